Background: an optimization exercise with open tools, aiming at small area, a short achievable clock period and few clock cycles per item. Do not read the settings as production practice.
At most, simulation tests tie the RTL to the original design; equivalence was not proved.
Runs are listed by start time; runs that overlapped did not see each other's results, and the first one shown may already differ from the original design.
Some runs may be left out. An edit can pass the tests and still lose a function that they never use.
Function not checked in runs 2, 3, 5 to 8, 10, 12, 15 and 16: the RTL went through the layout flow alone.
Power is estimated from default activity; no workload was simulated.

==> flow/config.mk <==
export PLATFORM = sky130hd
export DESIGN_NAME = cpu6502_load_store_core
export DESIGN_NICKNAME = cpu6502_load_store_core
export VERILOG_FILES = /design/flow/design.v
export SDC_FILE = /design/flow/constraint.sdc
export NUM_CORES = 4
export LEC_CHECK = 0
export CAP_MARGIN = 20
export CORE_MARGIN = 2
export CORE_UTILIZATION = 40
export PLACE_DENSITY = 0.6
export SLEW_MARGIN = 20
==> flow/constraint.sdc <==
create_clock -name core_clock -period 5.0 [get_ports {clk_i}]
set_input_delay 1.0000 -clock core_clock [delete_from_list [all_inputs] [get_ports {clk_i}]]
set_output_delay 1.0000 -clock core_clock [all_outputs]
set_load 0.01 [all_outputs]
==> flow/design.v <==
`default_nettype none
module cpu6502_load_store_core (
  input  wire           clk_i,
  input  wire           rst_ni,
  input  wire           in_valid_i,
  output logic          in_ready_o,
  input  wire  [1:0]    in_kind_i,
  input  wire  [7:0]    in_read_data_i,
  output logic          out_valid_o,
  input  wire           out_ready_i,
  output logic [15:0]   out_bus_address_o,
  output logic          out_bus_write_o,
  output logic [7:0]    out_write_data_o,
  output logic          out_at_boundary_o,
  output logic [3:0]    out_cycle_count_o,
  output logic          out_illegal_opcode_o,
  output logic [7:0]    out_reg_a_o,
  output logic [7:0]    out_reg_x_o,
  output logic [7:0]    out_reg_y_o,
  output logic [7:0]    out_reg_sp_o,
  output logic [7:0]    out_reg_status_o,
  output logic [15:0]   out_reg_pc_o
);
  localparam logic [15:0] VecReset  = 16'hFFFC;
  localparam logic [15:0] VecIrq    = 16'hFFFE;
  localparam logic [15:0] VecNmi    = 16'hFFFA;
  localparam logic [7:0]  StackHi   = 8'h01;
  localparam logic [7:0]  SpReset   = 8'hFD;
  localparam logic [7:0]  FlagN     = 8'h80;
  localparam logic [7:0]  FlagU     = 8'h20;
  localparam logic [7:0]  FlagB     = 8'h10;
  localparam logic [7:0]  FlagI     = 8'h04;
  localparam logic [7:0]  FlagZ     = 8'h02;
  typedef enum logic [1:0] {
    KIND_DONE = 2'd0,
    KIND_IRQ  = 2'd1,
    KIND_NMI  = 2'd2,
    KIND_RST  = 2'd3
  } kind_e;
  typedef enum logic [3:0] {
    M_IMP, M_IMM, M_ZP, M_ZPX, M_ZPY, M_ABS, M_ABX, M_ABY, M_IDX, M_IDY, M_STK
  } mode_e;
  typedef enum logic [3:0] {
    O_LDA, O_LDX, O_LDY, O_STA, O_STX, O_STY, O_TAX, O_TAY, O_TXA, O_TYA,
    O_TSX, O_TXS, O_PHA, O_PHP, O_PLA, O_PLP
  } oper_e;
  typedef enum logic [3:0] {
    P_RST_LO, P_RST_HI, P_FETCH, P_OPER, P_ABS_HI, P_PTR_LO, P_PTR_HI, P_DATA,
    P_INT_PCH, P_INT_PCL, P_INT_P, P_INT_VLO, P_INT_VHI
  } phase_e;
  typedef struct packed {
    logic       valid;
    mode_e      mode;
    oper_e      oper;
    logic [3:0] cyc;
  } op_entry_t;
  function automatic op_entry_t decode(input logic [7:0] op);
    op_entry_t e;
    e.valid = 1'b1; e.mode = M_IMP; e.oper = O_LDA; e.cyc = 4'd2;
    unique case (op)
      8'hA9: begin e.valid = 1'b1; e.mode = M_IMM; e.oper = O_LDA; e.cyc = 4'd2; end
      8'hA5: begin e.valid = 1'b1; e.mode = M_ZP;  e.oper = O_LDA; e.cyc = 4'd3; end
      8'hB5: begin e.valid = 1'b1; e.mode = M_ZPX; e.oper = O_LDA; e.cyc = 4'd4; end
      8'hAD: begin e.valid = 1'b1; e.mode = M_ABS; e.oper = O_LDA; e.cyc = 4'd4; end
      8'hBD: begin e.valid = 1'b1; e.mode = M_ABX; e.oper = O_LDA; e.cyc = 4'd4; end
      8'hB9: begin e.valid = 1'b1; e.mode = M_ABY; e.oper = O_LDA; e.cyc = 4'd4; end
      8'hA1: begin e.valid = 1'b1; e.mode = M_IDX; e.oper = O_LDA; e.cyc = 4'd6; end
      8'hB1: begin e.valid = 1'b1; e.mode = M_IDY; e.oper = O_LDA; e.cyc = 4'd5; end
      8'hA2: begin e.valid = 1'b1; e.mode = M_IMM; e.oper = O_LDX; e.cyc = 4'd2; end
      8'hA6: begin e.valid = 1'b1; e.mode = M_ZP;  e.oper = O_LDX; e.cyc = 4'd3; end
      8'hB6: begin e.valid = 1'b1; e.mode = M_ZPY; e.oper = O_LDX; e.cyc = 4'd4; end
      8'hAE: begin e.valid = 1'b1; e.mode = M_ABS; e.oper = O_LDX; e.cyc = 4'd4; end
      8'hBE: begin e.valid = 1'b1; e.mode = M_ABY; e.oper = O_LDX; e.cyc = 4'd4; end
      8'hA0: begin e.valid = 1'b1; e.mode = M_IMM; e.oper = O_LDY; e.cyc = 4'd2; end
      8'hA4: begin e.valid = 1'b1; e.mode = M_ZP;  e.oper = O_LDY; e.cyc = 4'd3; end
      8'hB4: begin e.valid = 1'b1; e.mode = M_ZPX; e.oper = O_LDY; e.cyc = 4'd4; end
      8'hAC: begin e.valid = 1'b1; e.mode = M_ABS; e.oper = O_LDY; e.cyc = 4'd4; end
      8'hBC: begin e.valid = 1'b1; e.mode = M_ABX; e.oper = O_LDY; e.cyc = 4'd4; end
      8'h85: begin e.valid = 1'b1; e.mode = M_ZP;  e.oper = O_STA; e.cyc = 4'd3; end
      8'h95: begin e.valid = 1'b1; e.mode = M_ZPX; e.oper = O_STA; e.cyc = 4'd4; end
      8'h8D: begin e.valid = 1'b1; e.mode = M_ABS; e.oper = O_STA; e.cyc = 4'd4; end
      8'h9D: begin e.valid = 1'b1; e.mode = M_ABX; e.oper = O_STA; e.cyc = 4'd5; end
      8'h99: begin e.valid = 1'b1; e.mode = M_ABY; e.oper = O_STA; e.cyc = 4'd5; end
      8'h81: begin e.valid = 1'b1; e.mode = M_IDX; e.oper = O_STA; e.cyc = 4'd6; end
      8'h91: begin e.valid = 1'b1; e.mode = M_IDY; e.oper = O_STA; e.cyc = 4'd6; end
      8'h86: begin e.valid = 1'b1; e.mode = M_ZP;  e.oper = O_STX; e.cyc = 4'd3; end
      8'h96: begin e.valid = 1'b1; e.mode = M_ZPY; e.oper = O_STX; e.cyc = 4'd4; end
      8'h8E: begin e.valid = 1'b1; e.mode = M_ABS; e.oper = O_STX; e.cyc = 4'd4; end
      8'h84: begin e.valid = 1'b1; e.mode = M_ZP;  e.oper = O_STY; e.cyc = 4'd3; end
      8'h94: begin e.valid = 1'b1; e.mode = M_ZPX; e.oper = O_STY; e.cyc = 4'd4; end
      8'h8C: begin e.valid = 1'b1; e.mode = M_ABS; e.oper = O_STY; e.cyc = 4'd4; end
      8'hAA: begin e.valid = 1'b1; e.mode = M_IMP; e.oper = O_TAX; e.cyc = 4'd2; end
      8'hA8: begin e.valid = 1'b1; e.mode = M_IMP; e.oper = O_TAY; e.cyc = 4'd2; end
      8'h8A: begin e.valid = 1'b1; e.mode = M_IMP; e.oper = O_TXA; e.cyc = 4'd2; end
      8'h98: begin e.valid = 1'b1; e.mode = M_IMP; e.oper = O_TYA; e.cyc = 4'd2; end
      8'hBA: begin e.valid = 1'b1; e.mode = M_IMP; e.oper = O_TSX; e.cyc = 4'd2; end
      8'h9A: begin e.valid = 1'b1; e.mode = M_IMP; e.oper = O_TXS; e.cyc = 4'd2; end
      8'h48: begin e.valid = 1'b1; e.mode = M_STK; e.oper = O_PHA; e.cyc = 4'd3; end
      8'h08: begin e.valid = 1'b1; e.mode = M_STK; e.oper = O_PHP; e.cyc = 4'd3; end
      8'h68: begin e.valid = 1'b1; e.mode = M_STK; e.oper = O_PLA; e.cyc = 4'd4; end
      8'h28: begin e.valid = 1'b1; e.mode = M_STK; e.oper = O_PLP; e.cyc = 4'd4; end
      default: e.valid = 1'b0;
    endcase
    decode = e;
  endfunction
  logic [15:0] pc_q, pc_d;
  logic [7:0]  a_q, a_d, x_q, x_d, y_q, y_d, sp_q, sp_d, p_q, p_d, op_q, op_d;
  phase_e      ph_q;
  phase_e      ph_d;
  logic [15:0] ea_q, ea_d, ba_q, ba_d;
  logic        pcx_q, pcx_d;
  logic [15:0] adr_q, adr_d;
  logic        wr_q, wr_d;
  logic [7:0]  wd_q, wd_d;
  logic        ov_q;
  logic        bnd_q, bnd_d, ill_q, ill_d;
  logic [3:0]  cyc_q, cyc_d;
  logic        take;
  assign in_ready_o = !ov_q || out_ready_i;
  assign take       = in_valid_i && in_ready_o;
  op_entry_t e_cur;
  op_entry_t e_new;
  logic [7:0]  d;
  logic [15:0] t, stk;
  assign d     = in_read_data_i;
  assign e_cur = decode(op_q);
  assign e_new = decode(d);
  assign stk   = {StackHi, sp_q};
  function automatic logic [7:0] nz(input logic [7:0] s, input logic [7:0] v);
    logic [7:0] r;
    r = (s & ~(FlagN | FlagZ)) | (v & FlagN);
    if (v == 8'h00) r = r | FlagZ;
    nz = r;
  endfunction
  logic [7:0] sp1;
  always_comb begin
    pc_d = pc_q; a_d = a_q; x_d = x_q; y_d = y_q; sp_d = sp_q; p_d = p_q; op_d = op_q;
    ph_d = ph_q; ea_d = ea_q; ba_d = ba_q; pcx_d = pcx_q;
    adr_d = adr_q; wr_d = wr_q; wd_d = wd_q;
    bnd_d = 1'b0; cyc_d = 4'd0; ill_d = 1'b0;
    t = 16'h0000; sp1 = 8'h00;
    unique case (in_kind_i)
      KIND_RST: begin
        a_d = 8'h00; x_d = 8'h00; y_d = 8'h00; sp_d = SpReset; p_d = 8'h00;
        ph_d = P_RST_LO; adr_d = VecReset; wr_d = 1'b0; wd_d = 8'h00;
      end
      KIND_IRQ, KIND_NMI: begin
        if (ph_q == P_FETCH && (in_kind_i == KIND_NMI || (p_q & FlagI) == 8'h00)) begin
          ba_d = (in_kind_i == KIND_NMI) ? VecNmi : VecIrq;
          ph_d = P_INT_PCH; adr_d = stk; wr_d = 1'b1; wd_d = pc_q[15:8];
        end
      end
      default: begin
        unique case (ph_q)
          P_RST_LO: begin
            ea_d = {8'h00, d}; ph_d = P_RST_HI; adr_d = VecReset + 16'd1; wr_d = 1'b0;
            wd_d = 8'h00;
          end
          P_RST_HI: begin
            pc_d = {d, ea_q[7:0]}; bnd_d = 1'b1; cyc_d = 4'd8;
            ph_d = P_FETCH; adr_d = pc_d; wr_d = 1'b0; wd_d = 8'h00;
          end
          P_FETCH: begin
            op_d = d; pc_d = pc_q + 16'd1; pcx_d = 1'b0; wr_d = 1'b0; wd_d = 8'h00;
            adr_d = pc_d;
            if (!e_new.valid) begin
              bnd_d = 1'b1; cyc_d = 4'd2; ill_d = 1'b1;
            end else if (e_new.mode == M_IMP) begin
              unique case (e_new.oper)
                O_TAX:   begin x_d = a_q;  p_d = nz(p_q, a_q);  end
                O_TAY:   begin y_d = a_q;  p_d = nz(p_q, a_q);  end
                O_TXA:   begin a_d = x_q;  p_d = nz(p_q, x_q);  end
                O_TYA:   begin a_d = y_q;  p_d = nz(p_q, y_q);  end
                O_TSX:   begin x_d = sp_q; p_d = nz(p_q, sp_q); end
                default: sp_d = x_q;
              endcase
              bnd_d = 1'b1; cyc_d = e_new.cyc;
            end else if (e_new.mode == M_STK) begin
              ph_d = P_DATA;
              if (e_new.oper == O_PHA) begin
                adr_d = stk; wr_d = 1'b1; wd_d = a_q;
              end else if (e_new.oper == O_PHP) begin
                adr_d = stk; wr_d = 1'b1; wd_d = p_q;
              end else begin
                sp1 = sp_q + 8'd1; sp_d = sp1; adr_d = {StackHi, sp1};
              end
            end else if (e_new.mode == M_IMM) begin
              ea_d = pc_d; pc_d = pc_q + 16'd2; ph_d = P_DATA; adr_d = ea_d;
            end else begin
              ph_d = P_OPER;
            end
          end
          P_OPER: begin
            pc_d = pc_q + 16'd1; wr_d = 1'b0; wd_d = 8'h00;
            if (!e_cur.valid) begin
              ph_d = P_FETCH; adr_d = pc_d;
            end else begin
              unique case (e_cur.mode)
                M_ZP:  begin ea_d = {8'h00, d}; ph_d = P_DATA; end
                M_ZPX: begin ea_d = {8'h00, d + x_q}; ph_d = P_DATA; end
                M_ZPY: begin ea_d = {8'h00, d + y_q}; ph_d = P_DATA; end
                M_IDX: begin ba_d = {8'h00, d + x_q}; ph_d = P_PTR_LO; end
                M_IDY: begin ba_d = {8'h00, d}; ph_d = P_PTR_LO; end
                default: begin ba_d = {8'h00, d}; ph_d = P_ABS_HI; end
              endcase
              if (ph_d == P_PTR_LO) adr_d = ba_d;
              else if (ph_d == P_ABS_HI) adr_d = pc_d;
              else adr_d = ea_d;
            end
          end
          P_ABS_HI: begin
            pc_d = pc_q + 16'd1; wr_d = 1'b0; wd_d = 8'h00;
            if (!e_cur.valid) begin
              ph_d = P_FETCH; adr_d = pc_d;
            end else begin
              t = {d, ba_q[7:0]};
              if (e_cur.mode == M_ABX) ea_d = t + {8'h00, x_q};
              else if (e_cur.mode == M_ABY) ea_d = t + {8'h00, y_q};
              else ea_d = t;
              pcx_d = (ea_d[15:8] != t[15:8]);
              ph_d = P_DATA; adr_d = ea_d;
            end
          end
          P_PTR_LO: begin
            ea_d = {8'h00, d}; ph_d = P_PTR_HI; wr_d = 1'b0; wd_d = 8'h00;
            adr_d = {8'h00, ba_q[7:0] + 8'd1};
          end
          P_PTR_HI: begin
            wr_d = 1'b0; wd_d = 8'h00;
            if (!e_cur.valid) begin
              ph_d = P_FETCH; adr_d = pc_q;
            end else begin
              t = {d, ea_q[7:0]};
              ea_d = t;
              if (e_cur.mode == M_IDY) begin
                ea_d = t + {8'h00, y_q};
                pcx_d = (ea_d[15:8] != t[15:8]);
              end
              ph_d = P_DATA; adr_d = ea_d;
            end
          end
          P_DATA: begin
            if (e_cur.valid) begin
              unique case (e_cur.oper)
                O_LDA, O_PLA: begin a_d = d; p_d = nz(p_q, d); end
                O_LDX:        begin x_d = d; p_d = nz(p_q, d); end
                O_LDY:        begin y_d = d; p_d = nz(p_q, d); end
                O_PLP:        p_d = d;
                O_PHA, O_PHP: sp_d = sp_q - 8'd1;
                default:      ;
              endcase
              cyc_d = e_cur.cyc;
              if (!(e_cur.oper == O_STA || e_cur.oper == O_STX || e_cur.oper == O_STY)
                  && pcx_q) cyc_d = e_cur.cyc + 4'd1;
            end
            bnd_d = 1'b1; ph_d = P_FETCH; adr_d = pc_q; wr_d = 1'b0; wd_d = 8'h00;
          end
          P_INT_PCH: begin
            sp_d = sp_q - 8'd1; ph_d = P_INT_PCL;
            adr_d = {StackHi, sp_d}; wr_d = 1'b1; wd_d = pc_q[7:0];
          end
          P_INT_PCL: begin
            sp_d = sp_q - 8'd1;
            p_d = p_q | FlagI | FlagU;
            if (ba_q == VecNmi) p_d = p_d & ~FlagB;
            else p_d = p_d | FlagB;
            ph_d = P_INT_P; adr_d = {StackHi, sp_d}; wr_d = 1'b1; wd_d = p_d;
          end
          P_INT_P: begin
            sp_d = sp_q - 8'd1; ph_d = P_INT_VLO; adr_d = ba_q; wr_d = 1'b0; wd_d = 8'h00;
          end
          P_INT_VLO: begin
            ea_d = {8'h00, d}; ph_d = P_INT_VHI; adr_d = ba_q + 16'd1;
            wr_d = 1'b0; wd_d = 8'h00;
          end
          P_INT_VHI: begin
            pc_d = {d, ea_q[7:0]}; bnd_d = 1'b1;
            cyc_d = (ba_q == VecNmi) ? 4'd8 : 4'd7;
            ph_d = P_FETCH; adr_d = pc_d; wr_d = 1'b0; wd_d = 8'h00;
          end
          default: begin
            ph_d = P_FETCH; adr_d = pc_q; wr_d = 1'b0; wd_d = 8'h00;
          end
        endcase
      end
    endcase
    if (in_kind_i == KIND_DONE && ph_d == P_DATA && ph_q != P_FETCH) begin
      unique case (e_cur.oper)
        O_STA:   begin wr_d = 1'b1; wd_d = a_q; end
        O_STX:   begin wr_d = 1'b1; wd_d = x_q; end
        O_STY:   begin wr_d = 1'b1; wd_d = y_q; end
        default: ;
      endcase
    end
    if (in_kind_i == KIND_DONE && ph_q == P_FETCH && e_new.valid && e_new.mode == M_IMM) begin
      unique case (e_new.oper)
        O_STA:   begin wr_d = 1'b1; wd_d = a_q; end
        O_STX:   begin wr_d = 1'b1; wd_d = x_q; end
        O_STY:   begin wr_d = 1'b1; wd_d = y_q; end
        default: ;
      endcase
    end
  end
  always_ff @(posedge clk_i or negedge rst_ni) begin
    if (!rst_ni) begin
      pc_q <= 16'h0000; a_q <= 8'h00; x_q <= 8'h00; y_q <= 8'h00; sp_q <= SpReset;
      p_q <= 8'h00; op_q <= 8'h00; ph_q <= P_RST_LO; ea_q <= 16'h0000; ba_q <= 16'h0000;
      pcx_q <= 1'b0; adr_q <= VecReset; wr_q <= 1'b0; wd_q <= 8'h00;
      ov_q <= 1'b0; bnd_q <= 1'b0; cyc_q <= 4'd0; ill_q <= 1'b0;
    end else begin
      if (take) begin
        pc_q <= pc_d; a_q <= a_d; x_q <= x_d; y_q <= y_d; sp_q <= sp_d; p_q <= p_d;
        op_q <= op_d; ph_q <= ph_d; ea_q <= ea_d; ba_q <= ba_d; pcx_q <= pcx_d;
        adr_q <= adr_d; wr_q <= wr_d; wd_q <= wd_d;
        bnd_q <= bnd_d; cyc_q <= cyc_d; ill_q <= ill_d;
        ov_q <= 1'b1;
      end else if (out_ready_i) begin
        ov_q <= 1'b0;
      end
    end
  end
  assign out_valid_o          = ov_q;
  assign out_bus_address_o    = adr_q;
  assign out_bus_write_o      = wr_q;
  assign out_write_data_o     = wr_q ? wd_q : 8'h00;
  assign out_at_boundary_o    = bnd_q;
  assign out_cycle_count_o    = cyc_q;
  assign out_illegal_opcode_o = ill_q;
  assign out_reg_a_o          = a_q;
  assign out_reg_x_o          = x_q;
  assign out_reg_y_o          = y_q;
  assign out_reg_sp_o         = sp_q;
  assign out_reg_status_o     = p_q;
  assign out_reg_pc_o         = pc_q;
endmodule
`default_nettype wire
==> flow/run.sh <==
#!/bin/bash
# synth_recipe.tcl (not shown) runs the flow's synth.tcl, then flattens the netlist and writes it again
# the make line also repeats each setting of config.mk as NAME=value (left out here)
make -C /OpenROAD-flow-scripts/flow DESIGN_CONFIG=/design/flow/config.mk WORK_HOME=/design/flow/orfs CLKGATE_MAP_FILE= SYNTH_SCRIPT=/design/flow/synth_recipe.tcl finish
==> summary.txt, run 1 <==
Outcome = timing/DRC/antenna clean
Clock power share = 17.9%
Leakage = 0.006252 uW
Detailed-route via count = 16,262
Clock Root Buffer = clkbuf_16
Crit-path max FO = 16
Post-CTS setup repair buffer count = 0
Place WS = 0.5861 ns
Final net count = 1,950
Critical path class = reg -> reg
Seq pwr share = 29.5%
Post-CTS Resized = 0
CTS HTree Levels = 4
Syn nets = 1,896
Die X-Extent = 188.4 um
Mean Syn Cell Area = 7.448 um2
Max Freq = 244.1 MHz
Area of the die = 35,510 um2
Antenna Nets Post-Route = 0
Max-slew headroom = 28.23%
HP Class = reg -> reg
Number of core rows = 67
Die span in y = 188.4 um
Congestion Overflow GR = 0
Final WL = 72,930 um
Synthesized area = 13,610 um2
Sw frac = 51.91%
Global-route usage over all layers = 40.60%
IO buf count = 102
I/O pin cnt = 103
Max Cap Viol = 0
Largest net degree at the start of global routing = 66
Starting Density = 40.58%
Syn Inst Count = 1,827
Switch Pwr = 4232 uW
DRT iter0 DRCs = 2,325
Commonest non-fill, non-tap cell in the layout = nand2_1
Synth cell types = 88
Post-CTS Hold Fix Bufs = 0
Clk sink count = 125
Warnings, synthesis = 1
Vias per cell = 6.944
Final WS setup = 0.9029 ns
First-pass GRT wire length = 106,400 um
Top_reg_cell synth = dfrtp_1
Buffers & Inverters on Critical Path = 1
CP Cell Sequence = inv_1, nor3_4, a21oi_1, and3_1, a31oi_1, nor3b_1, nand2_1, mux2_1
Post-synth ARST share = 100.0%
Crit share post-route = 81.94%
Vias in the first global route = 15,234
CTS max path bufs = 2
Proportion of synthesized chip area in sequential cells = 23.18%
Seq cells post-synth = 125
Pwr/cell area = 514.0 nW/um2
Area grow syn2layout = 16.56%
Worst-margin pin slew = 1.068 ns
Highest-count cells in the layout ignoring fill and taps = nand2_1 (207), o21ai_0 (166), nor2_1 (152)
CTS tree = built
Max Clock Skew = 0.01305 ns
Drt pass-1 iters = 9
Final hold vios = 0
Core Area = 33,530 um2
Reg clk slew, reported paths = 0.07 ns
Startpoint types = flip-flop
Final Non-Filler Cells = 2,342
Internal Power = 3921 uW
Ratio of cells with drive above 1 in the final layout = 9.398%
DP Wirelength = 55,120 um
Critical Path End Type = flip-flop
CP Data Arrival Time = 4.44 ns
Final min period = 4.097 ns
Post-placement cell count = 2,310
Total Power = 8153 uW
# DRC = 0
TNS Setup = 0 ns
Avg WL per Cell = 31.14 um
Number of enable flip-flop cells after synthesis = 0
CTS Buf Count = 17
Critical path required time = 5.34 ns
Slew Viols, Final = 0
Slowest-stage cell, CP = dfrtp_1
Routability cong. = 1.028
Initial antenna violation count = 1
Combinational share of power = 52.5%
Top cell family by delay on the critical path = simple AND/OR/NAND/NOR gates
Worst VDD drop = 270.2 uV
RSZ-0062 raised after global routing = no
CP max stage delay = 0.78 ns
Skew-Pair Late Insertion Delay = 0.46 ns
# setup viols final = 0
Antenna Cells = 0
Yosys cell counts (all sizes together), types with 19 or more instances:
library cell / n / area [um2]
o22ai: 28 / 175.2
buf: 32 / 176.4
xnor2: 45 / 394.1
mux2i: 42 / 420.4
a221oi: 25 / 219.0
dfstp: 21 / 551.8
a31oi: 28 / 175.2
a22o: 20 / 175.2
nand3: 64 / 330.3
dfrtp: 104 / 2603
nor2: 152 / 570.6
mux2: 34 / 382.9
xor2: 32 / 280.3
o21ai: 174 / 870.8
nand4: 22 / 137.6
nor3: 58 / 311.5
ha: 50 / 625.6
clkbuf: 111 / 417.9
o221ai: 19 / 166.4
nand2: 207 / 777.0
o211ai: 32 / 240.2
a21oi: 138 / 694.4
inv: 44 / 165.2
a211oi: 29 / 217.7
kinds of logic (layout without fill, tap and decap cells):
group | Yosys count | in the layout | share of synthesized area [%]
AO/OA/AOI/OAI | 660 | 660 | 32.11
buffers and inverters | 189 | 256 | 5.637
adder cells (fa/ha/maj) | 56 | 56 | 5.407
AND/OR/NAND/NOR | 644 | 644 | 22.80
multiplexers | 76 | 76 | 5.903
flip-flops | 125 | 125 | 23.18
XOR/XNOR | 77 | 77 | 4.956
registers in the layout (all words and copies together) (netlist names):
name / flops
sp_q: 8
cyc_q: 4
ph_q: 4
pcx_q: 1
y_q: 8
ill_q: 1
wd_q: 8
ea_q: 8
x_q: 8
wr_q: 1
a_q: 8
ba_q: 16
pc_q: 16
op_q: 8
adr_q: 16
p_q: 8
bnd_q: 1
ov_q: 1
stage by stage:
stage	util, %	cell area (um2)	hold slack [ns]
after floorplan	-	13610	0.4620
after global placement	45.34	15200	0.4728
after detailed placement	45.34	15200	0.4816
after CTS	47.30	15860	0.4903
after global routing	47.30	15860	0.5195
final	47.30	15860	0.4942
routing by layer:
layer | share of wire (%) | routed length, um | up-vias | GRT usage, %
li1 | - | - | 6995 | -
met4 | 5.1 | 3721 | 2 | 18.84
met3 | 10 | 7582 | 231 | 9.387
met2 | 44 | 32070 | 1103 | 63.13
met1 | 41 | 29550 | 7931 | 53.44
met5 | 0.018 | 13 | - | 0
power groups by stage:
stage          logic [uW]  registers (uW)  clock network (uW)
5_1_grt              4590            2420                1510
3_5_place_dp         4130            2360                   0
6_report             4280            2410                1460
3_3_place_gp         4130            2360                   0
4_1_cts              4150            2340                1460
2_1_floorplan        2840            1770                   0
final cells by class:
cell class	count	area [um2]
Inverter	46	172.7
Fill cell	3431	17670
Tap cell	448	560.5
Clock inverter	12	190.2
Clock buffer	20	466.7
Multi-Input combinational cell	1513	9698
Timing Repair Buffer	178	1618
Sequential cell	125	3154
path summary, 6_finish.rpt:
path	startpoint	end	slack, ns	cells after the start
min in group asynchronous	rst_ni	ea_q[2]	0.56	1
worst min register to register	adr_q[8]	adr_q[8]	0.49	2
worst max-delay path	op_q[4]	p_q[7]	0.90	8
worst max register to register	op_q[4]	p_q[7]	0.90	8
max in group asynchronous	rst_ni	adr_q[13]	3.45	2
worst min-delay path	adr_q[8]	adr_q[8]	0.49	2
worst min-delay path: cells and delay by family, from the launching register on:
family | cells | cell delay, ns
flops | 1 | 0.38
compound gates | 1 | 0.06
simple gates | 1 | 0.05
Testbench counts, summed over its fixed seeds: cycles 32,008, beats 32,000.
==> run 2: changes to the inputs <==
==> flow/design.v (replaced) <==
`default_nettype none
module cpu6502_load_store_core (
  input  wire           clk_i,
  input  wire           rst_ni,
  input  wire           in_valid_i,
  output logic          in_ready_o,
  input  wire  [1:0]    in_kind_i,
  input  wire  [7:0]    in_read_data_i,
  output logic          out_valid_o,
  input  wire           out_ready_i,
  output logic [15:0]   out_bus_address_o,
  output logic          out_bus_write_o,
  output logic [7:0]    out_write_data_o,
  output logic          out_at_boundary_o,
  output logic [3:0]    out_cycle_count_o,
  output logic          out_illegal_opcode_o,
  output logic [7:0]    out_reg_a_o,
  output logic [7:0]    out_reg_x_o,
  output logic [7:0]    out_reg_y_o,
  output logic [7:0]    out_reg_sp_o,
  output logic [7:0]    out_reg_status_o,
  output logic [15:0]   out_reg_pc_o
);
  localparam logic [7:0] SpReset = 8'hFD;
  localparam logic [1:0] KIND_DONE = 2'd0, KIND_IRQ = 2'd1, KIND_NMI = 2'd2, KIND_RST = 2'd3;
  localparam logic [3:0] P_VLO = 4'd0, P_VHI = 4'd1, P_FETCH = 4'd2, P_OPER = 4'd3,
                         P_AHI = 4'd4, P_PLO = 4'd5, P_PHI = 4'd6, P_DATA = 4'd7,
                         P_PCH = 4'd8, P_PCL = 4'd9, P_PP = 4'd10;
  localparam logic [1:0] V_RST = 2'b10, V_IRQ = 2'b11, V_NMI = 2'b01;
  localparam logic [2:0] W_NONE = 3'd0, W_A = 3'd1, W_X = 3'd2, W_Y = 3'd3, W_P = 3'd4,
                         W_PCH = 3'd5, W_PCL = 3'd6;
  logic [15:0] pc_q, pc_d;
  logic [7:0]  a_q, a_d, x_q, x_d, y_q, y_d, sp_q, sp_d, p_q, p_d;
  logic [7:0]  op_q, op_d;
  logic [3:0]  ph_q, ph_d;
  logic [7:0]  tmp_q, tmp_d;
  logic        c_q, c_d;
  logic [1:0]  vec_q, vec_d;
  logic [7:0]  ah_q, ah_d, al_q, al_d;
  logic [2:0]  ws_q, ws_d;
  logic        ov_q;
  logic        bnd_q, bnd_d, ill_q, ill_d;
  logic [3:0]  cyc_q, cyc_d;
  logic        adv;
  assign in_ready_o = !ov_q || out_ready_i;
  assign adv        = in_valid_i && in_ready_o;
  logic [1:0] k;
  logic [7:0] d;
  assign k = in_kind_i;
  assign d = in_read_data_i;
  logic n_ill, n_imp, n_stk, n_imm;
  always_comb begin
    n_ill = 1'b0; n_imp = 1'b0; n_stk = 1'b0; n_imm = 1'b0;
    case (d)
      8'hA9, 8'hA2, 8'hA0:                               n_imm = 1'b1;
      8'hAA, 8'hA8, 8'h8A, 8'h98, 8'hBA, 8'h9A:         n_imp = 1'b1;
      8'h48, 8'h08, 8'h68, 8'h28:                        n_stk = 1'b1;
      8'hA5, 8'hB5, 8'hAD, 8'hBD, 8'hB9, 8'hA1, 8'hB1,
      8'hA6, 8'hB6, 8'hAE, 8'hBE, 8'hA4, 8'hB4, 8'hAC, 8'hBC,
      8'h85, 8'h95, 8'h8D, 8'h9D, 8'h99, 8'h81, 8'h91,
      8'h86, 8'h96, 8'h8E, 8'h84, 8'h94, 8'h8C:          ;
      default:                                           n_ill = 1'b1;
    endcase
  end
  logic [2:0] bbb;
  logic [1:0] cc;
  logic o_abs, o_ptr, o_ix, o_iy, o_st, o_ldx, o_ldy, o_plp, o_push;
  logic [3:0] o_cyc;
  assign bbb = op_q[4:2];
  assign cc  = op_q[1:0];
  always_comb begin
    o_abs  = bbb[1];
    o_ptr  = (cc == 2'b01) && (bbb[1:0] == 2'b00);
    o_ix   = (bbb == 3'b101 || bbb == 3'b111 || (cc == 2'b01 && bbb == 3'b000)) && cc != 2'b10;
    o_iy   = (cc == 2'b10 && bbb[2]) || (cc == 2'b01 && bbb == 3'b110);
    o_st   = (op_q[7:5] == 3'b100);
    o_ldx  = (op_q[7:5] == 3'b101) && cc == 2'b10;
    o_ldy  = (op_q[7:5] == 3'b101) && cc == 2'b00;
    o_plp  = (op_q == 8'h28);
    o_push = (op_q[7:6] == 2'b00 || op_q[7:5] == 3'b010) && !op_q[5];
    case (op_q)
      8'hA9, 8'hA2, 8'hA0:                               o_cyc = 4'd2;
      8'hA5, 8'hA6, 8'hA4, 8'h85, 8'h86, 8'h84,
      8'h48, 8'h08:                                      o_cyc = 4'd3;
      8'hBD, 8'hB9, 8'hBE, 8'hBC:                        o_cyc = c_q ? 4'd5 : 4'd4;
      8'h9D, 8'h99:                                      o_cyc = 4'd5;
      8'hB1:                                             o_cyc = c_q ? 4'd6 : 4'd5;
      8'hA1, 8'h81, 8'h91:                               o_cyc = 4'd6;
      default:                                           o_cyc = 4'd4;
    endcase
  end
  logic [15:0] pc1, pc2;
  logic [7:0]  spn;
  logic        sp_dec;
  logic [7:0]  idx;
  logic [8:0]  bsum;
  logic [7:0]  hsum, al1;
  assign pc1  = pc_q + 16'd1;
  assign pc2  = pc_q + 16'd2;
  assign spn  = sp_q + {{7{sp_dec}}, 1'b1};
  assign hsum = d + {7'd0, c_q};
  assign al1  = al_q + 8'd1;
  logic [7:0] tv;
  logic       wa, wx, wy, wsp, wnz;
  always_comb begin
    pc_d = pc_q; a_d = a_q; x_d = x_q; y_d = y_q; sp_d = sp_q; p_d = p_q; op_d = op_q;
    ph_d = ph_q; tmp_d = tmp_q; c_d = c_q; vec_d = vec_q;
    ah_d = ah_q; al_d = al_q; ws_d = ws_q;
    bnd_d = 1'b0; cyc_d = 4'd0; ill_d = 1'b0;
    tv = d; wa = 1'b0; wx = 1'b0; wy = 1'b0; wsp = 1'b0; wnz = 1'b0;
    sp_dec = (ph_q != P_FETCH);
    if (ph_q == P_PLO) idx = op_q[4] ? y_q : 8'h00;
    else idx = o_ix ? x_q : (o_iy ? y_q : 8'h00);
    bsum = {1'b0, d} + {1'b0, idx};
    case (k)
      KIND_RST: begin
        tv = 8'h00; wa = 1'b1; wx = 1'b1; wy = 1'b1;
        sp_d = SpReset; p_d = 8'h00; vec_d = V_RST;
        ph_d = P_VLO; ah_d = 8'hFF; al_d = 8'hFC; ws_d = W_NONE;
      end
      KIND_IRQ, KIND_NMI: begin
        if (ph_q == P_FETCH && (k == KIND_NMI || !p_q[2])) begin
          vec_d = (k == KIND_NMI) ? V_NMI : V_IRQ;
          ph_d = P_PCH; ah_d = 8'h01; al_d = sp_q; ws_d = W_PCH;
        end
      end
      default: begin
        ws_d = W_NONE;
        case (ph_q)
          P_VLO: begin
            tmp_d = d; c_d = 1'b0; ph_d = P_VHI; ah_d = 8'hFF; al_d = {5'b11111, vec_q, 1'b1};
          end
          P_VHI: begin
            pc_d = {hsum, tmp_q}; bnd_d = 1'b1; cyc_d = (vec_q == V_IRQ) ? 4'd7 : 4'd8;
            ph_d = P_FETCH; ah_d = hsum; al_d = tmp_q;
          end
          P_FETCH: begin
            op_d = d; pc_d = pc1; ah_d = pc1[15:8]; al_d = pc1[7:0];
            if (n_ill) begin
              bnd_d = 1'b1; cyc_d = 4'd2; ill_d = 1'b1;
            end else if (n_imp) begin
              case (d)
                8'hAA:   begin tv = a_q;  wx = 1'b1; wnz = 1'b1; end
                8'hA8:   begin tv = a_q;  wy = 1'b1; wnz = 1'b1; end
                8'h8A:   begin tv = x_q;  wa = 1'b1; wnz = 1'b1; end
                8'h98:   begin tv = y_q;  wa = 1'b1; wnz = 1'b1; end
                8'hBA:   begin tv = sp_q; wx = 1'b1; wnz = 1'b1; end
                default: begin tv = x_q;  wsp = 1'b1; end
              endcase
              bnd_d = 1'b1; cyc_d = 4'd2;
            end else if (n_stk) begin
              ph_d = P_DATA; ah_d = 8'h01;
              if (d == 8'h48) begin
                al_d = sp_q; ws_d = W_A;
              end else if (d == 8'h08) begin
                al_d = sp_q; ws_d = W_P;
              end else begin
                sp_d = spn; al_d = spn;
              end
            end else if (n_imm) begin
              pc_d = pc2; ph_d = P_DATA;
            end else begin
              ph_d = P_OPER;
            end
          end
          P_OPER: begin
            pc_d = pc1; tmp_d = bsum[7:0]; c_d = bsum[8];
            if (o_abs) begin
              ph_d = P_AHI; ah_d = pc1[15:8]; al_d = pc1[7:0];
            end else begin
              ph_d = o_ptr ? P_PLO : P_DATA; ah_d = 8'h00; al_d = bsum[7:0];
            end
          end
          P_AHI: begin
            pc_d = pc1; ph_d = P_DATA; ah_d = hsum; al_d = tmp_q;
          end
          P_PLO: begin
            tmp_d = bsum[7:0]; c_d = bsum[8]; ph_d = P_PHI; ah_d = 8'h00; al_d = al1;
          end
          P_PHI: begin
            ph_d = P_DATA; ah_d = hsum; al_d = tmp_q;
          end
          P_DATA: begin
            if (o_push)      sp_d = spn;
            else if (o_plp)  p_d = d;
            else if (o_ldx)  begin wx = 1'b1; wnz = 1'b1; end
            else if (o_ldy)  begin wy = 1'b1; wnz = 1'b1; end
            else if (!o_st)  begin wa = 1'b1; wnz = 1'b1; end
            cyc_d = o_cyc;
            bnd_d = 1'b1; ph_d = P_FETCH; ah_d = pc_q[15:8]; al_d = pc_q[7:0];
          end
          P_PCH: begin
            sp_d = spn; ph_d = P_PCL; ah_d = 8'h01; al_d = spn; ws_d = W_PCL;
          end
          P_PCL: begin
            sp_d = spn;
            p_d = {p_q[7:6], 1'b1, vec_q[1], p_q[3], 1'b1, p_q[1:0]};
            ph_d = P_PP; ah_d = 8'h01; al_d = spn; ws_d = W_P;
          end
          P_PP: begin
            sp_d = spn; ph_d = P_VLO; ah_d = 8'hFF; al_d = {5'b11111, vec_q, 1'b0};
          end
          default: begin
            ph_d = P_FETCH; ah_d = pc_q[15:8]; al_d = pc_q[7:0];
          end
        endcase
        if (o_st && (ph_q == P_AHI || ph_q == P_PHI || (ph_q == P_OPER && !o_abs && !o_ptr))) begin
          if (cc == 2'b01)      ws_d = W_A;
          else if (cc == 2'b10) ws_d = W_X;
          else                  ws_d = W_Y;
        end
      end
    endcase
    if (wa)  a_d = tv;
    if (wx)  x_d = tv;
    if (wy)  y_d = tv;
    if (wsp) sp_d = tv;
    if (wnz) p_d = {tv[7], p_q[6:2], (tv == 8'h00), p_q[0]};
  end
  always_ff @(posedge clk_i or negedge rst_ni) begin
    if (!rst_ni) begin
      ov_q <= 1'b0;
      pc_q <= 16'h0000; a_q <= 8'h00; x_q <= 8'h00; y_q <= 8'h00; sp_q <= SpReset;
      p_q <= 8'h00; ph_q <= P_VLO; vec_q <= V_RST;
      ah_q <= 8'hFF; al_q <= 8'hFC; ws_q <= W_NONE;
    end else begin
      if (adv) begin
        pc_q <= pc_d; a_q <= a_d; x_q <= x_d; y_q <= y_d; sp_q <= sp_d; p_q <= p_d;
        ph_q <= ph_d; vec_q <= vec_d;
        ah_q <= ah_d; al_q <= al_d; ws_q <= ws_d;
        ov_q <= 1'b1;
      end else if (out_ready_i) begin
        ov_q <= 1'b0;
      end
    end
  end
  always_ff @(posedge clk_i) begin
    if (adv) begin
      op_q <= op_d; tmp_q <= tmp_d; c_q <= c_d;
      bnd_q <= bnd_d; cyc_q <= cyc_d; ill_q <= ill_d;
    end
  end
  logic [7:0] wd;
  always_comb begin
    case (ws_q)
      W_A:     wd = a_q;
      W_X:     wd = x_q;
      W_Y:     wd = y_q;
      W_P:     wd = p_q;
      W_PCH:   wd = pc_q[15:8];
      W_PCL:   wd = pc_q[7:0];
      default: wd = 8'h00;
    endcase
  end
  assign out_valid_o          = ov_q;
  assign out_bus_address_o    = {ah_q, al_q};
  assign out_bus_write_o      = (ws_q != W_NONE);
  assign out_write_data_o     = wd;
  assign out_at_boundary_o    = bnd_q;
  assign out_cycle_count_o    = cyc_q;
  assign out_illegal_opcode_o = ill_q;
  assign out_reg_a_o          = a_q;
  assign out_reg_x_o          = x_q;
  assign out_reg_y_o          = y_q;
  assign out_reg_sp_o         = sp_q;
  assign out_reg_status_o     = p_q;
  assign out_reg_pc_o         = pc_q;
endmodule
`default_nettype wire
--- a/flow/config.mk
+++ b/flow/config.mk
@@ -10,3 +10,4 @@
 export CORE_UTILIZATION = 40
 export PLACE_DENSITY = 0.6
+export SETUP_SLACK_MARGIN = 2.5
 export SLEW_MARGIN = 20
==> summary.txt, run 2 <==
Outcome = timing/DRC/antenna clean
CP Cell Sequence = inv_2, nand2_4, nor3b_4, o31a_1, buf_6, a22o_4, ha_4, inv_2, fa_2, nor2b_1, o21a_1, o21a_1, o31a_1, a211oi_4, a2111oi_2, a21oi_2
Proportion of synthesized chip area in sequential cells = 32.37%
TNS Setup = 0 ns
Top cell family by delay on the critical path = compound AO/OA/AOI/OAI gates
Area grow syn2layout = 54.39%
Commonest non-fill, non-tap cell in the layout = buf_4
Final min period = 3.173 ns
Startpoint types = flip-flop
# setup viols final = 0
Initial antenna violation count = 0
CTS max path bufs = 2
Leakage = 0.005288 uW
Largest family of logic cells by synthesized area = compound AO/OA/AOI/OAI gates
HP Class = reg -> reg
Max Cap Viol = 0
Seq cells post-synth = 105
Routability cong. = 0.9894
XOR/XNOR Fraction of Synth Area = 3.787%
Post-synthesis simple-gate area fraction = 20.78%
CTS tree = built
Clock Root Buffer = clkbuf_16
Synthesized area = 8557 um2
Drt pass-1 iters = 6
Final net count = 1,334
Max Freq = 315.1 MHz
Post-synth top area share = 17.55%
Clk sink count = 105
Reg clk slew, reported paths = 0.08 ns
Vias in the first global route = 9,509
DP Wirelength = 26,380 um
Global-route usage over all layers = 35.56%
CTS HTree Levels = 3
Critical Path End Type = flip-flop
Highest-count cells in the layout ignoring fill and taps = buf_4 (162), nand2_1 (101), nor2_1 (77)
Critical path class = reg -> reg
Final WL = 41,180 um
Largest net degree at the start of global routing = 50
Ratio of cells with drive above 1 in the final layout = 40.49%
Avg WL per Cell = 26.16 um
Post-synthesis compound-gate area fraction = 28.35%
Buffers & Inverters on Critical Path = 3
Post-synth ARST share = 78.10%
Final WS setup = 1.827 ns
Final hold vios = 0
First-pass GRT wire length = 59,530 um
Congestion Overflow GR = 0
Crit-path max FO = 5
Max Clock Skew = 0.009110 ns
CP Data Arrival Time = 3.47 ns
Detailed-route via count = 10,309
Synth cell count leaders = nand2_1 (115), a21oi_1 (93), o21ai_0 (92)
CP max stage delay = 0.40 ns
CTS Buf Count = 9
Top_reg_cell synth = dfrtp_1
Area of the die = 22,580 um2
Number of enable flip-flop cells after synthesis = 23
Post-synth top area cell = dfrtp_1
Warnings, synthesis = 1
Die span in y = 150.3 um
Die X-Extent = 150.3 um
Worst hold slack = 0.4962 ns
DRT iter0 DRCs = 1,327
Vias per cell = 6.550
Antenna Nets Post-Route = 0
Place WS = 0.9097 ns
DP Area = 10,090 um2
Top cells by area, synth = dfrtp_1 (18%), edfxtp_1 (8.1%), dfstp_2 (6.8%), a21oi_1 (5.4%), o21ai_0 (5.4%)
Starting Density = 40.71%
Final Instance Area = 13,210 um2
Worst-margin pin slew = 0.9584 ns
Mean Syn Cell Area = 8.220 um2
Max FFs per register = 16
IO buf count = 102
RSZ-0062 raised after global routing = yes
Syn nets = 1,081
Pwr/cell area = 397.6 nW/um2
# DRC = 0
Critical path required time = 5.30 ns
Slew Viols, Final = 0
Synth cell types = 92
Syn Inst Count = 1,041
Top reg by flops = pc_q
Number of core rows = 53
Max-slew headroom = 35.97%
Core Area = 21,020 um2
Antenna Cells = 0
Crit share post-route = 63.47%
Slowest-stage cell, CP = dfrtp_1
Worst VDD drop = 211.1 uV
Adder-cell area share of the yosys netlist = 3.977%
I/O pin cnt = 103
Cell with the most instances after synthesis = nand2_1
Post-synthesis mux area share = 5.922%
Skew-Pair Late Insertion Delay = 0.38 ns
[run 2: through the flow]
stage / power (uW) / cells / utilization (%)
finish: 5253 / 1574 / 62.85
detailed placement: 3723 / 1364 / 48.00
global placement: 3728 / 1364 / 48.00
global route: 5442 / 1574 / 62.85
CTS: 4918 / 1509 / 58.44
floorplan: 2675 / 1041 / -
[run 2: worst paths after layout]
path                       cells past startpoint     from  slack [ns]      end
max                                           16  ph_q[1]        1.83  al_q[6]
min                                            2  ah_q[3]        0.50  ah_q[3]
max reg2reg                                   16  ph_q[1]        1.83  al_q[6]
min reg2reg                                    2  ah_q[3]        0.50  ah_q[3]
max in group asynchronous                      2   rst_ni        3.33  ws_q[2]
min in group asynchronous                      1   rst_ni        0.66     ov_q
[run 2: per-layer routing]
metal  wire, um  share of wire, %  vias up  global-route usage (%)
met5          0                 0        -                       0
met4       2877               7.0        0                   19.95
met3       4118                10      199                   6.455
met2      18150                44      708                   54.23
met1      16030                39     4979                   47.49
li1           -                 -     4423                       -
[run 2: logic make-up after synthesis]
| kind of cell | after synthesis |
|---|---|
| mux | 47 |
| buf+inv | 103 |
| xor+xnor | 37 |
| simple gates | 357 |
| flops | 105 |
| fa+ha+maj | 26 |
| compound gates | 366 |
[run 2: report_power, final]
part	internal (uW)	total, uW	switching, uW
Sequential	1150	1520	375
Combinational	1400	2970	1570
Clock	358	764	406
Total	2900	5250	2350
[run 2: final cells by class]
cell class | instances | area [um2]
fill | 1705 | 7810
multi-input combinational | 835 | 6595
timing repair buffer | 313 | 3004
sequential | 105 | 2811
tap | 275 | 344.1
clock buffer | 9 | 225.2
inverter | 30 | 151.4
clock inverter | 7 | 80.08
[run 2: worst reg2reg max path, cell delays in order (launching register included)]
cell and delay (ns):
dfrtp_1 0.40, inv_2 0.08, nand2_4 0.06, nor3b_4 0.32
o31a_1 0.22, buf_6 0.14, a22o_4 0.16, ha_4 0.14
inv_2 0.04, fa_2 0.33, nor2b_1 0.13, o21a_1 0.14
o21a_1 0.18, o31a_1 0.26, a211oi_4 0.09, a2111oi_2 0.30
a21oi_2 0.10
[run 2: timing repair]
action,4_1_cts,5_1_grt
hold buffers,0,0
resized for setup,311,115
cloned,6,1
setup endpoints to repair,149,115
setup buffers,123,64
pin swaps,70,46
hold endpoints to repair,0,0
==> run 3: changes to the inputs <==
--- a/flow/design.v
+++ b/flow/design.v
@@ -28,6 +28,4 @@
                          P_PCH = 4'd8, P_PCL = 4'd9, P_PP = 4'd10;
   localparam logic [1:0] V_RST = 2'b10, V_IRQ = 2'b11, V_NMI = 2'b01;
-  localparam logic [2:0] W_NONE = 3'd0, W_A = 3'd1, W_X = 3'd2, W_Y = 3'd3, W_P = 3'd4,
-                         W_PCH = 3'd5, W_PCL = 3'd6;
   logic [15:0] pc_q, pc_d;
   logic [7:0]  a_q, a_d, x_q, x_d, y_q, y_d, sp_q, sp_d, p_q, p_d;
@@ -36,17 +34,24 @@
   logic [7:0]  tmp_q, tmp_d;
   logic        c_q, c_d;
+  logic        sx_q, sx_d, sy_q, sy_d;    
   logic [1:0]  vec_q, vec_d;
   logic [7:0]  ah_q, ah_d, al_q, al_d;
-  logic [2:0]  ws_q, ws_d;
+  logic        wr_q, wr_d;
+  logic [7:0]  wd_q, wd_d;
   logic        ov_q;
   logic        bnd_q, bnd_d, ill_q, ill_d;
   logic [3:0]  cyc_q, cyc_d;
   logic        adv;
-  assign in_ready_o = !ov_q || out_ready_i;
-  assign adv        = in_valid_i && in_ready_o;
+  logic        sv_q;
+  logic [1:0]  sk_q;
+  logic [7:0]  sd_q;
+  logic        go;
+  assign in_ready_o = !sv_q;
+  assign go         = !ov_q || out_ready_i;
+  assign adv        = (sv_q || in_valid_i) && go;
   logic [1:0] k;
   logic [7:0] d;
-  assign k = in_kind_i;
-  assign d = in_read_data_i;
+  assign k = sv_q ? sk_q : in_kind_i;
+  assign d = sv_q ? sd_q : in_read_data_i;
   logic n_ill, n_imp, n_stk, n_imm;
   always_comb begin
@@ -65,5 +70,5 @@
   logic [2:0] bbb;
   logic [1:0] cc;
-  logic o_abs, o_ptr, o_ix, o_iy, o_st, o_ldx, o_ldy, o_plp, o_push;
+  logic o_abs, o_ptr, o_st, o_ldx, o_ldy, o_plp, o_push;
   logic [3:0] o_cyc;
   assign bbb = op_q[4:2];
@@ -72,6 +77,4 @@
     o_abs  = bbb[1];
     o_ptr  = (cc == 2'b01) && (bbb[1:0] == 2'b00);
-    o_ix   = (bbb == 3'b101 || bbb == 3'b111 || (cc == 2'b01 && bbb == 3'b000)) && cc != 2'b10;
-    o_iy   = (cc == 2'b10 && bbb[2]) || (cc == 2'b01 && bbb == 3'b110);
     o_st   = (op_q[7:5] == 3'b100);
     o_ldx  = (op_q[7:5] == 3'b101) && cc == 2'b10;
@@ -105,11 +108,10 @@
   always_comb begin
     pc_d = pc_q; a_d = a_q; x_d = x_q; y_d = y_q; sp_d = sp_q; p_d = p_q; op_d = op_q;
-    ph_d = ph_q; tmp_d = tmp_q; c_d = c_q; vec_d = vec_q;
-    ah_d = ah_q; al_d = al_q; ws_d = ws_q;
+    ph_d = ph_q; tmp_d = tmp_q; c_d = c_q; vec_d = vec_q; sx_d = sx_q; sy_d = sy_q;
+    ah_d = ah_q; al_d = al_q; wr_d = wr_q; wd_d = wd_q;
     bnd_d = 1'b0; cyc_d = 4'd0; ill_d = 1'b0;
     tv = d; wa = 1'b0; wx = 1'b0; wy = 1'b0; wsp = 1'b0; wnz = 1'b0;
     sp_dec = (ph_q != P_FETCH);
-    if (ph_q == P_PLO) idx = op_q[4] ? y_q : 8'h00;
-    else idx = o_ix ? x_q : (o_iy ? y_q : 8'h00);
+    idx = (x_q & {8{sx_q}}) | (y_q & {8{sy_q}});
     bsum = {1'b0, d} + {1'b0, idx};
     case (k)
@@ -117,14 +119,14 @@
         tv = 8'h00; wa = 1'b1; wx = 1'b1; wy = 1'b1;
         sp_d = SpReset; p_d = 8'h00; vec_d = V_RST;
-        ph_d = P_VLO; ah_d = 8'hFF; al_d = 8'hFC; ws_d = W_NONE;
+        ph_d = P_VLO; ah_d = 8'hFF; al_d = 8'hFC; wr_d = 1'b0; wd_d = 8'h00;
       end
       KIND_IRQ, KIND_NMI: begin
         if (ph_q == P_FETCH && (k == KIND_NMI || !p_q[2])) begin
           vec_d = (k == KIND_NMI) ? V_NMI : V_IRQ;
-          ph_d = P_PCH; ah_d = 8'h01; al_d = sp_q; ws_d = W_PCH;
+          ph_d = P_PCH; ah_d = 8'h01; al_d = sp_q; wr_d = 1'b1; wd_d = pc_q[15:8];
         end
       end
       default: begin
-        ws_d = W_NONE;
+        wr_d = 1'b0; wd_d = 8'h00;
         case (ph_q)
           P_VLO: begin
@@ -137,4 +139,7 @@
           P_FETCH: begin
             op_d = d; pc_d = pc1; ah_d = pc1[15:8]; al_d = pc1[7:0];
+            sx_d = (d[4:2] == 3'b101 || d[4:2] == 3'b111 || (d[1:0] == 2'b01 && d[4:2] == 3'b000))
+                   && d[1:0] != 2'b10;
+            sy_d = (d[1:0] == 2'b10 && d[4]) || (d[1:0] == 2'b01 && d[4:2] == 3'b110);
             if (n_ill) begin
               bnd_d = 1'b1; cyc_d = 4'd2; ill_d = 1'b1;
@@ -152,7 +157,7 @@
               ph_d = P_DATA; ah_d = 8'h01;
               if (d == 8'h48) begin
-                al_d = sp_q; ws_d = W_A;
+                al_d = sp_q; wr_d = 1'b1; wd_d = a_q;
               end else if (d == 8'h08) begin
-                al_d = sp_q; ws_d = W_P;
+                al_d = sp_q; wr_d = 1'b1; wd_d = p_q;
               end else begin
                 sp_d = spn; al_d = spn;
@@ -166,4 +171,5 @@
           P_OPER: begin
             pc_d = pc1; tmp_d = bsum[7:0]; c_d = bsum[8];
+            sx_d = 1'b0; sy_d = op_q[4];
             if (o_abs) begin
               ph_d = P_AHI; ah_d = pc1[15:8]; al_d = pc1[7:0];
@@ -191,10 +197,10 @@
           end
           P_PCH: begin
-            sp_d = spn; ph_d = P_PCL; ah_d = 8'h01; al_d = spn; ws_d = W_PCL;
+            sp_d = spn; ph_d = P_PCL; ah_d = 8'h01; al_d = spn; wr_d = 1'b1; wd_d = pc_q[7:0];
           end
           P_PCL: begin
             sp_d = spn;
             p_d = {p_q[7:6], 1'b1, vec_q[1], p_q[3], 1'b1, p_q[1:0]};
-            ph_d = P_PP; ah_d = 8'h01; al_d = spn; ws_d = W_P;
+            ph_d = P_PP; ah_d = 8'h01; al_d = spn; wr_d = 1'b1; wd_d = p_d;
           end
           P_PP: begin
@@ -206,7 +212,8 @@
         endcase
         if (o_st && (ph_q == P_AHI || ph_q == P_PHI || (ph_q == P_OPER && !o_abs && !o_ptr))) begin
-          if (cc == 2'b01)      ws_d = W_A;
-          else if (cc == 2'b10) ws_d = W_X;
-          else                  ws_d = W_Y;
+          wr_d = 1'b1;
+          if (cc == 2'b01)      wd_d = a_q;
+          else if (cc == 2'b10) wd_d = x_q;
+          else                  wd_d = y_q;
         end
       end
@@ -223,38 +230,35 @@
       pc_q <= 16'h0000; a_q <= 8'h00; x_q <= 8'h00; y_q <= 8'h00; sp_q <= SpReset;
       p_q <= 8'h00; ph_q <= P_VLO; vec_q <= V_RST;
-      ah_q <= 8'hFF; al_q <= 8'hFC; ws_q <= W_NONE;
+      ah_q <= 8'hFF; al_q <= 8'hFC; wr_q <= 1'b0; wd_q <= 8'h00;
+      sv_q <= 1'b0;
     end else begin
       if (adv) begin
         pc_q <= pc_d; a_q <= a_d; x_q <= x_d; y_q <= y_d; sp_q <= sp_d; p_q <= p_d;
         ph_q <= ph_d; vec_q <= vec_d;
-        ah_q <= ah_d; al_q <= al_d; ws_q <= ws_d;
+        ah_q <= ah_d; al_q <= al_d; wr_q <= wr_d; wd_q <= wd_d;
         ov_q <= 1'b1;
       end else if (out_ready_i) begin
         ov_q <= 1'b0;
       end
+      if (sv_q) begin
+        if (go) sv_q <= 1'b0;
+      end else if (in_valid_i && !go) begin
+        sv_q <= 1'b1;
+      end
     end
   end
   always_ff @(posedge clk_i) begin
+    if (!sv_q) begin
+      sk_q <= in_kind_i; sd_q <= in_read_data_i;
+    end
     if (adv) begin
-      op_q <= op_d; tmp_q <= tmp_d; c_q <= c_d;
+      op_q <= op_d; tmp_q <= tmp_d; c_q <= c_d; sx_q <= sx_d; sy_q <= sy_d;
       bnd_q <= bnd_d; cyc_q <= cyc_d; ill_q <= ill_d;
     end
   end
-  logic [7:0] wd;
-  always_comb begin
-    case (ws_q)
-      W_A:     wd = a_q;
-      W_X:     wd = x_q;
-      W_Y:     wd = y_q;
-      W_P:     wd = p_q;
-      W_PCH:   wd = pc_q[15:8];
-      W_PCL:   wd = pc_q[7:0];
-      default: wd = 8'h00;
-    endcase
-  end
   assign out_valid_o          = ov_q;
   assign out_bus_address_o    = {ah_q, al_q};
-  assign out_bus_write_o      = (ws_q != W_NONE);
-  assign out_write_data_o     = wd;
+  assign out_bus_write_o      = wr_q;
+  assign out_write_data_o     = wd_q;
   assign out_at_boundary_o    = bnd_q;
   assign out_cycle_count_o    = cyc_q;
--- a/flow/config.mk
+++ b/flow/config.mk
@@ -10,4 +10,4 @@
 export CORE_UTILIZATION = 40
 export PLACE_DENSITY = 0.6
-export SETUP_SLACK_MARGIN = 2.5
+export SETUP_SLACK_MARGIN = 2.7
 export SLEW_MARGIN = 20
==> summary.txt, run 3 <==
Highest-count cells in the layout ignoring fill and taps = buf_4 (168), nand2_1 (102), nor2_1 (94)
Worst-margin pin slew = 0.9914 ns
Critical path origin = in_read_data_i[2]
Global-route usage over all layers = 36.16%
Mean Syn Cell Area = 8.326 um2
Seq cells post-synth = 124
Post-synth top area cell = dfrtp_1
HP Class = reg -> reg
Detailed-route via count = 11,647
Max FFs per register = 16
Post-CTS Hold Fix Bufs = 0
Final hold vios = 0
Place WS = 0.5644 ns
Congestion Overflow GR = 0
Number of enable flip-flop cells after synthesis = 25
Pwr/cell area = 504.8 nW/um2
Area grow syn2layout = 65.57%
Synth cell count leaders = nor2_1 (119), nand2_1 (118), o21ai_0 (99)
Number of core rows = 55
Core Area = 22,710 um2
Final min period = 3.544 ns
Proportion of synthesized chip area in sequential cells = 34.62%
Warnings, synthesis = 1
Reg2Reg Depth = 10
Skew-Pair Late Insertion Delay = 0.44 ns
Outcome = timing/DRC/antenna clean
Worst hold slack = 0.4922 ns
Slew Viols, Final = 0
IO buf count = 102
Die span in y = 156.1 um
Worst VDD drop = 353.3 uV
Critical path class = in -> reg
Slowest-stage cell, CP = a222oi_1
Ratio of cells with drive above 1 in the final layout = 46.08%
Worst setup path end = p_q[1]
Avg WL per Cell = 27.38 um
Area of the die = 24,380 um2
TNS Setup = 0 ns
Fill cell count = 1,713
Routability cong. = 0.9931
DRT iter0 DRCs = 1,802
Clock Root Buffer = clkbuf_16
Commonest non-fill, non-tap cell in the layout = buf_4
Vias per cell = 6.694
Internal reg-to-reg setup slack = 1.47 ns
CP max stage delay = 0.51 ns
First-pass GRT wire length = 65,640 um
Seq pwr share = 24.1%
Post-synth top area share = 18.11%
Internal Power = 4237 uW
Syn nets = 1,152
Core Util, Final = 67.50%
# DRC = 0
Synthesized area = 9259 um2
Reg2reg end = p_q[1]
CP Cell Sequence = buf_6, or3b_4, a222oi_1, a22oi_2, buf_4, a21o_1, o311a_4, a211o_1, or4_4, o41ai_2
Switch Pwr = 3501 uW
CP Data Arrival Time = 3.88 ns
Max-slew headroom = 33.91%
Max Clock Skew = 0.01404 ns
CTS tree = built
Reg clk slew, reported paths = 0.06 ns
Top reg by flops = pc_q
Critical Path End Type = flip-flop
Post-synth ARST share = 71.77%
Max Freq = 282.1 MHz
Cell with the most instances after synthesis = nor2_1
RSZ-0062 raised after global routing = yes
Crit share post-route = 70.89%
Final net count = 1,481
DP Wirelength = 28,370 um
Startpoint types = input pin
Die X-Extent = 156.1 um
Final WS setup = 1.456 ns
Leakage = 0.006303 uW
Total Power = 7738 uW
Drt pass-1 iters = 9
Starting Density = 40.77%
Vias in the first global route = 10,711
Syn Inst Count = 1,112
Initial antenna violation count = 1
Largest net degree at the start of global routing = 60
Top_reg_cell synth = dfrtp_1
Crit-path max FO = 4
Clk sink count = 124
Combinational share of power = 59.4%
Clock power share = 16.5%
Sw frac = 45.25%
# setup viols final = 0
CTS Buf Count = 17
Top cells by area, synth = dfrtp_1 (18%), edfxtp_1 (8.1%), dfstp_2 (6.2%), o21ai_0 (5.4%), mux2_2 (5.0%)
Antenna Nets Post-Route = 0
CTS HTree Levels = 4
Synth cell types = 79
Max Cap Viol = 0
Reg2reg start = sv_q
Critical path required time = 5.34 ns
Final WL = 47,640 um
CTS max path bufs = 2
I/O pin cnt = 103
==> run 3: final cells by class <==
| type | instances | area (um2) | area share (%) |
|---|---|---|---|
| flip-flops and latches | 124 | 3273 | 21.35 |
| inverters | 40 | 220.2 | 1.436 |
| clock inverters | 13 | 138.9 | 0.9060 |
| multi-input cells | 887 | 7371 | 48.08 |
| well taps | 285 | 356.6 | 2.326 |
| diodes | 1 | 2.502 | 0.01632 |
| repair buffers | 371 | 3525 | 22.99 |
| clock buffers | 19 | 442.9 | 2.889 |
==> run 3: logic make-up after synthesis <==
| logic type | share of synthesized area (%) |
|---|---|
| and+or+nand+nor | 18.50 |
| adders and majority gates | 3.676 |
| xor gates and xnor gates | 3.500 |
| AOI/OAI and AO/OA | 26.69 |
| buffers and inverters | 4.338 |
| muxes | 8.676 |
| DFF | 34.62 |
==> run 3: through the flow <==
stage	instances	area, um2
after global placement	1463	11000
after floorplan	1112	9786
final	1740	15330
after detailed placement	1463	11000
after CTS	1670	14080
after global routing	1740	15330
==> run 3: critical path: cells and delay by family <==
family | cells | cell delay (ns)
buf+inv | 2 | 0.30
simple gates | 2 | 0.87
compound gates | 6 | 1.71
==> run 3: repair_timing <==
item / 4_1_cts / 5_1_grt
resized for setup: 422 / 176
setup buffers: 169 / 68
endpoints found under the setup margin: 214 / 142
gates cloned: 6 / 1
pin swaps: 89 / 104
==> run 3: layer usage <==
metal  track usage [%]  vias to the layer above  share of wire (%)
met5                 0                        -                  0
met4             21.36                        0                8.0
met3             9.083                      345                 11
met2             56.57                      949                 44
met1             45.24                     5540                 37
li1                  -                     4813                  -
==> run 3: how the worst min path moves through the flow <==
stage,slack (ns),depth (start not counted),to,start
3_3_place_gp,0.49,2,ah_q[7],ah_q[7]
6_report,0.49,2,wd_q[0],wd_q[0]
4_1_cts,0.50,2,ah_q[5],ah_q[5]
3_5_place_dp,0.50,2,ah_q[1],ah_q[1]
5_1_grt,0.51,2,ah_q[2],ah_q[2]
2_1_floorplan,0.49,2,vec_q[1],vec_q[1]
==> run 3: power groups by stage <==
stage          Combinational [uW]  Sequential [uW]  Clock [uW]
2_1_floorplan                1870             1900           0
3_3_place_gp                 3170             2110           0
3_5_place_dp                 3180             2100           0
4_1_cts                      4020             1830        1260
5_1_grt                      4810             1890        1320
6_report                     4600             1870        1270
==> run 4: changes to the inputs <==
--- a/flow/design.v
+++ b/flow/design.v
@@ -28,4 +28,6 @@
                          P_PCH = 4'd8, P_PCL = 4'd9, P_PP = 4'd10;
   localparam logic [1:0] V_RST = 2'b10, V_IRQ = 2'b11, V_NMI = 2'b01;
+  localparam logic [2:0] W_NONE = 3'd0, W_A = 3'd1, W_X = 3'd2, W_Y = 3'd3, W_P = 3'd4,
+                         W_PCH = 3'd5, W_PCL = 3'd6;
   logic [15:0] pc_q, pc_d;
   logic [7:0]  a_q, a_d, x_q, x_d, y_q, y_d, sp_q, sp_d, p_q, p_d;
@@ -37,21 +39,15 @@
   logic [1:0]  vec_q, vec_d;
   logic [7:0]  ah_q, ah_d, al_q, al_d;
-  logic        wr_q, wr_d;
-  logic [7:0]  wd_q, wd_d;
+  logic [2:0]  ws_q, ws_d;
   logic        ov_q;
   logic        bnd_q, bnd_d, ill_q, ill_d;
   logic [3:0]  cyc_q, cyc_d;
   logic        adv;
-  logic        sv_q;
-  logic [1:0]  sk_q;
-  logic [7:0]  sd_q;
-  logic        go;
-  assign in_ready_o = !sv_q;
-  assign go         = !ov_q || out_ready_i;
-  assign adv        = (sv_q || in_valid_i) && go;
+  assign in_ready_o = !ov_q || out_ready_i;
+  assign adv        = in_valid_i && in_ready_o;
   logic [1:0] k;
   logic [7:0] d;
-  assign k = sv_q ? sk_q : in_kind_i;
-  assign d = sv_q ? sd_q : in_read_data_i;
+  assign k = in_kind_i;
+  assign d = in_read_data_i;
   logic n_ill, n_imp, n_stk, n_imm;
   always_comb begin
@@ -109,5 +105,5 @@
     pc_d = pc_q; a_d = a_q; x_d = x_q; y_d = y_q; sp_d = sp_q; p_d = p_q; op_d = op_q;
     ph_d = ph_q; tmp_d = tmp_q; c_d = c_q; vec_d = vec_q; sx_d = sx_q; sy_d = sy_q;
-    ah_d = ah_q; al_d = al_q; wr_d = wr_q; wd_d = wd_q;
+    ah_d = ah_q; al_d = al_q; ws_d = ws_q;
     bnd_d = 1'b0; cyc_d = 4'd0; ill_d = 1'b0;
     tv = d; wa = 1'b0; wx = 1'b0; wy = 1'b0; wsp = 1'b0; wnz = 1'b0;
@@ -119,14 +115,14 @@
         tv = 8'h00; wa = 1'b1; wx = 1'b1; wy = 1'b1;
         sp_d = SpReset; p_d = 8'h00; vec_d = V_RST;
-        ph_d = P_VLO; ah_d = 8'hFF; al_d = 8'hFC; wr_d = 1'b0; wd_d = 8'h00;
+        ph_d = P_VLO; ah_d = 8'hFF; al_d = 8'hFC; ws_d = W_NONE;
       end
       KIND_IRQ, KIND_NMI: begin
         if (ph_q == P_FETCH && (k == KIND_NMI || !p_q[2])) begin
           vec_d = (k == KIND_NMI) ? V_NMI : V_IRQ;
-          ph_d = P_PCH; ah_d = 8'h01; al_d = sp_q; wr_d = 1'b1; wd_d = pc_q[15:8];
+          ph_d = P_PCH; ah_d = 8'h01; al_d = sp_q; ws_d = W_PCH;
         end
       end
       default: begin
-        wr_d = 1'b0; wd_d = 8'h00;
+        ws_d = W_NONE;
         case (ph_q)
           P_VLO: begin
@@ -157,7 +153,7 @@
               ph_d = P_DATA; ah_d = 8'h01;
               if (d == 8'h48) begin
-                al_d = sp_q; wr_d = 1'b1; wd_d = a_q;
+                al_d = sp_q; ws_d = W_A;
               end else if (d == 8'h08) begin
-                al_d = sp_q; wr_d = 1'b1; wd_d = p_q;
+                al_d = sp_q; ws_d = W_P;
               end else begin
                 sp_d = spn; al_d = spn;
@@ -197,10 +193,10 @@
           end
           P_PCH: begin
-            sp_d = spn; ph_d = P_PCL; ah_d = 8'h01; al_d = spn; wr_d = 1'b1; wd_d = pc_q[7:0];
+            sp_d = spn; ph_d = P_PCL; ah_d = 8'h01; al_d = spn; ws_d = W_PCL;
           end
           P_PCL: begin
             sp_d = spn;
             p_d = {p_q[7:6], 1'b1, vec_q[1], p_q[3], 1'b1, p_q[1:0]};
-            ph_d = P_PP; ah_d = 8'h01; al_d = spn; wr_d = 1'b1; wd_d = p_d;
+            ph_d = P_PP; ah_d = 8'h01; al_d = spn; ws_d = W_P;
           end
           P_PP: begin
@@ -212,8 +208,7 @@
         endcase
         if (o_st && (ph_q == P_AHI || ph_q == P_PHI || (ph_q == P_OPER && !o_abs && !o_ptr))) begin
-          wr_d = 1'b1;
-          if (cc == 2'b01)      wd_d = a_q;
-          else if (cc == 2'b10) wd_d = x_q;
-          else                  wd_d = y_q;
+          if (cc == 2'b01)      ws_d = W_A;
+          else if (cc == 2'b10) ws_d = W_X;
+          else                  ws_d = W_Y;
         end
       end
@@ -230,26 +225,17 @@
       pc_q <= 16'h0000; a_q <= 8'h00; x_q <= 8'h00; y_q <= 8'h00; sp_q <= SpReset;
       p_q <= 8'h00; ph_q <= P_VLO; vec_q <= V_RST;
-      ah_q <= 8'hFF; al_q <= 8'hFC; wr_q <= 1'b0; wd_q <= 8'h00;
-      sv_q <= 1'b0;
+      ah_q <= 8'hFF; al_q <= 8'hFC; ws_q <= W_NONE;
     end else begin
       if (adv) begin
         pc_q <= pc_d; a_q <= a_d; x_q <= x_d; y_q <= y_d; sp_q <= sp_d; p_q <= p_d;
         ph_q <= ph_d; vec_q <= vec_d;
-        ah_q <= ah_d; al_q <= al_d; wr_q <= wr_d; wd_q <= wd_d;
+        ah_q <= ah_d; al_q <= al_d; ws_q <= ws_d;
         ov_q <= 1'b1;
       end else if (out_ready_i) begin
         ov_q <= 1'b0;
       end
-      if (sv_q) begin
-        if (go) sv_q <= 1'b0;
-      end else if (in_valid_i && !go) begin
-        sv_q <= 1'b1;
-      end
     end
   end
   always_ff @(posedge clk_i) begin
-    if (!sv_q) begin
-      sk_q <= in_kind_i; sd_q <= in_read_data_i;
-    end
     if (adv) begin
       op_q <= op_d; tmp_q <= tmp_d; c_q <= c_d; sx_q <= sx_d; sy_q <= sy_d;
@@ -257,8 +243,20 @@
     end
   end
+  logic [7:0] wd;
+  always_comb begin
+    case (ws_q)
+      W_A:     wd = a_q;
+      W_X:     wd = x_q;
+      W_Y:     wd = y_q;
+      W_P:     wd = p_q;
+      W_PCH:   wd = pc_q[15:8];
+      W_PCL:   wd = pc_q[7:0];
+      default: wd = 8'h00;
+    endcase
+  end
   assign out_valid_o          = ov_q;
   assign out_bus_address_o    = {ah_q, al_q};
-  assign out_bus_write_o      = wr_q;
-  assign out_write_data_o     = wd_q;
+  assign out_bus_write_o      = (ws_q != W_NONE);
+  assign out_write_data_o     = wd;
   assign out_at_boundary_o    = bnd_q;
   assign out_cycle_count_o    = cyc_q;
--- a/flow/config.mk
+++ b/flow/config.mk
@@ -10,4 +10,4 @@
 export CORE_UTILIZATION = 40
 export PLACE_DENSITY = 0.6
-export SETUP_SLACK_MARGIN = 2.7
+export SETUP_SLACK_MARGIN = 2.5
 export SLEW_MARGIN = 20
==> summary.txt, run 4 <==
Die span in y = 149.3 um
Highest-count cells in the layout ignoring fill and taps = buf_4 (134), nand2_1 (114), clkdlybuf4s50_1 (74)
Core Area = 20,890 um2
CTS HTree Levels = 3
Ratio of cells with drive above 1 in the final layout = 39.98%
Final hold vios = 0
DP Wirelength = 25,360 um
Starting Density = 40.40%
Post-synthesis compound-gate area fraction = 26.85%
Critical Path End Type = primary output
Post-synthesis simple-gate area fraction = 20.36%
Crit-path max FO = 5
Post-synth top area cell = dfrtp_1
Avg WL per Cell = 25.67 um
# setup viols final = 0
Clock Root Buffer = clkbuf_16
Vias per cell = 6.492
DRT iter0 DRCs = 1,334
Number of enable flip-flop cells after synthesis = 25
Proportion of synthesized chip area in sequential cells = 33.54%
Synth cell types = 74
Worst-margin pin slew = 0.8468 ns
Slew Viols, Final = 0
Top cells by area, synth = dfrtp_1 (18%), edfxtp_1 (8.9%), dfstp_2 (6.8%), nand2_1 (5.9%), a21oi_1 (5.5%)
Seq cells post-synth = 107
Critical path class = reg -> out
Synth cell count leaders = nand2_1 (133), a21oi_1 (92), nor2_1 (85)
Global-route usage over all layers = 34.50%
XOR/XNOR Fraction of Synth Area = 4.463%
Initial antenna violation count = 0
Syn nets = 1,083
Outcome = timing/DRC/antenna clean
Leakage = 0.005124 uW
Congestion Overflow GR = 0
Reg clk slew, reported paths = 0.09 ns
Final WL = 39,740 um
Max FFs per register = 16
TNS Setup = 0 ns
Drt pass-1 iters = 7
Post-synth top area share = 17.79%
Detailed-route via count = 10,050
CTS Buf Count = 9
Post-synth ARST share = 76.64%
Max-slew headroom = 42.95%
Skew-Pair Late Insertion Delay = 0.37 ns
Critical path required time = 4.00 ns
Crit share post-route = 57.06%
IO buf count = 102
Routability cong. = 1.028
First-pass GRT wire length = 57,920 um
Area of the die = 22,280 um2
I/O pin cnt = 103
Place WS = 1.028 ns
Startpoint types = flip-flop
Clk sink count = 107
Number of core rows = 53
Antenna Cells = 0
Warnings, synthesis = 1
Max Cap Viol = 0
Max Clock Skew = 0.01596 ns
Final net count = 1,309
Vias in the first global route = 9,486
Syn Inst Count = 1,042
CP Data Arrival Time = 1.85 ns
CTS max path bufs = 2
Worst VDD drop = 247.1 uV
Max Freq = 350.5 MHz
Largest family of logic cells by synthesized area = compound AO/OA/AOI/OAI gates
RSZ-0062 raised after global routing = yes
HP Class = reg -> reg
Area grow syn2layout = 53.40%
Final min period = 2.853 ns
Commonest non-fill, non-tap cell in the layout = buf_4
Mean Syn Cell Area = 8.099 um2
Antenna Nets Post-Route = 0
Post-synthesis mux area share = 5.782%
Top reg by flops = pc_q
Top_reg_cell synth = dfrtp_1
Pwr/cell area = 455.7 nW/um2
Adder-cell area share of the yosys netlist = 4.181%
Die X-Extent = 149.3 um
CTS tree = built
Synthesized area = 8439 um2
Final WS setup = 2.147 ns
Largest net degree at the start of global routing = 46
# DRC = 0
Cell with the most instances after synthesis = nand2_1
==> run 4: layer usage <==
layer,part of all wire (%),routed length [um],vias up,GRT usage [%]
met4,6.8,2703,0,20.57
met1,39,15590,4852,45.65
met2,44,17530,670,52.72
li1,-,-,4330,-
met3,9.9,3917,198,6.116
met5,0,0,-,0
==> run 4: logic make-up (layout without fill, tap and decap cells) <==
family	Yosys count	after routing
multiplexers	46	46
AO/OA/AOI/OAI	352	353
AND/OR/NAND/NOR	360	361
XOR/XNOR	43	43
adder cells (fa/ha/maj)	27	27
flip-flops	107	107
buffers and inverters	107	336
==> run 4: power breakdown <==
| part | total, uW | internal, uW | switching [uW] | leakage [uW] |
|---|---|---|---|---|
| Clock | 798 | 403 | 395 | 0.000155 |
| Combinational | 3480 | 1630 | 1850 | 0.00378 |
| Sequential | 1630 | 1190 | 435 | 0.00118 |
| Total | 5900 | 3220 | 2680 | 0.00512 |
==> run 4: timing repair <==
item / in CTS / in global routing
endpoints found under the setup margin: 151 / 90
hold buffers: 0 / 0
cloned: 3 / 0
setup buffers: 126 / 35
pin swaps: 88 / 82
endpoints found under the hold margin: 0 / 0
resized for setup: 296 / 128
==> run 4: cell type report <==
cell class	count	area, um2
clock buffers	9	225.2
clock inverters	7	92.59
fillers	1767	7943
inverters	34	153.9
multi-input cells	830	6555
flip-flops and latches	107	2883
well taps	275	344.1
repair buffers	286	2693
==> run 4: worst max-delay path, cell delays in order (launching register included) <==
cell and delay (ns):
dfrtp_4 0.48, buf_6 0.15, mux2_2 0.36, a221oi_4 0.28
a21oi_2 0.07, buf_2 0.15
==> run 4: worst paths after layout <==
path                                       end  slack (ns)  cells past startpoint     from
min in group asynchronous              pc_q[2]        0.65                      1   rst_ni
setup reg to reg                      tmp_q[6]        2.33                     11     sx_q
setup / recovery           out_write_data_o[2]        2.15                      5  ws_q[1]
max in group asynchronous              ws_q[2]        3.33                      2   rst_ni
hold / removal                         ah_q[7]        0.48                      2  ah_q[7]
hold reg to reg                        ah_q[7]        0.48                      2  ah_q[7]
==> run 4: per-stage QoR <==
| stage | utilization, % | cells | power [uW] | hold WS (ns) | area (um2) |
|---|---|---|---|---|---|
| 6_report | 61.98 | 1548 | 5900 | 0.4802 | 12950 |
| 3_5_place_dp | 47.75 | 1368 | 4073 | 0.4728 | 9975 |
| 3_3_place_gp | 47.73 | 1368 | 4066 | 0.4675 | 9971 |
| 5_1_grt | 61.98 | 1548 | 6113 | 0.5010 | 12950 |
| 4_1_cts | 58.00 | 1513 | 5425 | 0.4836 | 12120 |
| 2_1_floorplan | - | 1042 | 2916 | 0.4732 | 8827 |
Testbench counts for the RTL of run 4, summed over its fixed seeds: cycles 32,008, beats 32,000.
==> run 5: changes to the inputs <==
==> flow/design.v (replaced) <==
`default_nettype none
module cpu6502_load_store_core (
  input  wire           clk_i,
  input  wire           rst_ni,
  input  wire           in_valid_i,
  output logic          in_ready_o,
  input  wire  [1:0]    in_kind_i,
  input  wire  [7:0]    in_read_data_i,
  output logic          out_valid_o,
  input  wire           out_ready_i,
  output logic [15:0]   out_bus_address_o,
  output logic          out_bus_write_o,
  output logic [7:0]    out_write_data_o,
  output logic          out_at_boundary_o,
  output logic [3:0]    out_cycle_count_o,
  output logic          out_illegal_opcode_o,
  output logic [7:0]    out_reg_a_o,
  output logic [7:0]    out_reg_x_o,
  output logic [7:0]    out_reg_y_o,
  output logic [7:0]    out_reg_sp_o,
  output logic [7:0]    out_reg_status_o,
  output logic [15:0]   out_reg_pc_o
);
  localparam logic [7:0] SpReset = 8'hFD;
  localparam int VLO = 0, VHI = 1, FET = 2, OPR = 3, AHI = 4, PLO = 5, PHI = 6, DAT = 7,
                 PCH = 8, PCL = 9, PPS = 10;
  localparam logic [1:0] V_RST = 2'b10, V_IRQ = 2'b11, V_NMI = 2'b01;
  logic [15:0] pc_q, pc_d;
  logic [7:0]  a_q, a_d, x_q, x_d, y_q, y_d, sp_q, sp_d, p_q, p_d;
  logic [7:0]  op_q;
  logic [10:0] ph_q, ph_d;
  logic [7:0]  tmp_q, tmp_d;
  logic        c_q, c_d;
  logic        sx_q, sx_d, sy_q, sy_d;    
  logic [1:0]  vec_q, vec_d;
  logic [7:0]  ah_q, ah_d, al_q, al_d;
  logic        wr_q, wr_d;
  logic [7:0]  wd_q, wd_d;
  logic        ov_q;
  logic        bnd_q, bnd_d, ill_q, ill_d;
  logic [3:0]  cyc_q, cyc_d;
  logic        sv_q;
  logic [1:0]  sk_q;
  logic [7:0]  sd_q;
  logic        go, adv;
  logic [1:0]  k;
  logic [7:0]  d;
  assign in_ready_o = !sv_q;
  assign go         = !ov_q || out_ready_i;
  assign adv        = (sv_q || in_valid_i) && go;
  assign k          = sv_q ? sk_q : in_kind_i;
  assign d          = sv_q ? sd_q : in_read_data_i;
  logic k_done, k_rst, take_int, drop;
  assign k_done   = (k == 2'd0);
  assign k_rst    = (k == 2'd3);
  assign take_int = ph_q[FET] && (k == 2'd2 || (k == 2'd1 && !p_q[2]));
  assign drop     = !k_done && !k_rst && !take_int;
  logic n_imm, n_opr, n_ill;
  logic t_tax, t_tay, t_txa, t_tya, t_tsx, t_txs, s_pha, s_php, s_pul;
  always_comb begin
    n_imm = 1'b0; n_opr = 1'b0;
    case (d)
      8'hA9, 8'hA2, 8'hA0:                               n_imm = 1'b1;
      8'hA5, 8'hB5, 8'hAD, 8'hBD, 8'hB9, 8'hA1, 8'hB1,
      8'hA6, 8'hB6, 8'hAE, 8'hBE, 8'hA4, 8'hB4, 8'hAC, 8'hBC,
      8'h85, 8'h95, 8'h8D, 8'h9D, 8'h99, 8'h81, 8'h91,
      8'h86, 8'h96, 8'h8E, 8'h84, 8'h94, 8'h8C:          n_opr = 1'b1;
      default: ;
    endcase
    t_tax = (d == 8'hAA); t_tay = (d == 8'hA8); t_txa = (d == 8'h8A);
    t_tya = (d == 8'h98); t_tsx = (d == 8'hBA); t_txs = (d == 8'h9A);
    s_pha = (d == 8'h48); s_php = (d == 8'h08); s_pul = (d == 8'h68) || (d == 8'h28);
    n_ill = !(n_imm || n_opr || t_tax || t_tay || t_txa || t_tya || t_tsx || t_txs ||
              s_pha || s_php || s_pul);
  end
  logic o_abs, o_ptr, o_st, o_lda, o_ldx, o_ldy, o_plp, o_push;
  logic [3:0] o_cyc;
  always_comb begin
    o_abs  = op_q[3];                                         
    o_ptr  = op_q[1:0] == 2'b01 && op_q[3:2] == 2'b00;        
    o_st   = op_q[7:5] == 3'b100;
    o_lda  = (op_q[7:5] == 3'b101 && op_q[1:0] == 2'b01) || op_q == 8'h68;
    o_ldx  = op_q[7:5] == 3'b101 && op_q[1:0] == 2'b10;
    o_ldy  = op_q[7:5] == 3'b101 && op_q[1:0] == 2'b00;
    o_plp  = op_q == 8'h28;
    o_push = !op_q[7] && !op_q[5];
    case (op_q)
      8'hA9, 8'hA2, 8'hA0:                               o_cyc = 4'd2;
      8'hA5, 8'hA6, 8'hA4, 8'h85, 8'h86, 8'h84,
      8'h48, 8'h08:                                      o_cyc = 4'd3;
      8'hBD, 8'hB9, 8'hBE, 8'hBC:                        o_cyc = c_q ? 4'd5 : 4'd4;
      8'h9D, 8'h99:                                      o_cyc = 4'd5;
      8'hB1:                                             o_cyc = c_q ? 4'd6 : 4'd5;
      8'hA1, 8'h81, 8'h91:                               o_cyc = 4'd6;
      default:                                           o_cyc = 4'd4;
    endcase
  end
  logic e_vlo, e_vhi, e_fet, e_opr, e_ahi, e_plo, e_phi, e_dat, e_pch, e_pcl, e_pps;
  assign e_vlo = k_done && ph_q[VLO];
  assign e_vhi = k_done && ph_q[VHI];
  assign e_fet = k_done && ph_q[FET];
  assign e_opr = k_done && ph_q[OPR];
  assign e_ahi = k_done && ph_q[AHI];
  assign e_plo = k_done && ph_q[PLO];
  assign e_phi = k_done && ph_q[PHI];
  assign e_dat = k_done && ph_q[DAT];
  assign e_pch = k_done && ph_q[PCH];
  assign e_pcl = k_done && ph_q[PCL];
  assign e_pps = k_done && ph_q[PPS];
  logic f_ill, f_imp, f_push, f_pul, f_imm, f_opr;
  assign f_ill  = e_fet && n_ill;
  assign f_imp  = e_fet && (t_tax || t_tay || t_txa || t_tya || t_tsx || t_txs);
  assign f_push = e_fet && (s_pha || s_php);
  assign f_pul  = e_fet && s_pul;
  assign f_imm  = e_fet && n_imm;
  assign f_opr  = e_fet && n_opr;
  logic o_zp, o_ab, o_pt;         
  assign o_ab = e_opr && o_abs;
  assign o_pt = e_opr && !o_abs && o_ptr;
  assign o_zp = e_opr && !o_abs && !o_ptr;
  logic st_go;
  assign st_go = o_st && (o_zp || e_ahi || e_phi);
  logic [15:0] pc1, pc2;
  logic [7:0]  spn, idx, hsum, al1;
  logic [8:0]  bsum;
  assign pc1  = pc_q + 16'd1;
  assign pc2  = pc_q + 16'd2;
  assign spn  = sp_q + {{7{!ph_q[FET]}}, 1'b1};
  assign idx  = (x_q & {8{sx_q}}) | (y_q & {8{sy_q}});
  assign bsum = {1'b0, d} + {1'b0, idx};
  assign hsum = d + {7'd0, c_q};
  assign al1  = al_q + 8'd1;
  logic       s_ta, s_tx, s_ty, s_ts, s_td;
  logic       wa, wx, wy, wsp, wnz;
  logic [7:0] tv;
  logic       tz;
  assign s_ta = e_fet && (t_tax || t_tay);
  assign s_tx = e_fet && (t_txa || t_txs);
  assign s_ty = e_fet && t_tya;
  assign s_ts = e_fet && t_tsx;
  assign s_td = e_dat;
  assign tv   = (a_q & {8{s_ta}}) | (x_q & {8{s_tx}}) | (y_q & {8{s_ty}}) |
                (sp_q & {8{s_ts}}) | (d & {8{s_td}});
  assign tz   = (s_ta && a_q == 8'h00) || (s_tx && x_q == 8'h00) || (s_ty && y_q == 8'h00) ||
                (s_ts && sp_q == 8'h00) || (s_td && d == 8'h00);
  assign wa   = (e_fet && (t_txa || t_tya)) || (e_dat && o_lda);
  assign wx   = (e_fet && (t_tax || t_tsx)) || (e_dat && o_ldx);
  assign wy   = (e_fet && t_tay) || (e_dat && o_ldy);
  assign wsp  = e_fet && t_txs;
  assign wnz  = (e_fet && (t_tax || t_tay || t_txa || t_tya || t_tsx)) ||
                (e_dat && (o_lda || o_ldx || o_ldy));
  logic [7:0] p_int;     
  assign p_int = {p_q[7:6], 1'b1, vec_q[1], p_q[3], 1'b1, p_q[1:0]};
  always_comb begin
    a_d = k_rst ? 8'h00 : (wa ? tv : a_q);
    x_d = k_rst ? 8'h00 : (wx ? tv : x_q);
    y_d = k_rst ? 8'h00 : (wy ? tv : y_q);
    if (k_rst)                                        sp_d = SpReset;
    else if (wsp)                                     sp_d = tv;
    else if (f_pul || e_pch || e_pcl || e_pps ||
             (e_dat && o_push))                       sp_d = spn;
    else                                              sp_d = sp_q;
    if (k_rst)                                        p_d = 8'h00;
    else if (wnz)                                     p_d = {tv[7], p_q[6:2], tz, p_q[0]};
    else if (e_dat && o_plp)                          p_d = d;
    else if (e_pcl)                                   p_d = p_int;
    else                                              p_d = p_q;
    if (e_vhi)                                        pc_d = {hsum, tmp_q};
    else if (f_imm)                                   pc_d = pc2;
    else if (e_fet || e_opr || e_ahi)                 pc_d = pc1;
    else                                              pc_d = pc_q;
    ph_d = drop ? ph_q : 11'd0;
    ph_d[VLO] = k_rst || e_pps || (drop && ph_q[VLO]);
    ph_d[VHI] = e_vlo || (drop && ph_q[VHI]);
    ph_d[FET] = e_vhi || e_dat || f_ill || f_imp || (drop && ph_q[FET]);
    ph_d[OPR] = f_opr || (drop && ph_q[OPR]);
    ph_d[AHI] = o_ab || (drop && ph_q[AHI]);
    ph_d[PLO] = o_pt || (drop && ph_q[PLO]);
    ph_d[PHI] = e_plo || (drop && ph_q[PHI]);
    ph_d[DAT] = f_push || f_pul || f_imm || o_zp || e_ahi || e_phi || (drop && ph_q[DAT]);
    ph_d[PCH] = take_int || (drop && ph_q[PCH]);
    ph_d[PCL] = e_pch || (drop && ph_q[PCL]);
    ph_d[PPS] = e_pcl || (drop && ph_q[PPS]);
    tmp_d = e_vlo ? d : ((e_opr || e_plo) ? bsum[7:0] : tmp_q);
    c_d   = e_vlo ? 1'b0 : ((e_opr || e_plo) ? bsum[8] : c_q);
    if (e_fet) begin
      sx_d = (d[4:2] == 3'b101 || d[4:2] == 3'b111 || (d[1:0] == 2'b01 && d[4:2] == 3'b000))
             && d[1:0] != 2'b10;
      sy_d = (d[1:0] == 2'b10 && d[4]) || (d[1:0] == 2'b01 && d[4:2] == 3'b110);
    end else if (e_opr) begin
      sx_d = 1'b0; sy_d = op_q[4];
    end else begin
      sx_d = sx_q; sy_d = sy_q;
    end
    vec_d = k_rst ? V_RST : (take_int ? (k[1] ? V_NMI : V_IRQ) : vec_q);
    if (k_rst)                                 begin ah_d = 8'hFF; al_d = 8'hFC; end
    else if (e_pps)                            begin ah_d = 8'hFF; al_d = {5'b11111, vec_q, 1'b0}; end
    else if (e_vlo)                            begin ah_d = 8'hFF; al_d = {5'b11111, vec_q, 1'b1}; end
    else if (e_vhi || e_ahi || e_phi)          begin ah_d = hsum;  al_d = tmp_q; end
    else if (take_int || f_push)               begin ah_d = 8'h01; al_d = sp_q; end
    else if (f_pul || e_pch || e_pcl)          begin ah_d = 8'h01; al_d = spn; end
    else if (e_fet || o_ab)                    begin ah_d = pc1[15:8]; al_d = pc1[7:0]; end
    else if (e_opr)                            begin ah_d = 8'h00; al_d = bsum[7:0]; end
    else if (e_plo)                            begin ah_d = 8'h00; al_d = al1; end
    else if (e_dat)                            begin ah_d = pc_q[15:8]; al_d = pc_q[7:0]; end
    else                                       begin ah_d = ah_q; al_d = al_q; end
    if (drop)                                  begin wr_d = wr_q; wd_d = wd_q; end
    else if (take_int)                         begin wr_d = 1'b1; wd_d = pc_q[15:8]; end
    else if (e_pch)                            begin wr_d = 1'b1; wd_d = pc_q[7:0]; end
    else if (e_pcl)                            begin wr_d = 1'b1; wd_d = p_int; end
    else if (e_fet && s_pha)                   begin wr_d = 1'b1; wd_d = a_q; end
    else if (e_fet && s_php)                   begin wr_d = 1'b1; wd_d = p_q; end
    else if (st_go)                            begin
      wr_d = 1'b1;
      wd_d = op_q[0] ? a_q : (op_q[1] ? x_q : y_q);
    end
    else                                       begin wr_d = 1'b0; wd_d = 8'h00; end
    bnd_d = e_vhi || e_dat || f_ill || f_imp;
    ill_d = f_ill;
    if (e_vhi)                                 cyc_d = (vec_q == V_IRQ) ? 4'd7 : 4'd8;
    else if (f_ill || f_imp)                   cyc_d = 4'd2;
    else if (e_dat)                            cyc_d = o_cyc;
    else                                       cyc_d = 4'd0;
  end
  always_ff @(posedge clk_i or negedge rst_ni) begin
    if (!rst_ni) begin
      sv_q <= 1'b0; ov_q <= 1'b0;
      pc_q <= 16'h0000; a_q <= 8'h00; x_q <= 8'h00; y_q <= 8'h00; sp_q <= SpReset;
      p_q <= 8'h00; ph_q <= 11'd1 << VLO; vec_q <= V_RST;
      ah_q <= 8'hFF; al_q <= 8'hFC; wr_q <= 1'b0; wd_q <= 8'h00;
    end else begin
      if (adv) begin
        pc_q <= pc_d; a_q <= a_d; x_q <= x_d; y_q <= y_d; sp_q <= sp_d; p_q <= p_d;
        ph_q <= ph_d; vec_q <= vec_d;
        ah_q <= ah_d; al_q <= al_d; wr_q <= wr_d; wd_q <= wd_d;
        ov_q <= 1'b1;
      end else if (out_ready_i) begin
        ov_q <= 1'b0;
      end
      if (sv_q) begin
        if (go) sv_q <= 1'b0;
      end else if (in_valid_i && !go) begin
        sv_q <= 1'b1;
      end
    end
  end
  always_ff @(posedge clk_i) begin
    if (!sv_q) begin
      sk_q <= in_kind_i; sd_q <= in_read_data_i;
    end
    if (adv) begin
      if (e_fet) op_q <= d;
      tmp_q <= tmp_d; c_q <= c_d; sx_q <= sx_d; sy_q <= sy_d;
      bnd_q <= bnd_d; cyc_q <= cyc_d; ill_q <= ill_d;
    end
  end
  assign out_valid_o          = ov_q;
  assign out_bus_address_o    = {ah_q, al_q};
  assign out_bus_write_o      = wr_q;
  assign out_write_data_o     = wd_q;
  assign out_at_boundary_o    = bnd_q;
  assign out_cycle_count_o    = cyc_q;
  assign out_illegal_opcode_o = ill_q;
  assign out_reg_a_o          = a_q;
  assign out_reg_x_o          = x_q;
  assign out_reg_y_o          = y_q;
  assign out_reg_sp_o         = sp_q;
  assign out_reg_status_o     = p_q;
  assign out_reg_pc_o         = pc_q;
endmodule
`default_nettype wire
--- a/flow/config.mk
+++ b/flow/config.mk
@@ -10,4 +10,4 @@
 export CORE_UTILIZATION = 40
 export PLACE_DENSITY = 0.6
-export SETUP_SLACK_MARGIN = 2.5
+export SETUP_SLACK_MARGIN = 2.8
 export SLEW_MARGIN = 20
==> summary.txt, run 5 <==
Crit share post-route = 58.13%
Die span in y = 156.2 um
Leakage = 0.006236 uW
IO buf count = 102
Clock Root Buffer = clkbuf_16
# DRC = 0
Max Freq = 344.0 MHz
Final net count = 1,442
Vias per cell = 6.586
Avg WL per Cell = 26.13 um
Fill cell count = 1,644
Max FFs per register = 16
Max-slew headroom = 43.93%
RSZ-0062 raised after global routing = yes
Initial antenna violation count = 0
Worst-margin pin slew = 0.8411 ns
Proportion of synthesized chip area in sequential cells = 36.52%
Number of enable flip-flop cells after synthesis = 25
Warnings, synthesis = 1
First-pass GRT wire length = 62,720 um
Worst hold slack = 0.4939 ns
Synthesized area = 9261 um2
Max Clock Skew = 0.01043 ns
CTS max path bufs = 2
Top reg by flops = pc_q
Final Non-Filler Cells = 1,701
Post-synth top area cell = dfrtp_1
Drt pass-1 iters = 7
Post-CTS Hold Fix Bufs = 0
Number of core rows = 55
CP max stage delay = 0.53 ns
DP Wirelength = 25,990 um
Critical Path End Type = flip-flop
I/O pin cnt = 103
Slew Viols, Final = 0
# setup viols final = 0
Commonest non-fill, non-tap cell in the layout = buf_4
Global-route usage over all layers = 34.09%
Seq cells post-synth = 131
Critical path required time = 5.31 ns
Slowest-stage cell, CP = dfrtp_4
Mean Syn Cell Area = 8.754 um2
Crit-path max FO = 9
Top Registers = pc_q (16), ph_q (11)
Detailed-route via count = 11,202
Max Cap Viol = 0
Outcome = timing/DRC/antenna clean
Startpoint types = flip-flop
Critical path class = reg -> reg
Syn Inst Count = 1,058
Post-synth ARST share = 73.28%
Reg clk slew, reported paths = 0.07 ns
Area of the die = 24,390 um2
Top_reg_cell synth = dfrtp_1
Congestion Overflow GR = 0
Ratio of cells with drive above 1 in the final layout = 51.69%
HP Class = reg -> reg
CTS HTree Levels = 4
Final hold vios = 0
Pwr/cell area = 355.2 nW/um2
CTS Buf Count = 17
Core Area = 22,710 um2
Synth cell count leaders = nand2_1 (106), a21oi_1 (85), o21ai_0 (79)
CP Cell Sequence = buf_6, mux2i_4, ha_4, buf_12, and2_4, o221ai_4, nor3_4, buf_12, a222oi_1, o21a_1, nor2_2, mux2_4
Top cells by area, synth = dfrtp_1 (20%), edfxtp_1 (8.1%), dfstp_2 (6.5%), a21oi_1 (4.6%), nand2_1 (4.3%)
Register area = 3448 um2
Largest net degree at the start of global routing = 62
Area grow syn2layout = 66.78%
Antenna Cells = 0
Syn nets = 1,097
Highest-count cells in the layout ignoring fill and taps = buf_4 (208), nand2_1 (84), a21oi_1 (59), dlygate4sd2_1 (59), buf_6 (58)
DRT iter0 DRCs = 1,378
Final min period = 2.907 ns
CP most frequent cell = buf_12
Synth cell types = 96
Post-placement cell count = 1,385
Final WL = 44,440 um
Antenna Nets Post-Route = 0
TNS Setup = 0 ns
CTS tree = built
Worst VDD drop = 226.9 uV
CP Data Arrival Time = 3.22 ns
Vias in the first global route = 10,135
Starting Density = 40.78%
Routability cong. = 0.9637
Die X-Extent = 156.2 um
Area of the multi-input gates = 7323 um2
Cell with the most instances after synthesis = nand2_1
Skew-Pair Late Insertion Delay = 0.44 ns
Clk sink count = 131
Post-synth top area share = 19.72%
## run 5: changes by cell type in the layout (fill, tap and decap cells not counted), moves of 13 or more
| cell | before | now |
|---|---|---|
| buf_4 | 134 | 208 |
| clkdlybuf4s50_1 | 74 | 2 |
| dlygate4sd2_1 | 5 | 59 |
| nand2_1 | 114 | 84 |
| dfrtp_2 | 21 | 47 |
| buf_2 | 8 | 27 |
| buf_6 | 41 | 58 |
| nor2_1 | 68 | 53 |
| a221oi_2 | 19 | 5 |
| mux2_4 | 5 | 18 |
## run 5: area by class of cell
class | count | area share [%]
multi-input cells | 830 | 47.41
repair buffers | 395 | 23.30
flip-flops and latches | 131 | 22.32
clock buffers | 20 | 2.892
well taps | 285 | 2.309
inverters | 28 | 0.9234
clock inverters | 12 | 0.8424
## run 5: layer usage
metal  track usage (%)  share of wire (%)  up-vias
met4             17.82                6.8        0
met3             6.139                 10      195
met1             44.38                 38     5490
met5                 0                  0        -
met2             54.21                 45      774
li1                  -                  -     4743
## run 5: stage by stage
stage | setup WS, ns | util, % | total power, uW | area [um2]
final | 2.093 | 68.02 | 5487 | 15450
after global routing | 2.029 | 68.02 | 5690 | 15450
after CTS | 2.162 | 62.26 | 5058 | 14140
after detailed placement | 0.8931 | 49.13 | 3367 | 11160
after global placement | 0.9199 | 49.13 | 3358 | 11160
after floorplan | 2.054 | - | 2678 | 10250
## run 5: kinds of logic (layout without fill, tap and decap cells)
group | Yosys count | count (layout) | synth area share (%)
AO/OA/AOI/OAI | 363 | 364 | 26.51
AND/OR/NAND/NOR | 358 | 362 | 19.82
flip-flops | 131 | 131 | 36.52
buffers and inverters | 102 | 455 | 4.796
multiplexers | 53 | 53 | 6.363
XOR/XNOR | 26 | 26 | 2.459
adder cells (fa/ha/maj) | 25 | 25 | 3.540
## run 5: final timing paths
| kind | startpoint | to | slack, ns | cells past startpoint |
|---|---|---|---|---|
| worst max-delay path | sv_q | y_q[4] | 2.09 | 12 |
| worst min-delay path | wd_q[7] | wd_q[7] | 0.49 | 2 |
| worst max register to register | sv_q | y_q[4] | 2.09 | 12 |
| worst min register to register | wd_q[7] | wd_q[7] | 0.49 | 2 |
| max in group asynchronous | rst_ni | x_q[5] | 3.26 | 2 |
| min in group asynchronous | rst_ni | wd_q[4] | 0.66 | 1 |
## run 5: repair_timing
item | in CTS | in global routing
setup buffers | 193 | 79
cloned | 5 | 7
endpoints found under the setup margin | 220 | 153
gates resized for setup | 409 | 174
pin swaps | 80 | 87
## run 5: where the power goes
part	switching, uW	internal (uW)
Sequential	200	1330
Combinational	1490	1190
Clock	530	748
Total	2220	3270
## run 5: critical path, delay by kind of cell (launching register included)
kind	cells	cell delay (ns)
AO/OA/AOI/OAI	3	0.77
adder cells (fa/ha/maj)	1	0.22
buffers and inverters	3	0.45
flip-flops	1	0.53
multiplexers	2	0.48
AND/OR/NAND/NOR	3	0.32
==> run 6: changes to the inputs <==
--- a/flow/design.v
+++ b/flow/design.v
@@ -40,15 +40,11 @@
   logic        bnd_q, bnd_d, ill_q, ill_d;
   logic [3:0]  cyc_q, cyc_d;
-  logic        sv_q;
-  logic [1:0]  sk_q;
-  logic [7:0]  sd_q;
-  logic        go, adv;
+  logic        adv;
   logic [1:0]  k;
   logic [7:0]  d;
-  assign in_ready_o = !sv_q;
-  assign go         = !ov_q || out_ready_i;
-  assign adv        = (sv_q || in_valid_i) && go;
-  assign k          = sv_q ? sk_q : in_kind_i;
-  assign d          = sv_q ? sd_q : in_read_data_i;
+  assign in_ready_o = !ov_q || out_ready_i;
+  assign adv        = in_valid_i && in_ready_o;
+  assign k          = in_kind_i;
+  assign d          = in_read_data_i;
   logic k_done, k_rst, take_int, drop;
   assign k_done   = (k == 2'd0);
@@ -225,5 +221,5 @@
   always_ff @(posedge clk_i or negedge rst_ni) begin
     if (!rst_ni) begin
-      sv_q <= 1'b0; ov_q <= 1'b0;
+      ov_q <= 1'b0;
       pc_q <= 16'h0000; a_q <= 8'h00; x_q <= 8'h00; y_q <= 8'h00; sp_q <= SpReset;
       p_q <= 8'h00; ph_q <= 11'd1 << VLO; vec_q <= V_RST;
@@ -238,15 +234,7 @@
         ov_q <= 1'b0;
       end
-      if (sv_q) begin
-        if (go) sv_q <= 1'b0;
-      end else if (in_valid_i && !go) begin
-        sv_q <= 1'b1;
-      end
     end
   end
   always_ff @(posedge clk_i) begin
-    if (!sv_q) begin
-      sk_q <= in_kind_i; sd_q <= in_read_data_i;
-    end
     if (adv) begin
       if (e_fet) op_q <= d;
--- a/flow/config.mk
+++ b/flow/config.mk
@@ -10,4 +10,4 @@
 export CORE_UTILIZATION = 40
 export PLACE_DENSITY = 0.6
-export SETUP_SLACK_MARGIN = 2.8
+export SETUP_SLACK_MARGIN = 2.5
 export SLEW_MARGIN = 20
==> summary.txt, run 6 <==
Top_reg_cell synth = dfrtp_1
Buffers & Inverters on Critical Path = 1
Core Area = 21,150 um2
Crit share post-route = 54.60%
Max Clock Skew = 0.01237 ns
# setup viols final = 0
Antenna Nets Post-Route = 0
Ratio of cells with drive above 1 in the final layout = 36.05%
Vias in the first global route = 8,997
Number of enable flip-flop cells after synthesis = 25
Syn nets = 1,051
Final WL = 37,510 um
Top reg by flops = pc_q
Fill cell count = 1,816
TNS Setup = 0 ns
Mean Syn Cell Area = 8.585 um2
Top Registers = pc_q (16), ph_q (11)
Critical path origin = sx_q
Avg WL per Cell = 24.94 um
Routability cong. = 0.9443
Highest-count cells in the layout ignoring fill and taps = buf_4 (122), nand2_1 (103), nor2_1 (72)
Hold Path Stages = 2
CP Data Arrival Time = 3.09 ns
Critical Path End Type = flip-flop
Synth cell count leaders = nand2_1 (113), nor2_1 (84), a21oi_1 (81)
CP most frequent cell = o221ai_2
Final Non-Filler Cells = 1,504
DP Wirelength = 24,830 um
Antenna Cells = 0
Slowest-stage cell, CP = or4_4
CTS max path bufs = 2
Clock Root Buffer = clkbuf_16
Synthesized area = 8688 um2
Post-synth top area share = 20.74%
RSZ-0062 raised after global routing = yes
Area of the die = 22,920 um2
# DRC = 0
Syn Inst Count = 1,012
Final min period = 2.730 ns
I/O pin cnt = 103
HP Class = reg -> reg
Starting Density = 41.07%
Max-slew headroom = 39.10%
Final net count = 1,255
Detailed-route via count = 9,764
Final hold vios = 0
Slew Viols, Final = 0
Warnings, synthesis = 1
Hold Path Sink = wd_q[4]
Leakage = 0.004957 uW
Top cells by area, synth = dfrtp_1 (21%), edfxtp_1 (8.6%), dfstp_2 (7.0%), nand2_1 (4.9%), a21oi_1 (4.7%)
DRT iter0 DRCs = 1,266
Reg clk slew, reported paths = 0.06 ns
Reg2reg start = sx_q
Outcome = timing/DRC/antenna clean
First-pass GRT wire length = 54,290 um
Post-synth top area cell = dfrtp_1
Startpoint types = flip-flop
IO buf count = 102
Area grow syn2layout = 46.33%
Post-synth ARST share = 79.17%
Worst-margin pin slew = 0.9135 ns
Initial antenna violation count = 0
Post-placement cell count = 1,338
Critical path class = reg -> reg
Max Freq = 366.3 MHz
Skew-Pair Late Insertion Delay = 0.44 ns
Worst VDD drop = 313.0 uV
Top cell family by delay on the critical path = compound AO/OA/AOI/OAI gates
Global-route usage over all layers = 31.88%
Die span in y = 151.4 um
Die X-Extent = 151.4 um
Congestion Overflow GR = 0
Reg2Reg Depth = 10
Pwr/cell area = 331.3 nW/um2
Max FFs per register = 16
CP max stage delay = 0.56 ns
Commonest non-fill, non-tap cell in the layout = buf_4
Seq cells post-synth = 120
Drt pass-1 iters = 9
CTS tree = built
Vias per cell = 6.492
Max Cap Viol = 0
Clk sink count = 120
Final WS setup = 2.270 ns
CTS HTree Levels = 4
CTS Buf Count = 17
Largest net degree at the start of global routing = 65
CP Cell Sequence = buf_4, a22o_4, ha_4, nor2b_2, o31a_1, or4_4, a21oi_4, o221ai_2, o221ai_2, a21oi_2
Proportion of synthesized chip area in sequential cells = 36.33%
Crit-path max FO = 5
Number of core rows = 53
Total Power = 4212 uW
Synth cell types = 83
Place WS = 0.9224 ns
Min-Delay Startpoint = wd_q[4]
Post-CTS Hold Fix Bufs = 0
Internal reg-to-reg setup slack = 2.27 ns
Cell with the most instances after synthesis = nand2_1
Reg2reg end = al_q[6]
Critical path required time = 5.36 ns
==> run 6: per-stage QoR <==
step | cell area [um2] | utilization, % | hold WS [ns]
floorplan | 9002 | - | 0.4726
global placement | 10120 | 47.82 | 0.4677
detailed placement | 10120 | 47.82 | 0.4802
CTS | 11840 | 55.96 | 0.4936
global route | 12710 | 60.10 | 0.5259
finish | 12710 | 60.10 | 0.4955
==> run 6: logic make-up after synthesis <==
family,after synthesis,share of synthesized area [%]
simple gates,368,21.14
compound gates,335,25.94
flops,120,36.33
buf+inv,90,4.292
mux,43,5.400
xor+xnor,31,3.125
fa+ha+maj,25,3.773
==> run 6: layout make-up <==
| class | instances | area, um2 | area share, % |
|---|---|---|---|
| multi-input cells | 803 | 6026 | 47.40 |
| flip-flops and latches | 120 | 3211 | 25.25 |
| repair buffers | 253 | 2362 | 18.58 |
| clock buffers | 24 | 535.5 | 4.212 |
| well taps | 275 | 344.1 | 2.706 |
| clock inverters | 8 | 128.9 | 1.014 |
| inverters | 21 | 106.4 | 0.8365 |
==> run 6: how the worst max path moves through the flow <==
stage | to | depth (start not counted)
2_1_floorplan | pc_q[12] | 8
3_3_place_gp | al_q[2] | 12
3_5_place_dp | wd_q[6] | 11
4_1_cts | al_q[6] | 12
5_1_grt | al_q[2] | 12
6_report | al_q[6] | 10
==> run 6: timing repair <==
action	4_1_cts	5_1_grt
resized for setup	207	118
setup buffers	78	54
pin swaps	43	55
cloned	1	1
endpoints found under the setup margin	176	102
==> run 6: power by group <==
group | switching (uW) | total (uW) | internal, uW
Combinational | 810 | 1460 | 645
Clock | 509 | 1410 | 903
Sequential | 158 | 1340 | 1190
==> run 6: per-layer routing <==
metal	up-vias	GRT usage (%)	share of wire, %
li1	4226	-	-
met1	4706	42.37	40
met2	686	48.91	44
met3	146	8.584	12
met4	0	13.46	4.3
met5	-	0	0
==> run 6: worst register-to-register path, stage by stage, from the launching register on <==
cell and delay, ns:
edfxtp_1 0.50, buf_4 0.19, a22o_4 0.25, ha_4 0.25, nor2b_2 0.15, o31a_1 0.27, or4_4 0.56, a21oi_4 0.18
o221ai_2 0.13, o221ai_2 0.11, a21oi_2 0.07
==> run 7: changes to the inputs <==
==> flow/flow/run.sh (new file) <==
#!/bin/bash
# The standard layout (standard.sh, all steps), with the input and output port
# buffers made of plain buffers instead of the delay cells buffer_ports picks by default.
# Every tool's output goes to standard.log in this folder.
set -o pipefail
export BUFFER_PORTS_ARGS="-buffer_cell sky130_fd_sc_hd__buf_1"
bash standard.sh > standard.log 2>&1
==> flow/standard.sh (new file) <==
#!/bin/bash
# synth_recipe.tcl (not shown) runs the flow's synth.tcl, then flattens the netlist and writes it again
# the make line also repeats each setting of config.mk as NAME=value (left out here)
make -C /OpenROAD-flow-scripts/flow DESIGN_CONFIG=/design/flow/config.mk WORK_HOME=/design/flow/orfs CLKGATE_MAP_FILE= SYNTH_SCRIPT=/design/flow/synth_recipe.tcl "${@:-finish}"
--- a/flow/config.mk
+++ b/flow/config.mk
@@ -9,5 +9,9 @@
 export CORE_MARGIN = 2
 export CORE_UTILIZATION = 40
+export CTS_BUF_LIST = sky130_fd_sc_hd__clkbuf_8 sky130_fd_sc_hd__clkbuf_4
+export CTS_CLUSTER_DIAMETER = 100
+export CTS_CLUSTER_SIZE = 40
 export PLACE_DENSITY = 0.6
 export SETUP_SLACK_MARGIN = 2.5
 export SLEW_MARGIN = 20
+export TNS_END_PERCENT = 0
removed: flow/run.sh
==> summary.txt, run 7 <==
I/O pin cnt = 103
Reg2reg start = sy_q
Vias in the first global route = 8,499
Final net count = 1,168
Synth cell types = 83
Ratio of cells with drive above 1 in the final layout = 20.05%
Largest net degree at the start of global routing = 65
Startpoint types = input pin
Drt pass-1 iters = 7
Hold Path Stages = 2
Cell with the most instances after synthesis = nand2_1
Synth cell count leaders = nand2_1 (113), nor2_1 (84), a21oi_1 (81)
Max Freq = 369.0 MHz
Post-synth ARST share = 79.17%
Post-synth top area share = 20.74%
CTS tree = built
Top cell family by delay on the critical path = simple AND/OR/NAND/NOR gates
Crit share post-route = 54.21%
Critical path required time = 5.36 ns
IO buf count = 102
Place WS = 1.087 ns
Avg WL per Cell = 24.01 um
Detailed-route via count = 9,117
CP Cell Sequence = buf_6, buf_6, buf_6, buf_6, or2_4, a211oi_4, buf_6, mux2i_4, nor3b_4, nand3_2, o2bb2a_4, o22a_1
TNS Setup = 0 ns
Congestion Overflow GR = 0
CP most frequent cell = buf_6
# DRC = 0
Die X-Extent = 151.4 um
CP max stage delay = 0.33 ns
Final hold vios = 0
Crit-path max FO = 5
Synthesized area = 8688 um2
# setup viols final = 0
Max Clock Skew = 0.01402 ns
Worst-margin pin slew = 0.9388 ns
Outcome = timing/DRC/antenna clean
Number of enable flip-flop cells after synthesis = 25
Fill cell count = 2,110
Top_reg_cell synth = dfrtp_1
Final WS setup = 2.290 ns
CTS HTree Levels = 4
Antenna Nets Post-Route = 0
Top reg by flops = pc_q
Leakage = 0.003945 uW
First-pass GRT wire length = 51,370 um
DRT iter0 DRCs = 1,353
Die span in y = 151.4 um
Clk sink count = 120
Hold Path Sink = wr_q
Reg clk slew, reported paths = 0.08 ns
Starting Density = 41.07%
Levels on crit path = 12
Clock Root Buffer = clkbuf_8
CTS max path bufs = 2
Mean Syn Cell Area = 8.585 um2
Commonest non-fill, non-tap cell in the layout = nand2_1
RSZ-0062 raised after global routing = yes
Core Area = 21,150 um2
Final WL = 34,020 um
Buffers & Inverters on Critical Path = 5
Max-slew headroom = 37.42%
Reg2reg end = al_q[2]
Proportion of synthesized chip area in sequential cells = 36.33%
Min-Delay Startpoint = wr_q
Routability cong. = 0.9840
Max Cap Viol = 0
Area of the die = 22,920 um2
Antenna Cells = 0
Post-CTS Hold Fix Bufs = 0
Slowest-stage cell, CP = nor3b_4
Final min period = 2.710 ns
Internal reg-to-reg setup slack = 2.32 ns
Highest-count cells in the layout ignoring fill and taps = nand2_1 (111), buf_1 (93), nor2_1 (82)
Number of core rows = 53
DP Wirelength = 24,110 um
Area grow syn2layout = 19.82%
Top cells by area, synth = dfrtp_1 (21%), edfxtp_1 (8.6%), dfstp_2 (7.0%), nand2_1 (4.9%), a21oi_1 (4.7%)
Critical Path End Type = flip-flop
CP Data Arrival Time = 3.07 ns
Syn Inst Count = 1,012
Reg2Reg Depth = 11
Critical path class = in -> reg
CTS Buf Count = 17
Initial antenna violation count = 0
Pwr/cell area = 328.9 nW/um2
Post-synth top area cell = dfrtp_1
Top Registers = pc_q (16), ph_q (11)
Seq cells post-synth = 120
Max FFs per register = 16
HP Class = reg -> reg
Slew Viols, Final = 0
Skew-Pair Late Insertion Delay = 0.47 ns
Global-route usage over all layers = 29.95%
Vias per cell = 6.434
Worst VDD drop = 240.5 uV
Warnings, synthesis = 1
Syn nets = 1,051
## run 7: cell counts after synthesis
No cell type changed its count.
## run 7: repair_timing
action,in CTS,in global routing
endpoints found under the setup margin,91,88
setup buffers,33,13
gates cloned,1,0
gates resized for setup,54,28
pin swaps,16,17
## run 7: stage by stage
step | total power, uW | instance area, um2 | instances | hold slack [ns] | util, %
after floorplan | 2018 | 8761 | 1012 | 0.4726 | -
after global placement | 2407 | 9311 | 1338 | 0.4675 | 44.02
after detailed placement | 2422 | 9311 | 1338 | 0.4718 | 44.02
after CTS | 3386 | 10180 | 1404 | 0.4894 | 48.10
after global routing | 3586 | 10410 | 1417 | 0.5119 | 49.21
final | 3424 | 10410 | 1417 | 0.4869 | 49.21
## run 7: worst reg2reg max path: stages, from the launching register on
cell and delay (ns):
edfxtp_1 0.47, a22o_1 0.25, ha_4 0.16, inv_2 0.04, fa_2 0.41, xor2_2 0.22
o22ai_1 0.10, a22oi_1 0.17, a21oi_1 0.08, or4_1 0.43, a21oi_2 0.19, a21oi_1 0.09
## run 7: metal layers
layer | GRT usage, % | wire length [um] | vias to the layer above
met5 | 0 | 0 | -
met4 | 8.084 | 942 | 0
met3 | 7.199 | 3661 | 89
met2 | 46.88 | 15310 | 546
met1 | 41.48 | 14110 | 4427
li1 | - | - | 4055
## run 7: cell type report
| type | instances | area, um2 | share of cell area [%] |
|---|---|---|---|
| Multi-Input combinational cell | 802 | 5446 | 52.32 |
| Clock inverter | 13 | 145.1 | 1.394 |
| Clock buffer | 19 | 261.5 | 2.512 |
| Timing Repair Buffer | 167 | 968.4 | 9.303 |
| Tap cell | 275 | 344.1 | 3.305 |
| Inverter | 21 | 82.58 | 0.7933 |
| Sequential cell | 120 | 3162 | 30.37 |
## run 7: worst max path at each step
| stage | from | endpoint | slack, ns |
|---|---|---|---|
| after floorplan | in_read_data_i[4] | pc_q[12] | 2.28 |
| after global placement | in_kind_i[1] | al_q[7] | 1.15 |
| after detailed placement | in_kind_i[1] | al_q[7] | 1.09 |
| after CTS | in_read_data_i[1] | al_q[2] | 2.30 |
| after global routing | ph_q[2] | al_q[6] | 2.24 |
| final | in_read_data_i[0] | pc_q[12] | 2.29 |
## run 7: cells by family (layout without fill, tap and decap cells)
family / after synthesis / after routing / synth area share (%)
multiplexers: 43 / 43 / 5.400
buffers and inverters: 90 / 220 / 4.292
XOR/XNOR: 31 / 31 / 3.125
flip-flops: 120 / 120 / 36.33
adder cells (fa/ha/maj): 25 / 25 / 3.773
AO/OA/AOI/OAI: 335 / 335 / 25.94
AND/OR/NAND/NOR: 368 / 368 / 21.14
## run 7: report_power, final
part           switching, uW  internal, uW  leakage [uW]
clock network            469           473      0.000199
logic                    628           417       0.00230
registers                253          1180       0.00145
total                   1350          2070       0.00395
==> run 8: changes to the inputs <==
--- a/flow/config.mk
+++ b/flow/config.mk
@@ -9,7 +9,4 @@
 export CORE_MARGIN = 2
 export CORE_UTILIZATION = 40
-export CTS_BUF_LIST = sky130_fd_sc_hd__clkbuf_8 sky130_fd_sc_hd__clkbuf_4
-export CTS_CLUSTER_DIAMETER = 100
-export CTS_CLUSTER_SIZE = 40
 export PLACE_DENSITY = 0.6
 export SETUP_SLACK_MARGIN = 2.5
==> summary.txt, run 8 <==
Synth cell types = 83
CTS max path bufs = 2
Max Clock Skew = 0.01309 ns
Min-Delay Startpoint = wd_q[4]
Commonest non-fill, non-tap cell in the layout = nand2_1
Critical path class = in -> reg
Avg WL per Cell = 24.08 um
Highest-count cells in the layout ignoring fill and taps = nand2_1 (110), buf_1 (93), nor2_1 (82)
DRT iter0 DRCs = 1,395
Antenna Nets Post-Route = 0
Reg clk slew, reported paths = 0.06 ns
Max Cap Viol = 0
Critical Path End Type = flip-flop
Core Area = 21,150 um2
Number of core rows = 53
CP max stage delay = 0.33 ns
CP most frequent cell = buf_6
CP Data Arrival Time = 3.07 ns
Die X-Extent = 151.4 um
Syn nets = 1,051
Pwr/cell area = 351.0 nW/um2
Critical path origin = in_read_data_i[0]
Congestion Overflow GR = 0
Post-synth top area cell = dfrtp_1
Buffers & Inverters on Critical Path = 5
DP Wirelength = 24,110 um
Post-CTS Hold Fix Bufs = 0
HP Class = reg -> reg
Worst setup path end = pc_q[12]
Drt pass-1 iters = 8
Crit share post-route = 55.26%
First-pass GRT wire length = 51,560 um
Internal reg-to-reg setup slack = 2.33 ns
Place WS = 1.087 ns
Final net count = 1,171
Vias in the first global route = 8,491
Max-slew headroom = 38.01%
Final min period = 2.763 ns
Proportion of synthesized chip area in sequential cells = 36.33%
IO buf count = 102
Antenna Cells = 0
Worst hold slack = 0.4818 ns
Mean Syn Cell Area = 8.585 um2
I/O pin cnt = 103
Worst VDD drop = 239.8 uV
Top cells by area, synth = dfrtp_1 (21%), edfxtp_1 (8.6%), dfstp_2 (7.0%), nand2_1 (4.9%), a21oi_1 (4.7%)
Final WL = 34,190 um
Clk sink count = 120
Final WS setup = 2.237 ns
Global-route usage over all layers = 30.07%
Syn Inst Count = 1,012
CTS Buf Count = 17
Top cell family by delay on the critical path = simple AND/OR/NAND/NOR gates
Vias per cell = 6.458
# setup viols final = 0
Post-synth ARST share = 79.17%
TNS Setup = 0 ns
Slowest-stage cell, CP = nor3b_4
Starting Density = 41.07%
Core Util, Final = 50.40%
Clock Root Buffer = clkbuf_16
Post-synth top area share = 20.74%
Top Registers = pc_q (16), ph_q (11)
Hold Path Stages = 2
# DRC = 0
Reg2Reg Depth = 11
Critical path required time = 5.31 ns
Reg2reg end = al_q[2]
CTS tree = built
Warnings, synthesis = 1
Max Freq = 361.9 MHz
Die span in y = 151.4 um
Max FFs per register = 16
Routability cong. = 0.9840
Leakage = 0.004057 uW
Largest net degree at the start of global routing = 65
Reg2reg start = sx_q
Synth cell count leaders = nand2_1 (113), nor2_1 (84), a21oi_1 (81)
Detailed-route via count = 9,170
Cell with the most instances after synthesis = nand2_1
Levels on crit path = 12
CTS HTree Levels = 4
Final hold vios = 0
Area of the die = 22,920 um2
Worst-margin pin slew = 0.9299 ns
Synthesized area = 8688 um2
Top reg by flops = pc_q
RSZ-0062 raised after global routing = yes
Initial antenna violation count = 0
Crit-path max FO = 5
Seq cells post-synth = 120
Startpoint types = input pin
Area grow syn2layout = 22.71%
Ratio of cells with drive above 1 in the final layout = 21.05%
CP Cell Sequence = buf_6, buf_6, buf_6, buf_6, or2_4, a211oi_4, buf_6, mux2i_4, nor3b_4, nand3_2, o2bb2a_4, o22a_1
Skew-Pair Late Insertion Delay = 0.43 ns
Top_reg_cell synth = dfrtp_1
Outcome = timing/DRC/antenna clean
Number of enable flip-flop cells after synthesis = 25
Slew Viols, Final = 0
[run 8: cell types whose count changed in the layout (fill, tap and decap cells not counted), sizes merged]
cell / delta
buf: +2
bufinv: -1
clkbuf: +2
[run 8: metal layers]
| layer | vias up | GRT usage (%) | part of all wire [%] |
|---|---|---|---|
| li1 | 4063 | - | - |
| met1 | 4416 | 42.03 | 41 |
| met2 | 609 | 47.06 | 45 |
| met3 | 82 | 6.687 | 11 |
| met4 | 0 | 8.037 | 2.5 |
| met5 | - | 0 | 0 |
[run 8: logic make-up after synthesis]
logic type	synth area share [%]
xor+xnor	3.125
mux	5.400
simple gates	21.14
compound gates	25.94
flops	36.33
fa+ha+maj	3.773
buf+inv	4.292
[run 8: area by class of cell]
class,instances,area (um2)
fillers,2079,10490
multi-input cells,802,5479
flip-flops and latches,120,3162
repair buffers,170,1001
clock buffers,20,478.0
well taps,275,344.1
clock inverters,12,115.1
inverters,21,82.58
[run 8: power by group]
group | switching (uW) | internal [uW] | total, uW | leakage (uW)
logic | 635 | 421 | 1060 | 0.00233
clock network | 505 | 744 | 1250 | 0.000284
registers | 252 | 1180 | 1440 | 0.00145
[run 8: worst min path at each step]
stage	to	slack, ns
after global placement	wd_q[4]	0.47
after floorplan	ph_q[0]	0.47
after detailed placement	wr_q	0.47
after CTS	wr_q	0.48
final	wd_q[4]	0.48
after global routing	wd_q[4]	0.51
[run 8: per-stage QoR]
| stage | instances | total power, uW | instance area (um2) |
|---|---|---|---|
| floorplan | 1012 | 2018 | 8761 |
| global placement | 1338 | 2407 | 9311 |
| detailed placement | 1338 | 2422 | 9311 |
| CTS | 1403 | 3703 | 10360 |
| global route | 1420 | 3916 | 10660 |
| finish | 1420 | 3742 | 10660 |
[run 8: timing repair]
item,4_1_cts,5_1_grt
gates resized for setup,55,37
pin swaps,18,19
setup buffers,32,17
setup endpoints to repair,92,92
cloned,1,0
[run 8: worst min-delay path, delay by kind of cell (launching register included)]
kind               cells  cell delay (ns)
DFF                    1             0.34
AOI/OAI and AO/OA      1             0.06
and+or+nand+nor        1             0.05
==> run 9: changes to the inputs <==
==> flow/design.v: back to that of run 4 <==
==> summary.txt, run 9 <==
DRT iter0 DRCs = 1,082
Final hold vios = 0
First-pass GRT wire length = 53,400 um
Starting Density = 40.40%
Crit-path max FO = 8
Clock Root Buffer = clkbuf_16
Worst VDD drop = 214.4 uV
Cell with the most instances after synthesis = nand2_1
Max Freq = 353.8 MHz
Antenna Cells = 0
Proportion of synthesized chip area in sequential cells = 33.54%
Critical Path End Type = flip-flop
# setup viols final = 0
Reg2Reg Depth = 7
Vias per cell = 6.491
Top cells by area, synth = dfrtp_1 (18%), edfxtp_1 (8.9%), dfstp_2 (6.8%), nand2_1 (5.9%), a21oi_1 (5.5%)
Final Non-Filler Cells = 1,420
Avg WL per Cell = 25.25 um
Synthesized area = 8439 um2
# DRC = 0
Critical path origin = in_read_data_i[1]
Worst hold slack = 0.4876 ns
Outcome = timing/DRC/antenna clean
CTS HTree Levels = 3
Ratio of cells with drive above 1 in the final layout = 18.86%
Core Util, Final = 48.79%
Crit share post-route = 56.53%
Highest-count cells in the layout ignoring fill and taps = nand2_1 (129), buf_1 (94), nor2_1 (80), a21oi_1 (80), o21ai_0 (66)
Post-CTS Hold Fix Bufs = 0
DP Wirelength = 25,400 um
Internal reg-to-reg setup slack = 2.22 ns
Global-route usage over all layers = 31.93%
Die X-Extent = 149.3 um
CP Data Arrival Time = 3.13 ns
Vias in the first global route = 8,629
Mean Syn Cell Area = 8.099 um2
Top reg by flops = pc_q
Die span in y = 149.3 um
Leakage = 0.003851 uW
CTS Buf Count = 9
Max Cap Viol = 0
RSZ-0062 raised after global routing = yes
Final net count = 1,181
Worst-margin pin slew = 1.132 ns
Reg2reg end = ah_q[4]
Slew Viols, Final = 0
Commonest non-fill, non-tap cell in the layout = nand2_1
I/O pin cnt = 103
Clk sink count = 107
Antenna Nets Post-Route = 0
Syn Inst Count = 1,042
Top_reg_cell synth = dfrtp_1
Area grow syn2layout = 20.77%
Seq cells post-synth = 107
Final min period = 2.827 ns
Pwr/cell area = 463.4 nW/um2
Max-slew headroom = 24.54%
Skew-Pair Late Insertion Delay = 0.38 ns
Synth cell types = 74
Core Area = 20,890 um2
Detailed-route via count = 9,217
Critical path required time = 5.30 ns
IO buf count = 102
Startpoint types = input pin
Post-synth top area share = 17.79%
Synth cell count leaders = nand2_1 (133), a21oi_1 (92), nor2_1 (85)
Reg2reg start = ph_q[1]
Fill cell count = 2,053
Routability cong. = 1.024
Syn nets = 1,083
Post-synth ARST share = 76.64%
Post-synth top area cell = dfrtp_1
Drt pass-1 iters = 6
Max Clock Skew = 0.008937 ns
Number of core rows = 53
Warnings, synthesis = 1
Congestion Overflow GR = 0
Worst setup path end = p_q[1]
Reg clk slew, reported paths = 0.08 ns
CTS tree = built
Number of enable flip-flop cells after synthesis = 25
Final WL = 35,860 um
Largest net degree at the start of global routing = 45
Initial antenna violation count = 0
Post-placement cell count = 1,363
Area of the die = 22,280 um2
HP Class = reg -> reg
Max FFs per register = 16
CTS max path bufs = 2
Critical path class = in -> reg
TNS Setup = 0 ns
## run 9: critical path: stages
cell and delay, ns:
buf_4 0.14, buf_8 0.14, buf_12 0.12, nor2b_1 0.13
xnor2_1 0.12, nand2b_4 0.24, a221oi_2 0.30, a2bb2oi_2 0.24
nand4_1 0.10, or4_1 0.39, a31oi_1 0.17
## run 9: report_power, final
group | leakage, uW | total (uW) | switching [uW] | internal (uW)
Clock | 0.000140 | 722 | 366 | 356
Sequential | 0.00121 | 1770 | 599 | 1170
Combinational | 0.00250 | 2230 | 1350 | 881
## run 9: what timing repair did
action / in CTS / in global routing
pin swaps: 18 / 8
gates resized for setup: 109 / 24
endpoints found under the setup margin: 120 / 106
setup buffers: 36 / 4
gates cloned: 1 / 0
## run 9: final cells by class
class / instances / area, um2 / share of cell area (%)
Inverter: 34 / 143.9 / 1.412
Sequential cell: 107 / 2851 / 27.98
Tap cell: 275 / 344.1 / 3.376
Clock buffer: 10 / 239.0 / 2.345
Timing Repair Buffer: 160 / 927.1 / 9.096
Multi-Input combinational cell: 828 / 5642 / 55.35
Clock inverter: 6 / 45.04 / 0.4419
## run 9: worst min-delay path by stage
stage,start,to,slack (ns),cells past startpoint
floorplan,ah_q[3],ah_q[3],0.47,2
global placement,ah_q[3],ah_q[3],0.48,2
detailed placement,ah_q[7],ah_q[7],0.47,2
CTS,ah_q[7],ah_q[7],0.48,2
global route,ah_q[7],ah_q[7],0.50,2
finish,ah_q[7],ah_q[7],0.49,2
## run 9: layer usage
metal | wire length (um) | up-vias | GRT usage [%]
met2 | 15920 | 639 | 49.88
met5 | 0 | - | 0
li1 | - | 4058 | -
met4 | 1789 | 0 | 14.43
met1 | 14250 | 4393 | 42.27
met3 | 3904 | 127 | 7.156
## run 9: cells by family (layout without fill, tap and decap cells)
kind of cell / Yosys count / count (layout) / synth area share [%]
flip-flops: 107 / 107 / 33.54
XOR/XNOR: 43 / 43 / 4.463
multiplexers: 46 / 46 / 5.782
adder cells (fa/ha/maj): 27 / 27 / 4.181
AO/OA/AOI/OAI: 352 / 352 / 26.85
buffers and inverters: 107 / 210 / 4.833
AND/OR/NAND/NOR: 360 / 360 / 20.36
## run 9: through the flow
stage	power (uW)	cell area (um2)	worst slack, ns
after floorplan	2860	8464	1.987
after global placement	3702	9045	0.9084
after detailed placement	3712	9049	0.9256
after CTS	4594	10050	2.231
after global routing	4943	10190	2.121
final	4723	10190	2.173
Testbench counts for the RTL of run 9, summed over its fixed seeds: cycles 32,008, beats 32,000.
==> run 10: changes to the inputs <==
==> flow/design.v: back to that of run 6 <==
--- a/flow/config.mk
+++ b/flow/config.mk
@@ -10,5 +10,5 @@
 export CORE_UTILIZATION = 40
 export PLACE_DENSITY = 0.6
-export SETUP_SLACK_MARGIN = 2.5
+export SETUP_SLACK_MARGIN = 2.8
 export SLEW_MARGIN = 20
 export TNS_END_PERCENT = 0
==> summary.txt, run 10 <==
IO buf count = 102
Post-synthesis mux area share = 5.400%
Slew Viols, Final = 0
CP Data Arrival Time = 3.09 ns
Max-slew headroom = 37.92%
Syn Inst Count = 1,012
Area grow syn2layout = 22.74%
Commonest non-fill, non-tap cell in the layout = nand2_1
Sw frac = 37.27%
Max FFs per register = 16
Largest net degree at the start of global routing = 65
Fill cell count = 2,077
DRT iter0 DRCs = 1,395
Top_reg_cell synth = dfrtp_1
CP max stage delay = 0.49 ns
Synth cell types = 83
Ratio of cells with drive above 1 in the final layout = 21.05%
Area of the die = 22,920 um2
Post-synth ARST share = 79.17%
Post-placement cell count = 1,338
Final WL = 34,230 um
Seq pwr share = 38.3%
Critical path required time = 5.35 ns
Clock Root Buffer = clkbuf_16
Warnings, synthesis = 1
Top cells by area, synth = dfrtp_1 (21%), edfxtp_1 (8.6%), dfstp_2 (7.0%), nand2_1 (4.9%), a21oi_1 (4.7%)
Initial antenna violation count = 0
Clk sink count = 120
Routability cong. = 0.9840
Adder-cell area share of the yosys netlist = 3.773%
Final Non-Filler Cells = 1,420
CTS Buf Count = 17
Outcome = timing/DRC/antenna clean
XOR/XNOR Fraction of Synth Area = 3.125%
HP Class = reg -> reg
Seq cells post-synth = 120
Post-synth top area share = 20.74%
Starting Density = 41.07%
Drt pass-1 iters = 8
Clock power share = 33.5%
Switch Pwr = 1397 uW
Crit share post-route = 54.71%
Slowest-stage cell, CP = or4_1
Total Power = 3747 uW
CTS HTree Levels = 4
Largest family of logic cells by synthesized area = compound AO/OA/AOI/OAI gates
Antenna Nets Post-Route = 0
Vias in the first global route = 8,500
Detailed-route via count = 9,171
DP Wirelength = 24,110 um
Highest-count cells in the layout ignoring fill and taps = nand2_1 (110), buf_1 (93), nor2_1 (82)
Number of core rows = 53
Die X-Extent = 151.4 um
Post-synthesis compound-gate area fraction = 25.94%
First-pass GRT wire length = 51,590 um
Top Registers = pc_q (16), ph_q (11)
Final net count = 1,171
Max Cap Viol = 0
Mean Syn Cell Area = 8.585 um2
Die span in y = 151.4 um
Post-synth top area cell = dfrtp_1
Crit-path max FO = 19
Final min period = 2.735 ns
CTS max path bufs = 2
# DRC = 0
Number of enable flip-flop cells after synthesis = 25
Vias per cell = 6.458
Worst-margin pin slew = 0.9312 ns
Synthesized area = 8688 um2
Critical path class = in -> reg
Critical Path End Type = flip-flop
Synth cell count leaders = nand2_1 (113), nor2_1 (84), a21oi_1 (81)
Post-CTS Hold Fix Bufs = 0
Post-synthesis simple-gate area fraction = 21.14%
Reg clk slew, reported paths = 0.06 ns
Avg WL per Cell = 24.10 um
Cell with the most instances after synthesis = nand2_1
Combinational share of power = 28.2%
Leakage = 0.004060 uW
Startpoint types = input pin
RSZ-0062 raised after global routing = yes
Syn nets = 1,051
Internal Power = 2350 uW
CTS tree = built
CP most frequent cell = a21oi_1
Pwr/cell area = 351.4 nW/um2
Antenna Cells = 0
Proportion of synthesized chip area in sequential cells = 36.33%
Final hold vios = 0
TNS Setup = 0 ns
I/O pin cnt = 103
Max Freq = 365.6 MHz
Congestion Overflow GR = 0
Area of the multi-input gates = 5479 um2
# setup viols final = 0
CP Cell Sequence = buf_2, inv_2, ha_4, clkbuf_4, buf_4, buf_6, nand3b_1, o22ai_1, a22oi_1, a21oi_1, or4_1, a21oi_2, a21oi_1
Global-route usage over all layers = 30.10%
Core Area = 21,150 um2
Skew-Pair Late Insertion Delay = 0.43 ns
Register area = 3161 um2
Max Clock Skew = 0.01128 ns
Top reg by flops = pc_q
Worst VDD drop = 240.0 uV
==> run 10: cell types whose count changed in the layout (fill, tap and decap cells not counted), sizes merged, moves of 10 or more <==
| cell | before | now |
|---|---|---|
| inv | 32 | 22 |
| a21oi | 92 | 82 |
| clkbuf | 11 | 22 |
| a221oi | 26 | 3 |
| nand2 | 133 | 113 |
| dfrtp | 60 | 72 |
| xnor2 | 24 | 13 |
| mux2i | 24 | 12 |
==> run 10: layout make-up <==
cell class / instances / share of cell area, %
multi-input cells: 802 / 51.38
flip-flops and latches: 120 / 29.64
repair buffers: 170 / 9.422
clock buffers: 20 / 4.482
well taps: 275 / 3.227
clock inverters: 12 / 1.079
inverters: 21 / 0.7744
==> run 10: final timing paths <==
kind                       slack (ns)          from  depth (start not counted)  endpoint
min                              0.48       wd_q[4]                          2   wd_q[4]
max                              2.26  in_kind_i[0]                         13   al_q[2]
max reg2reg                      2.32          sx_q                         11   al_q[2]
min reg2reg                      0.48       wd_q[4]                          2   wd_q[4]
min in group asynchronous        0.72        rst_ni                          1   wd_q[3]
max in group asynchronous        3.30        rst_ni                          2    x_q[0]
==> run 10: critical path: cells and delay by family <==
family	cells	cell delay, ns
adder cells (fa/ha/maj)	1	0.19
AO/OA/AOI/OAI	5	0.60
buffers and inverters	5	0.67
AND/OR/NAND/NOR	2	0.62
==> run 10: through the flow <==
| step | setup slack, ns | util (%) | hold WS [ns] | area [um2] |
|---|---|---|---|---|
| after floorplan | 2.275 | - | 0.4726 | 8761 |
| after global placement | 1.148 | 44.02 | 0.4675 | 9311 |
| after detailed placement | 1.087 | 44.02 | 0.4718 | 9311 |
| after CTS | 2.274 | 49.09 | 0.4848 | 10390 |
| after global routing | 2.221 | 50.41 | 0.5067 | 10660 |
| final | 2.265 | 50.41 | 0.4819 | 10660 |
==> run 10: what timing repair did <==
item                       in CTS  in global routing
gates resized for setup        61                 32
setup endpoints to repair     139                155
pin swaps                      18                 12
setup buffers                  33                 16
gates cloned                    1                  0
==> run 10: power by group through the flow <==
stage               Clock (uW)  Combinational [uW]  Sequential, uW
floorplan                    0                 645            1370
global placement             0                 963            1440
detailed placement           0                 976            1450
CTS                       1260                1020            1430
global route              1310                1160            1450
finish                    1250                1060            1440
==> run 10: kinds of logic (layout without fill, tap and decap cells) <==
logic type,Yosys count,count (layout)
muxes,43,43
adders and majority gates,25,25
buffers and inverters,90,223
xor gates and xnor gates,31,31
AOI/OAI and AO/OA,335,335
and+or+nand+nor,368,368
DFF,120,120
==> run 10: routing by layer <==
layer	GRT usage (%)	part of all wire, %	wire length (um)	vias up
met3	6.657	11	3763	82
li1	-	-	-	4067
met1	42.03	42	14210	4446
met4	7.804	2.4	833	0
met2	47.29	45	15420	576
met5	0	0	0	-
==> run 11: changes to the inputs <==
--- a/flow/design.v
+++ b/flow/design.v
@@ -148,23 +148,37 @@
   logic [7:0] p_int;     
   assign p_int = {p_q[7:6], 1'b1, vec_q[1], p_q[3], 1'b1, p_q[1:0]};
+  function automatic logic [7:0] sel8(input logic s, input logic [7:0] v);
+    sel8 = v & {8{s}};
+  endfunction
+  function automatic logic [3:0] sel4(input logic s, input logic [3:0] v);
+    sel4 = v & {4{s}};
+  endfunction
+  function automatic logic [15:0] sel16(input logic s, input logic [15:0] v);
+    sel16 = v & {16{s}};
+  endfunction
+  logic sp_step, p_nz, p_pl, pc_v, pc_2, pc_1, pc_h;
+  logic a_h, x_h, y_h, sp_h, p_h;
+  logic s_rv, s_pp, s_vl, s_hi, s_sp0, s_sp1, s_pc1, s_zp, s_pl, s_pc;
+  logic w_h, w_ph, w_pl, w_pi, w_a, w_p, w_st;
   always_comb begin
-    a_d = k_rst ? 8'h00 : (wa ? tv : a_q);
-    x_d = k_rst ? 8'h00 : (wx ? tv : x_q);
-    y_d = k_rst ? 8'h00 : (wy ? tv : y_q);
-    if (k_rst)                                        sp_d = SpReset;
-    else if (wsp)                                     sp_d = tv;
-    else if (f_pul || e_pch || e_pcl || e_pps ||
-             (e_dat && o_push))                       sp_d = spn;
-    else                                              sp_d = sp_q;
-    if (k_rst)                                        p_d = 8'h00;
-    else if (wnz)                                     p_d = {tv[7], p_q[6:2], tz, p_q[0]};
-    else if (e_dat && o_plp)                          p_d = d;
-    else if (e_pcl)                                   p_d = p_int;
-    else                                              p_d = p_q;
-    if (e_vhi)                                        pc_d = {hsum, tmp_q};
-    else if (f_imm)                                   pc_d = pc2;
-    else if (e_fet || e_opr || e_ahi)                 pc_d = pc1;
-    else                                              pc_d = pc_q;
-    ph_d = drop ? ph_q : 11'd0;
+    sp_step = f_pul || e_pch || e_pcl || e_pps || (e_dat && o_push);
+    p_nz = wnz;
+    p_pl = e_dat && o_plp;
+    a_h  = !k_rst && !wa;
+    x_h  = !k_rst && !wx;
+    y_h  = !k_rst && !wy;
+    sp_h = !k_rst && !wsp && !sp_step;
+    p_h  = !k_rst && !p_nz && !p_pl && !e_pcl;
+    a_d  = sel8(wa, tv) | sel8(a_h, a_q);
+    x_d  = sel8(wx, tv) | sel8(x_h, x_q);
+    y_d  = sel8(wy, tv) | sel8(y_h, y_q);
+    sp_d = sel8(k_rst, SpReset) | sel8(wsp, tv) | sel8(sp_step, spn) | sel8(sp_h, sp_q);
+    p_d  = sel8(p_nz, {tv[7], p_q[6:2], tz, p_q[0]}) | sel8(p_pl, d) | sel8(e_pcl, p_int) |
+           sel8(p_h, p_q);
+    pc_v = e_vhi;
+    pc_2 = f_imm;
+    pc_1 = (e_fet && !n_imm) || e_opr || e_ahi;
+    pc_h = !pc_v && !pc_2 && !pc_1;
+    pc_d = sel16(pc_v, {hsum, tmp_q}) | sel16(pc_2, pc2) | sel16(pc_1, pc1) | sel16(pc_h, pc_q);
     ph_d[VLO] = k_rst || e_pps || (drop && ph_q[VLO]);
     ph_d[VHI] = e_vlo || (drop && ph_q[VHI]);
@@ -178,6 +192,7 @@
     ph_d[PCL] = e_pch || (drop && ph_q[PCL]);
     ph_d[PPS] = e_pcl || (drop && ph_q[PPS]);
-    tmp_d = e_vlo ? d : ((e_opr || e_plo) ? bsum[7:0] : tmp_q);
-    c_d   = e_vlo ? 1'b0 : ((e_opr || e_plo) ? bsum[8] : c_q);
+    tmp_d = sel8(e_vlo, d) | sel8(e_opr || e_plo, bsum[7:0]) |
+            sel8(!e_vlo && !e_opr && !e_plo, tmp_q);
+    c_d   = ((e_opr || e_plo) && bsum[8]) || (!e_vlo && !e_opr && !e_plo && c_q);
     if (e_fet) begin
       sx_d = (d[4:2] == 3'b101 || d[4:2] == 3'b111 || (d[1:0] == 2'b01 && d[4:2] == 3'b000))
@@ -190,32 +205,35 @@
     end
     vec_d = k_rst ? V_RST : (take_int ? (k[1] ? V_NMI : V_IRQ) : vec_q);
-    if (k_rst)                                 begin ah_d = 8'hFF; al_d = 8'hFC; end
-    else if (e_pps)                            begin ah_d = 8'hFF; al_d = {5'b11111, vec_q, 1'b0}; end
-    else if (e_vlo)                            begin ah_d = 8'hFF; al_d = {5'b11111, vec_q, 1'b1}; end
-    else if (e_vhi || e_ahi || e_phi)          begin ah_d = hsum;  al_d = tmp_q; end
-    else if (take_int || f_push)               begin ah_d = 8'h01; al_d = sp_q; end
-    else if (f_pul || e_pch || e_pcl)          begin ah_d = 8'h01; al_d = spn; end
-    else if (e_fet || o_ab)                    begin ah_d = pc1[15:8]; al_d = pc1[7:0]; end
-    else if (e_opr)                            begin ah_d = 8'h00; al_d = bsum[7:0]; end
-    else if (e_plo)                            begin ah_d = 8'h00; al_d = al1; end
-    else if (e_dat)                            begin ah_d = pc_q[15:8]; al_d = pc_q[7:0]; end
-    else                                       begin ah_d = ah_q; al_d = al_q; end
-    if (drop)                                  begin wr_d = wr_q; wd_d = wd_q; end
-    else if (take_int)                         begin wr_d = 1'b1; wd_d = pc_q[15:8]; end
-    else if (e_pch)                            begin wr_d = 1'b1; wd_d = pc_q[7:0]; end
-    else if (e_pcl)                            begin wr_d = 1'b1; wd_d = p_int; end
-    else if (e_fet && s_pha)                   begin wr_d = 1'b1; wd_d = a_q; end
-    else if (e_fet && s_php)                   begin wr_d = 1'b1; wd_d = p_q; end
-    else if (st_go)                            begin
-      wr_d = 1'b1;
-      wd_d = op_q[0] ? a_q : (op_q[1] ? x_q : y_q);
-    end
-    else                                       begin wr_d = 1'b0; wd_d = 8'h00; end
+    s_rv  = k_rst;
+    s_pp  = e_pps;
+    s_vl  = e_vlo;
+    s_hi  = e_vhi || e_ahi || e_phi;
+    s_sp0 = take_int || f_push;
+    s_sp1 = f_pul || e_pch || e_pcl;
+    s_pc1 = (e_fet && !s_pha && !s_php && !s_pul) || o_ab;
+    s_zp  = e_opr && !o_abs;
+    s_pl  = e_plo;
+    s_pc  = e_dat;
+    ah_d  = sel8(s_rv || s_pp || s_vl, 8'hFF) | sel8(s_hi, hsum) | sel8(s_sp0 || s_sp1, 8'h01) |
+            sel8(s_pc1, pc1[15:8]) | sel8(s_pc, pc_q[15:8]) | sel8(drop, ah_q);
+    al_d  = sel8(s_rv, 8'hFC) | sel8(s_pp, {5'b11111, vec_q, 1'b0}) |
+            sel8(s_vl, {5'b11111, vec_q, 1'b1}) | sel8(s_hi, tmp_q) | sel8(s_sp0, sp_q) |
+            sel8(s_sp1, spn) | sel8(s_pc1, pc1[7:0]) | sel8(s_zp, bsum[7:0]) |
+            sel8(s_pl, al1) | sel8(s_pc, pc_q[7:0]) | sel8(drop, al_q);
+    w_h  = drop;
+    w_ph = take_int;
+    w_pl = e_pch;
+    w_pi = e_pcl;
+    w_a  = e_fet && s_pha;
+    w_p  = e_fet && s_php;
+    w_st = st_go;
+    wr_d = (w_h && wr_q) || w_ph || w_pl || w_pi || w_a || w_p || w_st;
+    wd_d = sel8(w_h, wd_q) | sel8(w_ph, pc_q[15:8]) | sel8(w_pl, pc_q[7:0]) | sel8(w_pi, p_int) |
+           sel8(w_a || (w_st && op_q[0]), a_q) | sel8(w_p, p_q) |
+           sel8(w_st && op_q[1], x_q) | sel8(w_st && !op_q[0] && !op_q[1], y_q);
     bnd_d = e_vhi || e_dat || f_ill || f_imp;
     ill_d = f_ill;
-    if (e_vhi)                                 cyc_d = (vec_q == V_IRQ) ? 4'd7 : 4'd8;
-    else if (f_ill || f_imp)                   cyc_d = 4'd2;
-    else if (e_dat)                            cyc_d = o_cyc;
-    else                                       cyc_d = 4'd0;
+    cyc_d = sel4(e_vhi, (vec_q == V_IRQ) ? 4'd7 : 4'd8) | sel4(f_ill || f_imp, 4'd2) |
+            sel4(e_dat, o_cyc);
   end
   always_ff @(posedge clk_i or negedge rst_ni) begin
--- a/flow/config.mk
+++ b/flow/config.mk
@@ -10,5 +10,5 @@
 export CORE_UTILIZATION = 40
 export PLACE_DENSITY = 0.6
-export SETUP_SLACK_MARGIN = 2.8
+export SETUP_SLACK_MARGIN = 2.5
 export SLEW_MARGIN = 20
 export TNS_END_PERCENT = 0
==> summary.txt, run 11 <==
CP max stage delay = 0.40 ns
Final Non-Filler Cells = 1,342
Reg clk slew, reported paths = 0.06 ns
Core Area = 20,960 um2
Reg2reg end = al_q[7]
Syn nets = 1,001
Skew-Pair Late Insertion Delay = 0.44 ns
Highest-count cells in the layout ignoring fill and taps = buf_1 (94), nand2_1 (91), o21ai_0 (73)
Synthesized area = 8496 um2
Crit share post-route = 51.97%
Starting Density = 40.54%
Max FFs per register = 16
Crit-path max FO = 19
IO buf count = 102
# setup viols final = 0
Congestion Overflow GR = 0
Synth cell count leaders = nand2_1 (93), o21ai_0 (74), dfrtp_1 (72)
CP Data Arrival Time = 2.96 ns
Place WS = 1.285 ns
HP Class = reg -> reg
Final WL = 34,720 um
Final hold vios = 0
Syn Inst Count = 962
Clk sink count = 120
Synth cell types = 87
GR Util met1 = 43.03%
Max Cap Viol = 0
Buffers & Inverters on Critical Path = 4
Mean Syn Cell Area = 8.831 um2
Final min period = 2.599 ns
Adder-cell area share of the yosys netlist = 3.859%
Reg2Reg Depth = 9
Warnings, synthesis = 1
Vias per cell = 6.665
Number of core rows = 53
Worst-margin pin slew = 0.8707 ns
Antenna Nets Post-Route = 0
Antenna Cells = 0
Worst VDD drop = 226.7 uV
Die X-Extent = 149.7 um
Post-synth top area cell = dfrtp_1
Startpoint types = input pin
CTS max path bufs = 2
TNS Setup = 0 ns
Most Crowded Layer GR = met2
Global-route usage over all layers = 30.51%
XOR/XNOR Fraction of Synth Area = 4.330%
Die span in y = 149.7 um
Largest family of logic cells by synthesized area = compound AO/OA/AOI/OAI gates
Critical path required time = 5.36 ns
Leakage = 0.003781 uW
CTS tree = built
Post-synthesis mux area share = 1.178%
Avg WL per Cell = 25.87 um
Final net count = 1,093
Top_reg_cell synth = dfrtp_1
Post-synth top area share = 21.21%
Final WS setup = 2.401 ns
Seq cells post-synth = 120
Hold Path Sink = wr_q
GR Util met3 = 6.433%
First-pass GRT wire length = 51,070 um
Post-placement cell count = 1,279
Post-CTS Hold Fix Bufs = 0
Initial antenna violation count = 2
Slew Viols, Final = 0
Top Registers = pc_q (16), ph_q (11)
Top reg by flops = pc_q
Critical Path End Type = flip-flop
Vias in the first global route = 8,160
DRT iter0 DRCs = 1,222
Post-synthesis compound-gate area fraction = 28.98%
Top cells by area, synth = dfrtp_1 (21%), edfxtp_1 (8.8%), dfstp_2 (7.1%), o21ai_0 (4.4%), nand2_1 (4.1%)
Post-synth ARST share = 79.17%
Internal reg-to-reg setup slack = 2.42 ns
Top cell family by delay on the critical path = compound AO/OA/AOI/OAI gates
Max Freq = 384.8 MHz
Detailed-route via count = 8,944
Number of enable flip-flop cells after synthesis = 25
Largest net degree at the start of global routing = 58
Critical path class = in -> reg
CTS Buf Count = 17
Reg2reg start = sx_q
Proportion of synthesized chip area in sequential cells = 37.16%
Commonest non-fill, non-tap cell in the layout = buf_1
Pwr/cell area = 372.0 nW/um2
Drt pass-1 iters = 9
DP Wirelength = 23,820 um
Outcome = timing/DRC/antenna clean
Max-slew headroom = 41.95%
Ratio of cells with drive above 1 in the final layout = 17.81%
RSZ-0062 raised after global routing = yes
Area grow syn2layout = 20.49%
# DRC = 0
I/O pin cnt = 103
CP Cell Sequence = buf_1, inv_1, ha_4, buf_12, and2_2, buf_6, a221o_1, a211oi_2, o2111ai_1, a22o_1
Area of the die = 22,420 um2
Cell with the most instances after synthesis = nand2_1
Min-Delay Startpoint = wr_q
Post-synthesis simple-gate area fraction = 19.50%
Max Clock Skew = 0.01469 ns
Slowest-stage cell, CP = a221o_1
Clock Root Buffer = clkbuf_16
Routability cong. = 0.9694
Hold Path Stages = 2
Global routing usage on met2 = 46.03%
CTS HTree Levels = 4
[run 11: cell types whose count changed after synthesis, sizes merged, moves of 6 or more]
cell,change
a21oi,-39
a221oi,+22
a22o,+14
a22oi,+20
buf,+12
mux2,-31
nand2,-20
nor2,-31
o21ai,+6
o221ai,-7
xnor2,+14
[run 11: cell type report]
type / count / area (um2)
Fill cell: 2050 / 10720
Multi-Input combinational cell: 742 / 5180
Sequential cell: 120 / 3162
Timing Repair Buffer: 149 / 840.8
Clock buffer: 17 / 425.4
Tap cell: 275 / 344.1
Clock inverter: 15 / 188.9
Inverter: 24 / 95.09
[run 11: worst min-delay path, stage by stage, from the launching register on]
cell and delay (ns):
dfrtp_1 0.34, nand2_1 0.05, nand2_1 0.05
[run 11: where the power goes]
| group | internal [uW] | total [uW] | leakage [uW] | switching (uW) |
|---|---|---|---|---|
| registers | 1180 | 1530 | 0.00145 | 356 |
| logic | 384 | 957 | 0.00204 | 573 |
| clock network | 794 | 1320 | 0.000296 | 523 |
| total | 2360 | 3810 | 0.00378 | 1450 |
[run 11: worst max-delay path by stage]
| stage | slack (ns) | cells past startpoint | start | endpoint |
|---|---|---|---|---|
| 4_1_cts | 2.39 | 10 | sx_q | al_q[7] |
| 3_3_place_gp | 1.22 | 7 | in_read_data_i[4] | ph_q[2] |
| 2_1_floorplan | 2.25 | 10 | in_read_data_i[1] | c_q |
| 5_1_grt | 2.33 | 10 | in_kind_i[0] | x_q[0] |
| 3_5_place_dp | 1.28 | 7 | in_read_data_i[4] | ph_q[2] |
| 6_report | 2.40 | 10 | in_kind_i[0] | al_q[3] |
[run 11: logic make-up after synthesis]
group,Yosys count
simple gates,318
buf+inv,100
compound gates,347
xor+xnor,42
fa+ha+maj,25
flops,120
mux,10
[run 11: routing by layer]
metal | routed length, um | share of wire (%) | up-vias
li1 | - | - | 3877
met1 | 14030 | 40 | 4317
met4 | 1403 | 4.0 | 4
met5 | 29 | 0.084 | -
met3 | 3853 | 11 | 115
met2 | 15400 | 44 | 631
[run 11: per-stage QoR]
step | hold slack, ns | area, um2 | util [%] | total power, uW
after CTS | 0.4689 | 9946 | 47.46 | 3745
after detailed placement | 0.4552 | 9025 | 43.07 | 2408
final | 0.4663 | 10240 | 48.85 | 3808
after floorplan | 0.4418 | 8529 | - | 2000
after global placement | 0.4451 | 9025 | 43.07 | 2405
after global routing | 0.4913 | 10240 | 48.85 | 3954
[run 11: what timing repair did]
item / in CTS / in global routing
setup buffers: 12 / 16
pin swaps: 7 / 11
resized for setup: 57 / 40
endpoints found under the setup margin: 95 / 94
cloned: 2 / 1
Testbench counts for the RTL of run 11, summed over its fixed seeds: cycles 32,008, beats 32,000.
==> run 12: changes to the inputs <==
==> flow/design.v: back to that of run 6 <==
--- a/flow/config.mk
+++ b/flow/config.mk
@@ -8,6 +8,9 @@
 export CAP_MARGIN = 20
 export CORE_MARGIN = 2
-export CORE_UTILIZATION = 40
-export PLACE_DENSITY = 0.6
+export CORE_UTILIZATION = 55
+export CTS_BUF_LIST = sky130_fd_sc_hd__clkbuf_8 sky130_fd_sc_hd__clkbuf_4
+export CTS_CLUSTER_DIAMETER = 100
+export CTS_CLUSTER_SIZE = 40
+export PLACE_DENSITY = 0.7
 export SETUP_SLACK_MARGIN = 2.5
 export SLEW_MARGIN = 20
==> summary.txt, run 12 <==
Outcome = timing/DRC/antenna clean
Post-synth top area cell = dfrtp_1
Seq cells post-synth = 120
Crit share post-route = 53.17%
Proportion of synthesized chip area in sequential cells = 36.33%
Final WL = 32,590 um
Startpoint types = input pin
CTS Buf Count = 17
Ratio of cells with drive above 1 in the final layout = 20.91%
Combinational share of power = 31.3%
Switch Pwr = 1307 uW
Top cells by area, synth = dfrtp_1 (21%), edfxtp_1 (8.6%), dfstp_2 (7.0%), nand2_1 (4.9%), a21oi_1 (4.7%)
Critical path class = in -> reg
# setup viols final = 0
Die X-Extent = 129.7 um
Synth cell types = 83
Internal Power = 2004 uW
CTS tree = built
CTS max path bufs = 2
Top reg by flops = pc_q
Top Registers = pc_q (16), ph_q (11)
TNS Setup = 0 ns
First-pass GRT wire length = 49,420 um
Buffers & Inverters on Critical Path = 3
Area of the die = 16,820 um2
Leakage = 0.003903 uW
Max Cap Viol = 0
Post-synth top area share = 20.74%
Initial antenna violation count = 0
Clock power share = 26.1%
Warnings, synthesis = 1
Crit-path max FO = 8
Top cell family by delay on the critical path = compound AO/OA/AOI/OAI gates
Sw frac = 39.48%
Worst hold slack = 0.4852 ns
DP Wirelength = 22,670 um
Top_reg_cell synth = dfrtp_1
Die span in y = 129.7 um
Critical Path End Type = flip-flop
Final hold vios = 0
Pwr/cell area = 320.0 nW/um2
I/O pin cnt = 103
Seq pwr share = 42.6%
Max Clock Skew = 0.008963 ns
Vias per cell = 6.956
Worst VDD drop = 306.5 uV
CTS HTree Levels = 4
Largest net degree at the start of global routing = 59
Commonest non-fill, non-tap cell in the layout = nand2_1
# DRC = 0
Vias in the first global route = 8,475
IO buf count = 102
DRT iter0 DRCs = 1,387
Detailed-route via count = 9,384
Post-CTS Hold Fix Bufs = 0
Antenna Cells = 0
Worst-margin pin slew = 0.9602 ns
Slowest-stage cell, CP = a221oi_1
CP max stage delay = 0.33 ns
Number of enable flip-flop cells after synthesis = 25
Routability cong. = 1.018
Syn Inst Count = 1,012
Core Area = 15,310 um2
Cell with the most instances after synthesis = nand2_1
Final net count = 1,164
Critical path required time = 5.36 ns
Mean Syn Cell Area = 8.585 um2
HP Class = reg -> reg
Skew-Pair Late Insertion Delay = 0.48 ns
Reg clk slew, reported paths = 0.08 ns
Avg WL per Cell = 24.15 um
CP Data Arrival Time = 3.02 ns
Post-synth ARST share = 79.17%
Area grow syn2layout = 19.10%
Highest-count cells in the layout ignoring fill and taps = nand2_1 (111), buf_1 (94), nor2_1 (81)
Drt pass-1 iters = 10
Final min period = 2.659 ns
Max-slew headroom = 35.75%
Starting Density = 56.73%
Clock Root Buffer = clkbuf_8
Antenna Nets Post-Route = 0
Syn nets = 1,051
Number of core rows = 45
RSZ-0062 raised after global routing = yes
Clk sink count = 120
Max FFs per register = 16
Synthesized area = 8688 um2
Congestion Overflow GR = 0
CP Cell Sequence = buf_4, inv_4, ha_4, nor4bb_4, buf_6, nand3_4, nand4_1, nor3_1, a221oi_1, a21oi_1, a221o_1
Max Freq = 376.1 MHz
Synth cell count leaders = nand2_1 (113), nor2_1 (84), a21oi_1 (81)
Slew Viols, Final = 0
Global-route usage over all layers = 39.05%
## run 12: changes by cell type in the layout (fill, tap and decap cells not counted), moves of 14 or more
| cell | before | now |
|---|---|---|
| a21oi_1 | 40 | 76 |
| nand2_1 | 91 | 111 |
| nor2_1 | 51 | 81 |
| a22o_1 | 27 | 13 |
| mux2_2 | 0 | 31 |
| clkbuf_16 | 18 | 0 |
| clkbuf_8 | 0 | 17 |
| xnor2_1 | 26 | 12 |
| a22oi_1 | 28 | 8 |
| a221oi_1 | 19 | 2 |
## run 12: power groups by stage
| stage | Combinational [uW] | Clock [uW] | Sequential [uW] |
|---|---|---|---|
| finish | 1030 | 865 | 1410 |
| global route | 1120 | 908 | 1430 |
| CTS | 984 | 865 | 1400 |
| detailed placement | 946 | 0 | 1420 |
| global placement | 938 | 0 | 1420 |
| floorplan | 645 | 0 | 1370 |
## run 12: worst register-to-register path: stages (launching register included)
cell and delay, ns:
edfxtp_1 0.46, a22o_1 0.31, ha_4 0.18, inv_2 0.05, fa_2 0.22, nor2b_1 0.07
o31a_1 0.28, or4_4 0.43, a21oi_2 0.15, o221ai_1 0.14, o221ai_1 0.12, a21oi_1 0.10
## run 12: path summary, 6_finish.rpt
check                        startpoint       to  slack (ns)  cells past startpoint
max in group asynchronous        rst_ni  sp_q[6]        3.36                      2
min in group asynchronous        rst_ni   p_q[2]        0.63                      1
setup reg to reg                   sx_q  al_q[6]        2.42                     11
hold reg to reg                    wr_q     wr_q        0.49                      2
setup / recovery           in_kind_i[1]  wd_q[6]        2.34                     11
hold / removal                     wr_q     wr_q        0.49                      2
## run 12: area by class of cell
cell class / instances / area, um2
inverters: 21 / 88.84
clock inverters: 15 / 141.4
fillers: 1385 / 4967
repair buffers: 162 / 945.9
flip-flops and latches: 120 / 3163
multi-input cells: 802 / 5505
clock buffers: 17 / 234.0
well taps: 211 / 264.0
repair inverters: 1 / 5.005
## run 12: through the flow
| stage | setup slack (ns) | power [uW] | util (%) | cell area, um2 | std cells |
|---|---|---|---|---|---|
| finish | 2.341 | 3312 | 67.57 | 10350 | 1349 |
| global route | 2.285 | 3463 | 67.57 | 10350 | 1349 |
| CTS | 2.364 | 3253 | 65.34 | 10010 | 1331 |
| detailed placement | 0.9946 | 2367 | 60.08 | 9201 | 1270 |
| global placement | 1.161 | 2355 | 60.08 | 9201 | 1270 |
| floorplan | 2.275 | 2018 | - | 8761 | 1012 |
## run 12: logic make-up after synthesis
family | synth area share [%]
mux | 5.400
fa+ha+maj | 3.773
flops | 36.33
simple gates | 21.14
xor+xnor | 3.125
buf+inv | 4.292
compound gates | 25.94
## run 12: metal layers
| metal | track usage (%) | vias to the layer above | routed length (um) |
|---|---|---|---|
| met2 | 59.22 | 736 | 14100 |
| met5 | 0 | - | 0 |
| met1 | 53.74 | 4427 | 12930 |
| met3 | 10.53 | 161 | 4025 |
| met4 | 14.55 | 0 | 1528 |
| li1 | - | 4060 | - |
## run 12: what timing repair did
item / CTS / global route
cloned: 2 / 0
hold endpoints to repair: 0 / 0
resized for setup: 59 / 46
pin swaps: 13 / 29
endpoints found under the setup margin: 103 / 87
setup buffers: 27 / 18
==> run 13: changes to the inputs <==
==> flow/design.v: back to that of run 11 <==
--- a/flow/config.mk
+++ b/flow/config.mk
@@ -6,12 +6,12 @@
 export NUM_CORES = 4
 export LEC_CHECK = 0
-export CAP_MARGIN = 20
+export CAP_MARGIN = 5
 export CORE_MARGIN = 2
-export CORE_UTILIZATION = 55
+export CORE_UTILIZATION = 40
 export CTS_BUF_LIST = sky130_fd_sc_hd__clkbuf_8 sky130_fd_sc_hd__clkbuf_4
 export CTS_CLUSTER_DIAMETER = 100
 export CTS_CLUSTER_SIZE = 40
-export PLACE_DENSITY = 0.7
+export PLACE_DENSITY = 0.6
 export SETUP_SLACK_MARGIN = 2.5
-export SLEW_MARGIN = 20
+export SLEW_MARGIN = 5
 export TNS_END_PERCENT = 0
==> summary.txt, run 13 <==
Clk sink count = 120
Routability cong. = 0.9694
Highest-count cells in the layout ignoring fill and taps = buf_1 (96), nand2_1 (91), o21ai_0 (73)
CTS Buf Count = 17
Clock power share = 28.5%
Syn nets = 1,001
Core Util, Final = 46.65%
Switch Pwr = 1397 uW
DRT iter0 DRCs = 1,243
Skew-Pair Late Insertion Delay = 0.47 ns
Synthesized area = 8496 um2
Adder-cell area share of the yosys netlist = 3.859%
Seq cells post-synth = 120
Top cells by area, synth = dfrtp_1 (21%), edfxtp_1 (8.8%), dfstp_2 (7.1%), o21ai_0 (4.4%), nand2_1 (4.1%)
Avg WL per Cell = 25.63 um
Global-route usage over all layers = 29.92%
DP Area = 9025 um2
CTS tree = built
Area of the die = 22,420 um2
Min-Delay Startpoint = wr_q
Internal Power = 2051 uW
Mean Syn Cell Area = 8.831 um2
Startpoint types = input pin
Initial antenna violation count = 2
DP Wirelength = 23,820 um
Combinational share of power = 27.2%
Syn Inst Count = 962
Congestion Overflow GR = 0
Antenna Cells = 0
Post-synth top area cell = dfrtp_1
IO buf count = 102
Starting Density = 40.54%
Final hold vios = 0
Post-synthesis compound-gate area fraction = 28.98%
Max Cap Viol = 0
Top reg by flops = pc_q
HP Class = reg -> reg
Crit-path max FO = 14
Cell with the most instances after synthesis = nand2_1
Worst VDD drop = 158.5 uV
Synth cell types = 87
Final min period = 2.631 ns
Pwr/cell area = 352.7 nW/um2
Sw frac = 40.52%
Max Clock Skew = 0.01877 ns
Post-synth top area share = 21.21%
Clock Root Buffer = clkbuf_8
Max Freq = 380.1 MHz
Final WL = 33,860 um
Worst hold slack = 0.4701 ns
Post-synthesis simple-gate area fraction = 19.50%
# setup viols final = 0
Largest net degree at the start of global routing = 58
Outcome = timing/DRC/antenna clean
Core Area = 20,960 um2
Die span in y = 149.7 um
Reg clk slew, reported paths = 0.08 ns
Antenna Nets Post-Route = 0
Critical Path End Type = flip-flop
Commonest non-fill, non-tap cell in the layout = buf_1
Post-synthesis mux area share = 1.178%
Critical path required time = 5.38 ns
Ratio of cells with drive above 1 in the final layout = 14.72%
Number of enable flip-flop cells after synthesis = 25
Critical path origin = in_read_data_i[5]
Top Registers = pc_q (16), ph_q (11)
Largest family of logic cells by synthesized area = compound AO/OA/AOI/OAI gates
CTS HTree Levels = 4
Leakage = 0.003564 uW
Final Instance Area = 9776 um2
I/O pin cnt = 103
XOR/XNOR Fraction of Synth Area = 4.330%
CP Data Arrival Time = 3.01 ns
First-pass GRT wire length = 50,200 um
Detailed-route via count = 8,817
Die X-Extent = 149.7 um
Max-slew headroom = 41.47%
Slew Viols, Final = 0
TNS Setup = 0 ns
CTS max path bufs = 2
Vias in the first global route = 8,027
Reg2reg start = sx_q
Final net count = 1,072
Fill cell count = 2,106
Post-synth ARST share = 79.17%
Vias per cell = 6.674
Drt pass-1 iters = 6
Total Power = 3447 uW
RSZ-0062 raised after global routing = yes
Synth cell count leaders = nand2_1 (93), o21ai_0 (74), dfrtp_1 (72)
Proportion of synthesized chip area in sequential cells = 37.16%
Top_reg_cell synth = dfrtp_1
# DRC = 0
Worst-margin pin slew = 0.8780 ns
Max FFs per register = 16
Number of core rows = 53
Seq pwr share = 44.3%
Critical path class = in -> reg
Area grow syn2layout = 15.07%
Crit share post-route = 52.62%
Warnings, synthesis = 1
[run 13: cell types whose count changed in the layout (fill, tap and decap cells not counted), moves of 14 or more]
cell      change
a22o_1       +14
xnor2_1      +14
nor2_1       -30
nand2_1      -20
buf_4        -27
mux2_2       -31
a21oi_1      -35
a221oi_1     +19
a22oi_1      +20
[run 13: through the flow]
| stage | std cells | setup slack, ns |
|---|---|---|
| after floorplan | 962 | 2.246 |
| after global placement | 1279 | 1.216 |
| after detailed placement | 1279 | 1.285 |
| after CTS | 1312 | 2.298 |
| after global routing | 1321 | 2.312 |
| final | 1321 | 2.369 |
[run 13: logic make-up (layout without fill, tap and decap cells)]
| kind of cell | count (synthesis) | count (layout) |
|---|---|---|
| AND/OR/NAND/NOR | 318 | 318 |
| flip-flops | 120 | 120 |
| multiplexers | 10 | 10 |
| buffers and inverters | 100 | 184 |
| adder cells (fa/ha/maj) | 25 | 25 |
| XOR/XNOR | 42 | 42 |
| AO/OA/AOI/OAI | 347 | 347 |
[run 13: timing repair]
item	in CTS	in global routing
gates cloned	0	1
setup endpoints to repair	95	106
setup buffers	1	8
gates resized for setup	31	38
pin swaps	0	11
hold buffers	0	0
[run 13: power by group through the flow]
stage / clock [uW] / sequential, uW / combinational [uW]
floorplan: 0 / 1370 / 632
global placement: 0 / 1530 / 875
detailed placement: 0 / 1530 / 881
CTS: 991 / 1510 / 894
global route: 1030 / 1540 / 1020
finish: 982 / 1530 / 938
[run 13: layout make-up]
class | count | area (um2) | share of cell area [%]
multi-input cells | 742 | 5100 | 52.17
flip-flops and latches | 120 | 3161 | 32.33
repair buffers | 128 | 653.1 | 6.681
well taps | 275 | 344.1 | 3.520
clock buffers | 17 | 234.0 | 2.393
clock inverters | 15 | 188.9 | 1.933
inverters | 24 | 95.09 | 0.9727
[run 13: worst max-delay path, stage by stage]
cell and delay, ns:
clkdlybuf4s15_2 0.43, ha_1 0.50, o21a_1 0.18, nor2_1 0.07, a31o_2 0.23, a221o_1 0.26
a211oi_1 0.23, a31oi_1 0.11
[run 13: path summary, 6_finish.rpt]
path                                 to  slack [ns]  cells past startpoint
worst min-delay path               wr_q        0.47                      2
worst min register to register     wr_q        0.47                      2
min in group asynchronous       pc_q[7]        0.67                      1
worst max-delay path            al_q[7]        2.37                      8
max in group asynchronous        x_q[2]        3.22                      2
worst max register to register      c_q        2.44                     10
[run 13: layer usage]
metal / vias up / global-route usage [%] / share of wire [%]
met5: - / 0 / 0.083
met4: 4 / 10.19 / 3.2
met3: 95 / 5.762 / 10
met2: 595 / 45.87 / 46
met1: 4294 / 42.37 / 41
li1: 3829 / - / -
Testbench counts for the RTL of run 13, summed over its fixed seeds: cycles 32,008, beats 32,000.
==> run 14: changes to the inputs <==
--- a/flow/config.mk
+++ b/flow/config.mk
@@ -6,5 +6,5 @@
 export NUM_CORES = 4
 export LEC_CHECK = 0
-export CAP_MARGIN = 5
+export CAP_MARGIN = 20
 export CORE_MARGIN = 2
 export CORE_UTILIZATION = 40
@@ -14,4 +14,4 @@
 export PLACE_DENSITY = 0.6
 export SETUP_SLACK_MARGIN = 2.5
-export SLEW_MARGIN = 5
+export SLEW_MARGIN = 20
 export TNS_END_PERCENT = 0
==> summary.txt, run 14 <==
Outcome = timing/DRC/antenna clean
Clock Root Buffer = clkbuf_8
CTS Buf Count = 17
Routability cong. = 0.9694
Drt pass-1 iters = 6
Clk sink count = 120
Startpoint types = input pin
DP Wirelength = 23,820 um
Avg WL per Cell = 25.63 um
Final hold vios = 0
HP Class = reg -> reg
CTS max path bufs = 2
Global-route usage over all layers = 29.92%
Critical path class = in -> reg
Post-synth top area cell = dfrtp_1
Reg2Reg Depth = 10
Slew Viols, Final = 0
RSZ-0062 raised after global routing = yes
Area grow syn2layout = 15.07%
Critical Path End Type = flip-flop
Initial antenna violation count = 2
Top reg by flops = pc_q
Skew-Pair Late Insertion Delay = 0.47 ns
TNS Setup = 0 ns
Seq cells post-synth = 120
Max Cap Viol = 0
Syn nets = 1,001
Post-CTS Hold Fix Bufs = 0
Congestion Overflow GR = 0
Proportion of synthesized chip area in sequential cells = 37.16%
IO buf count = 102
Highest-count cells in the layout ignoring fill and taps = buf_1 (96), nand2_1 (91), o21ai_0 (73)
Reg clk slew, reported paths = 0.08 ns
Vias per cell = 6.674
Top_reg_cell synth = dfrtp_1
Crit-path max FO = 14
CTS HTree Levels = 4
Starting Density = 40.54%
Final Instance Area = 9776 um2
# setup viols final = 0
Commonest non-fill, non-tap cell in the layout = buf_1
Final Non-Filler Cells = 1,321
Vias in the first global route = 8,027
Syn Inst Count = 962
Die X-Extent = 149.7 um
DRT iter0 DRCs = 1,243
Core Area = 20,960 um2
Largest net degree at the start of global routing = 58
Post-synth top area share = 21.21%
Post-placement cell count = 1,279
Synthesized area = 8496 um2
Critical path required time = 5.38 ns
Crit share post-route = 52.62%
CTS tree = built
# DRC = 0
Pwr/cell area = 352.7 nW/um2
Final WL = 33,860 um
Max Clock Skew = 0.01877 ns
Synth cell count leaders = nand2_1 (93), o21ai_0 (74), dfrtp_1 (72)
Antenna Cells = 0
Worst hold slack = 0.4701 ns
Antenna Nets Post-Route = 0
Top cells by area, synth = dfrtp_1 (21%), edfxtp_1 (8.8%), dfstp_2 (7.1%), o21ai_0 (4.4%), nand2_1 (4.1%)
Max Freq = 380.1 MHz
Ratio of cells with drive above 1 in the final layout = 14.72%
Number of enable flip-flop cells after synthesis = 25
Top Registers = pc_q (16), ph_q (11)
Synth cell types = 87
Post-synth ARST share = 79.17%
Final min period = 2.631 ns
Number of core rows = 53
Register area = 3161 um2
First-pass GRT wire length = 50,200 um
Leakage = 0.003564 uW
Detailed-route via count = 8,817
Worst VDD drop = 158.5 uV
Max-slew headroom = 41.47%
Area of the multi-input gates = 5100 um2
Warnings, synthesis = 1
Mean Syn Cell Area = 8.831 um2
Final net count = 1,072
Core Util, Final = 46.65%
DP Area = 9025 um2
I/O pin cnt = 103
Area of the die = 22,420 um2
Cell with the most instances after synthesis = nand2_1
Worst-margin pin slew = 0.8780 ns
Fill cell count = 2,106
Die span in y = 149.7 um
CP Data Arrival Time = 3.01 ns
Max FFs per register = 16
Hold Path Stages = 2
run 14: cell counts in the layout (fill, tap and decap cells not counted):
Identical to the previous run, type by type.
run 14: kinds of logic after synthesis:
kind of cell               after synthesis  share of synthesized area (%)
AOI/OAI and AO/OA                      347                          28.98
and+or+nand+nor                        318                          19.50
DFF                                    120                          37.16
buffers and inverters                  100                          4.993
xor gates and xnor gates                42                          4.330
adders and majority gates               25                          3.859
muxes                                   10                          1.178
run 14: timing repair:
action | 4_1_cts | 5_1_grt
setup endpoints to repair | 95 | 106
pin swaps | 0 | 11
cloned | 0 | 1
setup buffers | 1 | 8
resized for setup | 31 | 38
run 14: report_power, final:
part / internal (uW) / switching [uW]
sequential: 1180 / 351
combinational: 371 / 567
clock: 503 / 479
run 14: per-stage QoR:
stage	worst slack [ns]	total power [uW]
6_report	2.369	3447
2_1_floorplan	2.246	2000
3_5_place_dp	1.285	2408
3_3_place_gp	1.216	2405
4_1_cts	2.298	3394
5_1_grt	2.312	3598
run 14: area by class of cell:
class | instances | share of cell area (%)
Timing Repair Buffer | 128 | 6.681
Tap cell | 275 | 3.520
Sequential cell | 120 | 32.33
Clock buffer | 17 | 2.393
Multi-Input combinational cell | 742 | 52.17
Clock inverter | 15 | 1.933
Inverter | 24 | 0.9727
run 14: path summary, 6_finish.rpt:
| path | startpoint | end | slack [ns] |
|---|---|---|---|
| setup / recovery | in_read_data_i[5] | al_q[7] | 2.37 |
| min in group asynchronous | rst_ni | pc_q[7] | 0.67 |
| hold / removal | wr_q | wr_q | 0.47 |
| setup reg to reg | sx_q | c_q | 2.44 |
| max in group asynchronous | rst_ni | x_q[2] | 3.22 |
| hold reg to reg | wr_q | wr_q | 0.47 |
run 14: critical path, cell delays in order:
cell             delay, ns
clkdlybuf4s15_2       0.43
ha_1                  0.50
o21a_1                0.18
nor2_1                0.07
a31o_2                0.23
a221o_1               0.26
a211oi_1              0.23
a31oi_1               0.11
run 14: metal layers:
metal  global-route usage (%)  up-vias  routed length [um]
met5                        0        -                  28
met4                    10.19        4                1091
met3                    5.762       95                3454
met2                    45.87      595               15480
met1                    42.37     4294               13800
li1                         -     3829                   -
==> run 15: changes to the inputs <==
--- a/flow/design.v
+++ b/flow/design.v
@@ -159,4 +159,5 @@
   logic sp_step, p_nz, p_pl, pc_v, pc_2, pc_1, pc_h;
   logic a_h, x_h, y_h, sp_h, p_h;
+  logic drop_v, drop_o;
   logic s_rv, s_pp, s_vl, s_hi, s_sp0, s_sp1, s_pc1, s_zp, s_pl, s_pc;
   logic w_h, w_ph, w_pl, w_pi, w_a, w_p, w_st;
@@ -215,11 +216,13 @@
     s_pl  = e_plo;
     s_pc  = e_dat;
-    ah_d  = sel8(s_rv || s_pp || s_vl, 8'hFF) | sel8(s_hi, hsum) | sel8(s_sp0 || s_sp1, 8'h01) |
-            sel8(s_pc1, pc1[15:8]) | sel8(s_pc, pc_q[15:8]) | sel8(drop, ah_q);
-    al_d  = sel8(s_rv, 8'hFC) | sel8(s_pp, {5'b11111, vec_q, 1'b0}) |
+    drop_v = drop && ph_q[VLO];
+    drop_o = drop && !ph_q[VLO];
+    ah_d  = sel8(s_rv || s_pp || s_vl || drop_v, 8'hFF) | sel8(s_hi, hsum) | sel8(s_sp0 || s_sp1, 8'h01) |
+            sel8(s_pc1, pc1[15:8]) | sel8(s_pc, pc_q[15:8]) | sel8(drop_o, ah_q);
+    al_d  = sel8(s_rv, 8'hFC) | sel8(s_pp || drop_v, {5'b11111, vec_q, 1'b0}) |
             sel8(s_vl, {5'b11111, vec_q, 1'b1}) | sel8(s_hi, tmp_q) | sel8(s_sp0, sp_q) |
             sel8(s_sp1, spn) | sel8(s_pc1, pc1[7:0]) | sel8(s_zp, bsum[7:0]) |
-            sel8(s_pl, al1) | sel8(s_pc, pc_q[7:0]) | sel8(drop, al_q);
-    w_h  = drop;
+            sel8(s_pl, al1) | sel8(s_pc, pc_q[7:0]) | sel8(drop_o, al_q);
+    w_h  = drop_o;
     w_ph = take_int;
     w_pl = e_pch;
@@ -242,10 +245,8 @@
       pc_q <= 16'h0000; a_q <= 8'h00; x_q <= 8'h00; y_q <= 8'h00; sp_q <= SpReset;
       p_q <= 8'h00; ph_q <= 11'd1 << VLO; vec_q <= V_RST;
-      ah_q <= 8'hFF; al_q <= 8'hFC; wr_q <= 1'b0; wd_q <= 8'h00;
     end else begin
       if (adv) begin
         pc_q <= pc_d; a_q <= a_d; x_q <= x_d; y_q <= y_d; sp_q <= sp_d; p_q <= p_d;
         ph_q <= ph_d; vec_q <= vec_d;
-        ah_q <= ah_d; al_q <= al_d; wr_q <= wr_d; wd_q <= wd_d;
         ov_q <= 1'b1;
       end else if (out_ready_i) begin
@@ -257,4 +258,5 @@
     if (adv) begin
       if (e_fet) op_q <= d;
+      ah_q <= ah_d; al_q <= al_d; wr_q <= wr_d; wd_q <= wd_d;
       tmp_q <= tmp_d; c_q <= c_d; sx_q <= sx_d; sy_q <= sy_d;
       bnd_q <= bnd_d; cyc_q <= cyc_d; ill_q <= ill_d;
==> summary.txt, run 15 <==
Skew-Pair Late Insertion Delay = 0.47 ns
Clk sink count = 120
Total Power = 3350 uW
Post-placement cell count = 1,228
Mean Syn Cell Area = 9.103 um2
HP Class = in -> async
Worst-margin pin slew = 1.081 ns
Number of core rows = 52
First-pass GRT wire length = 49,580 um
Worst setup path end = wd_q[4]
Critical Path End Type = flip-flop
Initial antenna violation count = 0
Top Registers = pc_q (16), ph_q (11)
Pwr/cell area = 346.6 nW/um2
Critical path required time = 5.19 ns
Top_reg_cell synth = dfrtp_1
Highest-count cells in the layout ignoring fill and taps = buf_1 (95), nand2_1 (90), o21ai_0 (59)
Internal Power = 1942 uW
Number of enable flip-flop cells after synthesis = 50
Combinational share of power = 29.1%
Slew Viols, Final = 0
Sw frac = 42.03%
Congestion Overflow GR = 0
Synthesized area = 8357 um2
CP Data Arrival Time = 2.91 ns
Ratio of cells with drive above 1 in the final layout = 14.79%
Max Clock Skew = 0.02020 ns
RSZ-0062 raised after global routing = yes
Top cells by area, synth = dfrtp_1 (18%), edfxtp_1 (18%), nand2_1 (4.1%), o21ai_0 (3.7%), ha_1 (3.4%)
Internal reg-to-reg setup slack = 2.39 ns
Critical path class = in -> reg
Avg WL per Cell = 26.10 um
Core Area = 20,360 um2
CTS Buf Count = 17
Final net count = 1,040
Top reg by flops = pc_q
Vias per cell = 6.741
Final hold vios = 0
Starting Density = 41.04%
Fill cell count = 1,955
Leakage = 0.003570 uW
Syn nets = 957
Proportion of synthesized chip area in sequential cells = 39.06%
Area of the die = 22,060 um2
Syn Inst Count = 918
Reg2reg end = al_q[4]
Clock Root Buffer = clkbuf_8
# setup viols final = 0
Area grow syn2layout = 15.65%
Reg clk slew, reported paths = 0.09 ns
IO buf count = 102
Vias in the first global route = 7,977
TNS Setup = 0 ns
I/O pin cnt = 103
Final WL = 33,520 um
Global-route usage over all layers = 29.72%
Crit-path max FO = 12
Antenna Nets Post-Route = 0
Critical path origin = in_kind_i[0]
Seq pwr share = 46.0%
Seq cells post-synth = 120
Reg2reg start = sx_q
Warnings, synthesis = 1
Drt pass-1 iters = 9
Final Non-Filler Cells = 1,284
Die span in y = 148.5 um
Reg2Reg Depth = 9
CTS tree = built
Post-synth top area cell = dfrtp_1
Worst VDD drop = 296.1 uV
Outcome = timing/DRC/antenna clean
# DRC = 0
Cell with the most instances after synthesis = nand2_1
Die X-Extent = 148.5 um
Detailed-route via count = 8,656
CTS max path bufs = 2
Synth cell types = 84
Max Cap Viol = 0
Antenna Cells = 0
Max FFs per register = 16
Post-synth ARST share = 58.33%
Switch Pwr = 1408 uW
DRT iter0 DRCs = 1,214
Commonest non-fill, non-tap cell in the layout = buf_1
Largest net degree at the start of global routing = 48
Max-slew headroom = 27.31%
Post-CTS Hold Fix Bufs = 0
Final min period = 2.721 ns
DP Wirelength = 23,630 um
Max Freq = 367.5 MHz
Startpoint types = input pin
Clock power share = 24.9%
Crit share post-route = 54.42%
Post-synth top area share = 18.27%
Synth cell count leaders = nand2_1 (91), dfrtp_1 (61), o21ai_0 (61)
CTS HTree Levels = 4
Routability cong. = 0.9687
-- run 15: cell type report --
class | instances | area [um2] | share of cell area (%)
Tap cell | 270 | 337.8 | 3.496
Timing Repair Buffer | 137 | 705.7 | 7.302
Multi-Input combinational cell | 704 | 4902 | 50.72
Sequential cell | 120 | 3273 | 33.87
Inverter | 21 | 82.58 | 0.8545
Clock inverter | 14 | 115.1 | 1.191
Clock buffer | 18 | 247.7 | 2.563
-- run 15: worst min path at each step --
stage               endpoint  depth (start not counted)  slack, ns
finish              pc_q[13]                          1       0.46
global placement      p_q[4]                          2       0.52
detailed placement    p_q[5]                          2       0.52
CTS                 pc_q[11]                          1       0.47
floorplan            ph_q[0]                          2       0.48
global route        pc_q[11]                          1       0.48
-- run 15: timing repair --
action | in CTS | in global routing
endpoints found under the setup margin | 98 | 95
gates resized for setup | 26 | 36
setup buffers | 12 | 11
gates cloned | 0 | 1
pin swaps | 4 | 8
hold endpoints to repair | 0 | 0
-- run 15: per-layer routing --
metal  wire, um  vias to the layer above  track usage, %
met2      14940                      634           45.21
met5          0                        -               0
met4       1227                        0           12.00
met3       3669                      106           6.196
li1           -                     3735               -
met1      13680                     4181           41.42
-- run 15: power by group through the flow --
stage	Combinational (uW)	Clock, uW	Sequential (uW)
floorplan	641	0	1370
global placement	888	0	1540
detailed placement	893	0	1540
CTS	926	839	1520
global route	1050	881	1550
finish	975	833	1540
-- run 15: logic make-up (layout without fill, tap and decap cells) --
family	Yosys count	after routing	synth area share, %
compound gates	317	317	27.80
xor+xnor	38	38	3.983
mux	9	9	1.078
buf+inv	95	190	4.866
fa+ha+maj	25	25	3.923
simple gates	314	315	19.28
flops	120	120	39.06
-- run 15: worst max-delay path, stage by stage --
cell and delay (ns):
buf_1 0.15, inv_2 0.08, ha_4 0.22, buf_4 0.21, o21ai_0 0.15, nand2_1 0.15, and3_2 0.34, a222oi_1 0.47
nand3_1 0.13
-- run 15: stage by stage --
| stage | util (%) | setup WS [ns] | hold WS, ns | cell area, um2 |
|---|---|---|---|---|
| final | 47.46 | 2.279 | 0.4641 | 9664 |
| after global routing | 47.46 | 2.293 | 0.4797 | 9664 |
| after CTS | 46.40 | 2.350 | 0.4685 | 9449 |
| after detailed placement | 43.58 | 1.562 | 0.5169 | 8875 |
| after global placement | 43.58 | 1.585 | 0.5226 | 8875 |
| after floorplan | - | 2.262 | 0.4830 | 8413 |
==> run 16: changes to the inputs <==
--- a/flow/config.mk
+++ b/flow/config.mk
@@ -8,9 +8,9 @@
 export CAP_MARGIN = 20
 export CORE_MARGIN = 2
-export CORE_UTILIZATION = 40
+export CORE_UTILIZATION = 50
 export CTS_BUF_LIST = sky130_fd_sc_hd__clkbuf_8 sky130_fd_sc_hd__clkbuf_4
 export CTS_CLUSTER_DIAMETER = 100
 export CTS_CLUSTER_SIZE = 40
-export PLACE_DENSITY = 0.6
+export PLACE_DENSITY = 0.65
 export SETUP_SLACK_MARGIN = 2.5
 export SLEW_MARGIN = 20
==> summary.txt, run 16 <==
Cell with the most instances after synthesis = nand2_1
DP Wirelength = 22,890 um
Internal reg-to-reg setup slack = 2.41 ns
CTS Buf Count = 17
Post-placement cell count = 1,181
Avg WL per Cell = 26.73 um
CTS tree = built
Max Cap Viol = 0
Synthesized area = 8357 um2
Post-synth top area cell = dfrtp_1
Warnings, synthesis = 1
Total Power = 3586 uW
Area grow syn2layout = 16.96%
Drt pass-1 iters = 8
IO buf count = 102
Final net count = 1,047
Final hold vios = 0
Antenna Cells = 0
Seq cells post-synth = 120
Hold Path Sink = p_q[5]
Final Instance Area = 9774 um2
Combinational share of power = 28.5%
Antenna Nets Post-Route = 0
Mean Syn Cell Area = 9.103 um2
Core Area = 16,470 um2
Critical path class = in -> reg
Congestion Overflow GR = 0
Final WL = 33,180 um
I/O pin cnt = 103
Post-CTS Hold Fix Bufs = 0
# DRC = 0
Internal Power = 2155 uW
Worst VDD drop = 293.0 uV
Syn nets = 957
HP Class = reg -> reg
Commonest non-fill, non-tap cell in the layout = buf_1
Proportion of synthesized chip area in sequential cells = 39.06%
Max Clock Skew = 0.01376 ns
DP Area = 8835 um2
Highest-count cells in the layout ignoring fill and taps = buf_1 (96), nand2_1 (89), o21ai_0 (57)
Critical path origin = in_kind_i[1]
Clk sink count = 120
Synth cell count leaders = nand2_1 (91), dfrtp_1 (61), o21ai_0 (61)
Final Non-Filler Cells = 1,241
Die X-Extent = 133.3 um
Outcome = timing/DRC/antenna clean
Switch Pwr = 1431 uW
Max FFs per register = 16
Max Freq = 384.7 MHz
Startpoint types = input pin
Post-synth ARST share = 58.33%
Critical Path End Type = flip-flop
Pwr/cell area = 366.9 nW/um2
Post-synth top area share = 18.27%
Number of core rows = 47
Initial antenna violation count = 0
# setup viols final = 0
Ratio of cells with drive above 1 in the final layout = 15.96%
Skew-Pair Late Insertion Delay = 0.47 ns
Reg clk slew, reported paths = 0.08 ns
CTS HTree Levels = 4
DRT iter0 DRCs = 1,554
CTS max path bufs = 2
RSZ-0062 raised after global routing = yes
Clock power share = 28.9%
Number of enable flip-flop cells after synthesis = 50
Critical path required time = 5.20 ns
Reg2reg start = sx_q
Top cells by area, synth = dfrtp_1 (18%), edfxtp_1 (18%), nand2_1 (4.1%), o21ai_0 (3.7%), ha_1 (3.4%)
Clock Root Buffer = clkbuf_8
Reg2reg end = al_q[2]
Worst-margin pin slew = 1.073 ns
Die span in y = 133.3 um
Synth cell types = 84
Vias in the first global route = 7,765
Global-route usage over all layers = 36.11%
Largest net degree at the start of global routing = 39
Max-slew headroom = 27.85%
Detailed-route via count = 8,874
Seq pwr share = 42.6%
Top reg by flops = pc_q
Area of the die = 17,760 um2
Crit-path max FO = 16
TNS Setup = 0 ns
Starting Density = 50.75%
Sw frac = 39.91%
Leakage = 0.003666 uW
Hold Path Stages = 2
Routability cong. = 1.007
Final min period = 2.599 ns
CP Data Arrival Time = 2.80 ns
Vias per cell = 7.151
Min-Delay Startpoint = p_q[5]
Slew Viols, Final = 0
Top_reg_cell synth = dfrtp_1
Syn Inst Count = 918
Reg2Reg Depth = 9
Top Registers = pc_q (16), ph_q (11)
Crit share post-route = 51.99%
First-pass GRT wire length = 48,510 um
-- run 16: cell counts after synthesis --
Identical to the previous run, type by type.
-- run 16: kinds of logic (layout without fill, tap and decap cells) --
kind of cell	after synthesis	after routing	share of synthesized area [%]
compound gates	317	317	27.80
xor+xnor	38	38	3.983
fa+ha+maj	25	25	3.923
buf+inv	95	197	4.866
flops	120	120	39.06
mux	9	9	1.078
simple gates	314	315	19.28
-- run 16: layout make-up --
class,instances,area [um2]
Clock buffer,17,234.0
Clock inverter,15,212.7
Fill cell,1515,6691
Inverter,21,85.08
Multi-Input combinational cell,704,4945
Sequential cell,120,3271
Tap cell,220,275.3
Timing Repair Buffer,144,752.0
-- run 16: worst max path at each step --
stage	endpoint	cells after the start
after global placement	al_q[2]	8
after CTS	sp_q[7]	8
after floorplan	al_q[2]	8
after detailed placement	pc_q[6]	8
final	ah_q[0]	10
after global routing	al_q[5]	11
-- run 16: routing by layer --
layer,GRT usage (%),share of wire (%)
met1,51.17,39
met2,53.89,44
met3,7.953,12
met4,14.42,4.3
met5,0,0
-- run 16: power by group through the flow --
stage / Sequential [uW] / Clock, uW / Combinational, uW
CTS: 1510 / 1030 / 917
detailed placement: 1530 / 0 / 896
global placement: 1530 / 0 / 890
global route: 1530 / 1070 / 1100
finish: 1530 / 1040 / 1020
floorplan: 1370 / 0 / 641
-- run 16: repair_timing --
item	in CTS	in global routing
resized for setup	21	54
setup endpoints to repair	94	78
pin swaps	2	9
setup buffers	2	25
cloned	0	1
-- run 16: per-stage QoR --
stage	util, %	hold WS, ns	setup WS (ns)
after floorplan	-	0.4830	2.262
after global placement	53.65	0.5139	1.501
after detailed placement	53.65	0.5236	1.416
after CTS	56.82	0.5444	2.316
after global routing	59.36	0.5737	2.340
final	59.36	0.5453	2.401
-- run 16: critical path: stages --
cell	delay, ns
buf_1	0.12
inv_2	0.09
ha_1	0.13
nor2b_1	0.25
o21a_4	0.25
nor3b_4	0.07
buf_12	0.14
buf_6	0.15
a2111oi_0	0.44
o211ai_1	0.15
==> run 17: changes to the inputs <==
--- a/flow/design.v
+++ b/flow/design.v
@@ -159,5 +159,4 @@
   logic sp_step, p_nz, p_pl, pc_v, pc_2, pc_1, pc_h;
   logic a_h, x_h, y_h, sp_h, p_h;
-  logic drop_v, drop_o;
   logic s_rv, s_pp, s_vl, s_hi, s_sp0, s_sp1, s_pc1, s_zp, s_pl, s_pc;
   logic w_h, w_ph, w_pl, w_pi, w_a, w_p, w_st;
@@ -216,13 +215,11 @@
     s_pl  = e_plo;
     s_pc  = e_dat;
-    drop_v = drop && ph_q[VLO];
-    drop_o = drop && !ph_q[VLO];
-    ah_d  = sel8(s_rv || s_pp || s_vl || drop_v, 8'hFF) | sel8(s_hi, hsum) | sel8(s_sp0 || s_sp1, 8'h01) |
-            sel8(s_pc1, pc1[15:8]) | sel8(s_pc, pc_q[15:8]) | sel8(drop_o, ah_q);
-    al_d  = sel8(s_rv, 8'hFC) | sel8(s_pp || drop_v, {5'b11111, vec_q, 1'b0}) |
+    ah_d  = sel8(s_rv || s_pp || s_vl, 8'hFF) | sel8(s_hi, hsum) | sel8(s_sp0 || s_sp1, 8'h01) |
+            sel8(s_pc1, pc1[15:8]) | sel8(s_pc, pc_q[15:8]) | sel8(drop, ah_q);
+    al_d  = sel8(s_rv, 8'hFC) | sel8(s_pp, {5'b11111, vec_q, 1'b0}) |
             sel8(s_vl, {5'b11111, vec_q, 1'b1}) | sel8(s_hi, tmp_q) | sel8(s_sp0, sp_q) |
             sel8(s_sp1, spn) | sel8(s_pc1, pc1[7:0]) | sel8(s_zp, bsum[7:0]) |
-            sel8(s_pl, al1) | sel8(s_pc, pc_q[7:0]) | sel8(drop_o, al_q);
-    w_h  = drop_o;
+            sel8(s_pl, al1) | sel8(s_pc, pc_q[7:0]) | sel8(drop, al_q);
+    w_h  = drop;
     w_ph = take_int;
     w_pl = e_pch;
@@ -245,8 +242,10 @@
       pc_q <= 16'h0000; a_q <= 8'h00; x_q <= 8'h00; y_q <= 8'h00; sp_q <= SpReset;
       p_q <= 8'h00; ph_q <= 11'd1 << VLO; vec_q <= V_RST;
+      ah_q <= 8'hFF; al_q <= 8'hFC; wr_q <= 1'b0; wd_q <= 8'h00;
     end else begin
       if (adv) begin
         pc_q <= pc_d; a_q <= a_d; x_q <= x_d; y_q <= y_d; sp_q <= sp_d; p_q <= p_d;
         ph_q <= ph_d; vec_q <= vec_d;
+        ah_q <= ah_d; al_q <= al_d; wr_q <= wr_d; wd_q <= wd_d;
         ov_q <= 1'b1;
       end else if (out_ready_i) begin
@@ -258,5 +257,4 @@
     if (adv) begin
       if (e_fet) op_q <= d;
-      ah_q <= ah_d; al_q <= al_d; wr_q <= wr_d; wd_q <= wd_d;
       tmp_q <= tmp_d; c_q <= c_d; sx_q <= sx_d; sy_q <= sy_d;
       bnd_q <= bnd_d; cyc_q <= cyc_d; ill_q <= ill_d;
==> summary.txt, run 17 <==
Outcome = timing/DRC/antenna clean
Worst VDD drop = 276.6 uV
TNS Setup = 0 ns
Synth cell types = 87
CP Data Arrival Time = 2.81 ns
Critical Path End Type = flip-flop
Final hold vios = 0
Post-synth top area share = 21.21%
IO buf count = 102
Avg WL per Cell = 26.90 um
Top cell family by delay on the critical path = adder cells
Syn nets = 1,001
Area of the die = 18,050 um2
DRT iter0 DRCs = 1,323
Syn Inst Count = 962
Vias in the first global route = 8,296
Worst hold slack = 0.4597 ns
Max Cap Viol = 0
Global-route usage over all layers = 38.16%
Reg clk slew, reported paths = 0.08 ns
Core Area = 16,580 um2
Total Power = 3468 uW
Crit share post-route = 51.78%
Final WS setup = 2.411 ns
Core Util, Final = 59.73%
Max Clock Skew = 0.006506 ns
Slew Viols, Final = 0
CTS max path bufs = 2
Top reg by flops = pc_q
Largest net degree at the start of global routing = 60
Place WS = 1.224 ns
CTS Buf Count = 17
Area grow syn2layout = 16.60%
I/O pin cnt = 103
DP Wirelength = 24,140 um
Ratio of cells with drive above 1 in the final layout = 17.06%
Startpoint types = input pin
Critical path required time = 5.22 ns
CP max stage delay = 0.39 ns
Starting Density = 51.23%
Skew-Pair Late Insertion Delay = 0.47 ns
First-pass GRT wire length = 51,460 um
Top Registers = pc_q (16), ph_q (11)
Worst-margin pin slew = 0.9057 ns
Initial antenna violation count = 0
RSZ-0062 raised after global routing = yes
Detailed-route via count = 8,978
Warnings, synthesis = 1
CTS tree = built
Proportion of synthesized chip area in sequential cells = 37.16%
Crit-path max FO = 12
Slowest-stage cell, CP = fa_2
Highest-count cells in the layout ignoring fill and taps = buf_1 (95), nand2_1 (91), o21ai_0 (70)
Drt pass-1 iters = 8
Post-synth top area cell = dfrtp_1
Post-CTS Hold Fix Bufs = 0
Max FFs per register = 16
Commonest non-fill, non-tap cell in the layout = buf_1
Fill cell count = 1,570
Number of core rows = 47
Number of enable flip-flop cells after synthesis = 25
# DRC = 0
Final min period = 2.589 ns
Antenna Nets Post-Route = 0
Mean Syn Cell Area = 8.831 um2
Leakage = 0.003678 uW
Pwr/cell area = 350.1 nW/um2
CP most frequent cell = buf_4
Critical path class = in -> reg
Vias per cell = 6.976
HP Class = reg -> reg
CTS HTree Levels = 4
Die span in y = 134.4 um
Antenna Cells = 0
Max-slew headroom = 39.40%
Final WL = 34,620 um
Buffers & Inverters on Critical Path = 3
Post-synth ARST share = 79.17%
Synthesized area = 8496 um2
Top cells by area, synth = dfrtp_1 (21%), edfxtp_1 (8.8%), dfstp_2 (7.1%), o21ai_0 (4.4%), nand2_1 (4.1%)
Congestion Overflow GR = 0
# setup viols final = 0
Final net count = 1,093
Routability cong. = 0.9935
Clock Root Buffer = clkbuf_8
Die X-Extent = 134.4 um
Synth cell count leaders = nand2_1 (93), o21ai_0 (74), dfrtp_1 (72)
Top_reg_cell synth = dfrtp_1
Clk sink count = 120
Seq cells post-synth = 120
CP Cell Sequence = buf_4, ha_2, inv_1, fa_2, nor2b_1, o21ai_1, a21oi_2, buf_4, nor3_1, a221o_1
Cell with the most instances after synthesis = nand2_1
Max Freq = 386.3 MHz
## run 17: power by group
group          switching, uW  internal (uW)
clock                    446            523
sequential               356           1180
combinational            588            378
## run 17: stage by stage
stage / instance area [um2] / cells
6_report: 9906 / 1287
2_1_floorplan: 8529 / 962
4_1_cts: 9649 / 1272
3_5_place_dp: 9001 / 1230
5_1_grt: 9906 / 1287
3_3_place_gp: 9001 / 1230
## run 17: path summary, 6_finish.rpt
check                      depth (start not counted)         startpoint        to  slack (ns)
setup / recovery                                  10  in_read_data_i[0]  tmp_q[4]        2.41
hold / removal                                     2            ah_q[0]   ah_q[0]        0.46
setup reg to reg                                   8            sp_q[0]   al_q[4]        2.45
hold reg to reg                                    2            ah_q[0]   ah_q[0]        0.46
max in group asynchronous                          2             rst_ni  vec_q[1]        3.33
min in group asynchronous                          1             rst_ni   al_q[0]        0.63
## run 17: worst min-delay path: stages, from the launching register on
cell     delay (ns)
dfstp_2        0.37
nand2_1        0.05
nand2_1        0.04
## run 17: cells by family (layout without fill, tap and decap cells)
kind of cell | after synthesis | count (layout) | share of synthesized area [%]
AND/OR/NAND/NOR | 318 | 318 | 19.50
buffers and inverters | 100 | 204 | 4.993
XOR/XNOR | 42 | 42 | 4.330
AO/OA/AOI/OAI | 347 | 348 | 28.98
flip-flops | 120 | 120 | 37.16
multiplexers | 10 | 10 | 1.178
adder cells (fa/ha/maj) | 25 | 25 | 3.859
## run 17: cell type report
type	instances	area (um2)	area share, %
clock buffer	21	270.3	2.728
clock inverter	11	146.4	1.478
inverter	24	96.34	0.9726
multi-input combinational	743	5191	52.41
sequential	120	3162	31.92
tap	220	275.3	2.779
timing repair buffer	148	764.5	7.718
## run 17: what timing repair did
item                                    CTS  global route
endpoints found under the setup margin  106            88
cloned                                    2             0
gates resized for setup                  45            37
pin swaps                                 6             7
hold endpoints to repair                  0             0
setup buffers                             8            15
## run 17: layer usage
metal	routed length, um	vias up	track usage (%)
met2	15610	631	58.56
met5	0	-	0
met4	1448	0	14.50
li1	-	3885	-
met1	13630	4342	51.39
met3	3930	120	10.77
Testbench counts for the RTL of run 17, summed over its fixed seeds: cycles 32,008, beats 32,000.
==> run 18: changes to the inputs <==
--- a/flow/config.mk
+++ b/flow/config.mk
@@ -8,9 +8,10 @@
 export CAP_MARGIN = 20
 export CORE_MARGIN = 2
-export CORE_UTILIZATION = 50
+export CORE_UTILIZATION = 40
 export CTS_BUF_LIST = sky130_fd_sc_hd__clkbuf_8 sky130_fd_sc_hd__clkbuf_4
 export CTS_CLUSTER_DIAMETER = 100
 export CTS_CLUSTER_SIZE = 40
-export PLACE_DENSITY = 0.65
+export GPL_ROUTABILITY_DRIVEN = 0
+export PLACE_DENSITY = 0.6
 export SETUP_SLACK_MARGIN = 2.5
 export SLEW_MARGIN = 20
==> summary.txt, run 18 <==
DP Area = 9036 um2
Startpoint types = input pin
DP Wirelength = 23,950 um
Synthesized area = 8496 um2
Max-slew headroom = 32.44%
Synth cell types = 87
Starting Density = 40.54%
Internal Power = 2058 uW
Proportion of synthesized chip area in sequential cells = 37.16%
Post-synth top area cell = dfrtp_1
Largest net degree at the start of global routing = 70
Core Util, Final = 47.68%
Switch Pwr = 1413 uW
Leakage = 0.003661 uW
Post-placement cell count = 1,280
Ratio of cells with drive above 1 in the final layout = 17.06%
Min-Delay Startpoint = ah_q[0]
Clk sink count = 120
Avg WL per Cell = 26.04 um
Antenna Nets Post-Route = 0
Post-synth ARST share = 79.17%
Post-synth top area share = 21.21%
Max FFs per register = 16
Congestion Overflow GR = 0
Final min period = 2.577 ns
Crit-path max FO = 11
Warnings, synthesis = 1
Antenna Cells = 0
Reg2Reg Depth = 9
Pwr/cell area = 347.3 nW/um2
Number of enable flip-flop cells after synthesis = 25
IO buf count = 102
Outcome = timing/DRC/antenna clean
Die X-Extent = 149.7 um
Critical path class = in -> reg
Worst VDD drop = 247.2 uV
Internal reg-to-reg setup slack = 2.44 ns
Critical path required time = 5.40 ns
Seq cells post-synth = 120
Skew-Pair Late Insertion Delay = 0.47 ns
Max Clock Skew = 0.01782 ns
DRT iter0 DRCs = 1,397
Top reg by flops = pc_q
TNS Setup = 0 ns
Top Registers = pc_q (16), ph_q (11)
Reg2reg start = sx_q
Place WS = 1.274 ns
Max Freq = 388.1 MHz
Top cells by area, synth = dfrtp_1 (21%), edfxtp_1 (8.8%), dfstp_2 (7.1%), o21ai_0 (4.4%), nand2_1 (4.1%)
Global-route usage over all layers = 30.60%
Clock Root Buffer = clkbuf_8
Syn nets = 1,001
Final Instance Area = 9992 um2
Vias per cell = 6.740
Sw frac = 40.70%
I/O pin cnt = 103
CTS tree = built
Area of the die = 22,420 um2
Initial antenna violation count = 0
Area grow syn2layout = 17.61%
Hold Path Stages = 2
CTS HTree Levels = 4
Final hold vios = 0
Die span in y = 149.7 um
Core Area = 20,960 um2
Drt pass-1 iters = 8
Number of core rows = 53
Max Cap Viol = 0
Combinational share of power = 27.5%
RSZ-0062 raised after global routing = yes
Final net count = 1,087
Slew Viols, Final = 0
Critical Path End Type = flip-flop
Reg clk slew, reported paths = 0.09 ns
Crit share post-route = 51.53%
Syn Inst Count = 962
Highest-count cells in the layout ignoring fill and taps = buf_1 (93), nand2_1 (90), o21ai_0 (71)
HP Class = reg -> reg
CTS max path bufs = 2
Final WS setup = 2.423 ns
Synth cell count leaders = nand2_1 (93), o21ai_0 (74), dfrtp_1 (72)
Mean Syn Cell Area = 8.831 um2
CTS Buf Count = 17
Clock power share = 28.2%
Commonest non-fill, non-tap cell in the layout = buf_1
Reg2reg end = al_q[7]
Hold Path Sink = ah_q[0]
Cell with the most instances after synthesis = nand2_1
Worst-margin pin slew = 1.013 ns
CP Data Arrival Time = 2.98 ns
# DRC = 0
Detailed-route via count = 9,005
Final WL = 34,790 um
Final Non-Filler Cells = 1,336
Top_reg_cell synth = dfrtp_1
Vias in the first global route = 8,227
First-pass GRT wire length = 51,270 um
# setup viols final = 0
Seq pwr share = 44.3%
run 18: cell families after synthesis:
kind of cell,after synthesis,synth area share (%)
adders and majority gates,25,3.859
muxes,10,1.178
xor gates and xnor gates,42,4.330
DFF,120,37.16
and+or+nand+nor,318,19.50
AOI/OAI and AO/OA,347,28.98
buffers and inverters,100,4.993
run 18: worst max-delay path by stage:
| stage | start | to | depth (start not counted) |
|---|---|---|---|
| after detailed placement | in_read_data_i[7] | ph_q[2] | 6 |
| final | in_read_data_i[6] | x_q[6] | 8 |
| after global placement | in_read_data_i[4] | ph_q[2] | 7 |
| after global routing | in_read_data_i[2] | a_q[0] | 7 |
| after floorplan | in_read_data_i[1] | c_q | 10 |
| after CTS | in_kind_i[0] | al_q[3] | 10 |
run 18: power groups by stage:
stage / registers, uW / clock network (uW) / logic [uW]
floorplan: 1370 / 0 / 632
global placement: 1530 / 0 / 874
global route: 1540 / 1030 / 1020
detailed placement: 1520 / 0 / 876
CTS: 1500 / 985 / 918
finish: 1540 / 978 / 954
run 18: stage by stage:
stage / total power (uW) / hold WS, ns
after floorplan: 2000 / 0.4418
after global placement: 2400 / 0.4496
after detailed placement: 2401 / 0.4522
after CTS: 3406 / 0.4639
after global routing: 3598 / 0.5192
final: 3470 / 0.4640
run 18: layout make-up:
| class | instances | area, um2 |
|---|---|---|
| fill | 2087 | 10960 |
| sequential | 120 | 3164 |
| timing repair buffer | 143 | 778.2 |
| tap | 275 | 344.1 |
| clock inverter | 15 | 190.2 |
| clock buffer | 17 | 234.0 |
| multi-input combinational | 742 | 5185 |
| inverter | 24 | 96.34 |
run 18: critical path, stage by stage:
cell,delay (ns)
buf_1,0.07
buf_4,0.20
nand2b_2,0.31
nor3b_2,0.56
a22oi_1,0.18
o21ai_1,0.33
a21oi_1,0.14
o21ai_0,0.18
run 18: routing by layer:
layer  global-route usage, %  vias to the layer above  share of wire (%)
met5                       0                        -                  0
met4                   12.12                        0                3.6
met3                   6.799                      126                 13
met2                   46.77                      690                 44
met1                   42.19                     4334                 40
li1                        -                     3855                  -
run 18: repair_timing:
action | CTS | global route
setup endpoints to repair | 97 | 78
resized for setup | 57 | 33
setup buffers | 14 | 8
hold buffers | 0 | 0
pin swaps | 6 | 10
endpoints found under the hold margin | 0 | 0
gates cloned | 2 | 0
==> run 19: changes to the inputs <==
==> flow/flow/run.sh (replaced) <==
#!/bin/bash
# The standard layout (standard.sh), with two changes to how the layout is made:
#  - the input and output port buffers are plain buffers (buf_1) instead of the delay cells
#    buffer_ports picks by default;
#  - after the standard synthesis, the delay cells (clkdlybuf*, dlygate*, dlymetal*) are
#    kept out of the place-and-route steps, so timing repair sizes buffers with real
#    buffers. (Hold is met with a wide margin and needs no delay cells.)
# The synthesis runs first and unchanged. Each run's full output goes to its own log here.
set -o pipefail
export BUFFER_PORTS_ARGS="-buffer_cell sky130_fd_sc_hd__buf_1"
bash standard.sh synth > standard_synth.log 2>&1 || exit 1
export DONT_USE_CELLS="sky130_fd_sc_hd__clkdlybuf4s15_1 sky130_fd_sc_hd__clkdlybuf4s15_2 sky130_fd_sc_hd__clkdlybuf4s18_1 sky130_fd_sc_hd__clkdlybuf4s18_2 sky130_fd_sc_hd__clkdlybuf4s25_1 sky130_fd_sc_hd__clkdlybuf4s25_2 sky130_fd_sc_hd__clkdlybuf4s50_1 sky130_fd_sc_hd__clkdlybuf4s50_2 sky130_fd_sc_hd__dlygate4sd1_1 sky130_fd_sc_hd__dlygate4sd2_1 sky130_fd_sc_hd__dlygate4sd3_1 sky130_fd_sc_hd__dlymetal6s2s_1 sky130_fd_sc_hd__dlymetal6s4s_1 sky130_fd_sc_hd__dlymetal6s6s_1"
bash standard.sh > standard.log 2>&1
--- a/flow/config.mk
+++ b/flow/config.mk
@@ -12,5 +12,4 @@
 export CTS_CLUSTER_DIAMETER = 100
 export CTS_CLUSTER_SIZE = 40
-export GPL_ROUTABILITY_DRIVEN = 0
 export PLACE_DENSITY = 0.6
 export SETUP_SLACK_MARGIN = 2.5
==> summary.txt, run 19 <==
Critical path required time = 5.38 ns
Vias per cell = 6.674
Ratio of cells with drive above 1 in the final layout = 14.72%
Number of core rows = 53
Worst VDD drop = 158.5 uV
Drt pass-1 iters = 6
Post-CTS Hold Fix Bufs = 0
Fill cell count = 2,106
DP Wirelength = 23,820 um
Final Instance Area = 9776 um2
TNS Setup = 0 ns
Top cells by area, synth = dfrtp_1 (21%), edfxtp_1 (8.8%), dfstp_2 (7.1%), o21ai_0 (4.4%), nand2_1 (4.1%)
Seq pwr share = 44.3%
Global-route usage over all layers = 29.92%
Highest-count cells in the layout ignoring fill and taps = buf_1 (96), nand2_1 (91), o21ai_0 (73)
Antenna Nets Post-Route = 0
Worst-margin pin slew = 0.8780 ns
Largest net degree at the start of global routing = 58
Internal Power = 2051 uW
HP Class = reg -> reg
Critical Path End Type = flip-flop
Skew-Pair Late Insertion Delay = 0.47 ns
IO buf count = 102
Routability cong. = 0.9694
CTS HTree Levels = 4
Top_reg_cell synth = dfrtp_1
Outcome = timing/DRC/antenna clean
CP Data Arrival Time = 3.01 ns
Number of enable flip-flop cells after synthesis = 25
# setup viols final = 0
Die span in y = 149.7 um
Crit-path max FO = 14
Max Cap Viol = 0
Final min period = 2.631 ns
Top reg by flops = pc_q
Reg clk slew, reported paths = 0.08 ns
Clk sink count = 120
Final Non-Filler Cells = 1,321
Place WS = 1.285 ns
Vias in the first global route = 8,027
Critical path class = in -> reg
Clock power share = 28.5%
Core Area = 20,960 um2
Area grow syn2layout = 15.07%
Warnings, synthesis = 1
Post-synth ARST share = 79.17%
Mean Syn Cell Area = 8.831 um2
Syn Inst Count = 962
# DRC = 0
Max Freq = 380.1 MHz
Slew Viols, Final = 0
Reg2Reg Depth = 10
Post-synth top area cell = dfrtp_1
Synth cell count leaders = nand2_1 (93), o21ai_0 (74), dfrtp_1 (72)
Hold Path Stages = 2
CTS Buf Count = 17
Antenna Cells = 0
Proportion of synthesized chip area in sequential cells = 37.16%
Final WL = 33,860 um
Syn nets = 1,001
Final net count = 1,072
Clock Root Buffer = clkbuf_8
CTS tree = built
Congestion Overflow GR = 0
Combinational share of power = 27.2%
Post-synth top area share = 21.21%
Sw frac = 40.52%
Switch Pwr = 1397 uW
Final WS setup = 2.369 ns
Total Power = 3447 uW
Startpoint types = input pin
Cell with the most instances after synthesis = nand2_1
Avg WL per Cell = 25.63 um
DRT iter0 DRCs = 1,243
Die X-Extent = 149.7 um
Initial antenna violation count = 2
First-pass GRT wire length = 50,200 um
DP Area = 9025 um2
Area of the multi-input gates = 5100 um2
I/O pin cnt = 103
CTS max path bufs = 2
Seq cells post-synth = 120
Area of the die = 22,420 um2
Synthesized area = 8496 um2
Max-slew headroom = 41.47%
Final hold vios = 0
Detailed-route via count = 8,817
Max FFs per register = 16
Commonest non-fill, non-tap cell in the layout = buf_1
Post-placement cell count = 1,279
Max Clock Skew = 0.01877 ns
Top Registers = pc_q (16), ph_q (11)
Starting Density = 40.54%
Register area = 3161 um2
RSZ-0062 raised after global routing = yes
Leakage = 0.003564 uW
Pwr/cell area = 352.7 nW/um2
Synth cell types = 87
Crit share post-route = 52.62%
-- run 19: final timing paths --
check / start / endpoint / slack, ns
min in group asynchronous: rst_ni / pc_q[7] / 0.67
max reg2reg: sx_q / c_q / 2.44
max: in_read_data_i[5] / al_q[7] / 2.37
min: wr_q / wr_q / 0.47
max in group asynchronous: rst_ni / x_q[2] / 3.22
min reg2reg: wr_q / wr_q / 0.47
-- run 19: repair_timing --
item                                    4_1_cts  5_1_grt
endpoints found under the setup margin       95      106
setup buffers                                 1        8
gates resized for setup                      31       38
gates cloned                                  0        1
pin swaps                                     0       11
-- run 19: cell families (layout without fill, tap and decap cells) --
| family | count (synthesis) | count (layout) | synth area share, % |
|---|---|---|---|
| xor gates and xnor gates | 42 | 42 | 4.330 |
| muxes | 10 | 10 | 1.178 |
| and+or+nand+nor | 318 | 318 | 19.50 |
| AOI/OAI and AO/OA | 347 | 347 | 28.98 |
| buffers and inverters | 100 | 184 | 4.993 |
| adders and majority gates | 25 | 25 | 3.859 |
| DFF | 120 | 120 | 37.16 |
-- run 19: final cells by class --
cell class	count	area share [%]
tap	275	3.520
multi-input combinational	742	52.17
timing repair buffer	128	6.681
clock buffer	17	2.393
sequential	120	32.33
clock inverter	15	1.933
inverter	24	0.9727
-- run 19: critical path: stages --
cell,delay (ns)
clkdlybuf4s15_2,0.43
ha_1,0.50
o21a_1,0.18
nor2_1,0.07
a31o_2,0.23
a221o_1,0.26
a211oi_1,0.23
a31oi_1,0.11
-- run 19: per-layer routing --
| layer | up-vias | part of all wire, % | global-route usage, % |
|---|---|---|---|
| met1 | 4294 | 41 | 42.37 |
| met4 | 4 | 3.2 | 10.19 |
| met3 | 95 | 10 | 5.762 |
| met5 | - | 0.083 | 0 |
| li1 | 3829 | - | - |
| met2 | 595 | 46 | 45.87 |
-- run 19: power groups by stage --
stage | sequential, uW | combinational (uW) | clock, uW
floorplan | 1370 | 632 | 0
CTS | 1510 | 894 | 991
global placement | 1530 | 875 | 0
finish | 1530 | 938 | 982
global route | 1540 | 1020 | 1030
detailed placement | 1530 | 881 | 0
-- run 19: metrics by stage --
step	util (%)	hold slack, ns
floorplan	-	0.4418
global placement	43.07	0.4451
detailed placement	43.07	0.4552
CTS	45.55	0.4735
global route	46.65	0.4945
finish	46.65	0.4701
==> run 20: changes to the inputs <==
==> flow/flow/run.sh (replaced) <==
#!/bin/bash
# The standard layout (standard.sh, all steps), with the input and output port
# buffers made of clkbuf_1 cells instead of the delay cells buffer_ports picks by default.
# Timing repair resizes cells only within their footprint, and the clkbuf footprint holds
# no delay cells, so the port buffers stay plain buffers as they are sized up.
# Every tool's output goes to standard.log in this folder.
set -o pipefail
export BUFFER_PORTS_ARGS="-buffer_cell sky130_fd_sc_hd__clkbuf_1"
bash standard.sh > standard.log 2>&1
==> summary.txt, run 20 <==
Outcome = timing/DRC/antenna clean
Largest net degree at the start of global routing = 63
Final min period = 2.637 ns
Critical path required time = 5.40 ns
Number of core rows = 53
Reg2Reg Depth = 8
Total Power = 3374 uW
Core Area = 20,960 um2
Worst setup path end = al_q[3]
Global-route usage over all layers = 29.62%
Cell with the most instances after synthesis = nand2_1
Post-CTS Hold Fix Bufs = 0
Synth cell count leaders = nand2_1 (93), o21ai_0 (74), dfrtp_1 (72)
Clk sink count = 120
Final WL = 33,660 um
Internal reg-to-reg setup slack = 2.43 ns
Synth cell types = 87
Max Used Layer = met4
IO buf count = 102
Top reg by flops = pc_q
Final hold vios = 0
Crit share post-route = 52.74%
Post-synth ARST share = 79.17%
Critical path class = in -> reg
Max FFs per register = 16
Max-slew headroom = 35.09%
Critical path origin = in_kind_i[0]
Pwr/cell area = 344.3 nW/um2
CP max stage delay = 0.39 ns
Startpoint types = input pin
Highest-count cells in the layout ignoring fill and taps = clkbuf_1 (96), nand2_1 (90), o21ai_0 (72)
# setup viols final = 0
Area of the die = 22,420 um2
Clock Root Buffer = clkbuf_8
Vias in the first global route = 8,057
Max Cap Viol = 0
Met2 routed WL = 14,870 um
Max Clock Skew = 0.01294 ns
Seq cells post-synth = 120
CP Data Arrival Time = 3.04 ns
Reg2reg start = sp_q[0]
Worst-margin pin slew = 0.9737 ns
# DRC = 0
Starting Density = 40.54%
Met3 wire length = 3708 um
Register area = 3162 um2
Levels on crit path = 10
Commonest non-fill, non-tap cell in the layout = clkbuf_1
I/O pin cnt = 103
CTS max path bufs = 2
HP Class = reg -> reg
RSZ-0062 raised after global routing = yes
Area of the multi-input gates = 5161 um2
Top_reg_cell synth = dfrtp_1
Syn Inst Count = 962
Top cells by area, synth = dfrtp_1 (21%), edfxtp_1 (8.8%), dfstp_2 (7.1%), o21ai_0 (4.4%), nand2_1 (4.1%)
Skew-Pair Late Insertion Delay = 0.47 ns
Congestion Overflow GR = 0
DRT iter0 DRCs = 1,122
Reg clk slew, reported paths = 0.08 ns
Die X-Extent = 149.7 um
Critical Path End Type = flip-flop
Worst VDD drop = 196.1 uV
Top Registers = pc_q (16), ph_q (11)
Antenna Cells = 0
Routability cong. = 1.011
Warnings, synthesis = 1
Die span in y = 149.7 um
CTS tree = built
Leakage = 0.003557 uW
Max Freq = 379.2 MHz
M1 WL = 13,580 um
Ratio of cells with drive above 1 in the final layout = 15.44%
Syn nets = 1,001
Antenna Nets Post-Route = 0
Avg WL per Cell = 25.42 um
Final net count = 1,075
CP Cell Sequence = clkbuf_1, inv_1, ha_2, buf_12, and2_2, buf_6, a221o_1, a211oi_2, o2111ai_1, a22o_1
Detailed-route via count = 8,922
Post-synth top area share = 21.21%
Initial antenna violation count = 0
Proportion of synthesized chip area in sequential cells = 37.16%
Buffers & Inverters on Critical Path = 4
Reg2reg end = al_q[6]
Final Instance Area = 9799 um2
Crit-path max FO = 37
TNS Setup = 0 ns
Area grow syn2layout = 15.35%
CTS Buf Count = 17
Hold Path Stages = 2
DP Area = 9017 um2
Number of enable flip-flop cells after synthesis = 25
Slew Viols, Final = 0
DP Wirelength = 23,820 um
Synthesized area = 8496 um2
Slowest-stage cell, CP = a221o_1
Drt pass-1 iters = 6
Vias per cell = 6.739
Core Util, Final = 46.76%
First-pass GRT wire length = 50,060 um
Fill cell count = 2,114
Mean Syn Cell Area = 8.831 um2
CTS HTree Levels = 4
Top cell family by delay on the critical path = compound AO/OA/AOI/OAI gates
Post-synth top area cell = dfrtp_1
-- run 20: per-layer routing --
layer / global-route usage, % / up-vias
met4: 11.70 / 0
met5: 0 / -
met3: 5.854 / 119
met2: 44.15 / 630
met1: 42.23 / 4346
li1: - / 3827
-- run 20: cells by family after synthesis --
| family | Yosys count | synth area share (%) |
|---|---|---|
| multiplexers | 10 | 1.178 |
| flip-flops | 120 | 37.16 |
| XOR/XNOR | 42 | 4.330 |
| AND/OR/NAND/NOR | 318 | 19.50 |
| adder cells (fa/ha/maj) | 25 | 3.859 |
| buffers and inverters | 100 | 4.993 |
| AO/OA/AOI/OAI | 347 | 28.98 |
-- run 20: report_power, final --
| part | internal (uW) | leakage, uW | switching, uW |
|---|---|---|---|
| registers | 1180 | 0.00145 | 349 |
| logic | 365 | 0.00191 | 570 |
| clock network | 413 | 0.000194 | 500 |
| total | 1950 | 0.00356 | 1420 |
-- run 20: worst reg2reg max path, cell delays in order (launching register included) --
cell	delay (ns)
dfstp_2	0.72
inv_1	0.11
fa_1	0.47
nor2b_1	0.18
o31a_1	0.17
o21ai_0	0.11
a21boi_1	0.39
o32ai_2	0.18
o22a_1	0.18
-- run 20: final cells by class --
type / instances / share of cell area [%]
clock inverters: 15 / 1.609
clock buffers: 17 / 2.388
flip-flops and latches: 120 / 32.27
repair buffers: 131 / 6.588
multi-input cells: 742 / 52.67
inverters: 24 / 0.9704
well taps: 275 / 3.511
-- run 20: metrics by stage --
stage	hold slack (ns)	setup WS, ns	std cells
2_1_floorplan	0.4418	2.246	962
3_3_place_gp	0.4480	1.331	1278
3_5_place_dp	0.4504	1.400	1278
4_1_cts	0.4636	2.413	1318
5_1_grt	0.4784	2.310	1324
6_report	0.4620	2.363	1324
-- run 20: how the worst min path moves through the flow --
stage / startpoint / end / slack [ns]
after global placement: ah_q[0] / ah_q[0] / 0.45
after CTS: ah_q[0] / ah_q[0] / 0.46
after floorplan: ph_q[6] / ph_q[6] / 0.44
final: ah_q[0] / ah_q[0] / 0.46
after global routing: ah_q[0] / ah_q[0] / 0.48
after detailed placement: ah_q[0] / ah_q[0] / 0.45
-- run 20: what timing repair did --
action	4_1_cts	5_1_grt
pin swaps	5	6
setup endpoints to repair	102	92
cloned	0	1
setup buffers	8	5
gates resized for setup	46	32

## separate check: timing with driven ports
The flow's constraints put no driver on any port. The routed layouts listed below were extracted and timed again, unchanged, in two steps.
Step 1, drivers: a clkbuf_16 drives clk_i and a buf_2 each remaining input, both assumed.
Step 2 times the ports against the registers' clock, not the clock port: input delays grow and output delays shrink by t, the midpoint of the rising clock arrivals with the driver on.
Slacks: ideal ports / drivers / drivers and shift; pairs: ideal ports / drivers.
run	t, ns	setup slack, ns	clock arrival spread, ns	slew at the worst register clock pin (ns)	cell pins on the clock port's net
run 1	0.511	0.903 / 0.903 / 0.479	0.014 / 0.014	0.07 / 0.07	1
run 2	0.426	1.827 / 1.827 / 1.702	0.011 / 0.010	0.09 / 0.09	1
run 3	0.482	1.456 / 1.473 / 0.991	0.014 / 0.014	0.07 / 0.07	1
run 4	0.413	2.147 / 2.099 / 1.764	0.016 / 0.016	0.09 / 0.09	1
run 5	0.480	2.093 / 2.093 / 1.699	0.011 / 0.011	0.07 / 0.07	1
run 6	0.478	2.270 / 2.270 / 1.863	0.013 / 0.013	0.07 / 0.07	1
run 7	0.506	2.290 / 2.294 / 1.788	0.014 / 0.014	0.09 / 0.09	1
run 8	0.473	2.237 / 2.247 / 1.774	0.013 / 0.013	0.06 / 0.06	1
run 9	0.420	2.173 / 2.151 / 1.781	0.009 / 0.009	0.08 / 0.08	1
run 10	0.474	2.265 / 2.273 / 1.799	0.011 / 0.011	0.06 / 0.06	1
run 11	0.477	2.401 / 2.418 / 1.945	0.015 / 0.015	0.07 / 0.07	1
run 12	0.512	2.341 / 2.355 / 1.844	0.009 / 0.009	0.08 / 0.08	1
run 13	0.501	2.369 / 2.389 / 1.888	0.019 / 0.018	0.09 / 0.09	1
run 14	0.501	2.369 / 2.389 / 1.888	0.019 / 0.018	0.09 / 0.09	1
run 15	0.506	2.279 / 2.299 / 1.793	0.020 / 0.020	0.09 / 0.09	1
run 16	0.508	2.401 / 2.413 / 1.910	0.014 / 0.013	0.09 / 0.09	1
run 17	0.506	2.411 / 2.413 / 1.907	0.007 / 0.006	0.08 / 0.08	1
run 18	0.508	2.423 / 2.443 / 1.941	0.018 / 0.018	0.09 / 0.09	1
run 19	0.501	2.369 / 2.389 / 1.888	0.019 / 0.018	0.09 / 0.09	1
run 20	0.506	2.363 / 2.382 / 1.877	0.013 / 0.013	0.09 / 0.09	1
After both steps setup and hold are still met in every run listed. The setup slack of run 17, which loses most, moves by +0.002 ns with the drivers and by -0.504 ns with both steps.
